This design comes from an exercise in tuning for small area, a short achievable clock period and few clock cycles on the open sky130 flow, not from production work.
At most, simulation tests tie the RTL to the original design; equivalence was not proved.
Order is by start time. A run may have started before the one above it ended, and the first run may already hold edits.
The series may have gaps, and a smaller design here may also do less where the tests do not look.
The RTL of runs 3 and 17 was laid out without a check of its function.
No activity file was given, so power comes from the tool's default toggle rates.

==> flow/design.v <==
`timescale 1ns/1ns
`default_nettype none
package wallace_mult_pkg;
  localparam int OPERAND_W   = 16;
  localparam int PRODUCT_W   = 32;
  localparam int NUM_PP_ROWS = 16;
  localparam int APB_ADDR_W = 8;
  localparam int APB_DATA_W = 32;
  localparam logic [APB_ADDR_W-1:0] ADDR_OPERAND_A = 8'h00;
  localparam logic [APB_ADDR_W-1:0] ADDR_OPERAND_B = 8'h04;
  localparam logic [APB_ADDR_W-1:0] ADDR_CTRL      = 8'h08;
  localparam logic [APB_ADDR_W-1:0] ADDR_STATUS    = 8'h0C;
  localparam logic [APB_ADDR_W-1:0] ADDR_PRODUCT   = 8'h10;
  localparam int STATUS_BUSY_BIT = 0;
  localparam int STATUS_DONE_BIT = 1;
  localparam int CTRL_START_BIT  = 0;
  typedef logic [PRODUCT_W-1:0] row_t;
  typedef struct packed {
    logic [OPERAND_W-1:0] a;
    logic [OPERAND_W-1:0] b;
  } operand_t;
  typedef struct packed {
    row_t sum_row;
    row_t carry_row;
  } csa_pair_t;
  typedef struct packed {
    logic                  psel;
    logic                  penable;
    logic                  pwrite;
    logic [APB_ADDR_W-1:0] paddr;
    logic [APB_DATA_W-1:0] pwdata;
  } apb_req_t;
  typedef struct packed {
    logic [APB_DATA_W-1:0] prdata;
    logic                  pready;
    logic                  pslverr;
  } apb_rsp_t;
endpackage
`default_nettype wire
`timescale 1ns/1ns
`default_nettype none
module partial_products (
  input  wire wallace_mult_pkg::operand_t                                            op,
  output wire [wallace_mult_pkg::NUM_PP_ROWS-1:0][wallace_mult_pkg::PRODUCT_W-1:0] rows
);
  for (genvar i = 0; i < wallace_mult_pkg::NUM_PP_ROWS; i++) begin : g_row
    logic [wallace_mult_pkg::OPERAND_W-1:0] and_bits;
    wallace_mult_pkg::row_t                 wide_bits;
    assign and_bits  = op.a & {wallace_mult_pkg::OPERAND_W{op.b[i]}};
    assign wide_bits = wallace_mult_pkg::row_t'(and_bits);
    assign rows[i] = wide_bits << i;
  end
endmodule
`default_nettype wire
`timescale 1ns/1ns
`default_nettype none
module csa_layer #(
  parameter int ROWS_IN  = 3,
  parameter int ROWS_OUT = 2 * (ROWS_IN / 3) + (ROWS_IN % 3)
) (
  input  wire [ROWS_IN-1:0][wallace_mult_pkg::PRODUCT_W-1:0]  rows_in,
  output wire [ROWS_OUT-1:0][wallace_mult_pkg::PRODUCT_W-1:0] rows_out
);
  localparam int GROUPS   = ROWS_IN / 3;
  localparam int LEFTOVER = ROWS_IN % 3;
  for (genvar g = 0; g < GROUPS; g++) begin : g_fa
    wallace_mult_pkg::row_t x;
    wallace_mult_pkg::row_t y;
    wallace_mult_pkg::row_t z;
    wallace_mult_pkg::row_t maj;
    assign x   = rows_in[3*g];
    assign y   = rows_in[3*g+1];
    assign z   = rows_in[3*g+2];
    assign maj = (x & y) | (x & z) | (y & z);
    assign rows_out[2*g]   = x ^ y ^ z;
    assign rows_out[2*g+1] = maj << 1;
  end
  for (genvar r = 0; r < LEFTOVER; r++) begin : g_pass
    assign rows_out[2*GROUPS+r] = rows_in[3*GROUPS+r];
  end
endmodule
`default_nettype wire
`timescale 1ns/1ns
`default_nettype none
module wallace_tree (
  input  wire [wallace_mult_pkg::NUM_PP_ROWS-1:0][wallace_mult_pkg::PRODUCT_W-1:0] rows,
  output wallace_mult_pkg::csa_pair_t                                               cs
);
  localparam int LEVEL0 = wallace_mult_pkg::NUM_PP_ROWS;
  localparam int LEVEL1 = 11;
  localparam int LEVEL2 = 8;
  localparam int LEVEL3 = 6;
  localparam int LEVEL4 = 4;
  localparam int LEVEL5 = 3;
  localparam int LEVEL6 = 2;
  wire [LEVEL1-1:0][wallace_mult_pkg::PRODUCT_W-1:0] lvl1;
  wire [LEVEL2-1:0][wallace_mult_pkg::PRODUCT_W-1:0] lvl2;
  wire [LEVEL3-1:0][wallace_mult_pkg::PRODUCT_W-1:0] lvl3;
  wire [LEVEL4-1:0][wallace_mult_pkg::PRODUCT_W-1:0] lvl4;
  wire [LEVEL5-1:0][wallace_mult_pkg::PRODUCT_W-1:0] lvl5;
  wire [LEVEL6-1:0][wallace_mult_pkg::PRODUCT_W-1:0] lvl6;
  csa_layer #(.ROWS_IN(LEVEL0)) u_level1 (
    .rows_in  (rows),
    .rows_out (lvl1)
  );
  csa_layer #(.ROWS_IN(LEVEL1)) u_level2 (
    .rows_in  (lvl1),
    .rows_out (lvl2)
  );
  csa_layer #(.ROWS_IN(LEVEL2)) u_level3 (
    .rows_in  (lvl2),
    .rows_out (lvl3)
  );
  csa_layer #(.ROWS_IN(LEVEL3)) u_level4 (
    .rows_in  (lvl3),
    .rows_out (lvl4)
  );
  csa_layer #(.ROWS_IN(LEVEL4)) u_level5 (
    .rows_in  (lvl4),
    .rows_out (lvl5)
  );
  csa_layer #(.ROWS_IN(LEVEL5)) u_level6 (
    .rows_in  (lvl5),
    .rows_out (lvl6)
  );
  assign cs.sum_row   = lvl6[0];
  assign cs.carry_row = lvl6[1];
endmodule
`default_nettype wire
`timescale 1ns/1ns
`default_nettype none
module stage_reg #(
  parameter int WIDTH = 1
) (
  input  wire              clk,
  input  wire              rst_n,
  input  wire              in_valid,
  input  wire  [WIDTH-1:0] in_data,
  output logic             out_valid,
  output logic [WIDTH-1:0] out_data
);
  always_ff @(posedge clk) begin
    if (!rst_n) begin
      out_valid <= 1'b0;
      out_data  <= '0;
    end else begin
      out_valid <= in_valid;
      if (in_valid) begin
        out_data <= in_data;
      end
    end
  end
endmodule
`default_nettype wire
`timescale 1ns/1ns
`default_nettype none
module wallace_mult_core (
  input  wire                             clk,
  input  wire                             rst_n,
  input  wire                             op_valid,
  input  wire wallace_mult_pkg::operand_t op,
  output logic                            res_valid,
  output wallace_mult_pkg::row_t          product
);
  logic      s1_valid;
  wallace_mult_pkg::operand_t  s1_op;
  logic [wallace_mult_pkg::NUM_PP_ROWS-1:0][wallace_mult_pkg::PRODUCT_W-1:0] pp_rows;
  wallace_mult_pkg::csa_pair_t tree_cs;
  logic      s2_valid;
  wallace_mult_pkg::csa_pair_t s2_cs;
  wallace_mult_pkg::row_t      final_sum;
  stage_reg #(.WIDTH(2 * wallace_mult_pkg::OPERAND_W)) u_stage1 (
    .clk       (clk),
    .rst_n     (rst_n),
    .in_valid  (op_valid),
    .in_data   (op),
    .out_valid (s1_valid),
    .out_data  (s1_op)
  );
  partial_products u_pp (
    .op   (s1_op),
    .rows (pp_rows)
  );
  wallace_tree u_tree (
    .rows (pp_rows),
    .cs   (tree_cs)
  );
  stage_reg #(.WIDTH(2 * wallace_mult_pkg::PRODUCT_W)) u_stage2 (
    .clk       (clk),
    .rst_n     (rst_n),
    .in_valid  (s1_valid),
    .in_data   (tree_cs),
    .out_valid (s2_valid),
    .out_data  (s2_cs)
  );
  assign final_sum = s2_cs.sum_row + s2_cs.carry_row;
  stage_reg #(.WIDTH(wallace_mult_pkg::PRODUCT_W)) u_stage3 (
    .clk       (clk),
    .rst_n     (rst_n),
    .in_valid  (s2_valid),
    .in_data   (final_sum),
    .out_valid (res_valid),
    .out_data  (product)
  );
endmodule
`default_nettype wire
`timescale 1ns/1ns
`default_nettype none
module apb_mult_regs (
  input  wire                             clk,
  input  wire                             rst_n,
  input  wire wallace_mult_pkg::apb_req_t apb_req,
  output wallace_mult_pkg::apb_rsp_t      apb_rsp,
  output logic                            op_valid,
  output wallace_mult_pkg::operand_t      op,
  input  wire                             res_valid,
  input  wire wallace_mult_pkg::row_t     product
);
  logic                  access;
  logic                  stall;
  logic                  xfer;
  logic                  wr_xfer;
  logic                  start;
  logic                  mapped;
  logic [wallace_mult_pkg::APB_DATA_W-1:0] rd_data;
  logic                  busy;
  logic                  done;
  wallace_mult_pkg::row_t                  product_q;
  assign access = apb_req.psel & apb_req.penable;
  assign stall = access & ~apb_req.pwrite & (apb_req.paddr == wallace_mult_pkg::ADDR_PRODUCT) & busy;
  assign xfer    = access & ~stall;
  assign wr_xfer = xfer & apb_req.pwrite;
  assign start = wr_xfer & (apb_req.paddr == wallace_mult_pkg::ADDR_CTRL) &
                 apb_req.pwdata[wallace_mult_pkg::CTRL_START_BIT] & ~busy;
  always_comb begin
    mapped  = 1'b1;
    rd_data = '0;
    case (apb_req.paddr)
      wallace_mult_pkg::ADDR_OPERAND_A: rd_data = wallace_mult_pkg::APB_DATA_W'(op.a);
      wallace_mult_pkg::ADDR_OPERAND_B: rd_data = wallace_mult_pkg::APB_DATA_W'(op.b);
      wallace_mult_pkg::ADDR_CTRL:      rd_data = '0;
      wallace_mult_pkg::ADDR_STATUS: begin
        rd_data[wallace_mult_pkg::STATUS_BUSY_BIT] = busy;
        rd_data[wallace_mult_pkg::STATUS_DONE_BIT] = done;
      end
      wallace_mult_pkg::ADDR_PRODUCT:   rd_data = wallace_mult_pkg::APB_DATA_W'(product_q);
      default:        mapped  = 1'b0;
    endcase
  end
  always_comb begin
    apb_rsp.prdata  = apb_req.pwrite ? '0 : rd_data;
    apb_rsp.pready  = ~stall;
    apb_rsp.pslverr = access & ~mapped;
  end
  always_ff @(posedge clk) begin
    if (!rst_n) begin
      op        <= '0;
      op_valid  <= 1'b0;
      busy      <= 1'b0;
      done      <= 1'b0;
      product_q <= '0;
    end else begin
      op_valid <= start;
      if (wr_xfer && apb_req.paddr == wallace_mult_pkg::ADDR_OPERAND_A) begin
        op.a <= apb_req.pwdata[wallace_mult_pkg::OPERAND_W-1:0];
      end
      if (wr_xfer && apb_req.paddr == wallace_mult_pkg::ADDR_OPERAND_B) begin
        op.b <= apb_req.pwdata[wallace_mult_pkg::OPERAND_W-1:0];
      end
      if (start) begin
        busy <= 1'b1;
        done <= 1'b0;
      end else if (res_valid) begin
        busy      <= 1'b0;
        done      <= 1'b1;
        product_q <= product;
      end
    end
  end
endmodule
`default_nettype wire
`timescale 1ns/1ns
`default_nettype none
module wallace_mult_apb (
  input  wire        clk,
  input  wire        rst_n,
  input  wire        psel,
  input  wire        penable,
  input  wire        pwrite,
  input  wire [7:0]  paddr,
  input  wire [31:0] pwdata,
  output wire [31:0] prdata,
  output wire        pready,
  output wire        pslverr
);
  wallace_mult_pkg::apb_req_t apb_req;
  wallace_mult_pkg::apb_rsp_t apb_rsp;
  assign apb_req.psel    = psel;
  assign apb_req.penable = penable;
  assign apb_req.pwrite  = pwrite;
  assign apb_req.paddr   = paddr;
  assign apb_req.pwdata  = pwdata;
  assign prdata  = apb_rsp.prdata;
  assign pready  = apb_rsp.pready;
  assign pslverr = apb_rsp.pslverr;
  logic     op_valid;
  wallace_mult_pkg::operand_t op;
  logic     res_valid;
  wallace_mult_pkg::row_t     product;
  apb_mult_regs u_regs (
    .clk       (clk),
    .rst_n     (rst_n),
    .apb_req   (apb_req),
    .apb_rsp   (apb_rsp),
    .op_valid  (op_valid),
    .op        (op),
    .res_valid (res_valid),
    .product   (product)
  );
  wallace_mult_core u_core (
    .clk       (clk),
    .rst_n     (rst_n),
    .op_valid  (op_valid),
    .op        (op),
    .res_valid (res_valid),
    .product   (product)
  );
endmodule
`default_nettype wire
==> flow/run.sh <==
#!/bin/bash
# synth_recipe.tcl (not shown) runs the flow's synth.tcl, then flattens the netlist and writes it again
# the make line also repeats each setting of config.mk as NAME=value (left out here)
make -C /OpenROAD-flow-scripts/flow DESIGN_CONFIG=/design/flow/config.mk WORK_HOME=/design/flow/orfs CLKGATE_MAP_FILE= SYNTH_SCRIPT=/design/flow/synth_recipe.tcl finish
==> flow/constraint.sdc <==
create_clock -name core_clock -period 5.0 [get_ports {clk}]
set_input_delay 1.0000 -clock core_clock [delete_from_list [all_inputs] [get_ports {clk}]]
set_output_delay 1.0000 -clock core_clock [all_outputs]
set_load 0.01 [all_outputs]
==> flow/config.mk <==
export PLATFORM = sky130hd
export DESIGN_NAME = wallace_mult_apb
export DESIGN_NICKNAME = wallace_mult_apb
export VERILOG_FILES = /design/flow/design.v
export SDC_FILE = /design/flow/constraint.sdc
export NUM_CORES = 4
export LEC_CHECK = 0
export CAP_MARGIN = 20
export CORE_MARGIN = 2
export CORE_UTILIZATION = 40
export SLEW_MARGIN = 20
==> impl_metrics.py, run 1 <==
metrics = {
    "run_status": {
        "status": "finished clean",
    },
    "clock_tree": {
        "clock_path_buffers": 2,
        "cts_resized": 0,
        "root_buffer": "clkbuf_16",
        "cts_tree": "done",
        "cts_buffers": 17,
        "cts_num_sinks": 190,
        "h-tree-depth": 4,
        "clk_latency_ns": 0.44,
        "cts_setup_buffers": 0,
        "clkTransAtPathRegs_ns": 0.07,
        "holdBufCountCts": 0,
    },
    "global_routing": {
        "antenna_found_initial": 0,
        "grt_usage_pct": 19.7,
        "grt_pass1_wl_mm": 60.9,
        "grt_overflow": 0,
        "grt_start_max_net_pins": 137,
        "first_global_vias": 11600,
    },
    "sta": {
        "tightest_slew_ns": 1.08,
        "setup_tns_ns": 0,
        "min_period_ns": 4.51,
        "hold_violations": 0,
        "final.period_utilization_pct": 90.2,
        "clock_skew_ns": 0.00988,
        "slew_headroom_pct": 27.7,
        "drv_slew": 0,
        "rsz0062_at_grt": "false",
        "setup_violations": 0,
        "fmax_ghz": 0.222,
        "worst_slack_ns": 0.492,
    },
    "yosys": {
        "syn-cell-area_um2": 14900,
        "synth_fp_nets": 1963,
        "ys_warn_count": 3,
        "async_flop_share_pct": 0,
        "synth_edf_count": 0,
        "syn_avg_cell_area_um2": 9.09,
        "synth_most_common_cell": "nand2_1",
        "synth_flop_cell": "dfxtp_1",
        "yosys.area.top_type": "fa_1",
        "synth_seq_area_share_pct": 25.5,
        "synth_cell_types": 58,
        "yosysTopAreaCellShare_pct": 27.0,
        "synthCells": 1640,
        "ys_top_cells_by_count": "nand2_1 (285), fa_1 (201), dfxtp_1 (190)",
        "ys_top_cells_by_area": "fa_1 (27%), dfxtp_1 (26%), nand2_1 (7.2%)",
        "synth-seq-cells": 190,
    },
    "route": {
        "vias_per_cell": 5.16,
        "dr.pass1.iters": 6,
        "via_count": 11100,
        "initialDrtViolationCount": 728,
        "drc_errors": 0,
        "routedWlPerCell_um": 16.8,
        "ant_nets": 0,
        "routed_wl_mm": 36.0,
    },
    "placement": {
        "place_congestion": 0.827,
        "place_ws_ns": 0.432,
        "port_buffers": 62,
        "place_hpwl_mm": 28.1,
    },
    "worst_setup_path": {
        "path_buf_inv": 2,
        "max_stage_delay_ns": 0.55,
        "crit_family": "simple AND/OR/NAND/NOR gates",
        "crit_top_cell": "clkdlybuf4s50_1",
        "regToRegSetupSlack_ns": 0.54,
        "worst-setup-path-type": "primary input to primary output",
        "crit_fanout": 17,
        "endpoint_kind": "primary output",
        "cp.required_ns": 4.00,
        "path_cells": "clkdlybuf4s50_1 > or4_4 > nor2_1 > and3_1 > and2b_1 > and2_1 > clkdlybuf4s50_1",
        "cpMaxStageDelayCell": "or4_4",
        "setup.worst_path.start_class": "primary input",
        "cp.arrival_ns": 3.51,
    },
    "job": {
        "cap_violations": 0,
    },
    "hold_path": {
        "worstHoldPathType": "register to register",
    },
    "floorplanning": {
        "die_area_um2": 38800,
        "initial_core_util_pct": 40.6,
        "fp.coreArea_um2": 36700,
        "ios": 79,
        "dieWidth_um": 197,
        "die_h_um": 197,
        "fp-row-count": 70,
    },
    "layout": {
        "antenna_cells": 0,
        "drive_gt1_share_pct": 4.67,
        "nNetsFinal": 1982,
        "multiInputGateArea_um2": 10100,
        "syn2layout_area_growth_pct": 11.2,
        "fill_cells": 3548,
        "seq_area_um2": 3810,
    },
}
-- worst paths after layout --
check                                            startpoint                                         to  cells past startpoint
setup / recovery                                   paddr[5]                                 prdata[19]                      7
hold / removal            u_regs.product_q[30]$_SDFFE_PN0P_          u_regs.product_q[30]$_SDFFE_PN0P_                      2
setup reg to reg  u_core.u_stage1.out_data[26]$_SDFFE_PN0P_  u_core.u_stage2.out_data[53]$_SDFFE_PN0P_                     12
hold reg to reg           u_regs.product_q[30]$_SDFFE_PN0P_          u_regs.product_q[30]$_SDFFE_PN0P_                      2
-- kinds of logic (layout without fill, tap and decap cells) --
logic type	count (synthesis)	count (layout)	share of synthesized area, %
AO/OA/AOI/OAI	165	165	6.85
XOR/XNOR	15	15	0.881
adder cells (fa/ha/maj)	278	278	33.4
buffers and inverters	266	298	6.99
flip-flops	190	190	25.5
multiplexers	104	104	6.99
AND/OR/NAND/NOR	622	622	19.3
-- registers in the layout, summed over array words and instances (netlist names) --
name,flops
u_core.u_stage3.out_valid,1
u_core.u_stage3.out_data,32
u_regs.busy,1
u_regs.op_valid,1
u_regs.op,32
u_core.u_stage1.out_valid,1
u_regs.done,1
u_core.u_stage2.out_data,56
u_core.u_stage2.out_valid,1
u_core.u_stage1.out_data,32
u_regs.product_q,32
-- per-layer routing --
metal  GRT usage (%)  routed length, µm  up-vias
met4            4.93                522        0
met2            31.4              16600      228
met1            27.9              17300     5549
met5               0                  0        -
met3            3.11               1590       32
li1                -                  -     5244
-- cells in the final DEF (no fill, tap or decap), types with 2 or more instances in the layout --
cell             instances
clkbuf_16               18
nand3b_1                11
xnor2_1                  7
mux2i_1                103
inv_6                    6
nand2_1                285
a21o_1                   7
nand2b_1                 8
clkdlybuf4s50_1         62
buf_4                   31
o211ai_1                 6
nand4_1                 11
ha_1                    77
nor3_1                   5
clkinv_4                 2
nor3b_1                  2
clkinvlp_4               2
a211oi_1                 4
o2111ai_1                2
and3_1                   5
dfxtp_1                188
a221oi_1                 3
inv_1                  171
a21oi_1                 94
nor2_1                 134
a31o_2                   2
and2_1                 142
o21ai_0                 15
xor2_1                   8
a31oi_1                  2
a222oi_1                14
nand3_1                  9
fa_1                   201
o21ai_1                  2
o21a_1                   3
-- final cells by class --
class,instances,area share (%)
multi-input combinational,1184,60.7
sequential,190,23.0
timing repair buffer,94,5.27
inverter,172,3.91
tap,468,3.53
clock buffer,18,2.72
clock inverter,14,0.890
-- worst reg2reg max path: cells and delay by family, from the launching register on --
| kind | cells | cell delay [ns] |
|---|---|---|
| adders and majority gates | 6 | 2.99 |
| buffers and inverters | 3 | 0.17 |
| DFF | 1 | 0.78 |
| muxes | 1 | 0.14 |
| and+or+nand+nor | 2 | 0.25 |
-- metrics by stage --
| step | utilization, % | instance area (µm²) | hold WS (ns) | cells |
|---|---|---|---|---|
| 2_1_floorplan | - | 14900 | 0.425 | 1640 |
| 3_3_place_gp | 43.5 | 16000 | 0.443 | 2108 |
| 3_5_place_dp | 43.5 | 16000 | 0.447 | 2108 |
| 4_1_cts | 45.2 | 16600 | 0.459 | 2140 |
| 5_1_grt | 45.2 | 16600 | 0.475 | 2140 |
| 6_report | 45.2 | 16600 | 0.457 | 2140 |
Testbench counts, summed over its fixed seeds: cycles 26,408.
Power of run 1 is not shown: the default activity estimate is doubtful for this run.
==> run 2, diff against run 1 <==
--- a/flow/design.v
+++ b/flow/design.v
@@ -293,37 +293,108 @@
   output wire        pready,
   output wire        pslverr
 );
-  wallace_mult_pkg::apb_req_t apb_req;
-  wallace_mult_pkg::apb_rsp_t apb_rsp;
-  assign apb_req.psel    = psel;
-  assign apb_req.penable = penable;
-  assign apb_req.pwrite  = pwrite;
-  assign apb_req.paddr   = paddr;
-  assign apb_req.pwdata  = pwdata;
-  assign prdata  = apb_rsp.prdata;
-  assign pready  = apb_rsp.pready;
-  assign pslverr = apb_rsp.pslverr;
-  logic     op_valid;
-  wallace_mult_pkg::operand_t op;
-  logic     res_valid;
-  wallace_mult_pkg::row_t     product;
-  apb_mult_regs u_regs (
-    .clk       (clk),
-    .rst_n     (rst_n),
-    .apb_req   (apb_req),
-    .apb_rsp   (apb_rsp),
-    .op_valid  (op_valid),
-    .op        (op),
-    .res_valid (res_valid),
-    .product   (product)
-  );
-  wallace_mult_core u_core (
-    .clk       (clk),
-    .rst_n     (rst_n),
-    .op_valid  (op_valid),
-    .op        (op),
-    .res_valid (res_valid),
-    .product   (product)
-  );
+  logic [15:0] op_a;
+  logic [15:0] op_b;
+  logic [17:0] op_a3;      
+  logic [31:0] prod;       
+  logic        ph1;        
+  logic        ph2;        
+  logic        ph3;        
+  logic        done;
+  logic [1:0]  dig1;
+  logic [1:0]  dig2;
+  logic [1:0]  dig3;
+  logic        sel_a;
+  logic        sel_b;
+  logic        sel_stat;
+  logic        sel_prod;   
+  logic        rd_prod;    
+  logic        wr_q;
+  logic        err_q;
+  logic        start_setup;
+  logic        pass0;
+  logic        busy;
+  logic        done_d;
+  assign start_setup = psel & ~penable & pwrite &
+                       (paddr == wallace_mult_pkg::ADDR_CTRL) &
+                       pwdata[wallace_mult_pkg::CTRL_START_BIT];
+  assign busy = ph2 | ph3;
+  assign pass0 = start_setup & ~busy;
+  assign done_d = rst_n & (ph3 | (done & ~ph1));
+  logic [15:0] acc_in;
+  logic [17:0] row [2];
+  logic [19:0] mac;
+  assign acc_in = (ph1 | busy) ? prod[31:16] : 16'd0;
+  for (genvar j = 0; j < 2; j++) begin : g_row
+    assign row[j] = ({18{dig1[j]}} & {2'b00, op_a}) |
+                    ({18{dig2[j]}} & {1'b0, op_a, 1'b0}) |
+                    ({18{dig3[j]}} & op_a3);
+  end
+  assign mac = 20'(acc_in) + 20'(row[0]) + (20'(row[1]) << 2);
+  always_ff @(posedge clk) begin
+    if (pass0 | ph1 | busy) begin
+      prod <= {mac, prod[15:4]};
+    end
+  end
+  logic [15:0] b_next;
+  logic [3:0]  bits_next;
+  assign b_next = !rst_n ? 16'd0 : (wr_q & sel_b) ? pwdata[15:0] : op_b;
+  always_comb begin
+    if (ph2)        bits_next = op_b[15:12];
+    else if (ph1)   bits_next = op_b[11:8];
+    else if (pass0) bits_next = op_b[7:4];
+    else            bits_next = b_next[3:0];
+  end
+  always_ff @(posedge clk) begin
+    for (int j = 0; j < 2; j++) begin
+      dig1[j] <= (bits_next[2*j+1 -: 2] == 2'd1);
+      dig2[j] <= (bits_next[2*j+1 -: 2] == 2'd2);
+      dig3[j] <= (bits_next[2*j+1 -: 2] == 2'd3);
+    end
+  end
+  always_ff @(posedge clk) begin
+    ph1  <= rst_n & pass0;
+    ph2  <= rst_n & ph1;
+    ph3  <= rst_n & ph2;
+    done <= done_d;
+  end
+  always_ff @(posedge clk) begin
+    sel_a    <= (paddr == wallace_mult_pkg::ADDR_OPERAND_A);
+    sel_b    <= (paddr == wallace_mult_pkg::ADDR_OPERAND_B);
+    sel_stat <= (paddr == wallace_mult_pkg::ADDR_STATUS);
+    sel_prod <= (paddr == wallace_mult_pkg::ADDR_PRODUCT) & done_d;
+    rd_prod  <= (paddr == wallace_mult_pkg::ADDR_PRODUCT) & ~pwrite;
+    err_q    <= ~((paddr == wallace_mult_pkg::ADDR_OPERAND_A) |
+                  (paddr == wallace_mult_pkg::ADDR_OPERAND_B) |
+                  (paddr == wallace_mult_pkg::ADDR_CTRL) |
+                  (paddr == wallace_mult_pkg::ADDR_STATUS) |
+                  (paddr == wallace_mult_pkg::ADDR_PRODUCT));
+    wr_q     <= psel & ~penable & pwrite;
+  end
+  always_ff @(posedge clk) begin
+    if (!rst_n) begin
+      op_a  <= '0;
+      op_a3 <= '0;
+      op_b  <= '0;
+    end else begin
+      if (wr_q & sel_a) begin
+        op_a  <= pwdata[15:0];
+        op_a3 <= 18'(pwdata[15:0]) + 18'({pwdata[15:0], 1'b0});
+      end
+      if (wr_q & sel_b) op_b <= pwdata[15:0];
+    end
+  end
+  logic [31:0] rd_data;
+  always_comb begin
+    rd_data = {32{sel_prod}} & prod;
+    rd_data[15:0] = rd_data[15:0] | ({16{sel_a}} & op_a) | ({16{sel_b}} & op_b);
+    rd_data[wallace_mult_pkg::STATUS_BUSY_BIT] =
+      rd_data[wallace_mult_pkg::STATUS_BUSY_BIT] | (sel_stat & busy);
+    rd_data[wallace_mult_pkg::STATUS_DONE_BIT] =
+      rd_data[wallace_mult_pkg::STATUS_DONE_BIT] | (sel_stat & done);
+  end
+  assign prdata  = rd_data;
+  assign pready  = ~(rd_prod & ph3);
+  assign pslverr = err_q;
 endmodule
 `default_nettype wire
==> impl_metrics.py, run 2 <==
metrics = {
    "clock_tree": {
        "h-tree-depth": 3,
        "clock_path_buffers": 2,
        "clkTransAtPathRegs_ns": 0.07,
        "root_buffer": "clkbuf_16",
        "cts_setup_buffers": 0,
        "cts_num_sinks": 98,
        "cts_tree": "done",
        "cts_resized": 0,
        "holdBufCountCts": 0,
        "cts_buffers": 9,
        "clk_latency_ns": 0.35,
    },
    "power_and_ir_drop": {
        "power.leakage_nw": 2.93,
        "power_density_nw_per_um2": 227,
        "p_total_mw": 1.64,
        "irDropWorstVdd_mv": 0.158,
    },
    "sta": {
        "fmax_ghz": 0.249,
        "setup_tns_ns": 0,
        "hold_violations": 0,
        "setup_violations": 0,
        "rsz0062_at_grt": "false",
        "clock_skew_ns": 0.00900,
        "tightest_slew_ns": 0.790,
        "final.period_utilization_pct": 80.2,
        "min_period_ns": 4.01,
        "drv_slew": 0,
        "slew_headroom_pct": 47.2,
    },
    "yosys": {
        "syn_avg_cell_area_um2": 8.84,
        "synthAdderAreaFrac_pct": 13.1,
        "async_flop_share_pct": 0,
        "ys_warn_count": 2,
        "synth_comb_area_leader": "compound AO/OA/AOI/OAI gates",
        "ys_top_cells_by_area": "dfxtp_1 (21%), edfxtp_1 (16%), ha_1 (7.9%)",
        "synth_edf_count": 32,
        "synth.area.mux_share_pct": 1.46,
        "synth_seq_area_share_pct": 37.1,
        "synth-xor-area-share_pct": 2.84,
        "synthCells": 697,
        "yosys.area.top_type": "dfxtp_1",
        "yosys.area_share.simple_pct": 18.0,
        "yosysTopAreaCellShare_pct": 21.5,
        "synth_cell_types": 61,
        "synth_compound_area_share_pct": 21.7,
        "syn-cell-area_um2": 6160,
        "synth-seq-cells": 98,
        "synth_fp_nets": 797,
        "ys_top_cells_by_count": "nand2_1 (125), a21oi_1 (68), dfxtp_1 (66)",
        "synth_flop_cell": "dfxtp_1",
        "synth_most_common_cell": "nand2_1",
    },
    "worst_setup_path": {
        "worst-setup-path-type": "register to register",
        "cp.required_ns": 5.19,
        "max_stage_delay_ns": 0.53,
        "path_cells": "or3_1 > and2_1 > fa_1 > fa_1 > a21oi_1 > nor3_1 > o31ai_1 > a21oi_1 > o21ai_2 > or4b_1 > o211ai_1",
        "cp.arrival_ns": 4.20,
        "crit_fanout": 8,
        "regToRegSetupSlack_ns": 0.99,
        "endpoint_kind": "register",
        "cpMaxStageDelayCell": "fa_1",
        "setup.worst_path.start_class": "register",
    },
    "layout": {
        "layout_common_cells": "nand2_1 (125), a21oi_1 (68), dfxtp_1 (65), clkdlybuf4s50_1 (62), inv_1 (55)",
        "multiInputGateArea_um2": 3520,
        "syn2layout_area_growth_pct": 16.7,
        "largest_register_ffs": 32,
        "drive_gt1_share_pct": 4.44,
        "final_common_cell": "nand2_1",
        "max_flop_register": "prod",
        "top_regs": "prod: 32 flops, op_a3: 17 flops",
        "seq_area_um2": 2280,
        "antenna_cells": 0,
        "nNetsFinal": 838,
        "fill_cells": 1442,
    },
    "global_routing": {
        "grt_pass1_wl_mm": 26.6,
        "grt_overflow": 0,
        "grt_start_max_net_pins": 47,
        "first_global_vias": 5075,
        "grt_usage_pct": 20.7,
        "antenna_found_initial": 0,
    },
    "floorplanning": {
        "dieWidth_um": 128,
        "die_h_um": 128,
        "initial_core_util_pct": 40.7,
        "fp.coreArea_um2": 15100,
        "ios": 79,
        "fp-row-count": 45,
        "die_area_um2": 16400,
    },
    "job": {
        "cap_violations": 0,
    },
    "hold_path": {
        "worstHoldPathType": "register to register",
    },
    "route": {
        "via_count": 5518,
        "initialDrtViolationCount": 884,
        "drc_errors": 0,
        "dr.pass1.iters": 11,
        "routedWlPerCell_um": 17.7,
        "vias_per_cell": 5.93,
        "ant_nets": 0,
        "routed_wl_mm": 16.5,
    },
    "placement": {
        "place_congestion": 0.881,
        "port_buffers": 62,
        "place_hpwl_mm": 12.5,
    },
    "run_status": {
        "status": "finished clean",
    },
}
==> run 2: where the power goes <==
| part | switching (mW) | internal, mW |
|---|---|---|
| clock | 0.329 | 0.362 |
| combinational | 0.0699 | 0.0569 |
| sequential | 0.000986 | 0.816 |
| total | 0.400 | 1.24 |
==> run 2: layout make-up <==
class	count	share of cell area (%)
flip-flops and latches	98	31.8
clock inverters	6	0.766
inverters	56	2.92
well taps	188	3.27
repair buffers	65	8.95
clock buffers	10	3.32
multi-input cells	508	49.0
==> run 2: metrics by stage <==
step	utilization [%]	hold WS [ns]	setup WS (ns)	area, µm²	std cells
2_1_floorplan	-	0.426	1.40	6160	697
3_3_place_gp	45.5	0.435	1.11	6890	915
3_5_place_dp	45.5	0.439	1.01	6890	915
4_1_cts	47.5	0.455	0.980	7190	931
5_1_grt	47.5	0.472	0.720	7190	931
6_report	47.5	0.459	0.990	7190	931
==> run 2: cell families (layout without fill, tap and decap cells) <==
family,Yosys count,after routing
and+or+nand+nor,234,234
DFF,98,98
adders and majority gates,55,55
xor gates and xnor gates,20,20
muxes,9,9
AOI/OAI and AO/OA,190,190
buffers and inverters,91,137
==> run 2: final timing paths <==
check,from,endpoint,cells after the start
max,ph2$_DFF_P_,prod[29]$_DFFE_PP_,11
max reg2reg,ph2$_DFF_P_,prod[29]$_DFFE_PP_,11
min reg2reg,prod[5]$_DFFE_PP_,prod[1]$_DFFE_PP_,0
min,prod[5]$_DFFE_PP_,prod[1]$_DFFE_PP_,0
==> run 2: per-layer routing <==
metal / global-route usage (%) / share of wire (%) / vias to the layer above
met2: 33.3 / 47 / 221
met1: 28.1 / 42 / 2655
met3: 2.96 / 7.6 / 35
met5: 0 / 0 / -
li1: - / - / 2607
met4: 8.02 / 2.6 / 0
==> run 2: worst max-delay path, delay by kind of cell, from the launching register on <==
family          cells  cell delay (ns)
simple gates        4             1.26
compound gates      5             1.15
fa+ha+maj           2             1.00
flops               1             0.43
Testbench counts for the RTL of run 2, summed over its fixed seeds: cycles 21,608.
==> run 3, diff against run 2 <==
--- a/flow/design.v
+++ b/flow/design.v
@@ -300,6 +300,7 @@
   logic        ph1;        
   logic        ph2;        
   logic        ph3;        
+  logic        acc_en;     
   logic        done;
   logic [1:0]  dig1;
   logic [1:0]  dig2;
@@ -323,14 +324,24 @@
   assign done_d = rst_n & (ph3 | (done & ~ph1));
   logic [15:0] acc_in;
   logic [17:0] row [2];
+  logic [19:0] csa_x;
+  logic [19:0] csa_y;
+  logic [19:0] csa_z;
+  logic [19:0] csa_s;
+  logic [19:0] csa_c;
   logic [19:0] mac;
-  assign acc_in = (ph1 | busy) ? prod[31:16] : 16'd0;
+  assign acc_in = {16{acc_en}} & prod[31:16];
   for (genvar j = 0; j < 2; j++) begin : g_row
     assign row[j] = ({18{dig1[j]}} & {2'b00, op_a}) |
                     ({18{dig2[j]}} & {1'b0, op_a, 1'b0}) |
                     ({18{dig3[j]}} & op_a3);
   end
-  assign mac = 20'(acc_in) + 20'(row[0]) + (20'(row[1]) << 2);
+  assign csa_x = 20'(acc_in);
+  assign csa_y = 20'(row[0]);
+  assign csa_z = 20'(row[1]) << 2;
+  assign csa_s = csa_x ^ csa_y ^ csa_z;
+  assign csa_c = ((csa_x & csa_y) | (csa_x & csa_z) | (csa_y & csa_z)) << 1;
+  assign mac   = csa_s + csa_c;
   always_ff @(posedge clk) begin
     if (pass0 | ph1 | busy) begin
       prod <= {mac, prod[15:4]};
@@ -356,6 +367,7 @@
     ph1  <= rst_n & pass0;
     ph2  <= rst_n & ph1;
     ph3  <= rst_n & ph2;
+    acc_en <= rst_n & (pass0 | ph1 | ph2);
     done <= done_d;
   end
   always_ff @(posedge clk) begin
--- a/flow/config.mk
+++ b/flow/config.mk
@@ -6,6 +6,9 @@
 export NUM_CORES = 4
 export LEC_CHECK = 0
 export CAP_MARGIN = 20
+export CELL_PAD_IN_SITES_DETAIL_PLACEMENT = 1
+export CELL_PAD_IN_SITES_GLOBAL_PLACEMENT = 2
 export CORE_MARGIN = 2
 export CORE_UTILIZATION = 40
+export SETUP_SLACK_MARGIN = 2.0
 export SLEW_MARGIN = 20
==> impl_metrics.py, run 3 <==
metrics = {
    "sta": {
        "drv_slew": 0,
        "min_period_ns": 3.50,
        "hold_violations": 0,
        "hold_slack_ns": 0.463,
        "clock_skew_ns": 0.00514,
        "tightest_slew_ns": 0.749,
        "slew_headroom_pct": 50.0,
        "setup_violations": 0,
        "fmax_ghz": 0.286,
        "final.period_utilization_pct": 70.0,
        "setup_tns_ns": 0,
        "rsz0062_at_grt": "true",
    },
    "route": {
        "via_count": 5683,
        "vias_per_cell": 5.77,
        "routedWlPerCell_um": 19.9,
        "drc_errors": 0,
        "dr.pass1.iters": 8,
        "initialDrtViolationCount": 707,
        "ant_nets": 0,
        "routed_wl_mm": 19.6,
    },
    "placement": {
        "place_congestion": 0.806,
        "port_buffers": 62,
        "place_hpwl_mm": 14.3,
    },
    "layout": {
        "nNetsFinal": 869,
        "antenna_cells": 0,
        "syn2layout_area_growth_pct": 25.4,
        "largest_register_ffs": 32,
        "drive_gt1_share_pct": 15.0,
        "max_flop_register": "prod",
        "layout_common_cells": "nand2_1 (105), inv_1 (61), a21oi_1 (56), clkdlybuf4s50_1 (53), dfxtp_1 (52)",
        "final_common_cell": "nand2_1",
        "top_regs": "prod: 32 flops, op_a3: 17 flops",
    },
    "global_routing": {
        "grt_start_max_net_pins": 43,
        "grt_pass1_wl_mm": 30.3,
        "grt_overflow": 0,
        "antenna_found_initial": 0,
        "first_global_vias": 5592,
        "grt_usage_pct": 23.6,
    },
    "yosys": {
        "synth_most_common_cell": "nand2_1",
        "synth_fp_nets": 808,
        "syn_avg_cell_area_um2": 8.91,
        "synth_cell_types": 60,
        "synth_seq_area_share_pct": 36.5,
        "async_flop_share_pct": 0,
        "ys_top_cells_by_count": "nand2_1 (106), dfxtp_1 (67), inv_1 (62)",
        "synth_flop_cell": "dfxtp_1",
        "yosys.area.top_type": "dfxtp_1",
        "ys_warn_count": 2,
        "syn-cell-area_um2": 6310,
        "synth_edf_count": 32,
        "synth-seq-cells": 99,
        "yosysTopAreaCellShare_pct": 21.3,
        "synthCells": 708,
        "ys_top_cells_by_area": "dfxtp_1 (21%), edfxtp_1 (15%), ha_1 (7.7%)",
    },
    "power_and_ir_drop": {
        "power_density_nw_per_um2": 213,
        "irDropWorstVdd_mv": 0.209,
        "power.leakage_nw": 3.38,
    },
    "floorplanning": {
        "fp.coreArea_um2": 15300,
        "initial_core_util_pct": 41.2,
        "die_area_um2": 16800,
        "ios": 79,
        "dieWidth_um": 130,
        "die_h_um": 130,
        "fp-row-count": 45,
    },
    "worst_setup_path": {
        "worst-setup-path-type": "register to register",
        "cp.required_ns": 5.10,
        "endpoint_kind": "register",
        "crit_fanout": 5,
        "cp.arrival_ns": 3.61,
        "setup.worst_path.start_class": "register",
    },
    "clock_tree": {
        "h-tree-depth": 3,
        "cts_buffers": 9,
        "cts_tree": "done",
        "clkTransAtPathRegs_ns": 0.07,
        "clock_path_buffers": 2,
        "root_buffer": "clkbuf_16",
        "cts_num_sinks": 99,
        "clk_latency_ns": 0.36,
    },
    "job": {
        "cap_violations": 0,
    },
    "hold_path": {
        "worstHoldPathType": "register to register",
    },
    "run_status": {
        "status": "finished clean",
    },
}
==> run 3: cell types whose count changed after synthesis, sizes merged, moves of 4 or more <==
cell    change
and2       +14
a21oi       -5
clkbuf      -5
nor2        +4
o211ai      -6
buf         +5
nand2      -19
o41ai       +4
inv         +7
o21ai       +4
==> run 3: area by class of cell <==
class,count,area (µm²)
fillers,1758,7410
multi-input cells,509,3950
flip-flops and latches,99,2340
repair buffers,85,805
well taps,211,264
inverters,65,255
clock buffers,10,250
clock inverters,6,53.8
==> run 3: cells by family (layout without fill, tap and decap cells) <==
family          count (synthesis)  in the layout  share of synthesized area [%]
compound gates                191            191                           22.3
simple gates                  234            234                           18.0
buf+inv                       100            166                           6.17
fa+ha+maj                      55             55                           12.8
xor+xnor                       19             19                           2.64
flops                          99             99                           36.5
mux                            10             10                           1.59
==> run 3: metrics by stage <==
step,util (%),setup slack [ns],cells,power [mW],instance area [µm²]
floorplan,-,1.64,708,0.923,6390
global placement,46.5,1.25,948,0.972,7120
detailed placement,46.5,1.15,948,0.977,7120
CTS,50.2,1.49,977,1.69,7690
global route,51.6,1.29,985,1.75,7910
finish,51.6,1.50,985,1.69,7910
==> run 3: what timing repair did <==
item / CTS / global route
endpoints found under the hold margin: 0 / 0
setup buffers: 13 / 8
resized for setup: 49 / 34
setup endpoints to repair: 91 / 27
pin swaps: 26 / 18
hold buffers: 0 / 0
==> run 3: power breakdown <==
part	switching (mW)	internal, mW	total (mW)
Combinational	0.0831	0.0640	0.147
Clock	0.341	0.378	0.719
Sequential	0.00104	0.821	0.822
Total	0.425	1.26	1.69
==> run 3: final timing paths <==
path	start	endpoint	slack, ns	depth (start not counted)
worst min-delay path	prod[6]$_DFFE_PP_	prod[2]$_DFFE_PP_	0.46	0
worst max register to register	op_a[1]$_SDFFE_PN0P_	prod[29]$_DFFE_PP_	1.50	11
worst min register to register	prod[6]$_DFFE_PP_	prod[2]$_DFFE_PP_	0.46	0
worst max-delay path	op_a[1]$_SDFFE_PN0P_	prod[29]$_DFFE_PP_	1.50	11
==> run 3: routing by layer <==
metal / track usage [%] / up-vias / share of wire (%)
met4: 6.14 / 0 / 1.9
met3: 4.17 / 25 / 5.6
met5: 0 / - / 0
li1: - / 2675 / -
met1: 31.1 / 2792 / 43
met2: 40.2 / 191 / 49
==> run 3: critical path, cell delays in order, from the launching register on <==
cell	delay [ns]
dfxtp_4	0.37
a222oi_1	0.37
inv_1	0.11
fa_1	0.51
fa_2	0.41
a21oi_4	0.17
o21ai_4	0.09
o41ai_4	0.30
a21oi_4	0.12
a311oi_4	0.39
nor4b_2	0.09
or3_1	0.31
==> run 4, diff against run 3 <==
--- a/flow/design.v
+++ b/flow/design.v
@@ -302,11 +302,15 @@
   logic        ph3;        
   logic        acc_en;     
   logic        done;
+  logic        a_ok;       
+  logic        b_ok;       
   logic [1:0]  dig1;
   logic [1:0]  dig2;
   logic [1:0]  dig3;
   logic        sel_a;
   logic        sel_b;
+  logic        rd_a;       
+  logic        rd_b;       
   logic        sel_stat;
   logic        sel_prod;   
   logic        rd_prod;    
@@ -316,12 +320,20 @@
   logic        pass0;
   logic        busy;
   logic        done_d;
+  logic        we_a;
+  logic        we_b;
+  logic        a_ok_d;
+  logic        b_ok_d;
   assign start_setup = psel & ~penable & pwrite &
                        (paddr == wallace_mult_pkg::ADDR_CTRL) &
                        pwdata[wallace_mult_pkg::CTRL_START_BIT];
   assign busy = ph2 | ph3;
   assign pass0 = start_setup & ~busy;
   assign done_d = rst_n & (ph3 | (done & ~ph1));
+  assign we_a   = wr_q & sel_a;
+  assign we_b   = wr_q & sel_b;
+  assign a_ok_d = rst_n & (a_ok | we_a);
+  assign b_ok_d = rst_n & (b_ok | we_b);
   logic [15:0] acc_in;
   logic [17:0] row [2];
   logic [19:0] csa_x;
@@ -349,7 +361,7 @@
   end
   logic [15:0] b_next;
   logic [3:0]  bits_next;
-  assign b_next = !rst_n ? 16'd0 : (wr_q & sel_b) ? pwdata[15:0] : op_b;
+  assign b_next = we_b ? pwdata[15:0] : op_b;
   always_comb begin
     if (ph2)        bits_next = op_b[15:12];
     else if (ph1)   bits_next = op_b[11:8];
@@ -358,9 +370,9 @@
   end
   always_ff @(posedge clk) begin
     for (int j = 0; j < 2; j++) begin
-      dig1[j] <= (bits_next[2*j+1 -: 2] == 2'd1);
-      dig2[j] <= (bits_next[2*j+1 -: 2] == 2'd2);
-      dig3[j] <= (bits_next[2*j+1 -: 2] == 2'd3);
+      dig1[j] <= a_ok_d & b_ok_d & (bits_next[2*j+1 -: 2] == 2'd1);
+      dig2[j] <= a_ok_d & b_ok_d & (bits_next[2*j+1 -: 2] == 2'd2);
+      dig3[j] <= a_ok_d & b_ok_d & (bits_next[2*j+1 -: 2] == 2'd3);
     end
   end
   always_ff @(posedge clk) begin
@@ -369,10 +381,14 @@
     ph3  <= rst_n & ph2;
     acc_en <= rst_n & (pass0 | ph1 | ph2);
     done <= done_d;
+    a_ok <= a_ok_d;
+    b_ok <= b_ok_d;
   end
   always_ff @(posedge clk) begin
     sel_a    <= (paddr == wallace_mult_pkg::ADDR_OPERAND_A);
     sel_b    <= (paddr == wallace_mult_pkg::ADDR_OPERAND_B);
+    rd_a     <= (paddr == wallace_mult_pkg::ADDR_OPERAND_A) & a_ok_d;
+    rd_b     <= (paddr == wallace_mult_pkg::ADDR_OPERAND_B) & b_ok_d;
     sel_stat <= (paddr == wallace_mult_pkg::ADDR_STATUS);
     sel_prod <= (paddr == wallace_mult_pkg::ADDR_PRODUCT) & done_d;
     rd_prod  <= (paddr == wallace_mult_pkg::ADDR_PRODUCT) & ~pwrite;
@@ -384,22 +400,16 @@
     wr_q     <= psel & ~penable & pwrite;
   end
   always_ff @(posedge clk) begin
-    if (!rst_n) begin
-      op_a  <= '0;
-      op_a3 <= '0;
-      op_b  <= '0;
-    end else begin
-      if (wr_q & sel_a) begin
-        op_a  <= pwdata[15:0];
-        op_a3 <= 18'(pwdata[15:0]) + 18'({pwdata[15:0], 1'b0});
-      end
-      if (wr_q & sel_b) op_b <= pwdata[15:0];
+    if (we_a) begin
+      op_a  <= pwdata[15:0];
+      op_a3 <= 18'(pwdata[15:0]) + 18'({pwdata[15:0], 1'b0});
     end
+    if (we_b) op_b <= pwdata[15:0];
   end
   logic [31:0] rd_data;
   always_comb begin
     rd_data = {32{sel_prod}} & prod;
-    rd_data[15:0] = rd_data[15:0] | ({16{sel_a}} & op_a) | ({16{sel_b}} & op_b);
+    rd_data[15:0] = rd_data[15:0] | ({16{rd_a}} & op_a) | ({16{rd_b}} & op_b);
     rd_data[wallace_mult_pkg::STATUS_BUSY_BIT] =
       rd_data[wallace_mult_pkg::STATUS_BUSY_BIT] | (sel_stat & busy);
     rd_data[wallace_mult_pkg::STATUS_DONE_BIT] =
--- a/flow/config.mk
+++ b/flow/config.mk
@@ -9,6 +9,6 @@
 export CELL_PAD_IN_SITES_DETAIL_PLACEMENT = 1
 export CELL_PAD_IN_SITES_GLOBAL_PLACEMENT = 2
 export CORE_MARGIN = 2
-export CORE_UTILIZATION = 40
-export SETUP_SLACK_MARGIN = 2.0
+export CORE_UTILIZATION = 55
+export SETUP_SLACK_MARGIN = 1.5
 export SLEW_MARGIN = 20
==> impl_metrics.py, run 4 <==
metrics = {
    "run_status": {
        "status": "finished clean",
    },
    "global_routing": {
        "first_global_vias": 4939,
        "antenna_found_initial": 0,
        "grt_pass1_wl_mm": 26.7,
        "grt_start_max_net_pins": 35,
        "grt_usage_pct": 30.5,
        "grt_overflow": 0,
    },
    "route": {
        "dr.pass1.iters": 10,
        "routedWlPerCell_um": 23.1,
        "routed_wl_mm": 17.2,
        "vias_per_cell": 6.35,
        "via_count": 4724,
        "drc_errors": 0,
        "initialDrtViolationCount": 622,
        "ant_nets": 0,
    },
    "layout": {
        "final_common_cell": "edfxtp_1",
        "max_flop_register": "prod",
        "largest_register_ffs": 32,
        "antenna_cells": 0,
        "multiInputGateArea_um2": 2990,
        "fill_cells": 1111,
        "syn2layout_area_growth_pct": 19.2,
        "drive_gt1_share_pct": 9.60,
        "layout_common_cells": "edfxtp_1 (77), clkdlybuf4s50_1 (62), inv_1 (60), a222oi_1 (45), and2_1 (38)",
        "seq_area_um2": 2840,
        "nNetsFinal": 699,
        "top_regs": "prod: 32 flops, op_a3: 17 flops",
        "fin_util_pct": 66.6,
    },
    "worst_setup_path": {
        "setup.worst_path.start_class": "register",
        "crit_family": "compound AO/OA/AOI/OAI gates",
        "path_cells": "a222oi_1 > inv_1 > fa_1 > ha_1 > a2111oi_4 > o21ai_2 > a41oi_2 > o22ai_4 > o31ai_4 > nor3b_1 > a211o_1",
        "crit_fanout": 5,
        "path_buf_inv": 1,
        "worst-setup-path-type": "register to register",
        "cp.required_ns": 5.14,
        "max_stage_delay_ns": 0.51,
        "cp.arrival_ns": 3.76,
        "cpMaxStageDelayCell": "edfxtp_1",
        "endpoint_kind": "register",
    },
    "yosys": {
        "synth_fp_nets": 628,
        "synth_compound_area_share_pct": 19.0,
        "synthCells": 528,
        "syn_avg_cell_area_um2": 11.4,
        "synth.area.mux_share_pct": 1.04,
        "synth_flop_cell": "edfxtp_1",
        "syn-cell-area_um2": 6010,
        "async_flop_share_pct": 0,
        "ys_warn_count": 2,
        "yosys.area.top_type": "edfxtp_1",
        "ys_top_cells_by_area": "edfxtp_1 (38%), dfxtp_1 (8.7%), ha_1 (8.1%)",
        "synth_most_common_cell": "edfxtp_1",
        "synth_edf_count": 77,
        "synth_cell_types": 54,
        "synth_seq_area_share_pct": 47.2,
        "synth-seq-cells": 103,
        "synth_comb_area_leader": "compound AO/OA/AOI/OAI gates",
        "synth-xor-area-share_pct": 3.79,
        "yosys.area_share.simple_pct": 10.7,
        "ys_top_cells_by_count": "edfxtp_1 (77), inv_1 (60), a222oi_1 (45)",
        "synthAdderAreaFrac_pct": 13.5,
        "yosysTopAreaCellShare_pct": 38.5,
    },
    "floorplanning": {
        "die_h_um": 108,
        "fp.coreArea_um2": 10700,
        "fp-row-count": 38,
        "ios": 79,
        "die_area_um2": 11800,
        "dieWidth_um": 108,
        "initial_core_util_pct": 55.9,
    },
    "clock_tree": {
        "cts_buffers": 9,
        "h-tree-depth": 3,
        "cts_num_sinks": 103,
        "clkTransAtPathRegs_ns": 0.09,
        "clock_path_buffers": 2,
        "root_buffer": "clkbuf_8",
        "cts_tree": "done",
        "clk_latency_ns": 0.38,
    },
    "placement": {
        "place_hpwl_mm": 12.1,
        "place_congestion": 0.857,
        "port_buffers": 62,
    },
    "sta": {
        "setup_tns_ns": 0,
        "rsz0062_at_grt": "true",
        "tightest_slew_ns": 0.733,
        "final.period_utilization_pct": 72.3,
        "slew_headroom_pct": 51.1,
        "fmax_ghz": 0.276,
        "drv_slew": 0,
        "hold_violations": 0,
        "clock_skew_ns": 0.00854,
        "setup_violations": 0,
        "min_period_ns": 3.62,
    },
    "power_and_ir_drop": {
        "power.leakage_nw": 3.15,
        "power_density_nw_per_um2": 219,
        "irDropWorstVdd_mv": 0.148,
    },
    "hold_path": {
        "worstHoldPathType": "register to register",
    },
    "job": {
        "cap_violations": 0,
    },
}
==> run 4: cell types whose count changed after synthesis, sizes merged, moves of 7 or more <==
| cell | previous run | this run |
|---|---|---|
| o211ai | 0 | 7 |
| o21ai | 30 | 21 |
| nand2 | 106 | 20 |
| a21oi | 63 | 24 |
| edfxtp | 32 | 77 |
| nand3 | 18 | 8 |
| clkbuf | 29 | 16 |
| dfxtp | 67 | 26 |
| nor2 | 33 | 20 |
==> run 4: metrics by stage <==
stage / cells / hold WS, ns / power (mW) / instance area [µm²] / setup WS, ns
floorplan: 528 / 0.425 / 1.01 / 6010 / 1.53
global placement: 715 / 0.433 / 1.06 / 6750 / 1.25
detailed placement: 715 / 0.437 / 1.07 / 6750 / 1.15
CTS: 740 / 0.464 / 1.58 / 7060 / 1.40
global route: 744 / 0.474 / 1.62 / 7160 / 1.24
finish: 744 / 0.468 / 1.57 / 7160 / 1.38
==> run 4: worst paths after layout <==
check	from	to	slack [ns]	cells past startpoint
setup / recovery	op_a[7]$_DFFE_PP_	prod[29]$_DFFE_PP_	1.38	11
setup reg to reg	op_a[7]$_DFFE_PP_	prod[29]$_DFFE_PP_	1.38	11
hold reg to reg	prod[7]$_DFFE_PP_	prod[3]$_DFFE_PP_	0.47	0
hold / removal	prod[7]$_DFFE_PP_	prod[3]$_DFFE_PP_	0.47	0
==> run 4: layout make-up <==
class,count,area share (%)
Multi-Input combinational cell,348,41.8
Sequential cell,103,39.7
Timing Repair Buffer,77,10.3
Inverter,60,3.15
Tap cell,140,2.45
Clock buffer,12,1.89
Clock inverter,4,0.664
==> run 4: kinds of logic (layout without fill, tap and decap cells) <==
logic type / count (synthesis) / in the layout
flops: 103 / 103
simple gates: 117 / 117
buf+inv: 77 / 153
xor+xnor: 26 / 26
mux: 6 / 6
compound gates: 144 / 144
fa+ha+maj: 55 / 55
==> run 4: worst register-to-register path: cells and delay by family, from the launching register on <==
family	cells	cell delay [ns]
compound gates	7	1.91
fa+ha+maj	2	0.76
simple gates	1	0.07
flops	1	0.51
buf+inv	1	0.12
==> run 4: power breakdown <==
group	leakage (nW)	internal, mW	switching (mW)
Sequential	0.917	0.918	0.000795
Combinational	2.14	0.0614	0.0708
Clock	0.0904	0.231	0.287
Total	3.15	1.21	0.358
==> run 4: what timing repair did <==
item | CTS | global route
pin swaps | 17 | 19
hold buffers | 0 | 0
setup endpoints to repair | 9 | 11
gates resized for setup | 16 | 14
hold endpoints to repair | 0 | 0
setup buffers | 9 | 4
==> run 4: routing by layer <==
metal / up-vias / wire [µm] / track usage [%]
met1: 2337 / 6680 / 36.4
met4: 0 / 578 / 12.5
met5: - / 0 / 0
met2: 205 / 8920 / 53.7
met3: 44 / 1040 / 6.27
li1: 2138 / - / -
Testbench counts for the RTL of run 4, summed over its fixed seeds: cycles 21,608.
==> run 5, diff against run 4 <==
--- a/flow/design.v
+++ b/flow/design.v
@@ -307,21 +307,18 @@
   logic [1:0]  dig1;
   logic [1:0]  dig2;
   logic [1:0]  dig3;
-  logic        sel_a;
-  logic        sel_b;
+  logic        we_a;       
+  logic        we_b;       
   logic        rd_a;       
   logic        rd_b;       
   logic        sel_stat;
   logic        sel_prod;   
   logic        rd_prod;    
-  logic        wr_q;
   logic        err_q;
   logic        start_setup;
   logic        pass0;
   logic        busy;
   logic        done_d;
-  logic        we_a;
-  logic        we_b;
   logic        a_ok_d;
   logic        b_ok_d;
   assign start_setup = psel & ~penable & pwrite &
@@ -330,8 +327,6 @@
   assign busy = ph2 | ph3;
   assign pass0 = start_setup & ~busy;
   assign done_d = rst_n & (ph3 | (done & ~ph1));
-  assign we_a   = wr_q & sel_a;
-  assign we_b   = wr_q & sel_b;
   assign a_ok_d = rst_n & (a_ok | we_a);
   assign b_ok_d = rst_n & (b_ok | we_b);
   logic [15:0] acc_in;
@@ -385,8 +380,8 @@
     b_ok <= b_ok_d;
   end
   always_ff @(posedge clk) begin
-    sel_a    <= (paddr == wallace_mult_pkg::ADDR_OPERAND_A);
-    sel_b    <= (paddr == wallace_mult_pkg::ADDR_OPERAND_B);
+    we_a     <= psel & ~penable & pwrite & (paddr == wallace_mult_pkg::ADDR_OPERAND_A);
+    we_b     <= psel & ~penable & pwrite & (paddr == wallace_mult_pkg::ADDR_OPERAND_B);
     rd_a     <= (paddr == wallace_mult_pkg::ADDR_OPERAND_A) & a_ok_d;
     rd_b     <= (paddr == wallace_mult_pkg::ADDR_OPERAND_B) & b_ok_d;
     sel_stat <= (paddr == wallace_mult_pkg::ADDR_STATUS);
@@ -397,7 +392,6 @@
                   (paddr == wallace_mult_pkg::ADDR_CTRL) |
                   (paddr == wallace_mult_pkg::ADDR_STATUS) |
                   (paddr == wallace_mult_pkg::ADDR_PRODUCT));
-    wr_q     <= psel & ~penable & pwrite;
   end
   always_ff @(posedge clk) begin
     if (we_a) begin
==> flow/flow/run.sh (new file) <==
#!/bin/bash
# The standard layout, with plain buffers (buf_2) instead of the default
# delay cells as the buffers on the input and output ports.
set -e
export BUFFER_PORTS_ARGS="-buffer_cell sky130_fd_sc_hd__buf_2"
bash standard.sh > standard.log 2>&1
==> flow/standard.sh (new file) <==
#!/bin/bash
# synth_recipe.tcl (not shown) runs the flow's synth.tcl, then flattens the netlist and writes it again
# the make line also repeats each setting of config.mk as NAME=value (left out here)
make -C /OpenROAD-flow-scripts/flow DESIGN_CONFIG=/design/flow/config.mk WORK_HOME=/design/flow/orfs CLKGATE_MAP_FILE= SYNTH_SCRIPT=/design/flow/synth_recipe.tcl "${@:-finish}"
removed: flow/run.sh
==> impl_metrics.py, run 5 <==
metrics = {
    "run_status": {
        "status": "finished clean",
    },
    "layout": {
        "fill_cells": 1120,
        "largest_register_ffs": 32,
        "nNetsFinal": 691,
        "max_flop_register": "prod",
        "final_common_cell": "edfxtp_1",
        "syn2layout_area_growth_pct": 12.8,
        "layout_common_cells": "edfxtp_1 (77), buf_2 (62), inv_1 (59), a222oi_1 (45), ha_1 (38)",
        "antenna_cells": 0,
        "fin_util_pct": 64.5,
        "drive_gt1_share_pct": 19.6,
        "top_regs": "prod: 32 flops, op_a3: 18 flops, op_b: 16 flops",
    },
    "yosys": {
        "synth_compound_area_share_pct": 17.5,
        "synth_fp_nets": 624,
        "synth.area.mux_share_pct": 1.60,
        "synth-xor-area-share_pct": 3.68,
        "syn_avg_cell_area_um2": 11.4,
        "synth_seq_area_share_pct": 47.2,
        "yosys.area.top_type": "edfxtp_1",
        "yosys.area_share.simple_pct": 11.3,
        "synthCells": 524,
        "synth_edf_count": 77,
        "synth_flop_cell": "edfxtp_1",
        "synth-seq-cells": 102,
        "synth_most_common_cell": "edfxtp_1",
        "synth_comb_area_leader": "compound AO/OA/AOI/OAI gates",
        "yosysTopAreaCellShare_pct": 38.8,
        "syn-cell-area_um2": 5950,
        "synthAdderAreaFrac_pct": 13.6,
        "ys_top_cells_by_count": "edfxtp_1 (77), inv_1 (59), a222oi_1 (45)",
        "synth_cell_types": 55,
        "ys_warn_count": 2,
        "async_flop_share_pct": 0,
        "ys_top_cells_by_area": "edfxtp_1 (39%), dfxtp_1 (8.4%), ha_1 (8.2%)",
    },
    "sta": {
        "tightest_slew_ns": 0.876,
        "setup_violations": 0,
        "setup_tns_ns": 0,
        "hold_slack_ns": 0.477,
        "clock_skew_ns": 0.0137,
        "slew_headroom_pct": 41.5,
        "min_period_ns": 3.39,
        "final.period_utilization_pct": 67.9,
        "rsz0062_at_grt": "true",
        "drv_slew": 0,
        "hold_violations": 0,
        "fmax_ghz": 0.295,
    },
    "placement": {
        "place_hpwl_mm": 11.8,
        "port_buffers": 62,
        "place_congestion": 0.838,
    },
    "global_routing": {
        "grt_overflow": 0,
        "grt_start_max_net_pins": 36,
        "first_global_vias": 4811,
        "antenna_found_initial": 0,
        "grt_usage_pct": 28.6,
        "grt_pass1_wl_mm": 25.3,
    },
    "route": {
        "routedWlPerCell_um": 22.1,
        "drc_errors": 0,
        "routed_wl_mm": 16.2,
        "dr.pass1.iters": 12,
        "ant_nets": 0,
        "vias_per_cell": 6.34,
        "via_count": 4640,
        "initialDrtViolationCount": 516,
    },
    "clock_tree": {
        "holdBufCountCts": 0,
        "h-tree-depth": 3,
        "clk_latency_ns": 0.37,
        "clock_path_buffers": 2,
        "cts_buffers": 9,
        "cts_tree": "done",
        "root_buffer": "clkbuf_8",
        "clkTransAtPathRegs_ns": 0.10,
        "cts_num_sinks": 102,
    },
    "worst_setup_path": {
        "endpoint_kind": "register",
        "setup.worst_path.start_class": "register",
        "cp.required_ns": 5.13,
        "worst-setup-path-type": "register to register",
        "cp.arrival_ns": 3.53,
        "crit_fanout": 5,
    },
    "power_and_ir_drop": {
        "pwr-share-clk_pct": 34.6,
        "p_total_mw": 1.57,
        "pwr-share-seq_pct": 57.8,
        "p_comb_share_pct": 7.6,
        "power_density_nw_per_um2": 234,
        "internal_power_mw": 1.23,
        "power.leakage_nw": 3.20,
        "irDropWorstVdd_mv": 0.130,
        "switchingPower_mw": 0.349,
        "swShare_pct": 22.2,
    },
    "hold_path": {
        "worstHoldPathType": "register to register",
    },
    "floorplanning": {
        "initial_core_util_pct": 57.2,
        "fp.coreArea_um2": 10400,
        "ios": 79,
        "die_h_um": 108,
        "fp-row-count": 37,
        "die_area_um2": 11700,
        "dieWidth_um": 108,
    },
    "job": {
        "cap_violations": 0,
    },
}
-- run 5: changes by cell type after synthesis, sizes merged, moves of 3 or more --
cell    change
and2        -3
nand2       -5
nand3       -3
nand3b      +3
nor3        +3
o211ai      -3
o21ai       -3
-- run 5: worst max-delay path, cell delays in order (launching register included) --
cell      delay [ns]
edfxtp_1        0.46
buf_4           0.18
a222oi_1        0.42
fa_1            0.50
inv_1           0.07
ha_1            0.29
a211o_1         0.34
a21oi_2         0.22
o21ai_2         0.12
a21oi_2         0.23
o21ai_1         0.11
a21oi_2         0.14
xor2_1          0.08
-- run 5: kinds of logic after synthesis --
logic type / after synthesis
AO/OA/AOI/OAI: 136
AND/OR/NAND/NOR: 119
flip-flops: 102
buffers and inverters: 78
adder cells (fa/ha/maj): 55
XOR/XNOR: 25
multiplexers: 9
-- run 5: cell type report --
class | count | area [µm²] | share of cell area, %
multi-input cells | 344 | 2890 | 43.0
flip-flops and latches | 102 | 2820 | 42.0
repair buffers | 74 | 400 | 5.96
inverters | 60 | 225 | 3.35
clock buffers | 14 | 204 | 3.04
well taps | 136 | 170 | 2.53
clock inverters | 2 | 10.0 | 0.149
-- run 5: final timing paths --
path,start,endpoint,slack (ns),depth (start not counted)
max,op_a[2]$_DFFE_PP_,prod[31]$_DFFE_PP_,1.61,12
min,prod[8]$_DFFE_PP_,prod[4]$_DFFE_PP_,0.48,0
max reg2reg,op_a[2]$_DFFE_PP_,prod[31]$_DFFE_PP_,1.61,12
min reg2reg,prod[8]$_DFFE_PP_,prod[4]$_DFFE_PP_,0.48,0
-- run 5: stage by stage --
step | std cells | cell area (µm²) | worst slack [ns]
floorplan | 524 | 5950 | 1.78
global placement | 707 | 6380 | 1.45
detailed placement | 707 | 6380 | 1.32
CTS | 726 | 6630 | 1.52
global route | 732 | 6720 | 1.43
finish | 732 | 6720 | 1.61
-- run 5: routing by layer --
metal | share of wire, % | global-route usage (%)
met1 | 39 | 35.0
met2 | 52 | 49.6
met3 | 6.3 | 6.39
met4 | 2.1 | 10.3
met5 | 0 | 0
-- run 5: timing repair --
action	4_1_cts	5_1_grt
pin swaps	3	11
setup buffers	3	6
gates resized for setup	7	10
endpoints found under the setup margin	6	8
-- run 5: power groups by stage --
stage                     sequential [mW]  clock, mW  combinational [mW]
after floorplan                     0.930          0              0.0728
after global placement              0.930          0               0.110
after detailed placement            0.930          0               0.119
after CTS                           0.911      0.551               0.120
after global routing                0.911      0.578               0.131
final                               0.911      0.545               0.119
Testbench counts for the RTL of run 5, summed over its fixed seeds: cycles 21,608.
==> run 6, diff against run 5 <==
--- a/flow/config.mk
+++ b/flow/config.mk
@@ -9,6 +9,6 @@
 export CELL_PAD_IN_SITES_DETAIL_PLACEMENT = 1
 export CELL_PAD_IN_SITES_GLOBAL_PLACEMENT = 2
 export CORE_MARGIN = 2
-export CORE_UTILIZATION = 55
-export SETUP_SLACK_MARGIN = 1.5
+export CORE_UTILIZATION = 45
+export SETUP_SLACK_MARGIN = 1.0
 export SLEW_MARGIN = 20
==> impl_metrics.py, run 6 <==
metrics = {
    "yosys": {
        "syn-cell-area_um2": 5950,
        "async_flop_share_pct": 0,
        "ys_warn_count": 2,
        "synth_cell_types": 55,
        "synth_most_common_cell": "edfxtp_1",
        "synth_flop_cell": "edfxtp_1",
        "synth_seq_area_share_pct": 47.2,
        "ys_top_cells_by_count": "edfxtp_1 (77), inv_1 (59), a222oi_1 (45)",
        "yosysTopAreaCellShare_pct": 38.8,
        "synthCells": 524,
        "syn_avg_cell_area_um2": 11.4,
        "synth-seq-cells": 102,
        "ys_top_cells_by_area": "edfxtp_1 (39%), dfxtp_1 (8.4%), ha_1 (8.2%)",
        "synth_edf_count": 77,
        "synth_fp_nets": 624,
        "yosys.area.top_type": "edfxtp_1",
    },
    "sta": {
        "clock_skew_ns": 0.0101,
        "final.period_utilization_pct": 73.1,
        "fmax_ghz": 0.273,
        "setup_violations": 0,
        "setup_tns_ns": 0,
        "tightest_slew_ns": 0.928,
        "drv_slew": 0,
        "hold_violations": 0,
        "worst_slack_ns": 1.34,
        "rsz0062_at_grt": "false",
        "slew_headroom_pct": 38.1,
        "min_period_ns": 3.66,
    },
    "layout": {
        "largest_register_ffs": 32,
        "final_common_cell": "edfxtp_1",
        "multiInputGateArea_um2": 2840,
        "top_regs": "prod: 32 flops, op_a3: 18 flops, op_b: 16 flops",
        "layout_common_cells": "edfxtp_1 (77), buf_2 (62), inv_1 (59), a222oi_1 (45), ha_1 (39)",
        "seq_area_um2": 2810,
        "antenna_cells": 0,
        "drive_gt1_share_pct": 15.7,
        "fill_cells": 1409,
        "max_flop_register": "prod",
        "nNetsFinal": 681,
        "syn2layout_area_growth_pct": 12.9,
    },
    "clock_tree": {
        "root_buffer": "clkbuf_16",
        "cts_num_sinks": 102,
        "cts_setup_buffers": 0,
        "clk_latency_ns": 0.36,
        "h-tree-depth": 3,
        "clock_path_buffers": 2,
        "cts_tree": "done",
        "clkTransAtPathRegs_ns": 0.08,
        "cts_buffers": 9,
    },
    "worst_setup_path": {
        "setup.worst_path.start_class": "register",
        "cpMaxStageDelayCell": "fa_1",
        "endpoint_kind": "register",
        "crit_fanout": 16,
        "path_cells": "a222oi_1 > inv_1 > fa_1 > fa_1 > a211o_1 > a21oi_1 > o21ai_1 > a21oi_1 > o21ai_1 > a21oi_1 > xor2_1",
        "cp.required_ns": 5.10,
        "crit_top_cell": "a21oi_1",
        "worst-setup-path-type": "register to register",
        "path_buf_inv": 1,
        "max_stage_delay_ns": 0.52,
        "crit_family": "compound AO/OA/AOI/OAI gates",
        "cp.arrival_ns": 3.76,
    },
    "placement": {
        "place_hpwl_mm": 11.6,
        "place_congestion": 0.824,
        "port_buffers": 62,
        "place_ws_ns": 1.29,
    },
    "route": {
        "met3WireLength_um": 792,
        "via_count": 4467,
        "dr.pass1.iters": 9,
        "initialDrtViolationCount": 472,
        "dr_wl_met2_mm": 7.45,
        "topRoutingLayerUsed": "met4",
        "routed_wl_mm": 15.2,
        "ant_nets": 0,
        "routedWlPerCell_um": 20.0,
        "wl_met1_mm": 6.68,
        "drc_errors": 0,
        "vias_per_cell": 5.86,
    },
    "floorplanning": {
        "ios": 79,
        "die_h_um": 119,
        "fp-row-count": 42,
        "die_area_um2": 14200,
        "initial_core_util_pct": 45.5,
        "fp.coreArea_um2": 13100,
        "dieWidth_um": 119,
    },
    "job": {
        "cap_violations": 0,
    },
    "power_and_ir_drop": {
        "internal_power_mw": 1.31,
        "swShare_pct": 24.1,
        "p_comb_share_pct": 6.7,
        "p_total_mw": 1.73,
        "power.leakage_nw": 3.18,
        "pwr-share-seq_pct": 52.8,
        "pwr-share-clk_pct": 40.5,
        "irDropWorstVdd_mv": 0.144,
        "switchingPower_mw": 0.415,
        "power_density_nw_per_um2": 257,
    },
    "global_routing": {
        "grt_start_max_net_pins": 36,
        "first_global_vias": 4541,
        "grt_pass1_wl_mm": 24.1,
        "grt_overflow": 0,
        "grt_usage_pct": 22.2,
        "antenna_found_initial": 0,
    },
    "run_status": {
        "status": "finished clean",
    },
    "hold_path": {
        "worstHoldPathType": "register to register",
    },
}
## run 6: cell count changes in the layout (fill, tap and decap cells not counted), sizes merged
cell      before  now
buf           74   64
inv           59   62
clkbuf        14    9
clkinvlp       0    2
## run 6: logic make-up after synthesis
kind of cell	Yosys count	synth area share [%]
AO/OA/AOI/OAI	136	17.5
XOR/XNOR	25	3.68
adder cells (fa/ha/maj)	55	13.6
buffers and inverters	78	5.06
flip-flops	102	47.2
multiplexers	9	1.60
AND/OR/NAND/NOR	119	11.3
## run 6: routing by layer
metal	up-vias	GRT usage [%]
met4	0	7.22
met2	134	37.9
met1	2217	28.5
met5	-	0
met3	21	4.07
li1	2095	-
## run 6: path summary, 6_finish.rpt
| path | from | to | slack [ns] | depth (start not counted) |
|---|---|---|---|---|
| setup / recovery | dig1[0]$_DFF_P_ | prod[31]$_DFFE_PP_ | 1.34 | 11 |
| hold / removal | prod[4]$_DFFE_PP_ | prod[0]$_DFFE_PP_ | 0.46 | 0 |
| setup reg to reg | dig1[0]$_DFF_P_ | prod[31]$_DFFE_PP_ | 1.34 | 11 |
| hold reg to reg | prod[4]$_DFFE_PP_ | prod[0]$_DFFE_PP_ | 0.46 | 0 |
## run 6: stage by stage
stage | instance area [µm²] | utilization (%) | hold slack (ns) | cells
6_report | 6720 | 51.4 | 0.463 | 762
5_1_grt | 6720 | 51.4 | 0.472 | 762
4_1_cts | 6720 | 51.3 | 0.463 | 762
3_5_place_dp | 6420 | 49.1 | 0.441 | 746
3_3_place_gp | 6420 | 49.1 | 0.440 | 746
2_1_floorplan | 5950 | - | 0.425 | 524
## run 6: timing repair
action                     in CTS  in global routing
setup endpoints to repair       0                  1
gates resized for setup         0                  1
hold buffers                    0                  0
## run 6: layout make-up
class | instances | area share, %
inverter | 60 | 3.35
multi-input combinational | 344 | 42.3
timing repair buffer | 64 | 4.84
tap | 176 | 3.28
clock inverter | 7 | 1.01
clock buffer | 9 | 3.35
sequential | 102 | 41.9
## run 6: power groups by stage
stage          Clock, mW  Sequential [mW]  Combinational, mW
5_1_grt            0.742            0.911              0.129
3_3_place_gp           0            0.930              0.111
6_report           0.700            0.911              0.115
2_1_floorplan          0            0.930             0.0728
3_5_place_dp           0            0.930              0.117
4_1_cts            0.709            0.911              0.117
==> run 7, diff against run 6 <==
==> flow/flow/run.sh (replaced) <==
#!/bin/bash
# The standard layout, with plain buffers (buf_1) instead of the default
# delay cells as the buffers on the input and output ports.
set -e
export BUFFER_PORTS_ARGS="-buffer_cell sky130_fd_sc_hd__buf_1"
bash standard.sh > standard.log 2>&1
--- a/flow/config.mk
+++ b/flow/config.mk
@@ -9,6 +9,6 @@
 export CELL_PAD_IN_SITES_DETAIL_PLACEMENT = 1
 export CELL_PAD_IN_SITES_GLOBAL_PLACEMENT = 2
 export CORE_MARGIN = 2
-export CORE_UTILIZATION = 45
-export SETUP_SLACK_MARGIN = 1.0
+export CORE_UTILIZATION = 55
+export SETUP_SLACK_MARGIN = 1.5
 export SLEW_MARGIN = 20
==> impl_metrics.py, run 7 <==
metrics = {
    "sta": {
        "final.period_utilization_pct": 68.6,
        "hold_violations": 0,
        "drv_slew": 0,
        "fmax_ghz": 0.292,
        "setup_violations": 0,
        "rsz0062_at_grt": "false",
        "slew_headroom_pct": 42.7,
        "min_period_ns": 3.43,
        "tightest_slew_ns": 0.858,
        "clock_skew_ns": 0.0145,
        "setup_tns_ns": 0,
    },
    "power_and_ir_drop": {
        "p_total_mw": 1.54,
        "swShare_pct": 22.5,
        "irDropWorstVdd_mv": 0.156,
        "p_comb_share_pct": 7.4,
        "power.leakage_nw": 2.98,
        "pwr-share-clk_pct": 33.6,
        "switchingPower_mw": 0.347,
        "power_density_nw_per_um2": 231,
        "internal_power_mw": 1.19,
        "pwr-share-seq_pct": 59.0,
    },
    "clock_tree": {
        "holdBufCountCts": 0,
        "root_buffer": "clkbuf_8",
        "cts_num_sinks": 102,
        "clkTransAtPathRegs_ns": 0.10,
        "cts_buffers": 9,
        "clk_latency_ns": 0.37,
        "clock_path_buffers": 2,
        "h-tree-depth": 3,
        "cts_tree": "done",
    },
    "floorplanning": {
        "die_area_um2": 11700,
        "fp.coreArea_um2": 10400,
        "initial_core_util_pct": 57.2,
        "dieWidth_um": 108,
        "die_h_um": 108,
        "ios": 79,
        "fp-row-count": 37,
    },
    "route": {
        "via_count": 4637,
        "routedWlPerCell_um": 22.0,
        "drc_errors": 0,
        "dr.pass1.iters": 10,
        "routed_wl_mm": 16.2,
        "initialDrtViolationCount": 578,
        "ant_nets": 0,
        "vias_per_cell": 6.33,
    },
    "yosys": {
        "ys_top_cells_by_area": "edfxtp_1 (39%), dfxtp_1 (8.4%), ha_1 (8.2%)",
        "synth_edf_count": 77,
        "synth-seq-cells": 102,
        "syn-cell-area_um2": 5950,
        "ys_top_cells_by_count": "edfxtp_1 (77), inv_1 (59), a222oi_1 (45)",
        "yosys.area.top_type": "edfxtp_1",
        "syn_avg_cell_area_um2": 11.4,
        "synth_seq_area_share_pct": 47.2,
        "ys_warn_count": 2,
        "synth_flop_cell": "edfxtp_1",
        "yosysTopAreaCellShare_pct": 38.8,
        "synth_fp_nets": 624,
        "synth_cell_types": 55,
        "synthCells": 524,
        "async_flop_share_pct": 0,
        "synth_most_common_cell": "edfxtp_1",
    },
    "layout": {
        "max_flop_register": "prod",
        "fill_cells": 1112,
        "antenna_cells": 0,
        "syn2layout_area_growth_pct": 12.2,
        "design_area_um2": 6680,
        "layout_common_cells": "edfxtp_1 (77), buf_1 (62), inv_1 (59), a222oi_1 (45), ha_1 (36)",
        "top_regs": "prod: 32 flops, op_a3: 18 flops, op_b: 16 flops",
        "finalNonFillerCells": 733,
        "drive_gt1_share_pct": 10.4,
        "final_common_cell": "edfxtp_1",
        "nNetsFinal": 692,
        "fin_util_pct": 64.1,
        "largest_register_ffs": 32,
    },
    "placement": {
        "placed_area_um2": 6300,
        "dp_cells": 707,
        "place_congestion": 0.821,
        "place_hpwl_mm": 11.7,
        "port_buffers": 62,
    },
    "worst_setup_path": {
        "reg2regPathDepth": 13,
        "r2r-end": "prod[25]$_DFFE_PP_",
        "max_stage_delay_ns": 0.46,
        "cpMaxStageDelayCell": "edfxtp_1",
        "crit_fanout": 4,
        "cp.required_ns": 5.14,
        "cp.arrival_ns": 3.57,
        "endpoint_kind": "register",
        "setup.worst_path.start": "op_a[1]$_DFFE_PP_",
        "regToRegSetupSlack_ns": 1.57,
        "setup.worst_path.start_class": "register",
        "r2r-start": "op_a[1]$_DFFE_PP_",
        "path_cells": "buf_4 > a222oi_1 > inv_1 > ha_1 > ha_2 > fa_2 > a211o_1 > a21oi_2 > o21ai_2 > buf_4 > a31o_1 > a21oi_2 > xnor2_1",
        "worst-setup-path-type": "register to register",
    },
    "hold_path": {
        "hold_start": "prod[7]$_DFFE_PP_",
        "min_path_cells": 0,
        "worstHoldPathType": "register to register",
        "min_to": "prod[3]$_DFFE_PP_",
    },
    "global_routing": {
        "antenna_found_initial": 0,
        "grt_usage_pct": 28.8,
        "grt_pass1_wl_mm": 25.4,
        "first_global_vias": 4842,
        "grt_overflow": 0,
        "grt_start_max_net_pins": 36,
    },
    "run_status": {
        "status": "finished clean",
    },
    "job": {
        "cap_violations": 0,
    },
}
## run 7: timing repair
item	4_1_cts	5_1_grt
resized for setup	6	22
pin swaps	2	16
setup endpoints to repair	7	9
setup buffers	0	10
## run 7: worst max path at each step
stage	cells after the start	slack, ns	end
floorplan	12	1.78	prod[31]$_DFFE_PP_
global placement	11	1.45	prod[28]$_DFFE_PP_
detailed placement	11	1.21	prod[31]$_DFFE_PP_
CTS	11	1.43	prod[31]$_DFFE_PP_
global route	12	1.40	prod[30]$_DFFE_PP_
finish	13	1.57	prod[25]$_DFFE_PP_
## run 7: power groups by stage
| stage | clock network (mW) | logic [mW] | registers [mW] |
|---|---|---|---|
| floorplan | 0 | 0.0728 | 0.930 |
| CTS | 0.524 | 0.115 | 0.911 |
| global placement | 0 | 0.107 | 0.930 |
| detailed placement | 0 | 0.115 | 0.930 |
| finish | 0.518 | 0.114 | 0.910 |
| global route | 0.549 | 0.128 | 0.910 |
## run 7: final cells by class
| class | count | area (µm²) | area share [%] |
|---|---|---|---|
| tap | 136 | 170 | 2.55 |
| inverter | 60 | 225 | 3.37 |
| timing repair buffer | 75 | 330 | 4.95 |
| clock buffer | 13 | 181 | 2.72 |
| multi-input combinational | 344 | 2930 | 43.9 |
| clock inverter | 3 | 15.0 | 0.225 |
| sequential | 102 | 2830 | 42.3 |
## run 7: worst max-delay path, delay by kind of cell (launching register included)
family,cells,cell delay (ns)
xor gates and xnor gates,1,0.07
DFF,1,0.46
AOI/OAI and AO/OA,6,1.35
buffers and inverters,3,0.42
adders and majority gates,3,0.88
## run 7: kinds of logic (layout without fill, tap and decap cells)
logic type / count (synthesis) / count (layout) / synth area share (%)
AO/OA/AOI/OAI: 136 / 136 / 17.5
XOR/XNOR: 25 / 25 / 3.68
adder cells (fa/ha/maj): 55 / 55 / 13.6
AND/OR/NAND/NOR: 119 / 119 / 11.3
buffers and inverters: 78 / 151 / 5.06
multiplexers: 9 / 9 / 1.60
flip-flops: 102 / 102 / 47.2
## run 7: stage by stage
stage	setup slack, ns	hold slack (ns)
after detailed placement	1.21	0.442
after global routing	1.40	0.477
after global placement	1.45	0.443
after floorplan	1.78	0.425
after CTS	1.43	0.459
final	1.57	0.464
## run 7: metal layers
metal  GRT usage, %  share of wire (%)  vias to the layer above
met5              0                  0                        -
met2           49.2                 51                      209
met3           5.67                6.3                       32
met4           10.1                2.7                        0
met1           36.5                 40                     2284
li1               -                  -                     2112
==> run 8, diff against run 7 <==
==> flow/flow/run.sh (replaced) <==
#!/bin/bash
# The standard layout, with plain buffers (buf_2) instead of the default
# delay cells as the buffers on the input and output ports.
set -e
export BUFFER_PORTS_ARGS="-buffer_cell sky130_fd_sc_hd__buf_2"
bash standard.sh > standard.log 2>&1
--- a/flow/config.mk
+++ b/flow/config.mk
@@ -5,6 +5,7 @@
 export SDC_FILE = /design/flow/constraint.sdc
 export NUM_CORES = 4
 export LEC_CHECK = 0
+export ABC_AREA = 1
 export CAP_MARGIN = 20
 export CELL_PAD_IN_SITES_DETAIL_PLACEMENT = 1
 export CELL_PAD_IN_SITES_GLOBAL_PLACEMENT = 2
==> impl_metrics.py, run 8 <==
metrics = {
    "yosys": {
        "synth_seq_area_share_pct": 42.6,
        "synth_flop_cell": "edfxtp_1",
        "synth_most_common_cell": "nand2_1",
        "ys_top_cells_by_count": "nand2_1 (269), inv_1 (107), nand3_1 (78)",
        "yosysTopAreaCellShare_pct": 35.0,
        "syn-cell-area_um2": 6600,
        "synth_fp_nets": 917,
        "async_flop_share_pct": 0,
        "synth_cell_types": 38,
        "ys_warn_count": 2,
        "synth_edf_count": 77,
        "syn_avg_cell_area_um2": 8.08,
        "synthCells": 817,
        "synth-seq-cells": 102,
        "yosys.area.top_type": "edfxtp_1",
        "ys_top_cells_by_area": "edfxtp_1 (35%), nand2_1 (15%), dfxtp_1 (7.6%)",
    },
    "floorplanning": {
        "die_h_um": 114,
        "dieWidth_um": 114,
        "fp-row-count": 40,
        "initial_core_util_pct": 55.6,
    },
    "run_status": {
        "status": "stopped before the end",
        "flow.stopped_at": "global placement without I/O (3_1_place_gp_skip_io)",
        "first-error": "[ERROR GPL-0301] Utilization 103.157 % exceeds 100%.",
    },
}
==> run 8: changes by cell type after synthesis, sizes merged, moves of 9 or more <==
cell    previous run  this run
a222oi            45         0
xor2               7        22
nor2              18        52
inv               59       109
nand3              5        79
a21o              12         3
xnor2             18         1
and2              35         4
a21oi             25        43
nand2             15       270
==> run 8: cells by family after synthesis <==
group           count (synthesis)  synth area share [%]
fa+ha+maj                      55                  12.2
simple gates                  419                  26.8
flops                         102                  42.6
xor+xnor                       23                  3.05
buf+inv                       125                  7.11
compound gates                 93                  8.13
==> run 9, diff against run 8 <==
--- a/flow/config.mk
+++ b/flow/config.mk
@@ -7,8 +7,6 @@
 export LEC_CHECK = 0
 export ABC_AREA = 1
 export CAP_MARGIN = 20
-export CELL_PAD_IN_SITES_DETAIL_PLACEMENT = 1
-export CELL_PAD_IN_SITES_GLOBAL_PLACEMENT = 2
 export CORE_MARGIN = 2
 export CORE_UTILIZATION = 55
 export SETUP_SLACK_MARGIN = 1.5
==> impl_metrics.py, run 9 <==
metrics = {
    "layout": {
        "final_common_cell": "nand2_1",
        "largest_register_ffs": 32,
        "design_area_um2": 7340,
        "top_regs": "prod: 32 flops, op_a3: 18 flops, op_b: 16 flops",
        "max_flop_register": "prod",
        "fin_util_pct": 61.8,
        "syn2layout_area_growth_pct": 11.2,
        "fill_cells": 1035,
        "layout_common_cells": "nand2_1 (269), inv_1 (107), nand3_1 (78), edfxtp_1 (77), buf_2 (62)",
        "drive_gt1_share_pct": 10.7,
        "antenna_cells": 0,
        "nNetsFinal": 976,
    },
    "floorplanning": {
        "dieWidth_um": 114,
        "fp.coreArea_um2": 11900,
        "fp-row-count": 40,
        "initial_core_util_pct": 55.6,
        "ios": 79,
        "die_h_um": 114,
        "die_area_um2": 12900,
    },
    "sta": {
        "worst_slack_ns": 1.87,
        "setup_tns_ns": 0,
        "fmax_ghz": 0.320,
        "setup_violations": 0,
        "tightest_slew_ns": 0.800,
        "clock_skew_ns": 0.00915,
        "drv_slew": 0,
        "final.period_utilization_pct": 62.6,
        "min_period_ns": 3.13,
        "hold_violations": 0,
        "slew_headroom_pct": 46.6,
        "rsz0062_at_grt": "false",
    },
    "yosys": {
        "synth_flop_cell": "edfxtp_1",
        "synth_fp_nets": 917,
        "syn_avg_cell_area_um2": 8.08,
        "syn-cell-area_um2": 6600,
        "synth_edf_count": 77,
        "yosys.area.top_type": "edfxtp_1",
        "synth-seq-cells": 102,
        "synth_most_common_cell": "nand2_1",
        "ys_top_cells_by_area": "edfxtp_1 (35%), nand2_1 (15%), dfxtp_1 (7.6%)",
        "synthCells": 817,
        "async_flop_share_pct": 0,
        "yosysTopAreaCellShare_pct": 35.0,
        "synth_seq_area_share_pct": 42.6,
        "synth_cell_types": 38,
        "ys_warn_count": 2,
        "ys_top_cells_by_count": "nand2_1 (269), inv_1 (107), nand3_1 (78)",
    },
    "global_routing": {
        "grt_overflow": 0,
        "grt_pass1_wl_mm": 27.3,
        "first_global_vias": 5407,
        "antenna_found_initial": 0,
        "grt_start_max_net_pins": 35,
        "grt_usage_pct": 27.5,
    },
    "power_and_ir_drop": {
        "power.leakage_nw": 3.66,
        "pwr-share-seq_pct": 52.9,
        "p_comb_share_pct": 7.6,
        "pwr-share-clk_pct": 39.5,
        "power_density_nw_per_um2": 235,
        "internal_power_mw": 1.31,
        "irDropWorstVdd_mv": 0.210,
        "swShare_pct": 24.2,
        "switchingPower_mw": 0.416,
    },
    "route": {
        "routed_wl_mm": 17.1,
        "ant_nets": 0,
        "drc_errors": 0,
        "via_count": 5676,
        "dr.pass1.iters": 6,
        "vias_per_cell": 5.52,
        "initialDrtViolationCount": 545,
        "routedWlPerCell_um": 16.7,
    },
    "job": {
        "cap_violations": 0,
    },
    "clock_tree": {
        "h-tree-depth": 3,
        "clock_path_buffers": 2,
        "cts_setup_buffers": 0,
        "clkTransAtPathRegs_ns": 0.07,
        "cts_buffers": 9,
        "cts_tree": "done",
        "cts_num_sinks": 102,
        "root_buffer": "clkbuf_16",
        "cts_resized": 0,
        "clk_latency_ns": 0.35,
        "holdBufCountCts": 0,
    },
    "hold_path": {
        "worstHoldPathType": "register to register",
    },
    "worst_setup_path": {
        "worst-setup-path-type": "register to register",
        "endpoint_kind": "register",
        "crit_fanout": 14,
        "cp.required_ns": 5.10,
        "setup.worst_path.start_class": "register",
        "cp.arrival_ns": 3.23,
    },
    "placement": {
        "place_hpwl_mm": 13.6,
        "port_buffers": 62,
        "place_congestion": 0.964,
        "placed_area_um2": 7050,
        "place_ws_ns": 1.91,
    },
    "run_status": {
        "status": "finished clean",
    },
}
==> run 9: cell families after synthesis <==
group                    Yosys count  synth area share (%)
XOR/XNOR                          23                  3.05
AO/OA/AOI/OAI                     93                  8.13
flip-flops                       102                  42.6
AND/OR/NAND/NOR                  419                  26.8
adder cells (fa/ha/maj)           55                  12.2
buffers and inverters            125                  7.11
==> run 9: stage by stage <==
stage,std cells,total power [mW],hold slack (ns)
2_1_floorplan,817,1.02,0.426
3_3_place_gp,1012,1.06,0.439
3_5_place_dp,1012,1.06,0.439
4_1_cts,1028,1.73,0.467
5_1_grt,1028,1.78,0.482
6_report,1028,1.72,0.467
==> run 9: final cells by class <==
cell class	instances	area, µm²	area share, %
Inverter	109	409	5.58
Clock inverter	6	57.6	0.785
Tap cell	147	184	2.51
Multi-Input combinational cell	590	3320	45.2
Sequential cell	102	2810	38.4
Clock buffer	10	229	3.12
Timing Repair Buffer	64	325	4.43
==> run 9: power by group through the flow <==
stage	Sequential [mW]	Clock, mW	Combinational, mW
floorplan	0.931	0	0.0863
global placement	0.931	0	0.126
detailed placement	0.931	0	0.130
CTS	0.912	0.690	0.131
global route	0.912	0.721	0.150
finish	0.912	0.681	0.131
==> run 9: worst max-delay path, stage by stage (launching register included) <==
cell and delay, ns:
dfxtp_1 0.62, inv_1 0.21, o211ai_1 0.28, fa_1 0.50
fa_1 0.48, nand3_1 0.12, nand2_1 0.13, nand3_1 0.10
nand2_1 0.10, nand3_1 0.09, nand2_1 0.10, xor2_1 0.16
==> run 9: final timing paths <==
| path | end | cells past startpoint | slack (ns) | startpoint |
|---|---|---|---|---|
| worst max register to register | prod[27]$_DFFE_PP_ | 11 | 1.87 | dig2[0]$_DFF_P_ |
| worst min-delay path | prod[2]$_DFFE_PP_ | 0 | 0.47 | prod[6]$_DFFE_PP_ |
| worst max-delay path | prod[27]$_DFFE_PP_ | 11 | 1.87 | dig2[0]$_DFF_P_ |
| worst min register to register | prod[2]$_DFFE_PP_ | 0 | 0.47 | prod[6]$_DFFE_PP_ |
==> run 9: routing by layer <==
layer,GRT usage [%],wire length [µm],vias up
li1,-,-,2796
met1,34.9,7100,2622
met2,47.9,8610,222
met3,4.14,892,36
met4,10.3,516,0
met5,0,0,-
==> run 10, diff against run 9 <==
--- a/flow/config.mk
+++ b/flow/config.mk
@@ -9,5 +9,5 @@
 export CAP_MARGIN = 20
 export CORE_MARGIN = 2
 export CORE_UTILIZATION = 55
-export SETUP_SLACK_MARGIN = 1.5
+export SETUP_SLACK_MARGIN = 2.8
 export SLEW_MARGIN = 20
==> impl_metrics.py, run 10 <==
metrics = {
    "run_status": {
        "status": "finished clean",
    },
    "yosys": {
        "synth_cell_types": 38,
        "ys_warn_count": 2,
        "synth_seq_area_share_pct": 42.6,
        "synth_flop_cell": "edfxtp_1",
        "synth-seq-cells": 102,
        "synth_edf_count": 77,
        "async_flop_share_pct": 0,
        "syn-cell-area_um2": 6600,
        "syn_avg_cell_area_um2": 8.08,
        "synthCells": 817,
        "synth_most_common_cell": "nand2_1",
        "ys_top_cells_by_count": "nand2_1 (269), inv_1 (107), nand3_1 (78)",
        "yosys.area.top_type": "edfxtp_1",
        "ys_top_cells_by_area": "edfxtp_1 (35%), nand2_1 (15%), dfxtp_1 (7.6%)",
        "synth_fp_nets": 917,
        "yosysTopAreaCellShare_pct": 35.0,
    },
    "sta": {
        "rsz0062_at_grt": "true",
        "drv_slew": 0,
        "hold_slack_ns": 0.460,
        "final.period_utilization_pct": 52.7,
        "min_period_ns": 2.63,
        "setup_tns_ns": 0,
        "fmax_ghz": 0.380,
        "hold_violations": 0,
        "clock_skew_ns": 0.0132,
        "slew_headroom_pct": 45.9,
        "setup_violations": 0,
        "tightest_slew_ns": 0.810,
    },
    "placement": {
        "port_buffers": 62,
        "place_congestion": 0.950,
        "place_hpwl_mm": 14.1,
        "dp_cells": 1011,
        "placed_area_um2": 7330,
    },
    "floorplanning": {
        "initial_core_util_pct": 55.6,
        "ios": 79,
        "fp.coreArea_um2": 11900,
        "die_area_um2": 12900,
        "die_h_um": 114,
        "dieWidth_um": 114,
        "fp-row-count": 40,
    },
    "worst_setup_path": {
        "cp.arrival_ns": 2.74,
        "cp.required_ns": 5.11,
        "worst-setup-path-type": "register to register",
        "setup.worst_path.start_class": "register",
        "endpoint_kind": "register",
        "crit_fanout": 5,
    },
    "clock_tree": {
        "cts_num_sinks": 102,
        "root_buffer": "clkbuf_16",
        "cts_buffers": 9,
        "clkTransAtPathRegs_ns": 0.08,
        "holdBufCountCts": 0,
        "clk_latency_ns": 0.36,
        "clock_path_buffers": 2,
        "h-tree-depth": 3,
        "cts_tree": "done",
    },
    "route": {
        "routed_wl_mm": 19.9,
        "routedWlPerCell_um": 18.4,
        "via_count": 6222,
        "dr.pass1.iters": 5,
        "vias_per_cell": 5.75,
        "drc_errors": 0,
        "initialDrtViolationCount": 591,
        "ant_nets": 0,
    },
    "hold_path": {
        "worstHoldPathType": "register to register",
    },
    "global_routing": {
        "grt_usage_pct": 29.7,
        "antenna_found_initial": 0,
        "grt_overflow": 0,
        "first_global_vias": 5913,
        "grt_pass1_wl_mm": 29.5,
        "grt_start_max_net_pins": 34,
    },
    "layout": {
        "top_regs": "prod: 32 flops, op_a3: 18 flops, op_b: 16 flops",
        "max_flop_register": "prod",
        "syn2layout_area_growth_pct": 36.7,
        "largest_register_ffs": 32,
        "drive_gt1_share_pct": 36.1,
        "layout_common_cells": "nand2_1 (206), inv_1 (92), edfxtp_1 (77), nand3_1 (47), buf_2 (44)",
        "nNetsFinal": 1030,
        "design_area_um2": 9020,
        "finalNonFillerCells": 1082,
        "antenna_cells": 0,
        "fill_cells": 848,
        "final_common_cell": "nand2_1",
    },
    "power_and_ir_drop": {
        "internal_power_mw": 1.33,
        "switchingPower_mw": 0.453,
        "pwr-share-seq_pct": 50.8,
        "pwr-share-clk_pct": 38.7,
        "p_comb_share_pct": 10.5,
        "p_total_mw": 1.78,
        "power.leakage_nw": 4.20,
        "irDropWorstVdd_mv": 0.217,
        "swShare_pct": 25.4,
        "power_density_nw_per_um2": 198,
    },
    "job": {
        "cap_violations": 0,
    },
}
run 10: cell types whose count changed in the layout (fill, tap and decap cells not counted), moves of 14 or more:
| cell | previous run | this run |
|---|---|---|
| nand2_4 | 1 | 27 |
| nand2_1 | 269 | 206 |
| ha_1 | 39 | 14 |
| nand3_1 | 78 | 47 |
| nand2_2 | 0 | 39 |
| buf_2 | 62 | 44 |
| inv_2 | 2 | 16 |
| a21oi_1 | 43 | 23 |
| buf_4 | 2 | 34 |
| ha_4 | 0 | 22 |
| inv_1 | 107 | 92 |
| nand3_2 | 0 | 27 |
| buf_6 | 0 | 29 |
run 10: power by group through the flow:
| stage | logic (mW) | registers [mW] | clock network [mW] |
|---|---|---|---|
| floorplan | 0.0903 | 0.931 | 0 |
| global placement | 0.134 | 0.931 | 0 |
| detailed placement | 0.138 | 0.931 | 0 |
| CTS | 0.146 | 0.906 | 0.690 |
| global route | 0.206 | 0.906 | 0.721 |
| finish | 0.188 | 0.906 | 0.690 |
run 10: logic make-up after synthesis:
kind of cell    synth area share (%)
simple gates                    26.8
xor+xnor                        3.05
flops                           42.6
compound gates                  8.13
fa+ha+maj                       12.2
buf+inv                         7.11
run 10: stage by stage:
step	setup slack [ns]	utilization, %
global placement	2.08	61.8
detailed placement	2.04	61.8
global route	2.25	76.1
finish	2.37	76.1
CTS	2.43	69.7
floorplan	2.59	-
run 10: layer usage:
metal  GRT usage, %  share of wire (%)  vias up  wire (µm)
li1               -                  -     2907          -
met1           36.6                 39     2967       7850
met2           51.2                 50      282      10000
met3           4.09                5.6       66       1110
met4           15.4                4.7        0        932
met5              0                  0        -          0
run 10: final timing paths:
| check | startpoint | to | depth (start not counted) | slack (ns) |
|---|---|---|---|---|
| setup reg to reg | op_a[4]$_DFFE_PP_ | prod[30]$_DFFE_PP_ | 11 | 2.37 |
| setup / recovery | op_a[4]$_DFFE_PP_ | prod[30]$_DFFE_PP_ | 11 | 2.37 |
| hold reg to reg | a_ok$_DFF_P_ | a_ok$_DFF_P_ | 2 | 0.46 |
| hold / removal | a_ok$_DFF_P_ | a_ok$_DFF_P_ | 2 | 0.46 |
run 10: area by class of cell:
cell class | count | area (µm²) | share of cell area (%)
clock buffers | 10 | 229 | 2.54
clock inverters | 6 | 51.3 | 0.569
inverters | 109 | 412 | 4.56
multi-input cells | 592 | 4330 | 48.0
flip-flops and latches | 102 | 2860 | 31.7
well taps | 147 | 184 | 2.04
repair buffers | 116 | 960 | 10.6
run 10: what timing repair did:
action	CTS	global route
hold endpoints to repair	0	0
gates resized for setup	94	143
setup buffers	36	16
setup endpoints to repair	88	75
pin swaps	38	53
cloned	1	2
run 10: worst max-delay path, stage by stage, from the launching register on:
cell and delay, ns:
edfxtp_1 0.50, nand2_1 0.11, nand3_1 0.11, fa_1 0.52
ha_4 0.34, nand2_2 0.09, nor2_2 0.22, nand3_1 0.13
nand3_2 0.14, nand2_2 0.07, nand3_1 0.08, nand2_1 0.06
==> run 11, diff against run 10 <==
--- a/flow/config.mk
+++ b/flow/config.mk
@@ -9,5 +9,5 @@
 export CAP_MARGIN = 20
 export CORE_MARGIN = 2
 export CORE_UTILIZATION = 55
-export SETUP_SLACK_MARGIN = 2.8
+export SETUP_SLACK_MARGIN = 3.3
 export SLEW_MARGIN = 20
==> impl_metrics.py, run 11 <==
metrics = {
    "run_status": {
        "status": "finished clean",
    },
    "yosys": {
        "synth_most_common_cell": "nand2_1",
        "async_flop_share_pct": 0,
        "synth_edf_count": 77,
        "synth_cell_types": 38,
        "syn-cell-area_um2": 6600,
        "synthCells": 817,
        "yosys.area.top_type": "edfxtp_1",
        "synth-seq-cells": 102,
        "synth_fp_nets": 917,
        "ys_top_cells_by_area": "edfxtp_1 (35%), nand2_1 (15%), dfxtp_1 (7.6%)",
        "syn_avg_cell_area_um2": 8.08,
        "yosysTopAreaCellShare_pct": 35.0,
        "synth_seq_area_share_pct": 42.6,
        "ys_top_cells_by_count": "nand2_1 (269), inv_1 (107), nand3_1 (78)",
        "synth_flop_cell": "edfxtp_1",
        "ys_warn_count": 2,
    },
    "worst_setup_path": {
        "reg2regPathDepth": 12,
        "worst-setup-path-type": "register to register",
        "setup.worst_path.start_class": "register",
        "cp.arrival_ns": 2.70,
        "endpoint_kind": "register",
        "crit_fanout": 17,
        "cp.required_ns": 5.12,
    },
    "sta": {
        "clock_skew_ns": 0.0168,
        "setup_tns_ns": 0,
        "drv_slew": 0,
        "rsz0062_at_grt": "true",
        "min_period_ns": 2.58,
        "setup_violations": 0,
        "worst_slack_ns": 2.42,
        "final.period_utilization_pct": 51.5,
        "fmax_ghz": 0.388,
        "hold_violations": 0,
        "tightest_slew_ns": 0.547,
        "slew_headroom_pct": 63.2,
    },
    "route": {
        "drc_errors": 0,
        "via_count": 6707,
        "ant_nets": 0,
        "dr.pass1.iters": 6,
        "routed_wl_mm": 24.0,
        "initialDrtViolationCount": 765,
        "routedWlPerCell_um": 21.4,
        "vias_per_cell": 6.00,
    },
    "clock_tree": {
        "root_buffer": "clkbuf_16",
        "cts_num_sinks": 102,
        "cts_buffers": 9,
        "h-tree-depth": 3,
        "clock_path_buffers": 2,
        "holdBufCountCts": 0,
        "cts_tree": "done",
        "clkTransAtPathRegs_ns": 0.07,
        "clk_latency_ns": 0.37,
    },
    "placement": {
        "place_congestion": 0.951,
        "port_buffers": 62,
        "place_hpwl_mm": 13.8,
        "dp_cells": 1011,
        "place_ws_ns": 2.00,
    },
    "layout": {
        "largest_register_ffs": 32,
        "final_common_cell": "nand2_1",
        "max_flop_register": "prod",
        "layout_common_cells": "nand2_1 (171), inv_1 (80), edfxtp_1 (77), buf_6 (67), nand2_2 (65)",
        "finalNonFillerCells": 1118,
        "nNetsFinal": 1066,
        "antenna_cells": 0,
        "drive_gt1_share_pct": 46.2,
        "syn2layout_area_growth_pct": 51.4,
        "top_regs": "prod: 32 flops, op_a3: 18 flops, op_b: 16 flops",
    },
    "floorplanning": {
        "ios": 79,
        "fp.coreArea_um2": 11900,
        "fp-row-count": 40,
        "die_area_um2": 12900,
        "dieWidth_um": 114,
        "initial_core_util_pct": 55.6,
        "die_h_um": 114,
    },
    "global_routing": {
        "grt_overflow": 0,
        "met2_usage_pct": 55.8,
        "grtUsageMet1_pct": 39.4,
        "antenna_found_initial": 0,
        "met3_usage_pct": 4.57,
        "grt_pass1_wl_mm": 32.1,
        "grt_start_max_net_pins": 34,
        "first_global_vias": 6293,
        "grt_usage_pct": 32.5,
        "top_usage_layer": "met2",
    },
    "power_and_ir_drop": {
        "irDropWorstVdd_mv": 0.169,
        "power.leakage_nw": 4.52,
        "power_density_nw_per_um2": 192,
    },
    "hold_path": {
        "min_path_cells": 0,
        "worstHoldPathType": "register to register",
    },
    "job": {
        "cap_violations": 0,
    },
}
-- run 11: cell counts after synthesis --
Identical to the previous run, type by type.
-- run 11: path summary, 6_finish.rpt --
path | from | end | slack [ns]
worst max-delay path | dig3[0]$_DFF_P_ | prod[26]$_DFFE_PP_ | 2.42
worst min-delay path | prod[13]$_DFFE_PP_ | prod[9]$_DFFE_PP_ | 0.48
worst max register to register | dig3[0]$_DFF_P_ | prod[26]$_DFFE_PP_ | 2.42
worst min register to register | prod[13]$_DFFE_PP_ | prod[9]$_DFFE_PP_ | 0.48
-- run 11: metal layers --
metal  vias to the layer above  routed length [µm]
met5                         -                   0
met1                      3208                8760
li1                       2982                   -
met2                       399               12000
met3                       118                1570
met4                         0                1580
-- run 11: what timing repair did --
action | 4_1_cts | 5_1_grt
setup buffers | 66 | 21
pin swaps | 90 | 79
gates cloned | 3 | 1
endpoints found under the setup margin | 107 | 107
gates resized for setup | 218 | 154
-- run 11: critical path: stages (launching register included) --
cell     delay (ns)
dfxtp_4        0.47
a22o_1         0.19
a21oi_2        0.05
fa_1           0.56
inv_2          0.05
ha_4           0.32
nand3_1        0.10
nand2_2        0.13
nand3_2        0.09
nand2_2        0.10
nand3_1        0.11
nand3_1        0.11
nand2_1        0.05
-- run 11: final cells by class --
| cell class | count | area, µm² |
|---|---|---|
| fill | 624 | 1870 |
| multi-input combinational | 593 | 4780 |
| sequential | 102 | 2860 |
| tap | 147 | 184 |
| timing repair buffer | 151 | 1450 |
| clock buffer | 10 | 250 |
| inverter | 109 | 414 |
| clock inverter | 6 | 57.6 |
-- run 11: metrics by stage --
stage	total power, mW	util, %	hold WS, ns	cell area (µm²)
2_1_floorplan	1.03	-	0.426	7160
3_3_place_gp	1.08	63.1	0.440	7480
3_5_place_dp	1.08	63.1	0.437	7480
4_1_cts	1.86	77.8	0.460	9230
5_1_grt	1.96	84.3	0.481	9990
6_report	1.92	84.3	0.484	9990
-- run 11: cell families (layout without fill, tap and decap cells) --
group           after synthesis  after routing  synth area share [%]
compound gates               93             93                  8.13
xor+xnor                     23             23                  3.05
fa+ha+maj                    55             55                  12.2
buf+inv                     125            276                  7.11
flops                       102            102                  42.6
simple gates                419            422                  26.8
-- run 11: report_power, final --
part / switching [mW] / internal [mW]
Sequential: 0.00132 / 0.904
Combinational: 0.144 / 0.124
Clock: 0.365 / 0.382
==> run 12, diff against run 11 <==
--- a/flow/config.mk
+++ b/flow/config.mk
@@ -9,5 +9,5 @@
 export CAP_MARGIN = 20
 export CORE_MARGIN = 2
 export CORE_UTILIZATION = 55
-export SETUP_SLACK_MARGIN = 3.3
+export SETUP_SLACK_MARGIN = 2.3
 export SLEW_MARGIN = 20
==> impl_metrics.py, run 12 <==
metrics = {
    "hold_path": {
        "min_path_cells": 0,
        "worstHoldPathType": "register to register",
    },
    "power_and_ir_drop": {
        "p_total_mw": 1.72,
        "power.leakage_nw": 3.71,
        "pwr-share-clk_pct": 39.5,
        "swShare_pct": 24.2,
        "p_comb_share_pct": 7.7,
        "irDropWorstVdd_mv": 0.209,
        "internal_power_mw": 1.30,
        "switchingPower_mw": 0.415,
        "pwr-share-seq_pct": 52.8,
        "power_density_nw_per_um2": 223,
    },
    "clock_tree": {
        "clkTransAtPathRegs_ns": 0.07,
        "clock_path_buffers": 2,
        "cts_buffers": 9,
        "cts_tree": "done",
        "h-tree-depth": 3,
        "cts_num_sinks": 102,
        "clk_latency_ns": 0.35,
        "root_buffer": "clkbuf_16",
    },
    "placement": {
        "place_hpwl_mm": 13.6,
        "port_buffers": 62,
        "place_congestion": 0.964,
    },
    "worst_setup_path": {
        "setup.worst_path.start_class": "register",
        "cpMaxStageDelayCell": "edfxtp_1",
        "setup.worst_path.start": "op_a[5]$_DFFE_PP_",
        "r2r-start": "op_a[5]$_DFFE_PP_",
        "crit_path_end": "prod[31]$_DFFE_PP_",
        "regToRegSetupSlack_ns": 2.20,
        "reg2regPathDepth": 11,
        "worst-setup-path-type": "register to register",
        "path_buf_inv": 0,
        "crit_family": "adder cells",
        "crit_fanout": 5,
        "cp.arrival_ns": 2.91,
        "max_stage_delay_ns": 0.51,
        "cp.depth": 11,
        "endpoint_kind": "register",
        "path_cells": "nand2_1 > nand3_1 > fa_1 > ha_2 > nand2_1 > o21ai_0 > nand2_1 > nand3b_1 > nand2_1 > nand3b_1 > nand2_1",
        "crit_top_cell": "nand2_1",
        "cp.required_ns": 5.11,
        "r2r-end": "prod[31]$_DFFE_PP_",
    },
    "yosys": {
        "synth_flop_cell": "edfxtp_1",
        "synth_fp_nets": 917,
        "synthCells": 817,
        "synth_seq_area_share_pct": 42.6,
        "synth-seq-cells": 102,
        "ys_top_cells_by_area": "edfxtp_1 (35%), nand2_1 (15%), dfxtp_1 (7.6%)",
        "yosysTopAreaCellShare_pct": 35.0,
        "synth_cell_types": 38,
        "async_flop_share_pct": 0,
        "syn_avg_cell_area_um2": 8.08,
        "yosys.area.top_type": "edfxtp_1",
        "ys_top_cells_by_count": "nand2_1 (269), inv_1 (107), nand3_1 (78)",
        "synth_edf_count": 77,
        "synth_most_common_cell": "nand2_1",
        "syn-cell-area_um2": 6600,
        "ys_warn_count": 2,
    },
    "layout": {
        "fill_cells": 1003,
        "layout_common_cells": "nand2_1 (259), inv_1 (107), edfxtp_1 (77), nand3_1 (72), buf_2 (62)",
        "nNetsFinal": 990,
        "antenna_cells": 0,
        "drive_gt1_share_pct": 17.9,
        "top_regs": "prod: 32 flops, op_a3: 18 flops, op_b: 16 flops",
        "final_common_cell": "nand2_1",
        "max_flop_register": "prod",
        "largest_register_ffs": 32,
        "syn2layout_area_growth_pct": 16.6,
    },
    "route": {
        "routedWlPerCell_um": 17.1,
        "via_count": 5775,
        "routed_wl_mm": 17.8,
        "ant_nets": 0,
        "initialDrtViolationCount": 519,
        "vias_per_cell": 5.54,
        "dr.pass1.iters": 7,
        "drc_errors": 0,
    },
    "sta": {
        "clock_skew_ns": 0.0100,
        "drv_slew": 0,
        "hold_violations": 0,
        "min_period_ns": 2.80,
        "setup_tns_ns": 0,
        "rsz0062_at_grt": "true",
        "slew_headroom_pct": 46.3,
        "fmax_ghz": 0.358,
        "tightest_slew_ns": 0.804,
        "final.period_utilization_pct": 55.9,
        "setup_violations": 0,
    },
    "job": {
        "cap_violations": 0,
    },
    "global_routing": {
        "grt_pass1_wl_mm": 27.4,
        "first_global_vias": 5429,
        "grt_usage_pct": 27.7,
        "grt_start_max_net_pins": 35,
        "antenna_found_initial": 0,
        "grt_overflow": 0,
    },
    "floorplanning": {
        "fp-row-count": 40,
        "die_area_um2": 12900,
        "fp.coreArea_um2": 11900,
        "die_h_um": 114,
        "initial_core_util_pct": 55.6,
        "dieWidth_um": 114,
        "ios": 79,
    },
    "run_status": {
        "status": "finished clean",
    },
}
==> run 12: power groups by stage <==
stage | Clock, mW | Combinational (mW) | Sequential, mW
detailed placement | 0 | 0.130 | 0.931
finish | 0.679 | 0.132 | 0.908
CTS | 0.689 | 0.131 | 0.909
global placement | 0 | 0.126 | 0.931
global route | 0.721 | 0.151 | 0.907
floorplan | 0 | 0.0863 | 0.931
==> run 12: final cells by class <==
type	count	area, µm²	area share (%)
clock buffer	10	229	2.97
clock inverter	6	57.6	0.748
inverter	109	409	5.32
multi-input combinational	590	3540	45.9
sequential	102	2840	36.9
tap	147	184	2.39
timing repair buffer	78	438	5.69
==> run 12: metal layers <==
metal | up-vias | global-route usage (%) | wire length, µm
li1 | 2819 | - | -
met1 | 2679 | 35.0 | 7290
met2 | 232 | 48.3 | 9040
met3 | 45 | 4.14 | 946
met4 | 0 | 10.3 | 542
met5 | - | 0 | 0
==> run 12: how the worst min path moves through the flow <==
stage / startpoint / endpoint / slack (ns)
after detailed placement: prod[6]$_DFFE_PP_ / prod[2]$_DFFE_PP_ / 0.44
after CTS: prod[6]$_DFFE_PP_ / prod[2]$_DFFE_PP_ / 0.47
after floorplan: prod[14]$_DFFE_PP_ / prod[10]$_DFFE_PP_ / 0.43
after global routing: prod[4]$_DFFE_PP_ / prod[0]$_DFFE_PP_ / 0.48
after global placement: prod[7]$_DFFE_PP_ / prod[3]$_DFFE_PP_ / 0.44
final: prod[6]$_DFFE_PP_ / prod[2]$_DFFE_PP_ / 0.47
==> run 12: per-stage QoR <==
stage               hold WS [ns]  instance area (µm²)  util [%]  cells  setup WS [ns]
detailed placement         0.439                 7050      59.4   1012           1.91
floorplan                  0.426                 6600         -    817           2.30
global placement           0.439                 7050      59.4   1012           1.96
finish                     0.468                 7700      64.9   1042           2.20
CTS                        0.467                 7400      62.4   1032           2.30
global route               0.482                 7700      64.9   1042           2.14
==> run 12: repair_timing <==
action	CTS	global route
endpoints found under the setup margin	48	19
setup buffers	4	10
pin swaps	3	10
hold buffers	0	0
resized for setup	19	51
==> run 12: logic make-up (layout without fill, tap and decap cells) <==
logic type	count (synthesis)	in the layout	synth area share [%]
buf+inv	125	203	7.11
xor+xnor	23	23	3.05
simple gates	419	419	26.8
flops	102	102	42.6
compound gates	93	93	8.13
fa+ha+maj	55	55	12.2
==> run 13, diff against run 12 <==
--- a/flow/config.mk
+++ b/flow/config.mk
@@ -9,5 +9,5 @@
 export CAP_MARGIN = 20
 export CORE_MARGIN = 2
 export CORE_UTILIZATION = 55
-export SETUP_SLACK_MARGIN = 2.3
+export SETUP_SLACK_MARGIN = 2.0
 export SLEW_MARGIN = 20
==> impl_metrics.py, run 13 <==
metrics = {
    "sta": {
        "hold_violations": 0,
        "setup_tns_ns": 0,
        "tightest_slew_ns": 0.810,
        "min_period_ns": 2.85,
        "slew_headroom_pct": 45.9,
        "final.period_utilization_pct": 56.9,
        "clock_skew_ns": 0.0101,
        "setup_violations": 0,
        "worst_slack_ns": 2.15,
        "fmax_ghz": 0.351,
        "rsz0062_at_grt": "true",
        "drv_slew": 0,
        "hold_slack_ns": 0.474,
    },
    "clock_tree": {
        "cts_buffers": 9,
        "holdBufCountCts": 0,
        "cts_setup_buffers": 0,
        "cts_resized": 5,
        "clk_latency_ns": 0.35,
        "cts_tree": "done",
        "clock_path_buffers": 2,
        "root_buffer": "clkbuf_16",
        "cts_num_sinks": 102,
        "h-tree-depth": 3,
        "clkTransAtPathRegs_ns": 0.07,
    },
    "floorplanning": {
        "ios": 79,
        "dieWidth_um": 114,
        "die_area_um2": 12900,
        "fp-row-count": 40,
        "initial_core_util_pct": 55.6,
        "die_h_um": 114,
        "fp.coreArea_um2": 11900,
    },
    "worst_setup_path": {
        "worst-setup-path-type": "register to register",
        "reg2regPathDepth": 11,
        "cp.arrival_ns": 2.95,
        "r2r-end": "prod[27]$_DFFE_PP_",
        "crit_path_end": "prod[27]$_DFFE_PP_",
        "regToRegSetupSlack_ns": 2.15,
        "cp.required_ns": 5.10,
        "cpMaxStageDelayCell": "dfxtp_2",
        "endpoint_kind": "register",
        "max_stage_delay_ns": 0.55,
        "setup.worst_path.start_class": "register",
        "r2r-start": "dig3[1]$_DFF_P_",
        "crit_fanout": 18,
        "path_cells": "inv_1 > a21oi_1 > fa_1 > fa_1 > nand3_1 > nand2_1 > nand3_1 > nand2_1 > nand3_1 > nand2_1 > xor2_1",
        "setup.worst_path.start": "dig3[1]$_DFF_P_",
    },
    "global_routing": {
        "grt_pass1_wl_mm": 27.3,
        "grt_usage_pct": 27.5,
        "first_global_vias": 5410,
        "grt_overflow": 0,
        "antenna_found_initial": 0,
        "grt_start_max_net_pins": 35,
    },
    "layout": {
        "max_flop_register": "prod",
        "finalNonFillerCells": 1028,
        "antenna_cells": 0,
        "top_regs": "prod: 32 flops, op_a3: 18 flops, op_b: 16 flops",
        "design_area_um2": 7350,
        "fin_util_pct": 62.0,
        "drive_gt1_share_pct": 11.5,
        "fill_cells": 1033,
        "syn2layout_area_growth_pct": 11.4,
        "layout_common_cells": "nand2_1 (269), inv_1 (107), nand3_1 (78), edfxtp_1 (77), buf_2 (62)",
        "final_common_cell": "nand2_1",
        "largest_register_ffs": 32,
        "nNetsFinal": 976,
    },
    "yosys": {
        "async_flop_share_pct": 0,
        "synthCells": 817,
        "yosysTopAreaCellShare_pct": 35.0,
        "ys_warn_count": 2,
        "synth-seq-cells": 102,
        "synth_most_common_cell": "nand2_1",
        "synth_cell_types": 38,
        "ys_top_cells_by_area": "edfxtp_1 (35%), nand2_1 (15%), dfxtp_1 (7.6%)",
        "synth_edf_count": 77,
        "synth_flop_cell": "edfxtp_1",
        "synth_seq_area_share_pct": 42.6,
        "ys_top_cells_by_count": "nand2_1 (269), inv_1 (107), nand3_1 (78)",
        "syn-cell-area_um2": 6600,
        "synth_fp_nets": 917,
        "yosys.area.top_type": "edfxtp_1",
        "syn_avg_cell_area_um2": 8.08,
    },
    "route": {
        "routedWlPerCell_um": 16.6,
        "ant_nets": 0,
        "initialDrtViolationCount": 551,
        "via_count": 5656,
        "drc_errors": 0,
        "vias_per_cell": 5.50,
        "dr.pass1.iters": 5,
        "routed_wl_mm": 17.1,
    },
    "power_and_ir_drop": {
        "p_total_mw": 1.72,
        "power_density_nw_per_um2": 234,
        "irDropWorstVdd_mv": 0.210,
        "power.leakage_nw": 3.66,
    },
    "job": {
        "cap_violations": 0,
    },
    "placement": {
        "place_ws_ns": 1.91,
        "dp_cells": 1012,
        "placed_area_um2": 7050,
        "place_congestion": 0.964,
        "port_buffers": 62,
        "place_hpwl_mm": 13.6,
    },
    "hold_path": {
        "worstHoldPathType": "register to register",
    },
    "run_status": {
        "status": "finished clean",
    },
}
## run 13: cell counts after synthesis
No cell type changed its count.
## run 13: power by group
group / total, mW / internal [mW] / switching [mW]
Combinational: 0.131 / 0.0481 / 0.0827
Clock: 0.678 / 0.348 / 0.331
Sequential: 0.911 / 0.910 / 0.000821
## run 13: worst min path at each step
stage,start,end,slack (ns),depth (start not counted)
floorplan,prod[14]$_DFFE_PP_,prod[10]$_DFFE_PP_,0.43,0
CTS,prod[6]$_DFFE_PP_,prod[2]$_DFFE_PP_,0.47,0
detailed placement,prod[6]$_DFFE_PP_,prod[2]$_DFFE_PP_,0.44,0
global route,prod[4]$_DFFE_PP_,prod[0]$_DFFE_PP_,0.48,0
finish,prod[6]$_DFFE_PP_,prod[2]$_DFFE_PP_,0.47,0
global placement,prod[7]$_DFFE_PP_,prod[3]$_DFFE_PP_,0.44,0
## run 13: kinds of logic (layout without fill, tap and decap cells)
family	count (synthesis)	count (layout)	share of synthesized area, %
and+or+nand+nor	419	419	26.8
buffers and inverters	125	189	7.11
DFF	102	102	42.6
AOI/OAI and AO/OA	93	93	8.13
adders and majority gates	55	55	12.2
xor gates and xnor gates	23	23	3.05
## run 13: routing by layer
layer | vias to the layer above | track usage (%) | wire, µm
li1 | 2794 | - | -
met1 | 2611 | 34.9 | 7000
met2 | 213 | 47.9 | 8540
met3 | 38 | 4.14 | 1010
met4 | 0 | 10.3 | 534
met5 | - | 0 | 0
## run 13: layout make-up
type,instances,area [µm²],share of cell area (%)
Clock buffer,10,229,3.12
Clock inverter,6,57.6,0.783
Inverter,109,409,5.57
Multi-Input combinational cell,590,3320,45.1
Sequential cell,102,2830,38.5
Tap cell,147,184,2.50
Timing Repair Buffer,64,325,4.43
## run 13: critical path: cells and delay by family (launching register included)
family | cells | cell delay [ns]
AND/OR/NAND/NOR | 6 | 0.63
buffers and inverters | 1 | 0.10
AO/OA/AOI/OAI | 1 | 0.19
adder cells (fa/ha/maj) | 2 | 0.97
XOR/XNOR | 1 | 0.16
flip-flops | 1 | 0.55
==> run 14, diff against run 13 <==
--- a/flow/design.v
+++ b/flow/design.v
@@ -394,8 +394,12 @@
                   (paddr == wallace_mult_pkg::ADDR_PRODUCT));
   end
   always_ff @(posedge clk) begin
-    if (we_a) begin
+    if (!rst_n) begin
+      op_a  <= '0;
+    end else if (we_a) begin
       op_a  <= pwdata[15:0];
+    end
+    if (we_a) begin
       op_a3 <= 18'(pwdata[15:0]) + 18'({pwdata[15:0], 1'b0});
     end
     if (we_b) op_b <= pwdata[15:0];
==> impl_metrics.py, run 14 <==
metrics = {
    "power_and_ir_drop": {
        "power.leakage_nw": 3.82,
        "p_total_mw": 1.72,
        "irDropWorstVdd_mv": 0.199,
        "power_density_nw_per_um2": 231,
    },
    "sta": {
        "setup_tns_ns": 0,
        "worst_slack_ns": 2.23,
        "clock_skew_ns": 0.0123,
        "hold_violations": 0,
        "final.period_utilization_pct": 55.3,
        "setup_violations": 0,
        "slew_headroom_pct": 47.9,
        "rsz0062_at_grt": "false",
        "fmax_ghz": 0.362,
        "tightest_slew_ns": 0.781,
        "drv_slew": 0,
        "min_period_ns": 2.77,
        "hold_slack_ns": 0.460,
    },
    "worst_setup_path": {
        "endpoint_kind": "register",
        "crit_family": "adder cells",
        "crit_fanout": 14,
        "max_stage_delay_ns": 0.50,
        "cp.required_ns": 5.10,
        "cp.arrival_ns": 2.87,
        "worst-setup-path-type": "register to register",
        "cpMaxStageDelayCell": "fa_1",
        "setup.worst_path.start_class": "register",
        "regToRegSetupSlack_ns": 2.23,
        "r2r-end": "prod[27]$_DFFE_PP_",
        "r2r-start": "dig2[0]$_DFF_P_",
        "path_buf_inv": 1,
        "reg2regPathDepth": 11,
        "path_cells": "inv_1 > o211ai_1 > fa_1 > fa_1 > nand3_1 > nand2_1 > nand3_1 > nand2_1 > nand3_1 > nand2_1 > xor2_1",
    },
    "yosys": {
        "synth-seq-cells": 103,
        "async_flop_share_pct": 0,
        "synth_fp_nets": 967,
        "yosys.area.top_type": "edfxtp_1",
        "synth_seq_area_share_pct": 40.2,
        "syn_avg_cell_area_um2": 7.70,
        "ys_top_cells_by_count": "nand2_1 (268), inv_1 (111), nand3_1 (77)",
        "synth_cell_types": 40,
        "ys_top_cells_by_area": "edfxtp_1 (28%), nand2_1 (15%), dfxtp_1 (12%)",
        "syn-cell-area_um2": 6680,
        "yosysTopAreaCellShare_pct": 27.9,
        "synth_most_common_cell": "nand2_1",
        "synth_edf_count": 62,
        "ys_warn_count": 2,
        "synthCells": 867,
        "synth_flop_cell": "edfxtp_1",
    },
    "route": {
        "drc_errors": 0,
        "ant_nets": 0,
        "initialDrtViolationCount": 520,
        "dr.pass1.iters": 5,
        "vias_per_cell": 5.54,
        "via_count": 5968,
        "routed_wl_mm": 17.9,
        "routedWlPerCell_um": 16.6,
    },
    "hold_path": {
        "min_path_cells": 0,
        "hold_start": "prod[4]$_DFFE_PP_",
        "min_to": "prod[0]$_DFFE_PP_",
        "worstHoldPathType": "register to register",
    },
    "floorplanning": {
        "die_h_um": 114,
        "initial_core_util_pct": 56.1,
        "ios": 79,
        "die_area_um2": 13000,
        "fp.coreArea_um2": 11900,
        "dieWidth_um": 114,
        "fp-row-count": 40,
    },
    "global_routing": {
        "antenna_found_initial": 0,
        "grt_start_max_net_pins": 39,
        "grt_usage_pct": 28.6,
        "first_global_vias": 5771,
        "grt_pass1_wl_mm": 28.7,
        "grt_overflow": 0,
    },
    "job": {
        "cap_violations": 0,
    },
    "placement": {
        "dp_cells": 1057,
        "place_hpwl_mm": 14.3,
        "place_congestion": 0.974,
        "port_buffers": 62,
        "place_ws_ns": 1.94,
    },
    "clock_tree": {
        "clk_latency_ns": 0.36,
        "clkTransAtPathRegs_ns": 0.08,
        "cts_tree": "done",
        "cts_buffers": 9,
        "h-tree-depth": 3,
        "cts_num_sinks": 103,
        "clock_path_buffers": 2,
        "root_buffer": "clkbuf_16",
    },
    "layout": {
        "finalNonFillerCells": 1077,
        "max_flop_register": "prod",
        "nNetsFinal": 1025,
        "top_regs": "prod: 32 flops, op_a3: 18 flops",
        "antenna_cells": 0,
        "largest_register_ffs": 32,
        "drive_gt1_share_pct": 11.3,
        "layout_common_cells": "nand2_1 (268), inv_1 (111), nand3_1 (77), nor2_1 (66)",
        "final_common_cell": "nand2_1",
        "syn2layout_area_growth_pct": 11.5,
    },
    "run_status": {
        "status": "finished clean",
    },
}
run 14: cell count changes after synthesis, moves of 3 or more:
cell / previous run / this run
o21ai_0: 22 / 37
o22ai_1: 1 / 4
inv_1: 107 / 111
dfxtp_1: 25 / 41
nor2_1: 46 / 66
a21oi_1: 43 / 47
edfxtp_1: 77 / 62
clkbuf_1: 16 / 19
run 14: cell families (layout without fill, tap and decap cells):
| kind of cell | Yosys count | in the layout | synth area share (%) |
|---|---|---|---|
| xor gates and xnor gates | 23 | 23 | 3.02 |
| and+or+nand+nor | 437 | 437 | 27.4 |
| AOI/OAI and AO/OA | 115 | 115 | 9.74 |
| buffers and inverters | 134 | 197 | 7.55 |
| adders and majority gates | 55 | 55 | 12.1 |
| DFF | 103 | 103 | 40.2 |
run 14: cell type report:
cell class	count	area (µm²)
clock buffer	10	229
fill	1108	4460
timing repair buffer	68	355
sequential	103	2700
tap	147	184
inverter	113	424
multi-input combinational	630	3490
clock inverter	6	62.6
run 14: worst max-delay path by stage:
stage	start	end	slack (ns)	depth (start not counted)
floorplan	acc_en$_DFF_P_	prod[26]$_DFFE_PP_	2.30	14
global placement	acc_en$_DFF_P_	prod[30]$_DFFE_PP_	1.98	12
detailed placement	dig1[1]$_DFF_P_	prod[28]$_DFFE_PP_	1.94	14
CTS	acc_en$_DFF_P_	prod[28]$_DFFE_PP_	2.03	12
global route	dig3[0]$_DFF_P_	prod[30]$_DFFE_PP_	2.00	12
finish	dig2[0]$_DFF_P_	prod[27]$_DFFE_PP_	2.23	11
run 14: per-stage QoR:
step	util, %	instance area (µm²)
floorplan	-	6680
global route	62.6	7450
global placement	59.7	7110
CTS	62.2	7400
detailed placement	59.7	7110
finish	62.6	7450
run 14: layer usage:
metal	share of wire [%]	vias up	GRT usage, %	wire length [µm]
met5	0	-	0	0
met4	3.0	0	11.4	531
met3	5.3	38	5.13	941
met2	48	211	47.7	8560
met1	44	2778	37.2	7830
li1	-	2941	-	-
run 14: worst reg2reg max path: cells and delay by family (launching register included):
| family | cells | cell delay [ns] |
|---|---|---|
| adder cells (fa/ha/maj) | 2 | 0.97 |
| AND/OR/NAND/NOR | 6 | 0.63 |
| buffers and inverters | 1 | 0.09 |
| flip-flops | 1 | 0.44 |
| XOR/XNOR | 1 | 0.15 |
| AO/OA/AOI/OAI | 1 | 0.25 |
run 14: timing repair:
item,in CTS,in global routing
endpoints found under the setup margin,4,14
hold buffers,0,0
pin swaps,0,0
gates resized for setup,3,9
setup buffers,0,4
run 14: power by group:
| part | switching (mW) | internal [mW] | leakage (nW) |
|---|---|---|---|
| logic | 0.0847 | 0.0481 | 2.76 |
| clock network | 0.340 | 0.352 | 0.143 |
| registers | 0.000960 | 0.898 | 0.925 |
| total | 0.426 | 1.30 | 3.82 |
Testbench counts for the RTL of run 14, summed over its fixed seeds: cycles 21,608.
==> run 15, diff against run 14 <==
--- a/flow/design.v
+++ b/flow/design.v
@@ -394,12 +394,8 @@
                   (paddr == wallace_mult_pkg::ADDR_PRODUCT));
   end
   always_ff @(posedge clk) begin
-    if (!rst_n) begin
-      op_a  <= '0;
-    end else if (we_a) begin
-      op_a  <= pwdata[15:0];
-    end
     if (we_a) begin
+      op_a  <= pwdata[15:0];
       op_a3 <= 18'(pwdata[15:0]) + 18'({pwdata[15:0], 1'b0});
     end
     if (we_b) op_b <= pwdata[15:0];
--- a/flow/config.mk
+++ b/flow/config.mk
@@ -9,5 +9,5 @@
 export CAP_MARGIN = 20
 export CORE_MARGIN = 2
 export CORE_UTILIZATION = 55
-export SETUP_SLACK_MARGIN = 2.0
+export SETUP_SLACK_MARGIN = 1.8
 export SLEW_MARGIN = 20
==> impl_metrics.py, run 15 <==
metrics = {
    "floorplanning": {
        "initial_core_util_pct": 55.6,
        "die_area_um2": 12900,
        "dieWidth_um": 114,
        "fp-row-count": 40,
        "die_h_um": 114,
        "ios": 79,
        "fp.coreArea_um2": 11900,
    },
    "hold_path": {
        "worstHoldPathType": "register to register",
    },
    "power_and_ir_drop": {
        "power_density_nw_per_um2": 234,
        "swShare_pct": 24.0,
        "pwr-share-clk_pct": 39.4,
        "internal_power_mw": 1.31,
        "switchingPower_mw": 0.414,
        "pwr-share-seq_pct": 53.0,
        "p_comb_share_pct": 7.6,
        "irDropWorstVdd_mv": 0.210,
        "power.leakage_nw": 3.66,
    },
    "layout": {
        "antenna_cells": 0,
        "seq_area_um2": 2820,
        "fill_cells": 1033,
        "max_flop_register": "prod",
        "top_regs": "prod: 32 flops, op_a3: 18 flops, op_b: 16 flops",
        "finalNonFillerCells": 1028,
        "multiInputGateArea_um2": 3320,
        "syn2layout_area_growth_pct": 11.3,
        "largest_register_ffs": 32,
        "nNetsFinal": 976,
        "layout_common_cells": "nand2_1 (269), inv_1 (107), nand3_1 (78), edfxtp_1 (77), buf_2 (62)",
        "final_common_cell": "nand2_1",
        "drive_gt1_share_pct": 11.2,
    },
    "placement": {
        "place_hpwl_mm": 13.6,
        "place_congestion": 0.964,
        "dp_cells": 1012,
        "port_buffers": 62,
    },
    "sta": {
        "setup_tns_ns": 0,
        "final.period_utilization_pct": 61.6,
        "hold_violations": 0,
        "drv_slew": 0,
        "min_period_ns": 3.08,
        "tightest_slew_ns": 0.815,
        "rsz0062_at_grt": "false",
        "clock_skew_ns": 0.00993,
        "setup_violations": 0,
        "hold_slack_ns": 0.476,
        "slew_headroom_pct": 45.6,
        "fmax_ghz": 0.325,
    },
    "worst_setup_path": {
        "path_cells": "inv_1 > a21oi_1 > fa_1 > fa_1 > nand3_1 > nand2_1 > nand3_1 > nand2_1 > nand3_1 > nand2_1 > xor2_1",
        "cp.required_ns": 5.10,
        "setup.worst_path.start_class": "register",
        "path_buf_inv": 1,
        "crit_fanout": 18,
        "max_stage_delay_ns": 0.73,
        "cpMaxStageDelayCell": "dfxtp_1",
        "crit_family": "adder cells",
        "worst-setup-path-type": "register to register",
        "cp.arrival_ns": 3.18,
        "endpoint_kind": "register",
    },
    "global_routing": {
        "grt_usage_pct": 27.5,
        "grt_pass1_wl_mm": 27.3,
        "met3_usage_pct": 4.14,
        "grt_overflow": 0,
        "grt_start_max_net_pins": 35,
        "antenna_found_initial": 0,
        "top_usage_layer": "met2",
        "first_global_vias": 5407,
        "grtUsageMet1_pct": 34.9,
        "met2_usage_pct": 47.9,
    },
    "clock_tree": {
        "clock_path_buffers": 2,
        "cts_num_sinks": 102,
        "clk_latency_ns": 0.35,
        "cts_tree": "done",
        "holdBufCountCts": 0,
        "root_buffer": "clkbuf_16",
        "cts_buffers": 9,
        "clkTransAtPathRegs_ns": 0.07,
        "h-tree-depth": 3,
    },
    "route": {
        "vias_per_cell": 5.51,
        "via_count": 5664,
        "routedWlPerCell_um": 16.7,
        "drc_errors": 0,
        "dr.pass1.iters": 5,
        "ant_nets": 0,
        "initialDrtViolationCount": 540,
        "routed_wl_mm": 17.1,
    },
    "yosys": {
        "synth_seq_area_share_pct": 42.6,
        "synth_fp_nets": 917,
        "syn-cell-area_um2": 6600,
        "synth-seq-cells": 102,
        "ys_top_cells_by_count": "nand2_1 (269), inv_1 (107), nand3_1 (78)",
        "yosys.area.top_type": "edfxtp_1",
        "yosysTopAreaCellShare_pct": 35.0,
        "ys_warn_count": 2,
        "ys_top_cells_by_area": "edfxtp_1 (35%), nand2_1 (15%), dfxtp_1 (7.6%)",
        "synth_edf_count": 77,
        "synth_most_common_cell": "nand2_1",
        "async_flop_share_pct": 0,
        "synth_cell_types": 38,
        "synth_flop_cell": "edfxtp_1",
        "syn_avg_cell_area_um2": 8.08,
        "synthCells": 817,
    },
    "run_status": {
        "status": "finished clean",
    },
    "job": {
        "cap_violations": 0,
    },
}
## run 15: power groups by stage
stage / registers [mW] / clock network [mW] / logic (mW)
floorplan: 0.931 / 0 / 0.0863
global placement: 0.931 / 0 / 0.126
detailed placement: 0.931 / 0 / 0.130
CTS: 0.912 / 0.690 / 0.131
global route: 0.912 / 0.721 / 0.150
finish: 0.912 / 0.678 / 0.131
## run 15: area by class of cell
cell class | instances | area share [%]
Multi-Input combinational cell | 590 | 45.2
Sequential cell | 102 | 38.4
Inverter | 109 | 5.57
Timing Repair Buffer | 64 | 4.43
Clock buffer | 10 | 3.12
Tap cell | 147 | 2.51
Clock inverter | 6 | 0.784
## run 15: worst register-to-register path: stages (launching register included)
cell and delay [ns]:
dfxtp_1 0.73, inv_1 0.13, a21oi_1 0.21, fa_1 0.49, fa_1 0.48, nand3_1 0.11
nand2_1 0.13, nand3_1 0.11, nand2_1 0.10, nand3_1 0.09, nand2_1 0.10, xor2_1 0.16
## run 15: path summary, 6_finish.rpt
kind / depth (start not counted) / end / from / slack, ns
hold reg to reg: 0 / prod[2]$_DFFE_PP_ / prod[6]$_DFFE_PP_ / 0.48
setup / recovery: 11 / prod[27]$_DFFE_PP_ / dig3[1]$_DFF_P_ / 1.92
setup reg to reg: 11 / prod[27]$_DFFE_PP_ / dig3[1]$_DFF_P_ / 1.92
hold / removal: 0 / prod[2]$_DFFE_PP_ / prod[6]$_DFFE_PP_ / 0.48
## run 15: repair_timing
item | CTS | global route
setup buffers | 0 | 0
gates resized for setup | 0 | 5
setup endpoints to repair | 0 | 5
## run 15: metrics by stage
stage	utilization (%)	area (µm²)	power, mW	setup slack [ns]
CTS	61.8	7330	1.73	1.83
floorplan	-	6600	1.02	2.30
detailed placement	59.4	7050	1.06	1.91
global placement	59.4	7050	1.06	1.96
finish	61.9	7340	1.72	1.92
global route	61.9	7340	1.78	1.82
## run 15: kinds of logic (layout without fill, tap and decap cells)
kind of cell	after synthesis	in the layout	synth area share, %
simple gates	419	419	26.8
buf+inv	125	189	7.11
flops	102	102	42.6
compound gates	93	93	8.13
fa+ha+maj	55	55	12.2
xor+xnor	23	23	3.05
## run 15: layer usage
metal | vias up | part of all wire [%]
li1 | 2794 | -
met1 | 2643 | 42
met2 | 188 | 50
met3 | 39 | 4.4
met4 | 0 | 3.2
met5 | - | 0
Testbench counts for the RTL of run 15, summed over its fixed seeds: cycles 21,608.
==> run 16, diff against run 15 <==
--- a/flow/design.v
+++ b/flow/design.v
@@ -394,8 +394,12 @@
                   (paddr == wallace_mult_pkg::ADDR_PRODUCT));
   end
   always_ff @(posedge clk) begin
-    if (we_a) begin
+    if (!rst_n) begin
+      op_a  <= '0;
+    end else if (we_a) begin
       op_a  <= pwdata[15:0];
+    end
+    if (we_a) begin
       op_a3 <= 18'(pwdata[15:0]) + 18'({pwdata[15:0], 1'b0});
     end
     if (we_b) op_b <= pwdata[15:0];
--- a/flow/config.mk
+++ b/flow/config.mk
@@ -9,5 +9,6 @@
 export CAP_MARGIN = 20
 export CORE_MARGIN = 2
 export CORE_UTILIZATION = 55
-export SETUP_SLACK_MARGIN = 1.8
+export CTS_BUF_LIST = sky130_fd_sc_hd__clkbuf_8
+export SETUP_SLACK_MARGIN = 2.2
 export SLEW_MARGIN = 20
==> impl_metrics.py, run 16 <==
metrics = {
    "sta": {
        "tightest_slew_ns": 0.793,
        "min_period_ns": 2.72,
        "fmax_ghz": 0.367,
        "hold_violations": 0,
        "drv_slew": 0,
        "rsz0062_at_grt": "false",
        "setup_violations": 0,
        "final.period_utilization_pct": 54.5,
        "worst_slack_ns": 2.28,
        "setup_tns_ns": 0,
        "clock_skew_ns": 0.0175,
        "slew_headroom_pct": 47.1,
    },
    "clock_tree": {
        "clkTransAtPathRegs_ns": 0.11,
        "clk_latency_ns": 0.40,
        "cts_num_sinks": 103,
        "h-tree-depth": 3,
        "clock_path_buffers": 2,
        "cts_tree": "done",
        "cts_buffers": 9,
        "root_buffer": "clkbuf_8",
    },
    "power_and_ir_drop": {
        "power.leakage_nw": 3.80,
        "irDropWorstVdd_mv": 0.219,
        "power_density_nw_per_um2": 208,
    },
    "route": {
        "vias_per_cell": 5.52,
        "routedWlPerCell_um": 16.6,
        "via_count": 5971,
        "ant_nets": 0,
        "drc_errors": 0,
        "initialDrtViolationCount": 534,
        "routed_wl_mm": 18.0,
        "dr.pass1.iters": 5,
    },
    "worst_setup_path": {
        "reg2regPathDepth": 9,
        "crit_fanout": 6,
        "endpoint_kind": "register",
        "r2r-start": "op_a[8]$_SDFFE_PN0P_",
        "cp.required_ns": 5.16,
        "setup.worst_path.start_class": "register",
        "setup.worst_path.start": "op_a[8]$_SDFFE_PN0P_",
        "cp.arrival_ns": 2.88,
        "worst-setup-path-type": "register to register",
        "regToRegSetupSlack_ns": 2.28,
        "r2r-end": "prod[24]$_DFFE_PP_",
    },
    "yosys": {
        "synth_most_common_cell": "nand2_1",
        "ys_top_cells_by_count": "nand2_1 (268), inv_1 (111), nand3_1 (77)",
        "yosys.area.top_type": "edfxtp_1",
        "synth_edf_count": 62,
        "synthCells": 867,
        "synth_seq_area_share_pct": 40.2,
        "synth_cell_types": 40,
        "ys_top_cells_by_area": "edfxtp_1 (28%), nand2_1 (15%), dfxtp_1 (12%)",
        "yosysTopAreaCellShare_pct": 27.9,
        "syn_avg_cell_area_um2": 7.70,
        "synth_flop_cell": "edfxtp_1",
        "ys_warn_count": 2,
        "synth_fp_nets": 967,
        "synth-seq-cells": 103,
        "syn-cell-area_um2": 6680,
        "async_flop_share_pct": 0,
    },
    "run_status": {
        "status": "finished clean",
    },
    "global_routing": {
        "grt_overflow": 0,
        "first_global_vias": 5746,
        "grt_pass1_wl_mm": 28.6,
        "grt_usage_pct": 28.6,
        "antenna_found_initial": 0,
        "grt_start_max_net_pins": 39,
    },
    "hold_path": {
        "min_to": "a_ok$_DFF_P_",
        "worstHoldPathType": "register to register",
        "min_path_cells": 2,
        "hold_start": "a_ok$_DFF_P_",
    },
    "floorplanning": {
        "dieWidth_um": 114,
        "ios": 79,
        "initial_core_util_pct": 56.1,
        "fp.coreArea_um2": 11900,
        "die_area_um2": 13000,
        "die_h_um": 114,
        "fp-row-count": 40,
    },
    "layout": {
        "top_regs": "prod: 32 flops, op_a3: 18 flops",
        "fill_cells": 1114,
        "layout_common_cells": "nand2_1 (266), inv_1 (112), nand3_1 (77), nor2_1 (64)",
        "drive_gt1_share_pct": 13.4,
        "nNetsFinal": 1029,
        "final_common_cell": "nand2_1",
        "syn2layout_area_growth_pct": 11.4,
        "largest_register_ffs": 32,
        "antenna_cells": 0,
        "max_flop_register": "prod",
    },
    "placement": {
        "place_ws_ns": 1.94,
        "place_congestion": 0.974,
        "place_hpwl_mm": 14.3,
        "port_buffers": 62,
    },
    "job": {
        "cap_violations": 0,
    },
}
-- run 16: changes by cell type in the layout (fill, tap and decap cells not counted), sizes merged, moves of 3 or more --
cell    previous run  this run
dfxtp             25        41
buf               64        71
inv              111       118
a21oi             43        47
edfxtp            77        62
o22ai              1         4
o21ai             23        38
nor2              52        72
-- run 16: layout make-up --
type	count	area [µm²]	area share, %
multi-input combinational	630	3530	47.5
sequential	103	2710	36.5
inverter	113	424	5.70
timing repair buffer	72	395	5.31
tap	147	184	2.47
clock buffer	9	124	1.66
clock inverter	7	66.3	0.891
-- run 16: logic make-up after synthesis --
logic type               synth area share, %
AO/OA/AOI/OAI                           9.74
XOR/XNOR                                3.02
adder cells (fa/ha/maj)                 12.1
buffers and inverters                   7.55
flip-flops                              40.2
AND/OR/NAND/NOR                         27.4
-- run 16: worst max path at each step --
| stage | end | cells past startpoint | slack (ns) |
|---|---|---|---|
| 2_1_floorplan | prod[26]$_DFFE_PP_ | 14 | 2.30 |
| 3_3_place_gp | prod[30]$_DFFE_PP_ | 12 | 1.98 |
| 3_5_place_dp | prod[28]$_DFFE_PP_ | 14 | 1.94 |
| 4_1_cts | prod[28]$_DFFE_PP_ | 14 | 2.22 |
| 5_1_grt | prod[28]$_DFFE_PP_ | 11 | 2.16 |
| 6_report | prod[24]$_DFFE_PP_ | 9 | 2.28 |
-- run 16: metrics by stage --
stage               util, %  instance area, µm²  hold WS, ns  cells  total power [mW]
floorplan                 -                6680        0.426    867              1.01
global placement       59.7                7110        0.430   1057              1.05
detailed placement     59.7                7110        0.445   1057              1.05
CTS                    61.4                7320        0.461   1073              1.55
global route           62.5                7440        0.477   1081              1.60
finish                 62.5                7440        0.467   1081              1.55
-- run 16: per-layer routing --
layer / global-route usage [%] / share of wire [%] / vias up
met2: 47.2 / 47 / 215
met4: 12.8 / 3.6 / 0
met3: 5.08 / 5.0 / 48
li1: - / - / 2945
met5: 0 / 0 / -
met1: 36.9 / 44 / 2763
-- run 16: what timing repair did --
action / 4_1_cts / 5_1_grt
resized for setup: 11 / 21
setup buffers: 0 / 8
hold endpoints to repair: 0 / 0
endpoints found under the setup margin: 29 / 11
hold buffers: 0 / 0
pin swaps: 0 / 2
-- run 16: critical path, stage by stage, from the launching register on --
cell	delay, ns
dfxtp_1	0.53
nand2_1	0.13
nand3_1	0.15
fa_1	0.46
ha_1	0.37
nand2_1	0.14
inv_1	0.05
a21oi_1	0.32
nand3_1	0.17
xor2_1	0.17
-- run 16: power breakdown --
part	leakage (nW)	internal, mW	total [mW]	switching, mW
clock network	0.101	0.193	0.515	0.322
registers	0.927	0.896	0.897	0.000974
logic	2.77	0.0481	0.133	0.0845
Testbench counts for the RTL of run 16, summed over its fixed seeds: cycles 21,608.
==> run 17, diff against run 16 <==
--- a/flow/design.v
+++ b/flow/design.v
@@ -346,8 +346,9 @@
   assign csa_x = 20'(acc_in);
   assign csa_y = 20'(row[0]);
   assign csa_z = 20'(row[1]) << 2;
-  assign csa_s = csa_x ^ csa_y ^ csa_z;
-  assign csa_c = ((csa_x & csa_y) | (csa_x & csa_z) | (csa_y & csa_z)) << 1;
+  assign csa_s = {csa_x[19:2] ^ csa_y[19:2] ^ csa_z[19:2], csa_x[1:0]};
+  assign csa_c = {((csa_x[18:2] & csa_y[18:2]) | (csa_x[18:2] & csa_z[18:2]) |
+                   (csa_y[18:2] & csa_z[18:2])), 1'b0, csa_y[1:0]};
   assign mac   = csa_s + csa_c;
   always_ff @(posedge clk) begin
     if (pass0 | ph1 | busy) begin
--- a/flow/config.mk
+++ b/flow/config.mk
@@ -10,5 +10,5 @@
 export CORE_MARGIN = 2
 export CORE_UTILIZATION = 55
 export CTS_BUF_LIST = sky130_fd_sc_hd__clkbuf_8
-export SETUP_SLACK_MARGIN = 2.2
+export SETUP_SLACK_MARGIN = 2.0
 export SLEW_MARGIN = 20
==> impl_metrics.py, run 17 <==
metrics = {
    "run_status": {
        "status": "finished clean",
    },
    "worst_setup_path": {
        "reg2regPathDepth": 13,
        "path_buf_inv": 2,
        "crit_fanout": 14,
        "cp.required_ns": 5.16,
        "path_cells": "inv_1 > o21ai_0 > a21oi_1 > fa_1 > inv_1 > ha_1 > a21oi_2 > o21ai_1 > and2_1 > o21ai_1 > nand3_1 > nand2_1 > nand2_1",
        "setup.worst_path.start_class": "register",
        "crit_family": "adder cells",
        "endpoint_kind": "register",
        "worst-setup-path-type": "register to register",
        "max_stage_delay_ns": 0.50,
        "cpMaxStageDelayCell": "fa_1",
        "r2r-end": "prod[29]$_DFFE_PP_",
        "cp.arrival_ns": 3.02,
        "regToRegSetupSlack_ns": 2.14,
        "r2r-start": "dig2[1]$_DFF_P_",
    },
    "global_routing": {
        "grt_usage_pct": 28.3,
        "antenna_found_initial": 0,
        "grt_start_max_net_pins": 39,
        "grt_overflow": 0,
        "grt_pass1_wl_mm": 28.2,
        "first_global_vias": 5568,
    },
    "power_and_ir_drop": {
        "power.leakage_nw": 3.65,
        "irDropWorstVdd_mv": 0.242,
        "p_total_mw": 1.60,
        "power_density_nw_per_um2": 217,
    },
    "route": {
        "drc_errors": 0,
        "routedWlPerCell_um": 17.1,
        "routed_wl_mm": 18.1,
        "via_count": 5899,
        "initialDrtViolationCount": 475,
        "met3WireLength_mm": 1.18,
        "dr.pass1.iters": 11,
        "topRoutingLayerUsed": "met4",
        "dr_wl_met2_mm": 8.23,
        "ant_nets": 0,
        "wl_met1_mm": 8.10,
        "vias_per_cell": 5.60,
    },
    "job": {
        "cap_violations": 0,
    },
    "placement": {
        "place_congestion": 0.961,
        "placed_area_um2": 7130,
        "place_hpwl_mm": 14.3,
        "port_buffers": 62,
    },
    "hold_path": {
        "worstHoldPathType": "register to register",
        "min_to": "prod[6]$_DFFE_PP_",
        "hold_start": "prod[10]$_DFFE_PP_",
        "min_path_cells": 0,
    },
    "yosys": {
        "synth_flop_cell": "edfxtp_1",
        "synth-seq-cells": 103,
        "synth_fp_nets": 944,
        "ys_top_cells_by_count": "nand2_1 (206), inv_1 (123), a21oi_1 (75)",
        "synthCells": 846,
        "synth_seq_area_share_pct": 40.1,
        "ys_top_cells_by_area": "edfxtp_1 (28%), dfxtp_1 (12%), nand2_1 (12%)",
        "syn-cell-area_um2": 6700,
        "synth_edf_count": 62,
        "syn_avg_cell_area_um2": 7.92,
        "ys_warn_count": 2,
        "synth_cell_types": 44,
        "yosys.area.top_type": "edfxtp_1",
        "yosysTopAreaCellShare_pct": 27.8,
        "async_flop_share_pct": 0,
        "synth_most_common_cell": "nand2_1",
    },
    "sta": {
        "tightest_slew_ns": 0.740,
        "rsz0062_at_grt": "true",
        "drv_slew": 0,
        "slew_headroom_pct": 50.6,
        "final.period_utilization_pct": 57.2,
        "setup_tns_ns": 0,
        "fmax_ghz": 0.349,
        "clock_skew_ns": 0.0161,
        "min_period_ns": 2.86,
        "setup_violations": 0,
        "hold_violations": 0,
    },
    "clock_tree": {
        "cts_tree": "done",
        "cts_buffers": 9,
        "clock_path_buffers": 2,
        "root_buffer": "clkbuf_8",
        "clk_latency_ns": 0.40,
        "clkTransAtPathRegs_ns": 0.12,
        "cts_num_sinks": 103,
        "h-tree-depth": 3,
    },
    "layout": {
        "nNetsFinal": 999,
        "top_regs": "prod: 32 flops, op_a3: 18 flops",
        "syn2layout_area_growth_pct": 10.4,
        "design_area_um2": 7400,
        "drive_gt1_share_pct": 12.9,
        "antenna_cells": 0,
        "max_flop_register": "prod",
        "largest_register_ffs": 32,
        "layout_common_cells": "nand2_1 (206), inv_1 (123), a21oi_1 (73), nor2_1 (65)",
        "final_common_cell": "nand2_1",
    },
    "floorplanning": {
        "die_h_um": 114,
        "die_area_um2": 13100,
        "initial_core_util_pct": 56.0,
        "fp-row-count": 40,
        "ios": 79,
        "fp.coreArea_um2": 12000,
        "dieWidth_um": 114,
    },
}
==> run 17: cell count changes after synthesis, moves of 4 or more <==
cell,delta
nand4_1,+4
o21ai_1,+7
xor2_1,-4
a22o_1,+21
a21oi_1,+28
nand2_1,-62
inv_1,+12
inv_2,+4
nand3_1,-31
==> run 17: kinds of logic after synthesis <==
kind of cell               count (synthesis)  synth area share [%]
buffers and inverters                    152                  8.56
AOI/OAI and AO/OA                        169                  14.9
and+or+nand+nor                          347                  21.9
DFF                                      103                  40.1
xor gates and xnor gates                  22                  2.88
adders and majority gates                 53                  11.7
==> run 17: repair_timing <==
item	4_1_cts	5_1_grt
cloned	0	0
setup buffers	0	0
setup endpoints to repair	13	11
resized for setup	6	19
hold buffers	0	0
==> run 17: metrics by stage <==
stage               hold WS (ns)  worst slack [ns]  utilization, %  instances
floorplan                  0.426              2.24               -        846
global placement           0.436              1.91            59.6       1037
detailed placement         0.440              1.84            59.6       1037
CTS                        0.466              2.02            61.5       1053
global route               0.482              1.99            61.8       1053
finish                     0.464              2.14            61.8       1053
==> run 17: power breakdown <==
| part | total [mW] | leakage (nW) | switching, mW | internal (mW) |
|---|---|---|---|---|
| logic | 0.135 | 2.61 | 0.0863 | 0.0482 |
| clock network | 0.570 | 0.110 | 0.358 | 0.212 |
| registers | 0.898 | 0.929 | 0.000767 | 0.897 |
| total | 1.60 | 3.65 | 0.445 | 1.16 |
==> run 17: worst max-delay path by stage <==
| stage | start | end | slack (ns) | cells past startpoint |
|---|---|---|---|---|
| final | dig2[1]$_DFF_P_ | prod[29]$_DFFE_PP_ | 2.14 | 13 |
| after global routing | op_a[1]$_SDFFE_PN0P_ | prod[29]$_DFFE_PP_ | 1.99 | 13 |
| after CTS | dig3[0]$_DFF_P_ | prod[28]$_DFFE_PP_ | 2.02 | 12 |
| after detailed placement | acc_en$_DFF_P_ | prod[28]$_DFFE_PP_ | 1.84 | 12 |
| after global placement | acc_en$_DFF_P_ | prod[30]$_DFFE_PP_ | 1.91 | 12 |
| after floorplan | dig2[1]$_DFF_P_ | prod[29]$_DFFE_PP_ | 2.24 | 14 |
==> run 17: routing by layer <==
metal,GRT usage (%),vias up
li1,-,2910
met1,37.9,2739
met2,45.9,214
met3,5.29,36
met4,10.8,0
met5,0,-
==> run 17: final cells by class <==
type | instances | area [µm²]
clock inverter | 7 | 96.3
timing repair buffer | 64 | 325
inverter | 132 | 495
fill | 1102 | 4570
clock buffer | 9 | 124
multi-input combinational | 591 | 3450
sequential | 103 | 2720
tap | 147 | 184
==> run 18, diff against run 17 <==
--- a/flow/design.v
+++ b/flow/design.v
@@ -346,9 +346,8 @@
   assign csa_x = 20'(acc_in);
   assign csa_y = 20'(row[0]);
   assign csa_z = 20'(row[1]) << 2;
-  assign csa_s = {csa_x[19:2] ^ csa_y[19:2] ^ csa_z[19:2], csa_x[1:0]};
-  assign csa_c = {((csa_x[18:2] & csa_y[18:2]) | (csa_x[18:2] & csa_z[18:2]) |
-                   (csa_y[18:2] & csa_z[18:2])), 1'b0, csa_y[1:0]};
+  assign csa_s = csa_x ^ csa_y ^ csa_z;
+  assign csa_c = ((csa_x & csa_y) | (csa_x & csa_z) | (csa_y & csa_z)) << 1;
   assign mac   = csa_s + csa_c;
   always_ff @(posedge clk) begin
     if (pass0 | ph1 | busy) begin
--- a/flow/config.mk
+++ b/flow/config.mk
@@ -8,7 +8,7 @@
 export ABC_AREA = 1
 export CAP_MARGIN = 20
 export CORE_MARGIN = 2
-export CORE_UTILIZATION = 55
+export CORE_UTILIZATION = 65
 export CTS_BUF_LIST = sky130_fd_sc_hd__clkbuf_8
-export SETUP_SLACK_MARGIN = 2.0
+export SETUP_SLACK_MARGIN = 2.1
 export SLEW_MARGIN = 20
==> impl_metrics.py, run 18 <==
metrics = {
    "clock_tree": {
        "clkTransAtPathRegs_ns": 0.10,
        "holdBufCountCts": 0,
        "clk_latency_ns": 0.38,
        "cts_num_sinks": 103,
        "cts_tree": "done",
        "cts_setup_buffers": 0,
        "cts_buffers": 9,
        "clock_path_buffers": 2,
        "root_buffer": "clkbuf_8",
        "cts_resized": 7,
        "h-tree-depth": 3,
    },
    "yosys": {
        "synthCells": 867,
        "syn-cell-area_um2": 6680,
        "synth-xor-area-share_pct": 3.02,
        "synth_cell_types": 40,
        "synth_seq_area_share_pct": 40.2,
        "yosysTopAreaCellShare_pct": 27.9,
        "synth_compound_area_share_pct": 9.74,
        "synth.area.mux_share_pct": 0,
        "ys_top_cells_by_area": "edfxtp_1 (28%), nand2_1 (15%), dfxtp_1 (12%)",
        "syn_avg_cell_area_um2": 7.70,
        "synth_most_common_cell": "nand2_1",
        "synth_edf_count": 62,
        "synth_fp_nets": 967,
        "synth-seq-cells": 103,
        "ys_top_cells_by_count": "nand2_1 (268), inv_1 (111), nand3_1 (77)",
        "synth_flop_cell": "edfxtp_1",
        "yosys.area_share.simple_pct": 27.4,
        "yosys.area.top_type": "edfxtp_1",
        "ys_warn_count": 2,
        "async_flop_share_pct": 0,
        "synthAdderAreaFrac_pct": 12.1,
        "synth_comb_area_leader": "simple AND/OR/NAND/NOR gates",
    },
    "hold_path": {
        "worstHoldPathType": "register to register",
        "hold_start": "prod[11]$_DFFE_PP_",
    },
    "sta": {
        "clock_skew_ns": 0.00980,
        "final.period_utilization_pct": 56.4,
        "hold_violations": 0,
        "fmax_ghz": 0.355,
        "setup_violations": 0,
        "min_period_ns": 2.82,
        "setup_tns_ns": 0,
        "rsz0062_at_grt": "true",
        "worst_slack_ns": 2.18,
        "tightest_slew_ns": 0.752,
        "drv_slew": 0,
        "slew_headroom_pct": 49.8,
    },
    "route": {
        "initialDrtViolationCount": 527,
        "ant_nets": 0,
        "wl_met1_mm": 7.19,
        "topRoutingLayerUsed": "met4",
        "via_count": 6120,
        "dr_wl_met2_mm": 8.51,
        "drc_errors": 0,
        "met3WireLength_mm": 1.22,
        "vias_per_cell": 5.76,
        "routedWlPerCell_um": 16.6,
        "dr.pass1.iters": 5,
        "routed_wl_mm": 17.6,
    },
    "power_and_ir_drop": {
        "internal_power_mw": 1.16,
        "pwr-share-clk_pct": 33.7,
        "pwr-share-seq_pct": 57.7,
        "power.leakage_nw": 3.76,
        "p_comb_share_pct": 8.6,
        "power_density_nw_per_um2": 212,
        "swShare_pct": 25.2,
        "irDropWorstVdd_mv": 0.172,
        "switchingPower_mw": 0.393,
    },
    "worst_setup_path": {
        "crit_fanout": 14,
        "crit_top_cell": "nand2_1",
        "setup.worst_path.start_class": "register",
        "max_stage_delay_ns": 0.50,
        "cp.required_ns": 5.13,
        "r2r-start": "dig2[1]$_DFF_P_",
        "setup.worst_path.start": "dig2[1]$_DFF_P_",
        "cpMaxStageDelayCell": "dfxtp_2",
        "endpoint_kind": "register",
        "cp.arrival_ns": 2.95,
        "path_cells": "inv_1 > o211ai_1 > fa_1 > ha_1 > a21oi_1 > nand2_1 > nand3_1 > nand2_1 > nand3_1 > nand2_1 > xor2_1",
        "worst-setup-path-type": "register to register",
    },
    "layout": {
        "top_regs": "prod: 32 flops, op_a3: 18 flops",
        "final_common_cell": "nand2_1",
        "max_flop_register": "prod",
        "drive_gt1_share_pct": 11.1,
        "syn2layout_area_growth_pct": 9.72,
        "nNetsFinal": 1021,
        "largest_register_ffs": 32,
        "layout_common_cells": "nand2_1 (268), inv_1 (111), nand3_1 (77), nor2_1 (66)",
        "antenna_cells": 0,
    },
    "floorplanning": {
        "ios": 79,
        "die_h_um": 105,
        "fp-row-count": 37,
        "dieWidth_um": 105,
        "fp.coreArea_um2": 10100,
        "initial_core_util_pct": 65.9,
        "die_area_um2": 11100,
    },
    "global_routing": {
        "grt_start_max_net_pins": 39,
        "antenna_found_initial": 0,
        "grt_usage_pct": 32.6,
        "first_global_vias": 5706,
        "grt_pass1_wl_mm": 28.2,
        "grt_overflow": 0,
    },
    "placement": {
        "place_ws_ns": 1.95,
        "place_hpwl_mm": 13.9,
        "port_buffers": 62,
        "place_congestion": 0.966,
    },
    "job": {
        "cap_violations": 0,
    },
    "run_status": {
        "status": "finished clean",
    },
}
run 18: changes by cell type in the layout (fill, tap and decap cells not counted), moves of 7 or more:
cell | before | now
a22o_1 | 22 | 1
nand2_1 | 206 | 268
o21ai_1 | 7 | 0
nand3_1 | 46 | 77
a21oi_1 | 73 | 46
dfxtp_2 | 10 | 2
dfxtp_1 | 25 | 33
inv_1 | 123 | 111
run 18: layer usage:
metal | GRT usage (%) | up-vias
li1 | - | 2932
met1 | 43.4 | 2849
met2 | 53.5 | 289
met3 | 3.53 | 50
met4 | 15.3 | 0
met5 | 0 | -
run 18: critical path, delay by kind of cell (launching register included):
kind | cells | cell delay [ns]
adder cells (fa/ha/maj) | 2 | 0.84
AND/OR/NAND/NOR | 5 | 0.53
flip-flops | 1 | 0.50
AO/OA/AOI/OAI | 2 | 0.42
XOR/XNOR | 1 | 0.15
buffers and inverters | 1 | 0.13
run 18: power groups by stage:
| stage | combinational [mW] | clock (mW) | sequential (mW) |
|---|---|---|---|
| after floorplan | 0.0883 | 0 | 0.920 |
| after global placement | 0.125 | 0 | 0.921 |
| after detailed placement | 0.131 | 0 | 0.921 |
| after CTS | 0.132 | 0.523 | 0.901 |
| after global routing | 0.151 | 0.562 | 0.898 |
| final | 0.133 | 0.525 | 0.898 |
run 18: through the flow:
| step | cell area (µm²) | hold WS (ns) | util (%) | power [mW] | instances |
|---|---|---|---|---|---|
| 2_1_floorplan | 6680 | 0.426 | - | 1.01 | 867 |
| 3_3_place_gp | 7100 | 0.434 | 70.0 | 1.05 | 1046 |
| 3_5_place_dp | 7100 | 0.439 | 70.0 | 1.05 | 1046 |
| 4_1_cts | 7310 | 0.472 | 72.1 | 1.56 | 1062 |
| 5_1_grt | 7330 | 0.485 | 72.3 | 1.61 | 1062 |
| 6_report | 7330 | 0.473 | 72.3 | 1.56 | 1062 |
run 18: path summary, 6_finish.rpt:
check	endpoint	slack [ns]	cells past startpoint
setup reg to reg	prod[27]$_DFFE_PP_	2.18	11
hold / removal	prod[7]$_DFFE_PP_	0.47	0
hold reg to reg	prod[7]$_DFFE_PP_	0.47	0
setup / recovery	prod[27]$_DFFE_PP_	2.18	11
run 18: cells by family (layout without fill, tap and decap cells):
kind of cell               Yosys count  after routing
AOI/OAI and AO/OA                  115            115
DFF                                103            103
and+or+nand+nor                    437            437
adders and majority gates           55             55
xor gates and xnor gates            23             23
buffers and inverters              134            193
run 18: final cells by class:
cell class / instances / area [µm²]
Inverter: 113 / 424
Fill cell: 810 / 2810
Multi-Input combinational cell: 630 / 3500
Timing Repair Buffer: 64 / 325
Tap cell: 136 / 170
Clock inverter: 5 / 51.3
Clock buffer: 11 / 151
Sequential cell: 103 / 2710
Testbench counts for the RTL of run 18, summed over its fixed seeds: cycles 21,608.
==> run 19, diff against run 18 <==
--- a/flow/config.mk
+++ b/flow/config.mk
@@ -8,7 +8,7 @@
 export ABC_AREA = 1
 export CAP_MARGIN = 20
 export CORE_MARGIN = 2
-export CORE_UTILIZATION = 65
+export CORE_UTILIZATION = 55
 export CTS_BUF_LIST = sky130_fd_sc_hd__clkbuf_8
-export SETUP_SLACK_MARGIN = 2.1
+export SETUP_SLACK_MARGIN = 2.0
 export SLEW_MARGIN = 20
==> impl_metrics.py, run 19 <==
metrics = {
    "sta": {
        "worst_slack_ns": 2.25,
        "setup_violations": 0,
        "slew_headroom_pct": 45.7,
        "setup_tns_ns": 0,
        "hold_violations": 0,
        "drv_slew": 0,
        "tightest_slew_ns": 0.814,
        "rsz0062_at_grt": "false",
        "clock_skew_ns": 0.0150,
        "fmax_ghz": 0.363,
        "final.period_utilization_pct": 55.1,
        "min_period_ns": 2.75,
    },
    "placement": {
        "place_congestion": 0.974,
        "placed_area_um2": 7110,
        "place_ws_ns": 1.94,
        "port_buffers": 62,
        "place_hpwl_mm": 14.3,
    },
    "route": {
        "ant_nets": 0,
        "vias_per_cell": 5.56,
        "via_count": 5979,
        "initialDrtViolationCount": 582,
        "dr.pass1.iters": 5,
        "routed_wl_mm": 17.8,
        "routedWlPerCell_um": 16.5,
        "drc_errors": 0,
    },
    "layout": {
        "nNetsFinal": 1024,
        "final_common_cell": "nand2_1",
        "antenna_cells": 0,
        "design_area_um2": 7340,
        "largest_register_ffs": 32,
        "layout_common_cells": "nand2_1 (268), inv_1 (112), nand3_1 (77), nor2_1 (66)",
        "max_flop_register": "prod",
        "drive_gt1_share_pct": 11.2,
        "top_regs": "prod: 32 flops, op_a3: 18 flops",
        "syn2layout_area_growth_pct": 9.95,
        "fin_util_pct": 61.7,
    },
    "power_and_ir_drop": {
        "internal_power_mw": 1.14,
        "switchingPower_mw": 0.407,
        "p_comb_share_pct": 8.6,
        "irDropWorstVdd_mv": 0.218,
        "pwr-share-clk_pct": 33.3,
        "power_density_nw_per_um2": 211,
        "power.leakage_nw": 3.78,
        "pwr-share-seq_pct": 58.1,
        "swShare_pct": 26.3,
    },
    "global_routing": {
        "grtUsageMet1_pct": 36.9,
        "first_global_vias": 5749,
        "met2_usage_pct": 47.2,
        "antenna_found_initial": 0,
        "grt_start_max_net_pins": 39,
        "met3_usage_pct": 5.08,
        "grt_usage_pct": 28.6,
        "top_usage_layer": "met2",
        "grt_overflow": 0,
        "grt_pass1_wl_mm": 28.6,
    },
    "yosys": {
        "ys_top_cells_by_area": "edfxtp_1 (28%), nand2_1 (15%), dfxtp_1 (12%)",
        "syn_avg_cell_area_um2": 7.70,
        "synth_flop_cell": "edfxtp_1",
        "synth_fp_nets": 967,
        "synthCells": 867,
        "yosys.area.top_type": "edfxtp_1",
        "synth_most_common_cell": "nand2_1",
        "ys_top_cells_by_count": "nand2_1 (268), inv_1 (111), nand3_1 (77)",
        "yosysTopAreaCellShare_pct": 27.9,
        "ys_warn_count": 2,
        "synth_edf_count": 62,
        "async_flop_share_pct": 0,
        "synth_cell_types": 40,
        "syn-cell-area_um2": 6680,
        "synth_seq_area_share_pct": 40.2,
        "synth-seq-cells": 103,
    },
    "clock_tree": {
        "clk_latency_ns": 0.40,
        "cts_num_sinks": 103,
        "clock_path_buffers": 2,
        "cts_buffers": 9,
        "cts_tree": "done",
        "root_buffer": "clkbuf_8",
        "holdBufCountCts": 0,
        "clkTransAtPathRegs_ns": 0.11,
        "h-tree-depth": 3,
    },
    "worst_setup_path": {
        "cp.arrival_ns": 2.91,
        "cp.required_ns": 5.16,
        "path_cells": "inv_1 > o211ai_1 > fa_1 > fa_1 > nand3_1 > nand2_1 > nand3_1 > nand2_1 > nand3_1 > nand2_1 > xor2_1",
        "worst-setup-path-type": "register to register",
        "setup.worst_path.start": "dig2[0]$_DFF_P_",
        "endpoint_kind": "register",
        "crit_fanout": 14,
        "setup.worst_path.start_class": "register",
        "r2r-start": "dig2[0]$_DFF_P_",
        "max_stage_delay_ns": 0.50,
        "cpMaxStageDelayCell": "fa_1",
    },
    "hold_path": {
        "worstHoldPathType": "register to register",
        "hold_start": "a_ok$_DFF_P_",
    },
    "floorplanning": {
        "ios": 79,
        "die_area_um2": 13000,
        "die_h_um": 114,
        "fp-row-count": 40,
        "fp.coreArea_um2": 11900,
        "initial_core_util_pct": 56.1,
        "dieWidth_um": 114,
    },
    "job": {
        "cap_violations": 0,
    },
    "run_status": {
        "status": "finished clean",
    },
}
## run 19: stage by stage
stage          power, mW  hold slack [ns]  cells
4_1_cts             1.56            0.461   1073
2_1_floorplan       1.01            0.426    867
6_report            1.55            0.465   1076
3_5_place_dp        1.05            0.445   1057
3_3_place_gp        1.05            0.430   1057
5_1_grt             1.60            0.478   1076
## run 19: what timing repair did
item                                    CTS  global route
gates resized for setup                   3            10
setup buffers                             0             3
endpoints found under the setup margin    4            20
## run 19: final timing paths
check / end / slack (ns) / depth (start not counted)
worst max register to register: prod[27]$_DFFE_PP_ / 2.25 / 11
worst max-delay path: prod[27]$_DFFE_PP_ / 2.25 / 11
worst min register to register: a_ok$_DFF_P_ / 0.47 / 2
worst min-delay path: a_ok$_DFF_P_ / 0.47 / 2
## run 19: logic make-up after synthesis
| group | count (synthesis) | share of synthesized area [%] |
|---|---|---|
| AND/OR/NAND/NOR | 437 | 27.4 |
| buffers and inverters | 134 | 7.55 |
| AO/OA/AOI/OAI | 115 | 9.74 |
| flip-flops | 103 | 40.2 |
| adder cells (fa/ha/maj) | 55 | 12.1 |
| XOR/XNOR | 23 | 3.02 |
## run 19: layout make-up
class	count	area, µm²
Inverter	113	424
Fill cell	1125	4570
Clock inverter	7	66.3
Sequential cell	103	2710
Clock buffer	9	124
Multi-Input combinational cell	630	3490
Tap cell	147	184
Timing Repair Buffer	67	348
## run 19: layer usage
metal | vias up | share of wire [%]
met5 | - | 0
met4 | 0 | 3.9
met2 | 219 | 47
met3 | 51 | 5.5
li1 | 2941 | -
met1 | 2768 | 44
## run 19: critical path: cells and delay by family (launching register included)
family	cells	cell delay [ns]
flip-flops	1	0.45
adder cells (fa/ha/maj)	2	0.97
AO/OA/AOI/OAI	1	0.25
XOR/XNOR	1	0.15
buffers and inverters	1	0.09
AND/OR/NAND/NOR	6	0.62
## run 19: power groups by stage
| stage | clock (mW) | sequential [mW] | combinational [mW] |
|---|---|---|---|
| 5_1_grt | 0.550 | 0.899 | 0.150 |
| 6_report | 0.515 | 0.899 | 0.133 |
| 4_1_cts | 0.521 | 0.901 | 0.134 |
| 2_1_floorplan | 0 | 0.920 | 0.0883 |
| 3_3_place_gp | 0 | 0.921 | 0.129 |
| 3_5_place_dp | 0 | 0.921 | 0.133 |
==> run 20, diff against run 19 <==
--- a/flow/config.mk
+++ b/flow/config.mk
@@ -8,7 +8,7 @@
 export ABC_AREA = 1
 export CAP_MARGIN = 20
 export CORE_MARGIN = 2
-export CORE_UTILIZATION = 55
+export CORE_UTILIZATION = 45
 export CTS_BUF_LIST = sky130_fd_sc_hd__clkbuf_8
-export SETUP_SLACK_MARGIN = 2.0
+export SETUP_SLACK_MARGIN = 2.1
 export SLEW_MARGIN = 20
==> impl_metrics.py, run 20 <==
metrics = {
    "worst_setup_path": {
        "cpMaxStageDelayCell": "ha_1",
        "max_stage_delay_ns": 0.39,
        "setup.worst_path.start_class": "register",
        "endpoint_kind": "register",
        "path_cells": "buf_4 > buf_4 > nand2_1 > nand3_1 > fa_1 > ha_1 > inv_1 > o21ai_0 > or2_1 > a21oi_1 > nand2_1 > xor2_1",
        "crit_fanout": 8,
        "cp.required_ns": 5.14,
        "worst-setup-path-type": "register to register",
        "cp.arrival_ns": 2.86,
    },
    "route": {
        "routedWlPerCell_um": 15.9,
        "via_count": 5808,
        "ant_nets": 0,
        "initialDrtViolationCount": 412,
        "routed_wl_mm": 17.8,
        "drc_errors": 0,
        "dr.pass1.iters": 5,
        "vias_per_cell": 5.20,
    },
    "layout": {
        "fin_util_pct": 51.3,
        "syn2layout_area_growth_pct": 11.6,
        "antenna_cells": 0,
        "design_area_um2": 7450,
        "final_common_cell": "nand2_1",
        "layout_common_cells": "nand2_1 (268), inv_1 (111), nand3_1 (77), nor2_1 (66)",
        "nNetsFinal": 1028,
        "largest_register_ffs": 32,
        "top_regs": "prod: 32 flops, op_a3: 18 flops",
        "drive_gt1_share_pct": 12.3,
        "max_flop_register": "prod",
    },
    "clock_tree": {
        "h-tree-depth": 3,
        "cts_num_sinks": 103,
        "cts_buffers": 9,
        "cts_tree": "done",
        "clock_path_buffers": 2,
        "root_buffer": "clkbuf_8",
        "clk_latency_ns": 0.39,
        "clkTransAtPathRegs_ns": 0.11,
    },
    "sta": {
        "min_period_ns": 2.72,
        "drv_slew": 0,
        "clock_skew_ns": 0.0108,
        "fmax_ghz": 0.368,
        "slew_headroom_pct": 52.6,
        "rsz0062_at_grt": "false",
        "setup_tns_ns": 0,
        "hold_violations": 0,
        "tightest_slew_ns": 0.709,
        "setup_violations": 0,
        "final.period_utilization_pct": 54.4,
    },
    "floorplanning": {
        "initial_core_util_pct": 46.0,
        "fp.coreArea_um2": 14500,
        "fp-row-count": 44,
        "dieWidth_um": 126,
        "die_h_um": 126,
        "die_area_um2": 15800,
        "ios": 79,
    },
    "yosys": {
        "synth_cell_types": 40,
        "async_flop_share_pct": 0,
        "synth_most_common_cell": "nand2_1",
        "synth_flop_cell": "edfxtp_1",
        "syn_avg_cell_area_um2": 7.70,
        "synth-seq-cells": 103,
        "ys_top_cells_by_area": "edfxtp_1 (28%), nand2_1 (15%), dfxtp_1 (12%)",
        "synth_fp_nets": 967,
        "synth_edf_count": 62,
        "synth_seq_area_share_pct": 40.2,
        "ys_warn_count": 2,
        "syn-cell-area_um2": 6680,
        "yosys.area.top_type": "edfxtp_1",
        "synthCells": 867,
        "yosysTopAreaCellShare_pct": 27.9,
        "ys_top_cells_by_count": "nand2_1 (268), inv_1 (111), nand3_1 (77)",
    },
    "job": {
        "cap_violations": 0,
    },
    "global_routing": {
        "grt_usage_pct": 23.0,
        "first_global_vias": 5369,
        "grt_overflow": 0,
        "grt_pass1_wl_mm": 28.4,
        "antenna_found_initial": 0,
        "grt_start_max_net_pins": 39,
    },
    "run_status": {
        "status": "finished clean",
    },
    "power_and_ir_drop": {
        "p_comb_share_pct": 8.5,
        "switchingPower_mw": 0.414,
        "swShare_pct": 26.6,
        "power.leakage_nw": 3.80,
        "pwr-share-seq_pct": 57.6,
        "pwr-share-clk_pct": 33.9,
        "power_density_nw_per_um2": 209,
        "internal_power_mw": 1.14,
        "irDropWorstVdd_mv": 0.210,
        "p_total_mw": 1.56,
    },
    "placement": {
        "port_buffers": 62,
        "placed_area_um2": 7160,
        "place_hpwl_mm": 14.3,
        "place_congestion": 0.941,
    },
    "hold_path": {
        "worstHoldPathType": "register to register",
    },
}
-- run 20: worst max-delay path: cells and delay by family, from the launching register on --
family                     cells  cell delay (ns)
DFF                            1             0.38
adders and majority gates      2             0.77
xor gates and xnor gates       1             0.15
buffers and inverters          3             0.46
AOI/OAI and AO/OA              2             0.22
and+or+nand+nor                4             0.50
-- run 20: layout make-up --
class,instances,area (µm²)
clock buffer,9,124
sequential,103,2710
clock inverter,7,75.1
inverter,113,424
tap,184,230
timing repair buffer,71,378
multi-input combinational,630,3510
fill,1503,7080
-- run 20: power by group through the flow --
stage | combinational, mW | sequential [mW] | clock, mW
final | 0.132 | 0.898 | 0.528
after global routing | 0.151 | 0.898 | 0.567
after detailed placement | 0.132 | 0.921 | 0
after CTS | 0.133 | 0.901 | 0.542
after global placement | 0.130 | 0.921 | 0
after floorplan | 0.0883 | 0.920 | 0
-- run 20: cells by family after synthesis --
| group | count (synthesis) | share of synthesized area (%) |
|---|---|---|
| flops | 103 | 40.2 |
| buf+inv | 134 | 7.55 |
| fa+ha+maj | 55 | 12.1 |
| xor+xnor | 23 | 3.02 |
| compound gates | 115 | 9.74 |
| simple gates | 437 | 27.4 |
-- run 20: metal layers --
layer	vias to the layer above	track usage, %	wire [µm]
li1	2953	-	-
met1	2652	34.1	8620
met2	182	34.9	7820
met3	21	3.40	1010
met4	0	7.18	334
met5	-	0	0
-- run 20: worst paths after layout --
kind | end | startpoint | cells after the start | slack [ns]
worst max register to register | prod[27]$_DFFE_PP_ | dig3[1]$_DFF_P_ | 12 | 2.28
worst min register to register | a_ok$_DFF_P_ | a_ok$_DFF_P_ | 2 | 0.47
worst min-delay path | a_ok$_DFF_P_ | a_ok$_DFF_P_ | 2 | 0.47
worst max-delay path | prod[27]$_DFFE_PP_ | dig3[1]$_DFF_P_ | 12 | 2.28
-- run 20: what timing repair did --
action | in CTS | in global routing
setup buffers | 0 | 7
gates resized for setup | 8 | 13
pin swaps | 0 | 2
endpoints found under the setup margin | 27 | 11
cloned | 0 | 0
hold buffers | 0 | 0
-- run 20: stage by stage --
step | std cells | setup WS [ns] | hold WS, ns
2_1_floorplan | 867 | 2.30 | 0.426
3_3_place_gp | 1094 | 1.93 | 0.430
3_5_place_dp | 1094 | 1.89 | 0.440
4_1_cts | 1110 | 2.10 | 0.468
5_1_grt | 1117 | 2.11 | 0.485
6_report | 1117 | 2.28 | 0.467
==> run 21, diff against run 20 <==
==> flow/flow/run.sh (replaced) <==
#!/bin/bash
# The standard layout, with two changes:
#  - plain buffers (buf_1) instead of the default delay cells as the buffers
#    on the input and output ports;
#  - clock tree synthesis without dummy loads on the clock tree's leaves.
set -e
export BUFFER_PORTS_ARGS="-buffer_cell sky130_fd_sc_hd__buf_1"
export CTS_ARGS="-sink_clustering_enable -repair_clock_nets -buf_list sky130_fd_sc_hd__clkbuf_8 -dont_use_dummy_load"
bash standard.sh > standard.log 2>&1
--- a/flow/config.mk
+++ b/flow/config.mk
@@ -8,7 +8,7 @@
 export ABC_AREA = 1
 export CAP_MARGIN = 20
 export CORE_MARGIN = 2
-export CORE_UTILIZATION = 45
+export CORE_UTILIZATION = 55
 export CTS_BUF_LIST = sky130_fd_sc_hd__clkbuf_8
-export SETUP_SLACK_MARGIN = 2.1
+export SETUP_SLACK_MARGIN = 2.0
 export SLEW_MARGIN = 20
==> impl_metrics.py, run 21 <==
metrics = {
    "run_status": {
        "status": "finished clean",
    },
    "yosys": {
        "synth-seq-cells": 103,
        "synth_most_common_cell": "nand2_1",
        "synth_edf_count": 62,
        "synth_cell_types": 40,
        "syn_avg_cell_area_um2": 7.70,
        "async_flop_share_pct": 0,
        "syn-cell-area_um2": 6680,
        "yosysTopAreaCellShare_pct": 27.9,
        "yosys.area.top_type": "edfxtp_1",
        "synth_fp_nets": 967,
        "synthCells": 867,
        "ys_warn_count": 2,
        "ys_top_cells_by_count": "nand2_1 (268), inv_1 (111), nand3_1 (77)",
        "synth_flop_cell": "edfxtp_1",
        "ys_top_cells_by_area": "edfxtp_1 (28%), nand2_1 (15%), dfxtp_1 (12%)",
        "synth_seq_area_share_pct": 40.2,
    },
    "layout": {
        "antenna_cells": 0,
        "top_regs": "prod: 32 flops, op_a3: 18 flops",
        "nNetsFinal": 1025,
        "final_common_cell": "nand2_1",
        "finalNonFillerCells": 1070,
        "largest_register_ffs": 32,
        "max_flop_register": "prod",
        "drive_gt1_share_pct": 4.01,
        "fill_cells": 1131,
        "layout_common_cells": "nand2_1 (268), inv_1 (111), nand3_1 (77), nor2_1 (66)",
        "syn2layout_area_growth_pct": 7.87,
    },
    "route": {
        "ant_nets": 0,
        "routed_wl_mm": 17.8,
        "drc_errors": 0,
        "via_count": 5931,
        "vias_per_cell": 5.54,
        "routedWlPerCell_um": 16.7,
        "initialDrtViolationCount": 473,
        "dr.pass1.iters": 7,
    },
    "clock_tree": {
        "cts_buffers": 9,
        "clk_latency_ns": 0.37,
        "h-tree-depth": 3,
        "clock_path_buffers": 2,
        "cts_tree": "done",
        "cts_num_sinks": 103,
        "clkTransAtPathRegs_ns": 0.11,
        "root_buffer": "clkbuf_8",
    },
    "placement": {
        "place_congestion": 0.956,
        "dp_cells": 1057,
        "port_buffers": 62,
        "place_hpwl_mm": 14.3,
    },
    "global_routing": {
        "antenna_found_initial": 0,
        "grt_overflow": 0,
        "grt_pass1_wl_mm": 28.4,
        "first_global_vias": 5686,
        "grt_usage_pct": 28.3,
        "grt_start_max_net_pins": 39,
    },
    "sta": {
        "min_period_ns": 2.82,
        "slew_headroom_pct": 46.0,
        "rsz0062_at_grt": "true",
        "tightest_slew_ns": 0.810,
        "hold_violations": 0,
        "hold_slack_ns": 0.445,
        "drv_slew": 0,
        "setup_violations": 0,
        "setup_tns_ns": 0,
        "final.period_utilization_pct": 56.4,
        "fmax_ghz": 0.355,
        "clock_skew_ns": 0.0329,
    },
    "floorplanning": {
        "ios": 79,
        "die_h_um": 114,
        "initial_core_util_pct": 56.1,
        "fp-row-count": 40,
        "die_area_um2": 13000,
        "dieWidth_um": 114,
        "fp.coreArea_um2": 11900,
    },
    "worst_setup_path": {
        "crit_fanout": 14,
        "endpoint_kind": "register",
        "cp.arrival_ns": 2.92,
        "worst-setup-path-type": "register to register",
        "cp.required_ns": 5.10,
        "setup.worst_path.start_class": "register",
    },
    "hold_path": {
        "worstHoldPathType": "register to register",
    },
    "power_and_ir_drop": {
        "power_density_nw_per_um2": 201,
        "irDropWorstVdd_mv": 0.150,
        "p_total_mw": 1.45,
        "power.leakage_nw": 3.53,
    },
    "job": {
        "cap_violations": 0,
    },
}
[run 21: cell types whose count changed in the layout (fill, tap and decap cells not counted), moves of 2 or more]
| cell | delta |
|---|---|
| buf_1 | +62 |
| buf_2 | -62 |
| buf_4 | -3 |
| dfxtp_4 | -3 |
| a21oi_1 | +2 |
| a21oi_2 | -2 |
| dfxtp_1 | +2 |
| inv_8 | -2 |
[run 21: critical path, cell delays in order (launching register included)]
cell      delay (ns)
dfxtp_4         0.46
inv_1           0.10
o211ai_1        0.24
fa_1            0.50
fa_1            0.47
nand3_1         0.11
nand2_1         0.12
nand3_1         0.10
nand2_1         0.10
nand3_1         0.09
nand2_1         0.10
xor2_1          0.15
[run 21: timing repair]
item | CTS | global route
hold buffers | 0 | 0
setup buffers | 0 | 4
setup endpoints to repair | 5 | 13
gates cloned | 0 | 0
gates resized for setup | 3 | 8
[run 21: power breakdown]
| group | total, mW | internal [mW] | switching (mW) |
|---|---|---|---|
| registers | 0.899 | 0.898 | 0.000971 |
| clock network | 0.422 | 0.162 | 0.260 |
| logic | 0.129 | 0.0450 | 0.0844 |
[run 21: worst paths after layout]
kind                                         from                 end  slack, ns  depth (start not counted)
worst min register to register  prod[4]$_DFFE_PP_   prod[0]$_DFFE_PP_       0.45                          0
worst min-delay path            prod[4]$_DFFE_PP_   prod[0]$_DFFE_PP_       0.45                          0
worst max register to register    dig2[0]$_DFF_P_  prod[27]$_DFFE_PP_       2.18                         11
worst max-delay path              dig2[0]$_DFF_P_  prod[27]$_DFFE_PP_       2.18                         11
[run 21: area by class of cell]
type / count / area (µm²) / share of cell area (%)
clock buffers: 9 / 124 / 1.72
inverters: 113 / 424 / 5.89
multi-input cells: 630 / 3490 / 48.5
flip-flops and latches: 103 / 2700 / 37.5
well taps: 147 / 184 / 2.55
repair buffers: 68 / 278 / 3.85
[run 21: metal layers]
| layer | GRT usage (%) | wire length, µm |
|---|---|---|
| met1 | 36.9 | 7780 |
| met2 | 46.2 | 8320 |
| met3 | 3.71 | 938 |
| met4 | 15.2 | 789 |
| met5 | 0 | 0 |
[run 21: cell families (layout without fill, tap and decap cells)]
group / after synthesis / in the layout / synth area share, %
AOI/OAI and AO/OA: 115 / 115 / 9.74
xor gates and xnor gates: 23 / 23 / 3.02
adders and majority gates: 55 / 55 / 12.1
DFF: 103 / 103 / 40.2
buffers and inverters: 134 / 190 / 7.55
and+or+nand+nor: 437 / 437 / 27.4
[run 21: per-stage QoR]
step | setup slack [ns] | util, % | area, µm²
after floorplan | 2.30 | - | 6680
final | 2.18 | 60.5 | 7210
after detailed placement | 1.87 | 59.0 | 7030
after global placement | 1.92 | 59.0 | 7030
after global routing | 1.97 | 60.5 | 7210
after CTS | 2.00 | 60.1 | 7160
==> run 22, diff against run 21 <==
==> flow/flow/run.sh (replaced) <==
#!/bin/bash
# The standard layout, with two changes:
#  - plain buffers (buf_2) instead of the default delay cells as the buffers
#    on the input and output ports;
#  - clock tree synthesis without dummy loads on the clock tree's leaves.
set -e
export BUFFER_PORTS_ARGS="-buffer_cell sky130_fd_sc_hd__buf_2"
export CTS_ARGS="-sink_clustering_enable -repair_clock_nets -buf_list sky130_fd_sc_hd__clkbuf_8 -dont_use_dummy_load"
bash standard.sh > standard.log 2>&1
==> impl_metrics.py, run 22 <==
metrics = {
    "worst_setup_path": {
        "crit_family": "adder cells",
        "cp.required_ns": 5.12,
        "path_cells": "inv_1 > o22ai_1 > fa_1 > fa_1 > nand3_1 > nand2_1 > nand3_1 > nand2_1 > nand3_1 > nand2_1 > xor2_1",
        "cpMaxStageDelayCell": "fa_1",
        "cp.arrival_ns": 2.89,
        "endpoint_kind": "register",
        "setup.worst_path.start_class": "register",
        "worst-setup-path-type": "register to register",
        "crit_fanout": 17,
        "path_buf_inv": 1,
        "max_stage_delay_ns": 0.50,
    },
    "global_routing": {
        "grt_usage_pct": 28.4,
        "antenna_found_initial": 0,
        "grt_overflow": 0,
        "grt_start_max_net_pins": 39,
        "grt_pass1_wl_mm": 28.5,
        "first_global_vias": 5747,
    },
    "route": {
        "dr.pass1.iters": 5,
        "initialDrtViolationCount": 522,
        "vias_per_cell": 5.56,
        "drc_errors": 0,
        "routed_wl_mm": 17.7,
        "routedWlPerCell_um": 16.5,
        "via_count": 5951,
        "ant_nets": 0,
    },
    "layout": {
        "layout_common_cells": "nand2_1 (268), inv_1 (111), nand3_1 (77), nor2_1 (66)",
        "final_common_cell": "nand2_1",
        "largest_register_ffs": 32,
        "drive_gt1_share_pct": 10.8,
        "syn2layout_area_growth_pct": 9.12,
        "max_flop_register": "prod",
        "nNetsFinal": 1025,
        "top_regs": "prod: 32 flops, op_a3: 18 flops",
        "fin_util_pct": 61.2,
        "antenna_cells": 0,
        "finalNonFillerCells": 1070,
    },
    "sta": {
        "setup_tns_ns": 0,
        "worst_slack_ns": 2.23,
        "rsz0062_at_grt": "false",
        "min_period_ns": 2.77,
        "drv_slew": 0,
        "clock_skew_ns": 0.0428,
        "final.period_utilization_pct": 55.3,
        "slew_headroom_pct": 48.8,
        "setup_violations": 0,
        "tightest_slew_ns": 0.767,
        "hold_slack_ns": 0.466,
        "fmax_ghz": 0.362,
        "hold_violations": 0,
    },
    "yosys": {
        "synth_seq_area_share_pct": 40.2,
        "synthCells": 867,
        "yosys.area.top_type": "edfxtp_1",
        "synth_flop_cell": "edfxtp_1",
        "ys_top_cells_by_count": "nand2_1 (268), inv_1 (111), nand3_1 (77)",
        "yosysTopAreaCellShare_pct": 27.9,
        "syn_avg_cell_area_um2": 7.70,
        "synth_most_common_cell": "nand2_1",
        "synth_cell_types": 40,
        "synth_edf_count": 62,
        "synth_fp_nets": 967,
        "async_flop_share_pct": 0,
        "syn-cell-area_um2": 6680,
        "synth-seq-cells": 103,
        "ys_top_cells_by_area": "edfxtp_1 (28%), nand2_1 (15%), dfxtp_1 (12%)",
        "ys_warn_count": 2,
    },
    "floorplanning": {
        "die_area_um2": 13000,
        "initial_core_util_pct": 56.1,
        "ios": 79,
        "fp-row-count": 40,
        "fp.coreArea_um2": 11900,
        "die_h_um": 114,
        "dieWidth_um": 114,
    },
    "placement": {
        "place_congestion": 0.974,
        "dp_cells": 1057,
        "port_buffers": 62,
        "place_hpwl_mm": 14.3,
        "place_ws_ns": 1.94,
    },
    "clock_tree": {
        "clock_path_buffers": 2,
        "cts_num_sinks": 103,
        "h-tree-depth": 3,
        "cts_buffers": 9,
        "root_buffer": "clkbuf_8",
        "cts_tree": "done",
        "holdBufCountCts": 0,
        "clkTransAtPathRegs_ns": 0.10,
        "clk_latency_ns": 0.39,
    },
    "power_and_ir_drop": {
        "power.leakage_nw": 3.75,
        "irDropWorstVdd_mv": 0.207,
        "power_density_nw_per_um2": 199,
    },
    "run_status": {
        "status": "finished clean",
    },
    "job": {
        "cap_violations": 0,
    },
    "hold_path": {
        "worstHoldPathType": "register to register",
    },
}
## run 22: final timing paths
check / slack, ns / endpoint / depth (start not counted) / from
setup / recovery: 2.23 / prod[27]$_DFFE_PP_ / 11 / dig3[1]$_DFF_P_
hold / removal: 0.47 / a_ok$_DFF_P_ / 2 / a_ok$_DFF_P_
setup reg to reg: 2.23 / prod[27]$_DFFE_PP_ / 11 / dig3[1]$_DFF_P_
hold reg to reg: 0.47 / a_ok$_DFF_P_ / 2 / a_ok$_DFF_P_
## run 22: what timing repair did
action / CTS / global route
endpoints found under the setup margin: 4 / 16
setup buffers: 0 / 4
resized for setup: 3 / 12
## run 22: worst reg2reg max path: cells and delay by family, from the launching register on
kind                     cells  cell delay, ns
AND/OR/NAND/NOR              6            0.62
flip-flops                   1            0.47
buffers and inverters        1            0.08
adder cells (fa/ha/maj)      2            0.97
AO/OA/AOI/OAI                1            0.22
XOR/XNOR                     1            0.15
## run 22: kinds of logic (layout without fill, tap and decap cells)
logic type | Yosys count | count (layout) | share of synthesized area, %
AO/OA/AOI/OAI | 115 | 115 | 9.74
XOR/XNOR | 23 | 23 | 3.02
adder cells (fa/ha/maj) | 55 | 55 | 12.1
buffers and inverters | 134 | 190 | 7.55
AND/OR/NAND/NOR | 437 | 437 | 27.4
flip-flops | 103 | 103 | 40.2
## run 22: power by group
part	switching, mW	internal, mW
clock network	0.255	0.162
logic	0.0847	0.0481
registers	0.000947	0.897
## run 22: area by class of cell
type	instances	area, µm²
fillers	1129	4620
multi-input cells	630	3490
flip-flops and latches	103	2710
inverters	113	424
repair buffers	68	355
well taps	147	184
clock buffers	9	124
## run 22: through the flow
| step | instance area (µm²) | power [mW] |
|---|---|---|
| after floorplan | 6680 | 1.01 |
| after global placement | 7110 | 1.05 |
| after detailed placement | 7110 | 1.05 |
| after CTS | 7240 | 1.46 |
| after global routing | 7290 | 1.50 |
| final | 7290 | 1.45 |
## run 22: layer usage
layer  wire, µm  global-route usage [%]  vias up
met3        889                    4.87       43
met5          0                       0        -
li1           -                       -     2934
met4        589                    12.4        0
met2       8390                    47.1      215
met1       7840                    36.8     2759
==> run 23, diff against run 22 <==
--- a/flow/config.mk
+++ b/flow/config.mk
@@ -8,7 +8,7 @@
 export ABC_AREA = 1
 export CAP_MARGIN = 20
 export CORE_MARGIN = 2
-export CORE_UTILIZATION = 55
+export CORE_UTILIZATION = 45
 export CTS_BUF_LIST = sky130_fd_sc_hd__clkbuf_8
 export SETUP_SLACK_MARGIN = 2.0
 export SLEW_MARGIN = 20
==> impl_metrics.py, run 23 <==
metrics = {
    "clock_tree": {
        "cts_num_sinks": 103,
        "h-tree-depth": 3,
        "clock_path_buffers": 2,
        "cts_tree": "done",
        "clkTransAtPathRegs_ns": 0.10,
        "clk_latency_ns": 0.39,
        "cts_buffers": 9,
        "root_buffer": "clkbuf_8",
    },
    "layout": {
        "syn2layout_area_growth_pct": 9.72,
        "fin_util_pct": 50.4,
        "drive_gt1_share_pct": 10.9,
        "nNetsFinal": 1023,
        "largest_register_ffs": 32,
        "layout_common_cells": "nand2_1 (268), inv_1 (111), nand3_1 (77), nor2_1 (66)",
        "final_common_cell": "nand2_1",
        "max_flop_register": "prod",
        "antenna_cells": 0,
        "top_regs": "prod: 32 flops, op_a3: 18 flops",
    },
    "power_and_ir_drop": {
        "p_comb_share_pct": 9.1,
        "p_total_mw": 1.45,
        "swShare_pct": 23.4,
        "pwr-share-clk_pct": 28.7,
        "irDropWorstVdd_mv": 0.213,
        "power_density_nw_per_um2": 197,
        "internal_power_mw": 1.11,
        "pwr-share-seq_pct": 62.2,
        "power.leakage_nw": 3.73,
        "switchingPower_mw": 0.338,
    },
    "yosys": {
        "synth_most_common_cell": "nand2_1",
        "synth_edf_count": 62,
        "yosys.area.top_type": "edfxtp_1",
        "synthCells": 867,
        "synth_cell_types": 40,
        "syn-cell-area_um2": 6680,
        "yosysTopAreaCellShare_pct": 27.9,
        "synth-seq-cells": 103,
        "async_flop_share_pct": 0,
        "ys_warn_count": 2,
        "syn_avg_cell_area_um2": 7.70,
        "synth_fp_nets": 967,
        "ys_top_cells_by_count": "nand2_1 (268), inv_1 (111), nand3_1 (77)",
        "synth_flop_cell": "edfxtp_1",
        "ys_top_cells_by_area": "edfxtp_1 (28%), nand2_1 (15%), dfxtp_1 (12%)",
        "synth_seq_area_share_pct": 40.2,
    },
    "route": {
        "drc_errors": 0,
        "dr.pass1.iters": 5,
        "vias_per_cell": 5.20,
        "ant_nets": 0,
        "via_count": 5749,
        "routed_wl_mm": 17.7,
        "routedWlPerCell_um": 16.0,
        "initialDrtViolationCount": 470,
    },
    "sta": {
        "worst_slack_ns": 2.21,
        "slew_headroom_pct": 52.9,
        "final.period_utilization_pct": 55.9,
        "setup_violations": 0,
        "tightest_slew_ns": 0.705,
        "hold_violations": 0,
        "min_period_ns": 2.79,
        "drv_slew": 0,
        "setup_tns_ns": 0,
        "fmax_ghz": 0.358,
        "rsz0062_at_grt": "false",
        "clock_skew_ns": 0.0407,
    },
    "global_routing": {
        "grt_overflow": 0,
        "grt_start_max_net_pins": 39,
        "grt_pass1_wl_mm": 28.3,
        "antenna_found_initial": 0,
        "grt_usage_pct": 22.9,
        "first_global_vias": 5362,
    },
    "placement": {
        "port_buffers": 62,
        "place_hpwl_mm": 14.3,
        "place_congestion": 0.941,
        "place_ws_ns": 1.89,
    },
    "worst_setup_path": {
        "setup.worst_path.start_class": "register",
        "crit_fanout": 4,
        "regToRegSetupSlack_ns": 2.21,
        "cp.required_ns": 5.10,
        "endpoint_kind": "register",
        "worst-setup-path-type": "register to register",
        "cp.arrival_ns": 2.90,
    },
    "floorplanning": {
        "die_area_um2": 15800,
        "ios": 79,
        "fp.coreArea_um2": 14500,
        "initial_core_util_pct": 46.0,
        "die_h_um": 126,
        "fp-row-count": 44,
        "dieWidth_um": 126,
    },
    "run_status": {
        "status": "finished clean",
    },
    "job": {
        "cap_violations": 0,
    },
    "hold_path": {
        "worstHoldPathType": "register to register",
    },
}
## run 23: changes by cell type in the layout (fill, tap and decap cells not counted), sizes merged
cell  change
buf       -2
## run 23: cell type report
cell class,count,area (µm²)
well taps,184,230
flip-flops and latches,103,2710
clock buffers,9,124
inverters,113,424
multi-input cells,630,3510
repair buffers,66,340
fillers,1515,7200
## run 23: cell families (layout without fill, tap and decap cells)
kind of cell               after synthesis  count (layout)  share of synthesized area (%)
DFF                                    103             103                           40.2
xor gates and xnor gates                23              23                           3.02
AOI/OAI and AO/OA                      115             115                           9.74
and+or+nand+nor                        437             437                           27.4
buffers and inverters                  134             188                           7.55
adders and majority gates               55              55                           12.1
## run 23: final timing paths
kind / start / to / cells past startpoint
min: prod[11]$_DFFE_PP_ / prod[7]$_DFFE_PP_ / 0
min reg2reg: prod[11]$_DFFE_PP_ / prod[7]$_DFFE_PP_ / 0
max: op_a[1]$_SDFFE_PN0P_ / prod[27]$_DFFE_PP_ / 11
max reg2reg: op_a[1]$_SDFFE_PN0P_ / prod[27]$_DFFE_PP_ / 11
## run 23: stage by stage
step | hold WS, ns | std cells | area, µm²
floorplan | 0.426 | 867 | 6680
global placement | 0.430 | 1094 | 7160
detailed placement | 0.440 | 1094 | 7160
CTS | 0.456 | 1103 | 7290
global route | 0.467 | 1105 | 7330
finish | 0.457 | 1105 | 7330
## run 23: critical path, cell delays in order (launching register included)
cell      delay, ns
dfxtp_1        0.41
inv_1          0.12
o211ai_1       0.27
fa_1           0.50
fa_1           0.47
nand3_1        0.11
nand2_1        0.12
nand3_1        0.10
nand2_1        0.09
nand3_1        0.10
nand2_1        0.08
xor2_1         0.15
## run 23: power groups by stage
stage / Sequential, mW / Clock (mW) / Combinational, mW
floorplan: 0.920 / 0 / 0.0883
global placement: 0.921 / 0 / 0.130
detailed placement: 0.921 / 0 / 0.132
CTS: 0.901 / 0.429 / 0.133
global route: 0.899 / 0.452 / 0.151
finish: 0.899 / 0.415 / 0.132
## run 23: timing repair
item | in CTS | in global routing
setup endpoints to repair | 13 | 13
gates resized for setup | 5 | 11
hold endpoints to repair | 0 | 0
cloned | 0 | 0
pin swaps | 0 | 0
setup buffers | 0 | 2
hold buffers | 0 | 0
## run 23: routing by layer
metal / vias up / track usage [%] / wire length, µm
met1: 2632 / 33.9 / 8700
met5: - / 0 / 0
li1: 2939 / - / -
met3: 23 / 3.40 / 847
met4: 0 / 7.18 / 371
met2: 155 / 34.8 / 7780
==> run 24, diff against run 23 <==
--- a/flow/config.mk
+++ b/flow/config.mk
@@ -8,7 +8,7 @@
 export ABC_AREA = 1
 export CAP_MARGIN = 20
 export CORE_MARGIN = 2
-export CORE_UTILIZATION = 45
+export CORE_UTILIZATION = 55
 export CTS_BUF_LIST = sky130_fd_sc_hd__clkbuf_8
-export SETUP_SLACK_MARGIN = 2.0
+export SETUP_SLACK_MARGIN = 2.4
 export SLEW_MARGIN = 20
==> impl_metrics.py, run 24 <==
metrics = {
    "sta": {
        "min_period_ns": 2.59,
        "clock_skew_ns": 0.0467,
        "slew_headroom_pct": 46.8,
        "rsz0062_at_grt": "true",
        "tightest_slew_ns": 0.796,
        "drv_slew": 0,
        "hold_violations": 0,
        "setup_tns_ns": 0,
        "setup_violations": 0,
        "fmax_ghz": 0.386,
        "final.period_utilization_pct": 51.9,
    },
    "yosys": {
        "yosysTopAreaCellShare_pct": 27.9,
        "syn-cell-area_um2": 6680,
        "async_flop_share_pct": 0,
        "ys_warn_count": 2,
        "yosys.area.top_type": "edfxtp_1",
        "synth_fp_nets": 967,
        "synth-seq-cells": 103,
        "synth_cell_types": 40,
        "ys_top_cells_by_area": "edfxtp_1 (28%), nand2_1 (15%), dfxtp_1 (12%)",
        "synth_most_common_cell": "nand2_1",
        "synthCells": 867,
        "ys_top_cells_by_count": "nand2_1 (268), inv_1 (111), nand3_1 (77)",
        "synth_edf_count": 62,
        "synth_seq_area_share_pct": 40.2,
        "synth_flop_cell": "edfxtp_1",
        "syn_avg_cell_area_um2": 7.70,
    },
    "worst_setup_path": {
        "cp.required_ns": 5.11,
        "cp.arrival_ns": 2.71,
        "path_cells": "nand2_1 > o211ai_1 > ha_1 > ha_1 > fa_2 > buf_4 > nand3_1 > nand3b_1 > buf_4 > xor2_1",
        "endpoint_kind": "register",
        "max_stage_delay_ns": 0.48,
        "setup.worst_path.start_class": "register",
        "cpMaxStageDelayCell": "edfxtp_1",
        "crit_fanout": 3,
        "worst-setup-path-type": "register to register",
    },
    "power_and_ir_drop": {
        "switchingPower_mw": 0.342,
        "p_comb_share_pct": 9.1,
        "pwr-share-clk_pct": 28.9,
        "swShare_pct": 23.6,
        "pwr-share-seq_pct": 61.9,
        "power_density_nw_per_um2": 186,
        "internal_power_mw": 1.11,
        "p_total_mw": 1.45,
        "irDropWorstVdd_mv": 0.159,
        "power.leakage_nw": 3.85,
    },
    "hold_path": {
        "worstHoldPathType": "register to register",
    },
    "clock_tree": {
        "h-tree-depth": 3,
        "holdBufCountCts": 0,
        "clk_latency_ns": 0.39,
        "root_buffer": "clkbuf_8",
        "clock_path_buffers": 2,
        "clkTransAtPathRegs_ns": 0.09,
        "cts_num_sinks": 103,
        "cts_buffers": 9,
        "cts_tree": "done",
    },
    "layout": {
        "max_flop_register": "prod",
        "layout_common_cells": "nand2_1 (255), inv_1 (108), nand3_1 (70), buf_2 (63), edfxtp_1 (62)",
        "drive_gt1_share_pct": 20.0,
        "fill_cells": 1032,
        "top_regs": "prod: 32 flops, op_a3: 18 flops",
        "fin_util_pct": 65.5,
        "final_common_cell": "nand2_1",
        "antenna_cells": 0,
        "syn2layout_area_growth_pct": 16.8,
        "nNetsFinal": 1042,
        "largest_register_ffs": 32,
    },
    "route": {
        "vias_per_cell": 5.68,
        "routedWlPerCell_um": 17.0,
        "dr.pass1.iters": 5,
        "initialDrtViolationCount": 540,
        "ant_nets": 0,
        "via_count": 6170,
        "drc_errors": 0,
        "routed_wl_mm": 18.5,
    },
    "job": {
        "cap_violations": 0,
    },
    "floorplanning": {
        "initial_core_util_pct": 56.1,
        "ios": 79,
        "fp.coreArea_um2": 11900,
        "fp-row-count": 40,
        "die_area_um2": 13000,
        "die_h_um": 114,
        "dieWidth_um": 114,
    },
    "global_routing": {
        "first_global_vias": 5688,
        "grt_overflow": 0,
        "grt_pass1_wl_mm": 28.7,
        "grt_start_max_net_pins": 39,
        "grt_usage_pct": 28.7,
        "antenna_found_initial": 0,
    },
    "run_status": {
        "status": "finished clean",
    },
    "placement": {
        "place_congestion": 1.00,
        "place_hpwl_mm": 14.2,
        "port_buffers": 62,
    },
}
-- run 24: cell counts after synthesis --
No cell type changed its count.
-- run 24: stage by stage --
stage	instances	setup slack, ns	cell area, µm²	hold WS, ns
finish	1087	2.41	7800	0.460
global route	1087	2.32	7800	0.474
CTS	1069	2.37	7340	0.458
detailed placement	1056	1.93	7100	0.442
global placement	1056	2.01	7100	0.434
floorplan	867	2.40	6690	0.426
-- run 24: repair_timing --
item | CTS | global route
setup buffers | 4 | 18
pin swaps | 4 | 23
setup endpoints to repair | 48 | 21
gates resized for setup | 32 | 80
-- run 24: final timing paths --
| check | start | end | slack [ns] | cells past startpoint |
|---|---|---|---|---|
| setup / recovery | op_a3[1]$_DFFE_PP_ | prod[23]$_DFFE_PP_ | 2.41 | 10 |
| hold / removal | a_ok$_DFF_P_ | a_ok$_DFF_P_ | 0.46 | 2 |
| setup reg to reg | op_a3[1]$_DFFE_PP_ | prod[23]$_DFFE_PP_ | 2.41 | 10 |
| hold reg to reg | a_ok$_DFF_P_ | a_ok$_DFF_P_ | 0.46 | 2 |
-- run 24: layer usage --
layer | GRT usage (%) | wire [µm] | vias up
met4 | 13.0 | 808 | 0
met3 | 4.92 | 1170 | 48
met5 | 0 | 0 | -
met2 | 48.3 | 8870 | 287
li1 | - | - | 2969
met1 | 36.4 | 7670 | 2866
-- run 24: critical path: cells and delay by family (launching register included) --
family,cells,cell delay [ns]
and+or+nand+nor,3,0.37
buffers and inverters,2,0.33
xor gates and xnor gates,1,0.13
AOI/OAI and AO/OA,1,0.12
adders and majority gates,3,0.90
DFF,1,0.48
-- run 24: layout make-up --
cell class	instances	area, µm²	share of cell area (%)
multi-input combinational	630	3840	49.3
clock buffer	9	124	1.59
inverter	113	427	5.47
timing repair buffer	85	493	6.32
tap	147	184	2.36
sequential	103	2730	35.0
-- run 24: power groups by stage --
| stage | combinational, mW | clock [mW] | sequential [mW] |
|---|---|---|---|
| final | 0.132 | 0.419 | 0.896 |
| after global routing | 0.150 | 0.457 | 0.896 |
| after CTS | 0.131 | 0.427 | 0.897 |
| after detailed placement | 0.130 | 0 | 0.921 |
| after global placement | 0.127 | 0 | 0.921 |
| after floorplan | 0.0883 | 0 | 0.920 |
-- run 24: cells by family (layout without fill, tap and decap cells) --
kind of cell | after synthesis | in the layout | share of synthesized area (%)
adder cells (fa/ha/maj) | 55 | 55 | 12.1
AO/OA/AOI/OAI | 115 | 115 | 9.74
XOR/XNOR | 23 | 23 | 3.02
flip-flops | 103 | 103 | 40.2
buffers and inverters | 134 | 207 | 7.55
AND/OR/NAND/NOR | 437 | 437 | 27.4
==> run 25, diff against run 24 <==
--- a/flow/config.mk
+++ b/flow/config.mk
@@ -10,5 +10,5 @@
 export CORE_MARGIN = 2
 export CORE_UTILIZATION = 55
 export CTS_BUF_LIST = sky130_fd_sc_hd__clkbuf_8
-export SETUP_SLACK_MARGIN = 2.4
+export SETUP_SLACK_MARGIN = 2.3
 export SLEW_MARGIN = 20
==> impl_metrics.py, run 25 <==
metrics = {
    "sta": {
        "final.period_utilization_pct": 52.5,
        "clock_skew_ns": 0.0476,
        "rsz0062_at_grt": "true",
        "setup_violations": 0,
        "tightest_slew_ns": 0.792,
        "setup_tns_ns": 0,
        "fmax_ghz": 0.381,
        "min_period_ns": 2.63,
        "hold_violations": 0,
        "slew_headroom_pct": 47.1,
        "drv_slew": 0,
    },
    "worst_setup_path": {
        "cp.arrival_ns": 2.75,
        "cp.required_ns": 5.12,
        "endpoint_kind": "register",
        "regToRegSetupSlack_ns": 2.37,
        "crit_fanout": 10,
        "setup.worst_path.start_class": "register",
        "worst-setup-path-type": "register to register",
    },
    "placement": {
        "place_hpwl_mm": 14.3,
        "port_buffers": 62,
        "place_congestion": 0.974,
    },
    "clock_tree": {
        "cts_tree": "done",
        "h-tree-depth": 3,
        "holdBufCountCts": 0,
        "cts_buffers": 9,
        "clk_latency_ns": 0.39,
        "clkTransAtPathRegs_ns": 0.10,
        "clock_path_buffers": 2,
        "cts_num_sinks": 103,
        "root_buffer": "clkbuf_8",
    },
    "yosys": {
        "syn-cell-area_um2": 6680,
        "synth_most_common_cell": "nand2_1",
        "syn_avg_cell_area_um2": 7.70,
        "ys_top_cells_by_count": "nand2_1 (268), inv_1 (111), nand3_1 (77)",
        "synth_edf_count": 62,
        "synth-seq-cells": 103,
        "synth_seq_area_share_pct": 40.2,
        "synth_flop_cell": "edfxtp_1",
        "async_flop_share_pct": 0,
        "synthCells": 867,
        "yosys.area.top_type": "edfxtp_1",
        "synth_fp_nets": 967,
        "yosysTopAreaCellShare_pct": 27.9,
        "ys_top_cells_by_area": "edfxtp_1 (28%), nand2_1 (15%), dfxtp_1 (12%)",
        "synth_cell_types": 40,
        "ys_warn_count": 2,
    },
    "layout": {
        "seq_area_um2": 2720,
        "drive_gt1_share_pct": 15.6,
        "multiInputGateArea_um2": 3650,
        "nNetsFinal": 1028,
        "fill_cells": 1088,
        "antenna_cells": 0,
        "top_regs": "prod: 32 flops, op_a3: 18 flops",
        "final_common_cell": "nand2_1",
        "max_flop_register": "prod",
        "syn2layout_area_growth_pct": 12.3,
        "largest_register_ffs": 32,
        "layout_common_cells": "nand2_1 (262), inv_1 (111), nand3_1 (73), buf_2 (62), edfxtp_1 (62)",
    },
    "hold_path": {
        "worstHoldPathType": "register to register",
    },
    "route": {
        "ant_nets": 0,
        "dr.pass1.iters": 5,
        "routed_wl_mm": 18.2,
        "initialDrtViolationCount": 507,
        "drc_errors": 0,
        "vias_per_cell": 5.58,
        "via_count": 5988,
        "routedWlPerCell_um": 16.9,
    },
    "floorplanning": {
        "fp.coreArea_um2": 11900,
        "initial_core_util_pct": 56.1,
        "fp-row-count": 40,
        "ios": 79,
        "die_area_um2": 13000,
        "dieWidth_um": 114,
        "die_h_um": 114,
    },
    "global_routing": {
        "grt_usage_pct": 28.6,
        "antenna_found_initial": 0,
        "grt_overflow": 0,
        "grt_start_max_net_pins": 39,
        "first_global_vias": 5777,
        "grt_pass1_wl_mm": 28.7,
    },
    "power_and_ir_drop": {
        "power_density_nw_per_um2": 194,
        "irDropWorstVdd_mv": 0.208,
        "p_total_mw": 1.45,
        "power.leakage_nw": 3.76,
    },
    "job": {
        "cap_violations": 0,
    },
    "run_status": {
        "status": "finished clean",
    },
}
run 25: report_power, final:
| group | leakage, nW | internal [mW] | total, mW | switching, mW |
|---|---|---|---|---|
| logic | 2.76 | 0.0487 | 0.134 | 0.0852 |
| registers | 0.929 | 0.896 | 0.897 | 0.000989 |
| clock network | 0.0647 | 0.162 | 0.420 | 0.258 |
run 25: layout make-up:
| class | count | area share, % |
|---|---|---|
| Clock buffer | 9 | 1.65 |
| Inverter | 113 | 5.65 |
| Multi-Input combinational cell | 630 | 48.6 |
| Sequential cell | 103 | 36.2 |
| Tap cell | 147 | 2.45 |
| Timing Repair Buffer | 71 | 5.37 |
run 25: layer usage:
metal	global-route usage, %	wire, µm	up-vias	share of wire [%]
li1	-	-	2935	-
met1	37.2	8040	2781	44
met2	47.9	8590	219	47
met3	4.45	836	53	4.6
met4	12.0	685	0	3.8
met5	0	0	-	0
run 25: cell families after synthesis:
family | count (synthesis) | share of synthesized area [%]
AOI/OAI and AO/OA | 115 | 9.74
xor gates and xnor gates | 23 | 3.02
adders and majority gates | 55 | 12.1
buffers and inverters | 134 | 7.55
DFF | 103 | 40.2
and+or+nand+nor | 437 | 27.4
run 25: path summary, 6_finish.rpt:
check / from / endpoint / depth (start not counted)
setup / recovery: dig3[1]$_DFF_P_ / prod[27]$_DFFE_PP_ / 11
hold / removal: a_ok$_DFF_P_ / a_ok$_DFF_P_ / 2
setup reg to reg: dig3[1]$_DFF_P_ / prod[27]$_DFFE_PP_ / 11
hold reg to reg: a_ok$_DFF_P_ / a_ok$_DFF_P_ / 2
run 25: per-stage QoR:
stage / hold WS (ns) / cells / setup slack, ns / utilization (%) / cell area, µm²
global placement: 0.430 / 1057 / 1.98 / 59.7 / 7110
CTS: 0.461 / 1070 / 2.31 / 61.3 / 7300
finish: 0.466 / 1073 / 2.37 / 63.0 / 7500
floorplan: 0.426 / 867 / 2.30 / - / 6680
global route: 0.477 / 1073 / 2.24 / 63.0 / 7500
detailed placement: 0.445 / 1057 / 1.94 / 59.7 / 7110
run 25: timing repair:
action | CTS | global route
setup buffers | 4 | 3
endpoints found under the setup margin | 47 | 11
pin swaps | 2 | 3
hold endpoints to repair | 0 | 0
gates resized for setup | 16 | 44
run 25: critical path, stage by stage, from the launching register on:
cell and delay (ns):
dfxtp_4 0.42, buf_4 0.20, nand2_1 0.07, nand3_1 0.10, fa_1 0.41, ha_1 0.38
nand2_1 0.14, a21oi_1 0.04, or2_1 0.23, a21oi_1 0.12, nand2_1 0.10, xor2_1 0.15
==> run 26, diff against run 25 <==
--- a/flow/config.mk
+++ b/flow/config.mk
@@ -10,5 +10,5 @@
 export CORE_MARGIN = 2
 export CORE_UTILIZATION = 55
 export CTS_BUF_LIST = sky130_fd_sc_hd__clkbuf_8
-export SETUP_SLACK_MARGIN = 2.3
+export SETUP_SLACK_MARGIN = 2.2
 export SLEW_MARGIN = 20
==> impl_metrics.py, run 26 <==
metrics = {
    "global_routing": {
        "grt_start_max_net_pins": 39,
        "first_global_vias": 5744,
        "grt_usage_pct": 28.4,
        "grt_overflow": 0,
        "grt_pass1_wl_mm": 28.5,
        "antenna_found_initial": 0,
    },
    "route": {
        "dr.pass1.iters": 5,
        "via_count": 5989,
        "ant_nets": 0,
        "drc_errors": 0,
        "routed_wl_mm": 17.8,
        "vias_per_cell": 5.58,
        "initialDrtViolationCount": 514,
        "routedWlPerCell_um": 16.6,
    },
    "floorplanning": {
        "fp.coreArea_um2": 11900,
        "ios": 79,
        "fp-row-count": 40,
        "dieWidth_um": 114,
        "die_h_um": 114,
        "initial_core_util_pct": 56.1,
        "die_area_um2": 13000,
    },
    "layout": {
        "largest_register_ffs": 32,
        "fill_cells": 1113,
        "layout_common_cells": "nand2_1 (266), inv_1 (111), nand3_1 (77), nor2_1 (64)",
        "design_area_um2": 7380,
        "antenna_cells": 0,
        "drive_gt1_share_pct": 13.1,
        "final_common_cell": "nand2_1",
        "fin_util_pct": 61.9,
        "max_flop_register": "prod",
        "top_regs": "prod: 32 flops, op_a3: 18 flops",
        "syn2layout_area_growth_pct": 10.5,
        "nNetsFinal": 1029,
    },
    "worst_setup_path": {
        "regToRegSetupSlack_ns": 2.33,
        "cp.arrival_ns": 2.79,
        "endpoint_kind": "register",
        "reg2regPathDepth": 11,
        "worst-setup-path-type": "register to register",
        "r2r-start": "dig3[1]$_DFF_P_",
        "crit_fanout": 11,
        "r2r-end": "prod[27]$_DFFE_PP_",
        "setup.worst_path.start_class": "register",
        "cp.required_ns": 5.12,
        "setup.worst_path.start": "dig3[1]$_DFF_P_",
    },
    "job": {
        "cap_violations": 0,
    },
    "yosys": {
        "yosys.area.top_type": "edfxtp_1",
        "synth_edf_count": 62,
        "synth_flop_cell": "edfxtp_1",
        "synth_seq_area_share_pct": 40.2,
        "yosysTopAreaCellShare_pct": 27.9,
        "synth_most_common_cell": "nand2_1",
        "synth_cell_types": 40,
        "ys_top_cells_by_area": "edfxtp_1 (28%), nand2_1 (15%), dfxtp_1 (12%)",
        "synthCells": 867,
        "ys_top_cells_by_count": "nand2_1 (268), inv_1 (111), nand3_1 (77)",
        "synth_fp_nets": 967,
        "syn-cell-area_um2": 6680,
        "syn_avg_cell_area_um2": 7.70,
        "synth-seq-cells": 103,
        "ys_warn_count": 2,
        "async_flop_share_pct": 0,
    },
    "sta": {
        "setup_violations": 0,
        "hold_violations": 0,
        "fmax_ghz": 0.375,
        "slew_headroom_pct": 46.3,
        "rsz0062_at_grt": "true",
        "worst_slack_ns": 2.33,
        "min_period_ns": 2.67,
        "tightest_slew_ns": 0.804,
        "setup_tns_ns": 0,
        "clock_skew_ns": 0.0432,
        "final.period_utilization_pct": 53.4,
        "drv_slew": 0,
    },
    "power_and_ir_drop": {
        "power.leakage_nw": 3.76,
        "power_density_nw_per_um2": 196,
        "p_total_mw": 1.45,
        "irDropWorstVdd_mv": 0.208,
    },
    "placement": {
        "placed_area_um2": 7110,
        "place_ws_ns": 1.94,
        "place_congestion": 0.974,
        "port_buffers": 62,
        "place_hpwl_mm": 14.3,
    },
    "clock_tree": {
        "clock_path_buffers": 2,
        "clkTransAtPathRegs_ns": 0.10,
        "root_buffer": "clkbuf_8",
        "clk_latency_ns": 0.39,
        "holdBufCountCts": 0,
        "cts_buffers": 9,
        "h-tree-depth": 3,
        "cts_tree": "done",
        "cts_num_sinks": 103,
    },
    "hold_path": {
        "worstHoldPathType": "register to register",
        "min_to": "a_ok$_DFF_P_",
        "min_path_cells": 2,
        "hold_start": "a_ok$_DFF_P_",
    },
    "run_status": {
        "status": "finished clean",
    },
}
## run 26: cell counts after synthesis
Identical to the previous run, type by type.
## run 26: layout make-up
cell class                 instances  area, µm²  area share, %
clock buffer                       9        124           1.68
sequential                       103       2720           36.8
timing repair buffer              72        385           5.22
tap                              147        184           2.49
inverter                         113        424           5.75
multi-input combinational        630       3550           48.1
## run 26: cell families after synthesis
family	Yosys count	share of synthesized area (%)
AND/OR/NAND/NOR	437	27.4
flip-flops	103	40.2
XOR/XNOR	23	3.02
adder cells (fa/ha/maj)	55	12.1
buffers and inverters	134	7.55
AO/OA/AOI/OAI	115	9.74
## run 26: critical path, stage by stage (launching register included)
cell and delay, ns:
dfxtp_4 0.40, buf_4 0.17, nand2_1 0.07, nand3_1 0.09, fa_1 0.49, ha_2 0.31
inv_1 0.11, o21ai_0 0.12, or2_1 0.27, a21oi_1 0.12, nand2_1 0.10, xor2_1 0.15
## run 26: worst max path at each step
stage	endpoint	slack, ns	cells past startpoint
after floorplan	prod[26]$_DFFE_PP_	2.30	14
after global placement	prod[30]$_DFFE_PP_	1.98	12
after detailed placement	prod[28]$_DFFE_PP_	1.94	14
after CTS	prod[27]$_DFFE_PP_	2.23	11
after global routing	prod[30]$_DFFE_PP_	2.20	12
final	prod[27]$_DFFE_PP_	2.33	11
## run 26: timing repair
action	CTS	global route
pin swaps	0	2
endpoints found under the setup margin	27	10
hold endpoints to repair	0	0
setup buffers	0	8
gates resized for setup	12	22
## run 26: report_power, final
group	internal, mW	switching, mW
Combinational	0.0482	0.0847
Clock	0.162	0.256
Sequential	0.896	0.000949
Total	1.11	0.341
## run 26: metrics by stage
step,hold WS (ns),std cells
after floorplan,0.426,867
after global placement,0.430,1057
after detailed placement,0.445,1057
after CTS,0.461,1066
after global routing,0.477,1074
final,0.465,1074
## run 26: metal layers
metal,track usage [%],part of all wire [%],up-vias
met5,0,0,-
met4,12.4,3.8,0
met3,4.87,5.3,51
met2,47.1,47,211
met1,36.8,44,2793
li1,-,-,2934
==> run 27, diff against run 26 <==
--- a/flow/config.mk
+++ b/flow/config.mk
@@ -10,5 +10,6 @@
 export CORE_MARGIN = 2
 export CORE_UTILIZATION = 55
 export CTS_BUF_LIST = sky130_fd_sc_hd__clkbuf_8
+export PLACE_DENSITY = 0.75
 export SETUP_SLACK_MARGIN = 2.2
 export SLEW_MARGIN = 20
==> impl_metrics.py, run 27 <==
metrics = {
    "run_status": {
        "status": "finished clean",
    },
    "worst_setup_path": {
        "max_stage_delay_ns": 0.47,
        "crit_family": "simple AND/OR/NAND/NOR gates",
        "endpoint_kind": "register",
        "path_buf_inv": 1,
        "crit_fanout": 6,
        "reg2regPathDepth": 13,
        "r2r-end": "prod[30]$_DFFE_PP_",
        "crit_top_cell": "nand2_1",
        "cp.depth": 13,
        "regToRegSetupSlack_ns": 2.33,
        "cp.required_ns": 5.12,
        "setup.worst_path.start": "dig2[0]$_DFF_P_",
        "worst-setup-path-type": "register to register",
        "crit_path_end": "prod[30]$_DFFE_PP_",
        "setup.worst_path.start_class": "register",
        "cp.arrival_ns": 2.79,
        "cpMaxStageDelayCell": "fa_1",
        "path_cells": "buf_4 > nand2_1 > nand3_1 > fa_1 > ha_1 > a21oi_2 > nor2_1 > nor2_1 > nand3_1 > nand2_1 > nand2_1 > nand2_1 > nand2_1",
        "r2r-start": "dig2[0]$_DFF_P_",
    },
    "yosys": {
        "synth_seq_area_share_pct": 40.2,
        "ys_top_cells_by_count": "nand2_1 (268), inv_1 (111), nand3_1 (77)",
        "synth_most_common_cell": "nand2_1",
        "syn-cell-area_um2": 6680,
        "syn_avg_cell_area_um2": 7.70,
        "yosysTopAreaCellShare_pct": 27.9,
        "ys_top_cells_by_area": "edfxtp_1 (28%), nand2_1 (15%), dfxtp_1 (12%)",
        "synth_edf_count": 62,
        "yosys.area.top_type": "edfxtp_1",
        "synthCells": 867,
        "ys_warn_count": 2,
        "async_flop_share_pct": 0,
        "synth_flop_cell": "edfxtp_1",
        "synth_cell_types": 40,
        "synth_fp_nets": 967,
        "synth-seq-cells": 103,
    },
    "clock_tree": {
        "root_buffer": "clkbuf_8",
        "cts_tree": "done",
        "clkTransAtPathRegs_ns": 0.10,
        "h-tree-depth": 3,
        "cts_buffers": 9,
        "cts_num_sinks": 103,
        "holdBufCountCts": 0,
        "clock_path_buffers": 2,
        "clk_latency_ns": 0.38,
    },
    "layout": {
        "drive_gt1_share_pct": 14.3,
        "top_regs": "prod: 32 flops, op_a3: 18 flops",
        "syn2layout_area_growth_pct": 11.2,
        "fin_util_pct": 62.3,
        "antenna_cells": 0,
        "nNetsFinal": 1029,
        "largest_register_ffs": 32,
        "final_common_cell": "nand2_1",
        "fill_cells": 1093,
        "seq_area_um2": 2720,
        "finalNonFillerCells": 1074,
        "layout_common_cells": "nand2_1 (265), inv_1 (110), nand3_1 (75), nor2_1 (64)",
        "multiInputGateArea_um2": 3590,
        "design_area_um2": 7430,
        "max_flop_register": "prod",
    },
    "hold_path": {
        "worstHoldPathType": "register to register",
        "min_path_cells": 0,
        "hold_start": "prod[5]$_DFFE_PP_",
    },
    "sta": {
        "fmax_ghz": 0.375,
        "min_period_ns": 2.67,
        "final.period_utilization_pct": 53.4,
        "clock_skew_ns": 0.0279,
        "hold_slack_ns": 0.454,
        "setup_violations": 0,
        "drv_slew": 0,
        "setup_tns_ns": 0,
        "tightest_slew_ns": 0.806,
        "rsz0062_at_grt": "true",
        "slew_headroom_pct": 46.2,
        "hold_violations": 0,
    },
    "global_routing": {
        "antenna_found_initial": 0,
        "grt_start_max_net_pins": 39,
        "grt_usage_pct": 27.5,
        "first_global_vias": 5448,
        "grt_pass1_wl_mm": 27.4,
        "grt_overflow": 0,
    },
    "floorplanning": {
        "fp.coreArea_um2": 11900,
        "die_h_um": 114,
        "dieWidth_um": 114,
        "initial_core_util_pct": 56.1,
        "ios": 79,
        "die_area_um2": 13000,
        "fp-row-count": 40,
    },
    "route": {
        "initialDrtViolationCount": 612,
        "vias_per_cell": 5.51,
        "dr.pass1.iters": 6,
        "ant_nets": 0,
        "via_count": 5922,
        "routed_wl_mm": 17.1,
        "drc_errors": 0,
        "routedWlPerCell_um": 15.9,
    },
    "placement": {
        "place_hpwl_mm": 13.3,
        "dp_cells": 1057,
        "port_buffers": 62,
        "place_congestion": 0.943,
        "placed_area_um2": 7110,
    },
    "power_and_ir_drop": {
        "power.leakage_nw": 3.76,
        "irDropWorstVdd_mv": 0.184,
        "power_density_nw_per_um2": 195,
    },
    "job": {
        "cap_violations": 0,
    },
}
==> run 27: cell counts after synthesis <==
No cell type changed its count.
==> run 27: worst register-to-register path, cell delays in order (launching register included) <==
cell and delay (ns):
dfxtp_4 0.38, buf_4 0.15, nand2_1 0.06, nand3_1 0.13
fa_1 0.47, ha_1 0.35, a21oi_2 0.19, nor2_1 0.05
nor2_1 0.16, nand3_1 0.18, nand2_1 0.12, nand2_1 0.06
nand2_1 0.06, nand2_1 0.04
==> run 27: power breakdown <==
part | internal (mW) | total [mW] | switching (mW)
clock network | 0.162 | 0.418 | 0.256
registers | 0.896 | 0.897 | 0.00109
logic | 0.0478 | 0.131 | 0.0832
total | 1.11 | 1.45 | 0.340
==> run 27: final cells by class <==
class                   count  share of cell area (%)
inverters                 113                    5.71
repair buffers             72                    5.19
clock buffers               9                    1.67
flip-flops and latches    103                    36.6
well taps                 147                    2.48
multi-input cells         630                    48.3
==> run 27: per-stage QoR <==
step	setup WS [ns]	total power, mW
2_1_floorplan	2.30	1.01
3_3_place_gp	1.98	1.05
3_5_place_dp	1.98	1.05
4_1_cts	2.17	1.45
5_1_grt	2.19	1.50
6_report	2.33	1.45
==> run 27: worst min-delay path by stage <==
stage,end
after global routing,prod[11]$_DFFE_PP_
after CTS,prod[1]$_DFFE_PP_
after floorplan,prod[10]$_DFFE_PP_
after detailed placement,prod[11]$_DFFE_PP_
after global placement,prod[3]$_DFFE_PP_
final,prod[1]$_DFFE_PP_
==> run 27: cell families after synthesis <==
family | Yosys count | synth area share [%]
AO/OA/AOI/OAI | 115 | 9.74
XOR/XNOR | 23 | 3.02
AND/OR/NAND/NOR | 437 | 27.4
buffers and inverters | 134 | 7.55
flip-flops | 103 | 40.2
adder cells (fa/ha/maj) | 55 | 12.1
==> run 27: repair_timing <==
action                     4_1_cts  5_1_grt
resized for setup               10       38
setup endpoints to repair       30       12
setup buffers                    0        8
pin swaps                        0        4
==> run 27: per-layer routing <==
layer	track usage, %	wire (µm)	vias to the layer above
li1	-	-	2952
met1	38.8	7780	2695
met2	42.4	7650	240
met3	4.61	1200	35
met4	10.8	499	0
met5	0	0	-
==> run 28, diff against run 27 <==
--- a/flow/config.mk
+++ b/flow/config.mk
@@ -8,8 +8,7 @@
 export ABC_AREA = 1
 export CAP_MARGIN = 20
 export CORE_MARGIN = 2
-export CORE_UTILIZATION = 55
+export CORE_UTILIZATION = 50
 export CTS_BUF_LIST = sky130_fd_sc_hd__clkbuf_8
-export PLACE_DENSITY = 0.75
 export SETUP_SLACK_MARGIN = 2.2
 export SLEW_MARGIN = 20
==> impl_metrics.py, run 28 <==
metrics = {
    "yosys": {
        "syn_avg_cell_area_um2": 7.70,
        "async_flop_share_pct": 0,
        "synth_fp_nets": 967,
        "synth_most_common_cell": "nand2_1",
        "synth_compound_area_share_pct": 9.74,
        "syn-cell-area_um2": 6680,
        "synth_comb_area_leader": "simple AND/OR/NAND/NOR gates",
        "synthAdderAreaFrac_pct": 12.1,
        "synthCells": 867,
        "synth_edf_count": 62,
        "synth-seq-cells": 103,
        "ys_top_cells_by_count": "nand2_1 (268), inv_1 (111), nand3_1 (77)",
        "synth_cell_types": 40,
        "synth_flop_cell": "edfxtp_1",
        "synth_seq_area_share_pct": 40.2,
        "ys_warn_count": 2,
        "yosysTopAreaCellShare_pct": 27.9,
        "synth.area.mux_share_pct": 0,
        "yosys.area.top_type": "edfxtp_1",
        "yosys.area_share.simple_pct": 27.4,
        "synth-xor-area-share_pct": 3.02,
        "ys_top_cells_by_area": "edfxtp_1 (28%), nand2_1 (15%), dfxtp_1 (12%)",
    },
    "floorplanning": {
        "die_area_um2": 14300,
        "ios": 79,
        "dieWidth_um": 120,
        "initial_core_util_pct": 50.8,
        "fp-row-count": 42,
        "die_h_um": 120,
        "fp.coreArea_um2": 13100,
    },
    "clock_tree": {
        "clkTransAtPathRegs_ns": 0.09,
        "clk_latency_ns": 0.39,
        "cts_num_sinks": 103,
        "h-tree-depth": 3,
        "cts_buffers": 9,
        "cts_tree": "done",
        "root_buffer": "clkbuf_8",
        "clock_path_buffers": 2,
    },
    "global_routing": {
        "first_global_vias": 5629,
        "grt_start_max_net_pins": 39,
        "antenna_found_initial": 0,
        "grt_usage_pct": 26.8,
        "grtUsageMet1_pct": 36.2,
        "grt_pass1_wl_mm": 29.5,
        "met2_usage_pct": 43.4,
        "top_usage_layer": "met2",
        "met3_usage_pct": 4.75,
        "grt_overflow": 0,
    },
    "placement": {
        "place_congestion": 0.914,
        "port_buffers": 62,
        "place_hpwl_mm": 14.8,
        "placed_area_um2": 7150,
    },
    "sta": {
        "hold_slack_ns": 0.458,
        "slew_headroom_pct": 47.1,
        "min_period_ns": 2.70,
        "tightest_slew_ns": 0.792,
        "final.period_utilization_pct": 53.9,
        "setup_violations": 0,
        "clock_skew_ns": 0.0344,
        "hold_violations": 0,
        "fmax_ghz": 0.371,
        "drv_slew": 0,
        "setup_tns_ns": 0,
        "rsz0062_at_grt": "true",
    },
    "power_and_ir_drop": {
        "irDropWorstVdd_mv": 0.225,
        "power.leakage_nw": 3.76,
        "power_density_nw_per_um2": 196,
    },
    "worst_setup_path": {
        "setup.worst_path.start_class": "register",
        "cpMaxStageDelayCell": "fa_1",
        "reg2regPathDepth": 12,
        "worst-setup-path-type": "register to register",
        "crit_fanout": 6,
        "endpoint_kind": "register",
        "max_stage_delay_ns": 0.43,
        "cp.required_ns": 5.13,
        "crit_top_cell": "nand2_1",
        "path_buf_inv": 1,
        "cp.depth": 12,
        "path_cells": "clkbuf_2 > nand2_1 > nand3_1 > fa_1 > ha_2 > nand2_1 > nor2_2 > nand3_1 > nand3b_1 > nand2_1 > nand3b_1 > nand2_1",
        "crit_family": "simple AND/OR/NAND/NOR gates",
        "cp.arrival_ns": 2.83,
    },
    "route": {
        "dr.pass1.iters": 7,
        "ant_nets": 0,
        "routed_wl_mm": 18.8,
        "via_count": 6008,
        "initialDrtViolationCount": 546,
        "routedWlPerCell_um": 17.1,
        "drc_errors": 0,
        "vias_per_cell": 5.45,
    },
    "run_status": {
        "status": "finished clean",
    },
    "layout": {
        "drive_gt1_share_pct": 13.9,
        "nNetsFinal": 1028,
        "design_area_um2": 7460,
        "top_regs": "prod: 32 flops, op_a3: 18 flops",
        "max_flop_register": "prod",
        "final_common_cell": "nand2_1",
        "syn2layout_area_growth_pct": 11.6,
        "largest_register_ffs": 32,
        "antenna_cells": 0,
        "layout_common_cells": "nand2_1 (266), inv_1 (110), nand3_1 (76), nor2_1 (63)",
    },
    "hold_path": {
        "min_path_cells": 0,
        "worstHoldPathType": "register to register",
    },
    "job": {
        "cap_violations": 0,
    },
}
[run 28: report_power, final]
| group | internal (mW) | switching [mW] | leakage, nW |
|---|---|---|---|
| sequential | 0.896 | 0.000872 | 0.927 |
| combinational | 0.0481 | 0.0872 | 2.77 |
| clock | 0.162 | 0.266 | 0.0647 |
| total | 1.11 | 0.354 | 3.76 |
[run 28: repair_timing]
| item | 4_1_cts | 5_1_grt |
|---|---|---|
| resized for setup | 11 | 32 |
| endpoints found under the setup margin | 15 | 12 |
| hold buffers | 0 | 0 |
| setup buffers | 0 | 6 |
| pin swaps | 0 | 3 |
[run 28: final cells by class]
| type | count | area (µm²) |
|---|---|---|
| Timing Repair Buffer | 71 | 375 |
| Inverter | 113 | 428 |
| Tap cell | 176 | 220 |
| Sequential cell | 103 | 2710 |
| Fill cell | 1249 | 5680 |
| Multi-Input combinational cell | 630 | 3600 |
| Clock buffer | 9 | 124 |
[run 28: worst paths after layout]
path,from,endpoint,slack [ns]
setup reg to reg,dig1[1]$_DFF_P_,prod[31]$_DFFE_PP_,2.30
hold reg to reg,prod[9]$_DFFE_PP_,prod[5]$_DFFE_PP_,0.46
hold / removal,prod[9]$_DFFE_PP_,prod[5]$_DFFE_PP_,0.46
setup / recovery,dig1[1]$_DFF_P_,prod[31]$_DFFE_PP_,2.30
[run 28: cells by family after synthesis]
| logic type | after synthesis |
|---|---|
| buffers and inverters | 134 |
| AND/OR/NAND/NOR | 437 |
| adder cells (fa/ha/maj) | 55 |
| flip-flops | 103 |
| AO/OA/AOI/OAI | 115 |
| XOR/XNOR | 23 |
[run 28: layer usage]
| metal | routed length [µm] | vias up |
|---|---|---|
| met5 | 0 | - |
| met4 | 690 | 0 |
| met3 | 1240 | 52 |
| met2 | 8570 | 263 |
| met1 | 8290 | 2763 |
| li1 | - | 2930 |
[run 28: through the flow]
| step | power [mW] | setup WS [ns] | instances | util [%] |
|---|---|---|---|---|
| after global placement | 1.05 | 1.96 | 1087 | 54.4 |
| after detailed placement | 1.05 | 1.91 | 1087 | 54.4 |
| final | 1.46 | 2.30 | 1102 | 56.8 |
| after floorplan | 1.01 | 2.30 | 867 | - |
| after global routing | 1.52 | 2.18 | 1102 | 56.8 |
| after CTS | 1.47 | 2.23 | 1096 | 55.6 |
==> run 29, diff against run 28 <==
--- a/flow/config.mk
+++ b/flow/config.mk
@@ -8,7 +8,7 @@
 export ABC_AREA = 1
 export CAP_MARGIN = 20
 export CORE_MARGIN = 2
-export CORE_UTILIZATION = 50
+export CORE_UTILIZATION = 60
 export CTS_BUF_LIST = sky130_fd_sc_hd__clkbuf_8
 export SETUP_SLACK_MARGIN = 2.2
 export SLEW_MARGIN = 20
==> impl_metrics.py, run 29 <==
metrics = {
    "route": {
        "ant_nets": 0,
        "routed_wl_mm": 18.1,
        "routedWlPerCell_um": 17.0,
        "via_count": 6157,
        "initialDrtViolationCount": 567,
        "vias_per_cell": 5.77,
        "dr.pass1.iters": 5,
        "drc_errors": 0,
    },
    "sta": {
        "drv_slew": 0,
        "hold_violations": 0,
        "final.period_utilization_pct": 55.2,
        "setup_tns_ns": 0,
        "min_period_ns": 2.76,
        "tightest_slew_ns": 0.824,
        "fmax_ghz": 0.362,
        "rsz0062_at_grt": "true",
        "clock_skew_ns": 0.0299,
        "slew_headroom_pct": 45.0,
        "setup_violations": 0,
    },
    "placement": {
        "place_hpwl_mm": 14.2,
        "port_buffers": 62,
        "place_congestion": 0.927,
    },
    "floorplanning": {
        "die_area_um2": 12000,
        "ios": 79,
        "fp.coreArea_um2": 10800,
        "fp-row-count": 38,
        "initial_core_util_pct": 61.6,
        "die_h_um": 110,
        "dieWidth_um": 110,
    },
    "power_and_ir_drop": {
        "internal_power_mw": 1.11,
        "switchingPower_mw": 0.347,
        "pwr-share-seq_pct": 61.7,
        "pwr-share-clk_pct": 29.1,
        "p_comb_share_pct": 9.1,
        "p_total_mw": 1.45,
        "power.leakage_nw": 3.76,
        "swShare_pct": 23.8,
        "irDropWorstVdd_mv": 0.142,
        "power_density_nw_per_um2": 196,
    },
    "yosys": {
        "synth_cell_types": 40,
        "synth_compound_area_share_pct": 9.74,
        "syn_avg_cell_area_um2": 7.70,
        "synth-seq-cells": 103,
        "synthCells": 867,
        "ys_top_cells_by_area": "edfxtp_1 (28%), nand2_1 (15%), dfxtp_1 (12%)",
        "ys_warn_count": 2,
        "synth_most_common_cell": "nand2_1",
        "synth_comb_area_leader": "simple AND/OR/NAND/NOR gates",
        "async_flop_share_pct": 0,
        "yosys.area.top_type": "edfxtp_1",
        "synth_flop_cell": "edfxtp_1",
        "synthAdderAreaFrac_pct": 12.1,
        "yosysTopAreaCellShare_pct": 27.9,
        "synth-xor-area-share_pct": 3.02,
        "yosys.area_share.simple_pct": 27.4,
        "synth_seq_area_share_pct": 40.2,
        "synth.area.mux_share_pct": 0,
        "syn-cell-area_um2": 6680,
        "synth_fp_nets": 967,
        "ys_top_cells_by_count": "nand2_1 (268), inv_1 (111), nand3_1 (77)",
        "synth_edf_count": 62,
    },
    "worst_setup_path": {
        "endpoint_kind": "register",
        "setup.worst_path.start_class": "register",
        "cp.required_ns": 5.11,
        "cp.arrival_ns": 2.87,
        "worst-setup-path-type": "register to register",
        "crit_fanout": 8,
    },
    "layout": {
        "top_regs": "prod: 32 flops, op_a3: 18 flops",
        "final_common_cell": "nand2_1",
        "antenna_cells": 0,
        "largest_register_ffs": 32,
        "layout_common_cells": "nand2_1 (267), inv_1 (110), nand3_1 (77), nor2_1 (64)",
        "max_flop_register": "prod",
        "nNetsFinal": 1029,
        "syn2layout_area_growth_pct": 10.9,
        "fill_cells": 903,
        "drive_gt1_share_pct": 13.3,
    },
    "clock_tree": {
        "cts_num_sinks": 103,
        "clk_latency_ns": 0.38,
        "root_buffer": "clkbuf_8",
        "cts_buffers": 9,
        "cts_tree": "done",
        "clkTransAtPathRegs_ns": 0.11,
        "clock_path_buffers": 2,
        "h-tree-depth": 3,
    },
    "global_routing": {
        "met3_usage_pct": 5.22,
        "top_usage_layer": "met2",
        "first_global_vias": 5757,
        "grt_start_max_net_pins": 39,
        "grt_usage_pct": 31.3,
        "met2_usage_pct": 51.5,
        "grt_pass1_wl_mm": 28.3,
        "grtUsageMet1_pct": 41.1,
        "antenna_found_initial": 0,
        "grt_overflow": 0,
    },
    "run_status": {
        "status": "finished clean",
    },
    "hold_path": {
        "worstHoldPathType": "register to register",
    },
    "job": {
        "cap_violations": 0,
    },
}
[run 29: changes by cell type in the layout (fill, tap and decap cells not counted), sizes merged]
cell / change
inv: +1
buf: +2
clkinvlp: -1
clkbuf: -1
[run 29: layout make-up]
class	count	area [µm²]	share of cell area, %
timing repair buffer	72	398	5.37
sequential	103	2710	36.6
inverter	113	424	5.73
multi-input combinational	630	3570	48.2
clock buffer	9	124	1.67
tap	140	175	2.37
[run 29: logic make-up (layout without fill, tap and decap cells)]
logic type | count (synthesis) | count (layout)
AND/OR/NAND/NOR | 437 | 437
buffers and inverters | 134 | 194
AO/OA/AOI/OAI | 115 | 115
flip-flops | 103 | 103
adder cells (fa/ha/maj) | 55 | 55
XOR/XNOR | 23 | 23
[run 29: repair_timing]
item,CTS,global route
endpoints found under the hold margin,0,0
resized for setup,11,25
setup buffers,2,5
hold buffers,0,0
endpoints found under the setup margin,15,14
pin swaps,0,3
[run 29: power groups by stage]
stage / Combinational, mW / Sequential, mW / Clock, mW
after floorplan: 0.0883 / 0.920 / 0
after global placement: 0.128 / 0.920 / 0
after detailed placement: 0.131 / 0.921 / 0
after CTS: 0.131 / 0.899 / 0.426
after global routing: 0.150 / 0.897 / 0.454
final: 0.133 / 0.897 / 0.424
[run 29: metrics by stage]
stage	hold WS [ns]	std cells	worst slack, ns	area (µm²)	util (%)
after global placement	0.434	1051	2.01	7110	65.6
after CTS	0.463	1062	2.20	7270	67.0
final	0.463	1067	2.24	7410	68.3
after global routing	0.479	1067	2.13	7410	68.3
after detailed placement	0.441	1051	1.93	7110	65.6
after floorplan	0.426	867	2.30	6680	-
[run 29: final timing paths]
kind,from,depth (start not counted),to,slack (ns)
max,dig2[0]$_DFF_P_,12,prod[30]$_DFFE_PP_,2.24
min reg2reg,prod[7]$_DFFE_PP_,0,prod[3]$_DFFE_PP_,0.46
min,prod[7]$_DFFE_PP_,0,prod[3]$_DFFE_PP_,0.46
max reg2reg,dig2[0]$_DFF_P_,12,prod[30]$_DFFE_PP_,2.24
[run 29: routing by layer]
metal  wire length (µm)  vias to the layer above
met2               8420                      306
met3               1530                       70
met5                  0                        -
met4                722                        0
li1                   -                     2941
met1               7470                     2840
[run 29: worst max-delay path, stage by stage, from the launching register on]
cell and delay, ns:
dfxtp_4 0.39, buf_4 0.17, nand2_1 0.06, nand3_1 0.11, fa_1 0.48, ha_1 0.36
a21o_1 0.23, nor2_1 0.20, nand3_1 0.20, nand2_1 0.13, nand2_1 0.06, nand2_1 0.06
nand2_1 0.05

what the ideal ports hide:
The flow's constraints put no driver on any port. The routed layouts listed below were extracted and timed again, unchanged, in two steps.
Step 1 assumes that a clkbuf_16 drives the clock port and a buf_2 every other input.
Step 2 moves the port delays by t, midway between the first and last clock arrival at a register: inputs arrive t later, outputs are due t later. That takes back most of the time a late clock gives input paths.
Slacks: no drivers / after step 1 / after step 2; pairs: no drivers / after step 1.
run	t (ns)	setup slack, ns	hold slack, ns	worst setup path after step 2	worst slew at a driven data input, ns
run 1	0.491	0.492 / 0.468 / 0.468	0.457 / 0.457 / 0.457	input to output	0.05
run 2	0.391	0.990 / 0.990 / 0.990	0.459 / 0.459 / 0.459	register to register	0.04
run 3	0.394	1.498 / 1.498 / 1.498	0.463 / 0.463 / 0.463	register to register	0.04
run 4	0.416	1.383 / 1.383 / 1.335	0.468 / 0.468 / 0.468	input to register	0.04
run 5	0.400	1.606 / 1.606 / 1.606	0.477 / 0.477 / 0.477	register to register	0.04
run 6	0.396	1.343 / 1.343 / 1.343	0.463 / 0.463 / 0.463	register to register	0.04
run 7	0.404	1.572 / 1.572 / 1.572	0.464 / 0.464 / 0.464	register to register	0.04
run 9	0.389	1.871 / 1.871 / 1.871	0.467 / 0.467 / 0.467	register to register	0.03
run 10	0.394	2.367 / 2.367 / 2.339	0.460 / 0.460 / 0.460	input to register	0.06
run 11	0.403	2.423 / 2.423 / 2.306	0.484 / 0.484 / 0.484	input to register	0.06
run 12	0.389	2.204 / 2.204 / 2.053	0.468 / 0.468 / 0.468	input to register	0.03
run 13	0.388	2.153 / 2.153 / 1.984	0.474 / 0.474 / 0.474	input to register	0.03
run 14	0.390	2.235 / 2.235 / 1.995	0.460 / 0.460 / 0.460	input to register	0.03
run 15	0.389	1.919 / 1.919 / 1.919	0.476 / 0.476 / 0.476	register to register	0.03
run 16	0.423	2.277 / 2.277 / 1.993	0.467 / 0.467 / 0.467	input to register	0.03
run 17	0.424	2.138 / 2.138 / 2.020	0.464 / 0.464 / 0.464	input to register	0.03
run 18	0.409	2.181 / 2.181 / 2.066	0.473 / 0.473 / 0.473	input to register	0.03
run 19	0.422	2.246 / 2.246 / 1.987	0.465 / 0.465 / 0.465	input to register	0.03
run 20	0.422	2.282 / 2.282 / 2.041	0.467 / 0.467 / 0.467	input to register	0.03
run 21	0.395	2.181 / 2.181 / 1.901	0.445 / 0.445 / 0.445	input to register	0.03
run 22	0.404	2.234 / 2.234 / 1.973	0.466 / 0.466 / 0.466	input to register	0.03
run 23	0.408	2.206 / 2.206 / 2.025	0.457 / 0.457 / 0.457	input to register	0.03
run 24	0.406	2.407 / 2.407 / 2.148	0.460 / 0.460 / 0.460	input to register	0.03
run 25	0.407	2.374 / 2.374 / 2.025	0.466 / 0.466 / 0.466	input to register	0.03
run 26	0.406	2.331 / 2.331 / 1.974	0.465 / 0.465 / 0.465	input to register	0.03
run 27	0.403	2.330 / 2.330 / 2.058	0.454 / 0.454 / 0.454	input to register	0.03
run 28	0.415	2.303 / 2.303 / 1.925	0.458 / 0.458 / 0.458	input to register	0.03
run 29	0.392	2.240 / 2.240 / 2.014	0.463 / 0.463 / 0.463	input to register	0.03
After both steps every run listed still meets setup and hold. For run 28, which loses most, drivers alone change the setup slack by 0.000 ns; drivers and shift together by -0.378 ns.
